Background: an optimization exercise with open tools, aiming at small area. Do not read the settings as production practice. RTL that was checked went through simulation tests only; none was proved equivalent to the original. Order is by start time. A run may have started before the one above it ended, and the first run may already hold edits. The series may have gaps, and a smaller design here may also do less where the tests do not look. For runs 1 to 4, 7 and 8, only the layout was checked, not whether the RTL still works. Power figures rest on the tool's default switching activity, not on a simulated workload. The clock port is modelled as an ideal driver; clocking choices that lean on that would not hold on a real chip.

$ cat flow/config.mk
export PLATFORM = sky130hd
export DESIGN_NAME = pov_display_top
export DESIGN_NICKNAME = pov_display_top
export VERILOG_FILES = /design/flow/design.v
export SDC_FILE = /design/flow/constraint.sdc
export NUM_CORES = 4
export LEC_CHECK = 0
export CAP_MARGIN = 20
export CORE_MARGIN = 2
export CORE_UTILIZATION = 40
export SLEW_MARGIN = 20
$ cat flow/constraint.sdc
create_clock -name core_clock -period 5.0 [get_ports {clk}]
set_input_delay 1.0000 -clock core_clock [delete_from_list [all_inputs] [get_ports {clk}]]
set_output_delay 1.0000 -clock core_clock [all_outputs]
set_load 0.01 [all_outputs]
$ cat flow/design.v
`default_nettype none
`default_nettype wire
`default_nettype none
package pov_pkg;
    typedef enum logic [7:0] {
        OP_WRITE_COL   = 8'h10,
        OP_SET_ENABLE  = 8'h20,
        OP_READ_STATUS = 8'h30
    } spi_opcode_e;
    typedef enum logic [2:0] {
        DEC_OPCODE,
        DEC_INDEX,
        DEC_DATA,
        DEC_ENABLE,
        DEC_IGNORE
    } dec_state_e;
    typedef enum logic [1:0] {
        SEQ_IDLE,
        SEQ_LOAD,
        SEQ_SHIFT,
        SEQ_LATCH
    } seq_state_e;
    typedef logic [64-1:0] col_word_t;
endpackage
`default_nettype wire
`default_nettype none
module spi_frame_rx (
    input  logic       clk,
    input  logic       rst_n,
    input  logic       spi_sclk,
    input  logic       spi_cs_n,
    input  logic       spi_mosi,
    output logic       spi_miso,
    input  logic [7:0] tx_byte,
    output logic [7:0] rx_byte,
    output logic       byte_valid,
    output logic       frame_start
);
    logic [2:0] sclk_pipe;
    logic [2:0] cs_pipe;
    logic [1:0] mosi_pipe;
    logic       sclk_rise;
    logic       sclk_fall;
    logic       cs_fall;
    logic       cs_high;
    logic [2:0] bit_cnt;
    logic [7:0] rx_shift;
    logic [7:0] tx_shift;
    assign sclk_rise = sclk_pipe[1] & ~sclk_pipe[2];
    assign sclk_fall = ~sclk_pipe[1] & sclk_pipe[2];
    assign cs_fall   = ~cs_pipe[1] & cs_pipe[2];
    assign cs_high   = cs_pipe[1];
    assign rx_byte   = rx_shift;
    assign spi_miso  = tx_shift[7];
    always_ff @(posedge clk) begin
        if (!rst_n) begin
            sclk_pipe <= '0;
            cs_pipe   <= '1;
            mosi_pipe <= '0;
        end else begin
            sclk_pipe <= {sclk_pipe[1:0], spi_sclk};
            cs_pipe   <= {cs_pipe[1:0], spi_cs_n};
            mosi_pipe <= {mosi_pipe[0], spi_mosi};
        end
    end
    always_ff @(posedge clk) begin
        if (sclk_rise && !cs_high) begin
            rx_shift <= {rx_shift[6:0], mosi_pipe[1]};
        end
    end
    always_ff @(posedge clk) begin
        if (!rst_n) begin
            bit_cnt     <= '0;
            byte_valid  <= 1'b0;
            frame_start <= 1'b0;
            tx_shift    <= '0;
        end else begin
            byte_valid  <= 1'b0;
            frame_start <= cs_fall;
            if (cs_high) begin
                bit_cnt  <= '0;
                tx_shift <= '0;
            end else begin
                if (sclk_rise) begin
                    bit_cnt <= bit_cnt + 3'd1;
                    if (bit_cnt == 3'd7) begin
                        byte_valid <= 1'b1;
                    end
                end
                if (sclk_fall) begin
                    if (bit_cnt == 3'd0) begin
                        tx_shift <= tx_byte;
                    end else begin
                        tx_shift <= {tx_shift[6:0], 1'b0};
                    end
                end
            end
        end
    end
endmodule
`default_nettype wire
`default_nettype none
module command_decoder (
    input  logic                                clk,
    input  logic                                rst_n,
    input  logic [7:0]                          rx_byte,
    input  logic                                byte_valid,
    input  logic                                frame_start,
    output logic [7:0]                          tx_byte,
    input  logic [$clog2(8)-1:0]        col_addr,
    output pov_pkg::col_word_t                  col_data,
    input  logic [7:0]                          frame_count,
    output logic                                display_enable
);
    localparam int COL_AW     = $clog2(8);
    localparam int DATA_BYTES = 64 / 8;
    localparam int BYTE_W     = $clog2(DATA_BYTES);
    pov_pkg::dec_state_e state;
    pov_pkg::col_word_t  col_mem [8];
    pov_pkg::col_word_t  stage;
    logic [COL_AW-1:0]   wr_idx;
    logic [BYTE_W-1:0]   byte_cnt;
    logic                last_byte;
    logic                mem_we;
    assign col_data  = col_mem[col_addr];
    assign last_byte = byte_cnt == BYTE_W'(DATA_BYTES - 1);
    assign mem_we    = byte_valid && state == pov_pkg::DEC_DATA && last_byte;
    always_ff @(posedge clk) begin
        if (!rst_n) begin
            for (int i = 0; i < 8; i++) begin
                col_mem[i] <= '0;
            end
        end else if (mem_we) begin
            col_mem[wr_idx] <= {stage[64-9:0], rx_byte};
        end
    end
    always_ff @(posedge clk) begin
        if (byte_valid && state == pov_pkg::DEC_DATA) begin
            stage <= {stage[64-9:0], rx_byte};
        end
    end
    always_ff @(posedge clk) begin
        if (!rst_n) begin
            state          <= pov_pkg::DEC_OPCODE;
            wr_idx         <= '0;
            byte_cnt       <= '0;
            display_enable <= 1'b0;
            tx_byte        <= '0;
        end else if (frame_start) begin
            state   <= pov_pkg::DEC_OPCODE;
            tx_byte <= '0;
        end else if (byte_valid) begin
            tx_byte <= '0;
            case (state)
                pov_pkg::DEC_OPCODE: begin
                    case (rx_byte)
                        pov_pkg::OP_WRITE_COL:  state <= pov_pkg::DEC_INDEX;
                        pov_pkg::OP_SET_ENABLE: state <= pov_pkg::DEC_ENABLE;
                        pov_pkg::OP_READ_STATUS: begin
                            tx_byte <= frame_count;
                            state   <= pov_pkg::DEC_IGNORE;
                        end
                        default: state <= pov_pkg::DEC_IGNORE;
                    endcase
                end
                pov_pkg::DEC_INDEX: begin
                    wr_idx   <= rx_byte[COL_AW-1:0];
                    byte_cnt <= '0;
                    state    <= pov_pkg::DEC_DATA;
                end
                pov_pkg::DEC_DATA: begin
                    byte_cnt <= byte_cnt + 1'b1;
                    if (last_byte) begin
                        state <= pov_pkg::DEC_IGNORE;
                    end
                end
                pov_pkg::DEC_ENABLE: begin
                    display_enable <= rx_byte[0];
                    state          <= pov_pkg::DEC_IGNORE;
                end
                default: state <= pov_pkg::DEC_IGNORE;
            endcase
        end
    end
endmodule
`default_nettype wire
`default_nettype none
module column_timer (
    input  logic clk,
    input  logic rst_n,
    output logic shift_tick,
    output logic gclk
);
    localparam int DIV_W = (4 > 1) ? $clog2(4) : 1;
    logic [DIV_W-1:0] div_cnt;
    always_ff @(posedge clk) begin
        if (!rst_n) begin
            div_cnt    <= '0;
            shift_tick <= 1'b0;
            gclk       <= 1'b0;
        end else begin
            if (div_cnt == DIV_W'(4 - 1)) begin
                div_cnt    <= '0;
                shift_tick <= 1'b1;
            end else begin
                div_cnt    <= div_cnt + 1'b1;
                shift_tick <= 1'b0;
            end
            if (shift_tick) begin
                gclk <= ~gclk;
            end
        end
    end
endmodule
`default_nettype wire
`default_nettype none
module driver_sequencer (
    input  logic                         clk,
    input  logic                         rst_n,
    input  logic                         shift_tick,
    input  logic                         display_enable,
    output logic [$clog2(8)-1:0] col_addr,
    output logic                         load,
    output logic                         shift,
    output logic                         sclk,
    output logic                         lat,
    output logic [8-1:0]         col_sel,
    output logic [7:0]                   frame_count
);
    localparam int COL_AW = $clog2(8);
    localparam int BIT_AW = $clog2(16);
    localparam logic [8-1:0] SEL_ONE = {{(8-1){1'b0}}, 1'b1};
    pov_pkg::seq_state_e state;
    logic [BIT_AW-1:0]   bit_cnt;
    logic                last_bit;
    logic                last_col;
    assign last_bit = bit_cnt == BIT_AW'(16 - 1);
    assign last_col = col_addr == COL_AW'(8 - 1);
    assign load     = state == pov_pkg::SEQ_LOAD;
    assign sclk     = (state == pov_pkg::SEQ_SHIFT) && shift_tick;
    always_ff @(posedge clk) begin
        if (!rst_n) begin
            state       <= pov_pkg::SEQ_IDLE;
            bit_cnt     <= '0;
            col_addr    <= '0;
            shift       <= 1'b0;
            lat         <= 1'b0;
            col_sel     <= '0;
            frame_count <= '0;
        end else begin
            shift <= sclk;
            lat   <= 1'b0;
            case (state)
                pov_pkg::SEQ_IDLE: begin
                    col_sel <= '0;
                    if (display_enable && shift_tick) begin
                        state <= pov_pkg::SEQ_LOAD;
                    end
                end
                pov_pkg::SEQ_LOAD: begin
                    bit_cnt <= '0;
                    state   <= pov_pkg::SEQ_SHIFT;
                end
                pov_pkg::SEQ_SHIFT: begin
                    if (shift_tick) begin
                        bit_cnt <= bit_cnt + 1'b1;
                        if (last_bit) begin
                            state <= pov_pkg::SEQ_LATCH;
                        end
                    end
                end
                pov_pkg::SEQ_LATCH: begin
                    if (shift_tick) begin
                        lat     <= 1'b1;
                        col_sel <= SEL_ONE << col_addr;
                        if (last_col) begin
                            frame_count <= frame_count + 8'd1;
                        end
                        if (display_enable) begin
                            col_addr <= last_col ? '0 : col_addr + 1'b1;
                            state    <= pov_pkg::SEQ_LOAD;
                        end else begin
                            col_addr <= '0;
                            state    <= pov_pkg::SEQ_IDLE;
                        end
                    end
                end
                default: state <= pov_pkg::SEQ_IDLE;
            endcase
        end
    end
endmodule
`default_nettype wire
`default_nettype none
module column_shifter (
    input  logic                   clk,
    input  logic                   rst_n,
    input  pov_pkg::col_word_t     col_data,
    input  logic                   load,
    input  logic                   shift,
    output logic [4-1:0]  sin
);
    localparam int LB = 16;
    pov_pkg::col_word_t word_q;
    always_ff @(posedge clk) begin
        if (!rst_n) begin
            word_q <= '0;
        end else if (load) begin
            word_q <= col_data;
        end else if (shift) begin
            for (int k = 0; k < 4; k++) begin
                word_q[k*LB +: LB] <= {word_q[k*LB +: LB-1], 1'b0};
            end
        end
    end
    always_comb begin
        for (int k = 0; k < 4; k++) begin
            sin[k] = word_q[(k+1)*LB-1];
        end
    end
endmodule
`default_nettype wire
`default_nettype none
module pov_display_top (
    input  logic                  clk,
    input  logic                  rst_n,
    input  logic                  som_sclk,
    input  logic                  som_cs_n,
    input  logic                  som_mosi,
    output logic                  som_miso,
    output logic                  drv_sclk,
    output logic                  drv_lat,
    output logic                  drv_gclk,
    output logic [4-1:0] drv_sin,
    output logic [8-1:0]  col_sel
);
    logic [7:0] rx_byte;
    logic [7:0] tx_byte;
    logic       byte_valid;
    logic       frame_start;
    logic [$clog2(8)-1:0] col_addr;
    pov_pkg::col_word_t           col_data;
    logic [7:0]                   frame_count;
    logic                         display_enable;
    logic                         shift_tick;
    logic                         load;
    logic                         shift;
    spi_frame_rx u_spi_frame_rx (
        .clk(clk), .rst_n(rst_n),
        .spi_sclk(som_sclk), .spi_cs_n(som_cs_n),
        .spi_mosi(som_mosi), .spi_miso(som_miso),
        .tx_byte(tx_byte), .rx_byte(rx_byte),
        .byte_valid(byte_valid), .frame_start(frame_start)
    );
    command_decoder u_command_decoder (
        .clk(clk), .rst_n(rst_n),
        .rx_byte(rx_byte), .byte_valid(byte_valid),
        .frame_start(frame_start), .tx_byte(tx_byte),
        .col_addr(col_addr), .col_data(col_data),
        .frame_count(frame_count), .display_enable(display_enable)
    );
    column_timer u_column_timer (
        .clk(clk), .rst_n(rst_n),
        .shift_tick(shift_tick), .gclk(drv_gclk)
    );
    driver_sequencer u_driver_sequencer (
        .clk(clk), .rst_n(rst_n),
        .shift_tick(shift_tick), .display_enable(display_enable),
        .col_addr(col_addr), .load(load), .shift(shift),
        .sclk(drv_sclk), .lat(drv_lat), .col_sel(col_sel),
        .frame_count(frame_count)
    );
    column_shifter u_column_shifter (
        .clk(clk), .rst_n(rst_n),
        .col_data(col_data), .load(load), .shift(shift),
        .sin(drv_sin)
    );
endmodule
`default_nettype wire
$ cat flow/run.sh
#!/bin/bash
# synth_recipe.tcl (not shown) runs the flow's synth.tcl, then flattens the netlist and writes it again
# the make line also repeats each setting of config.mk as NAME=value (left out here)
make -C /OpenROAD-flow-scripts/flow DESIGN_CONFIG=/design/flow/config.mk WORK_HOME=/design/flow/orfs CLKGATE_MAP_FILE= SYNTH_SCRIPT=/design/flow/synth_recipe.tcl finish
==> flow_metrics.tcl, run 1 <==
set metrics [dict create \
    status "no timing/DRC/antenna violations" \
    multi_input_area_um2 9072 \
    p_per_area_nw_per_um2 373.9 \
    holdCritPathClass "reg -> reg" \
    layout.cells.non_filler 3340 \
    antenna_found_initial 0 \
    finalHoldViolations 0 \
    synth_edf_count 576 \
    wl_per_cell_um 22.09 \
    synth_cells 2344 \
    hold_buffers 0 \
    ys_types 52 \
    nNetsFinal 2335 \
    cts_num_sinks 713 \
    finClkSkew_ns 0.02556 \
    drive_gt1_share_pct 9.911 \
    n_antenna_cell 0 \
    grt_max_degree 127 \
    grtUsageTotal_pct 19.09 \
    syn_to_final_growth_pct 12.02 \
    syn_area_per_cell_um2 12.77 \
    gr-total-overflow 0 \
    crit_chain "inv_1 -> ha_1 -> and2_1 -> clkdlybuf4s50_1" \
    fmax_mhz 304.8 \
    required_ns 4.00 \
    cp_top_family "buffers and inverters" \
    ys_ff_latch 713 \
    power_leakage_nw 10.81 \
    dp_cells 3202 \
    via_per_inst 5.526 \
    setup.worst_path.class "reg -> out" \
    worst_pin_slew_ns 0.9722 \
    cp_max_fo 10 \
    grt_pass1_wl_um 112900 \
    slew_viol_final 0 \
    core_area_um2 74200 \
    power_w 0.01253 \
    slowest_stage "clkdlybuf4s50_1" \
    drt_first_pass_iters 5 \
    wirelength_um 73770 \
    gp_congestion 0.7389 \
    ys_dominant_reg_cell "edfxtp_1" \
    fill_cells 6566 \
    final_area_um2 33520 \
    clk_latency_ns 0.63 \
    postRouteAntennaNets 0 \
    vias 18457 \
    portBuffers 20 \
    timing.final.crit_share_pct 65.62 \
    fp.dieH_um 277.5 \
    ys_seq_area_share_pct 66.96 \
    cts_tree "done" \
    yosysWarnings 5 \
    cp-start-kind "flop" \
    seqCellArea_um2 20050 \
    async_flop_share_pct 0 \
    cp.arrival_ns 2.28 \
    clkTransAtPathRegs_ns 0.06 \
    drv_cap 0 \
    row_count 100 \
    root_buffer "clkbuf_16" \
    dieWidth_um 277.5 \
    grt_setup_unrepaired "no" \
    fin_crit_ns 3.281 \
    initial_core_util_pct 40.34 \
    cp_num_buf_inv 2 \
    slew_headroom_pct 35.06 \
    max_stage_delay_ns 0.56 \
    cts_buffer_depth 3 \
    synth.cell_area_um2 29930 \
    die-area_um2 77020 \
    dp_hpwl_um 36760 \
    end_kind "output pin" \
    pin_count 21 \
    cts-resized-gates 0 \
    grt_pass1_vias 18952 \
    cts_buffers 77 \
    drc 0 \
    post_cts_buffers 0 \
    setup-violations-final 0 \
    dpl_cell_area_um2 31010 \
    ir_drop_v 0.0002483 \
    drt-initial-drc-count 1589 \
    htree_levels 3 \
]
==> worst reg2reg max path: stages, from the launching register on <==
cell and delay, ns:
dfxtp_1 0.56, and4bb_4 0.51, nand4_1 0.55, o21ai_4 0.32, buf_4 0.76
==> cells in the mapped netlist (all sizes together) (3+ instances only) <==
cell type,count,area (um2)
edfxtp,576,17300
nor2,559,2288
mux2i,322,3223
nand2,206,773.2
dfxtp,137,2743
a22oi,129,968.4
buf,93,603.1
clkbuf,77,289.0
o22ai,60,375.4
a21oi,19,95.09
ha,18,225.2
inv,15,56.30
nand2b,14,87.58
and2,10,62.56
nand3,10,50.05
nor3,10,55.05
o21ai,10,50.05
nand4,9,56.30
a211oi,8,60.06
a22o,8,70.07
xor2,7,61.31
nor2b,6,37.54
a32oi,5,43.79
and3,4,25.02
mux4,4,90.09
nor3b,4,35.03
xnor2,3,26.28
==> registers in the layout, indices dropped and copies added (netlist names), 3 cells and up, named ones only <==
register,cells
u_command_decoder.stage,56
u_spi_frame_rx.rx_shift,8
u_driver_sequencer.frame_count,8
u_command_decoder.byte_cnt,3
u_driver_sequencer.col_addr,3
u_command_decoder.tx_byte,8
u_spi_frame_rx.cs_pipe,3
u_spi_frame_rx.sclk_pipe,3
u_spi_frame_rx.tx_shift,8
u_command_decoder.state,3
u_spi_frame_rx.bit_cnt,3
u_driver_sequencer.bit_cnt,4
u_driver_sequencer.col_sel,8
u_command_decoder.wr_idx,3
u_column_shifter.word_q,64
u_command_decoder.col_mem,512
==> power by group <==
group          switching (W)  internal, W  leakage, nW
Clock                0.00232      0.00338         1.24
Sequential         0.0000438      0.00653         6.96
Combinational       0.000189    0.0000671         2.61
Total                0.00255      0.00998         10.8
==> metal layers <==
metal,routed length [um],track usage [%]
met5,0,0
met1,31020,25.12
met4,1731,5.904
met3,4411,2.493
met2,36600,32.87
==> per-stage QoR <==
stage,setup WS (ns),hold slack (ns),TNS [ns],util (%)
2_1_floorplan,-0.4113,0.3855,-52.64,-
3_3_place_gp,1.235,0.3983,0,41.79
3_5_place_dp,1.229,0.3920,0,41.79
4_1_cts,1.683,0.4127,0,45.18
5_1_grt,1.635,0.4138,0,45.18
6_report,1.719,0.4066,0,45.18
==> logic make-up (layout without fill, tap and decap cells) <==
family                     after synthesis  after routing  synth area share [%]
AOI/OAI and AO/OA                      248            248                 5.795
xor gates and xnor gates                10             10                0.2927
adders and majority gates               18             18                0.7526
buffers and inverters                  185            212                 3.169
DFF                                    713            713                 66.96
muxes                                  326            326                 11.07
and+or+nand+nor                        844            844                 11.96
==> area by class of cell <==
| class | count | share of cell area (%) |
|---|---|---|
| clock buffer | 99 | 6.270 |
| clock inverter | 39 | 1.232 |
| inverter | 15 | 0.1679 |
| multi-input combinational | 1446 | 27.06 |
| sequential | 713 | 59.81 |
| tap | 969 | 3.616 |
| timing repair buffer | 59 | 1.844 |
==> path summary, 6_finish.rpt <==
path,slack [ns],startpoint,cells past startpoint,to
worst max register to register,1.87,u_command_decoder.state[1]$_SDFFE_PP0P_,4,u_command_decoder.col_mem[6][51]$_SDFFCE_PN0P_
worst min register to register,0.41,u_spi_frame_rx.cs_pipe[0]$_SDFF_PN1_,1,u_spi_frame_rx.cs_pipe[1]$_SDFF_PN1_
worst max-delay path,1.72,u_driver_sequencer.state[0]$_SDFFE_PN0P_,4,drv_sclk
worst min-delay path,0.41,u_spi_frame_rx.cs_pipe[0]$_SDFF_PN1_,1,u_spi_frame_rx.cs_pipe[1]$_SDFF_PN1_
==> placed cells by master, fill, tap and decap left out, types with 5 or more instances in the layout <==
cell             instances
buf_4                   29
nor2_2                  46
clkinv_1                12
inv_1                   14
nand2_1                205
nor2_4                  11
nor2_1                 502
a22o_1                   8
clkbuf_16               79
clkinv_2                12
nand3_1                 10
bufinv_16                8
clkdlybuf4s50_1         20
xor2_1                   7
nor3_1                   9
edfxtp_1               576
dfxtp_1                134
nand4_1                  9
nand2b_1                12
a32oi_1                  5
and2_1                   9
buf_12                  10
a211oi_1                 8
mux2i_1                322
a22oi_1                129
clkbuf_1                15
ha_1                    18
a21oi_1                 19
clkbuf_8                 5
o22ai_1                 60
o21ai_4                  8
==> run 2: changes to the inputs <==
--- a/flow/config.mk
+++ b/flow/config.mk
@@ -5,7 +5,9 @@
 export SDC_FILE = /design/flow/constraint.sdc
 export NUM_CORES = 4
 export LEC_CHECK = 0
+export ABC_AREA = 1
 export CAP_MARGIN = 20
 export CORE_MARGIN = 2
-export CORE_UTILIZATION = 40
+export CORE_UTILIZATION = 55
+export CTS_BUF_LIST = sky130_fd_sc_hd__clkbuf_4 sky130_fd_sc_hd__clkbuf_8
 export SLEW_MARGIN = 20
==> run 2 against run 1 <==
Compared with the run above:
- critical path type unchanged
- die area fell by 22%
- still clean on timing, DRC and antenna
- routed wire length increased by 14%
- clock skew up 0.0029 ns
- critical path depth rose by 1
- utilization is 16 points higher
==> flow_metrics.tcl, run 2 <==
set metrics [dict create \
    status "no timing/DRC/antenna violations" \
    dp_slack_ns 1.520 \
    nNetsFinal 3489 \
    wl_met2_um 40680 \
    synthXorXnorAreaFrac_pct 0.02735 \
    drt-initial-drc-count 1799 \
    root_buffer "clkbuf_8" \
    grt_max_degree 164 \
    clk_latency_ns 0.73 \
    synth_cells 3488 \
    synth_area_leaders "edfxtp_1, nand2_1, dfxtp_1" \
    via_per_inst 5.399 \
    postRouteAntennaNets 0 \
    wl_per_cell_um 19.40 \
    core_area_um2 57590 \
    yosysTopAreaCell "edfxtp_1" \
    finClkSkew_ns 0.02842 \
    dp_hpwl_um 41700 \
    fill_cells 4982 \
    synth_common_cells "nand2_1, edfxtp_1, inv_1, nor2_1, nand3_1" \
    synth_comb_area_leader "simple AND/OR/NAND/NOR gates" \
    slew_headroom_pct 19.97 \
    initial_core_util_pct 55.61 \
    final_area_um2 35040 \
    antenna_found_initial 1 \
    end_kind "output pin" \
    grt_pass1_vias 22811 \
    power_leakage_nw 14.87 \
    synth-compound-area-share_pct 3.630 \
    cp-start-kind "flop" \
    synth-simple-area-share_pct 22.79 \
    syn_to_final_growth_pct 9.425 \
    timing.final.crit_share_pct 65.62 \
    drc 0 \
    hold_buffers 0 \
    drv_cap 0 \
    yosysMostFrequentCell "nand2_1" \
    ys_types 30 \
    setup-violations-final 0 \
    ys_dominant_reg_cell "edfxtp_1" \
    grt_setup_unrepaired "no" \
    gp_congestion 0.7824 \
    ys_ff_latch 713 \
    wirelength_um 84150 \
    fin_crit_ns 3.281 \
    synthAdderAreaFrac_pct 0.7033 \
    drive_gt1_share_pct 7.925 \
    holdCritPathClass "reg -> reg" \
    synth_top_area_share_pct 54.01 \
    drt-met1-wl_um 35630 \
    p_per_area_nw_per_um2 367.8 \
    regMostFlops "u_command_decoder.col_mem" \
    finalHoldViolations 0 \
    dpl_cell_area_um2 32510 \
    cp.arrival_ns 2.28 \
    fmax_mhz 304.8 \
    cts-resized-gates 0 \
    htree_levels 3 \
    cts_buffers 117 \
    synth_edf_count 576 \
    setup.worst_path.class "reg -> out" \
    vias 23415 \
    ir_drop_v 0.0002312 \
    fin_setup_tns_ns 0 \
    dieWidth_um 245.3 \
    ys_seq_area_share_pct 62.58 \
    drt_first_pass_iters 5 \
    grtUsageTotal_pct 28.29 \
    top_layer_used "met4" \
    synth.cell_area_um2 32020 \
    pin_count 21 \
    synth.mux.area_fraction_pct 0 \
    post_cts_buffers 0 \
    fp.dieH_um 245.3 \
    syn_area_per_cell_um2 9.181 \
    async_flop_share_pct 0 \
    cts_tree "done" \
    yosysWarnings 5 \
    cts_buffer_depth 3 \
    reg2reg_setup_slack_ns 1.98 \
    grt_pass1_wl_um 129600 \
    gr-total-overflow 0 \
    largest_reg_flops 512 \
    cp_max_fo 5 \
    worst_pin_slew_ns 1.200 \
    layout_common_cells "nand2_1, edfxtp_1, nor2_1" \
    required_ns 4.00 \
    top_regs "u_command_decoder.col_mem: 512 flops, u_column_shifter.word_q: 64 flops, u_command_decoder.stage: 56 flops" \
    row_count 88 \
    die-area_um2 60170 \
    slew_viol_final 0 \
    met3_length_um 5953 \
    layout_commonest_cell "nand2_1" \
    cts_num_sinks 713 \
    worst_slack_ns 1.719 \
    portBuffers 20 \
    clkTransAtPathRegs_ns 0.06 \
]
-- run 2: report_power, final --
group          total [W]  internal (W)  switching (W)
registers        0.00679       0.00668       0.000110
clock network    0.00539       0.00301        0.00238
logic           0.000704      0.000217       0.000487
-- run 2: area by class of cell --
cell class / instances / area (um2) / area share [%]
flip-flops and latches: 713 / 20050 / 57.23
multi-input cells: 2008 / 8832 / 25.21
clock buffers: 174 / 2188 / 6.245
inverters: 565 / 2137 / 6.099
well taps: 765 / 957.2 / 2.732
repair buffers: 61 / 528.0 / 1.507
clock inverters: 50 / 340.3 / 0.9713
diodes: 1 / 2.502 / 0.007142
-- run 2: per-layer routing --
| layer | vias up | global-route usage [%] |
|---|---|---|
| met5 | - | 0 |
| met4 | 0 | 8.931 |
| met3 | 141 | 4.093 |
| met2 | 851 | 48.02 |
| met1 | 11330 | 37.64 |
| li1 | 11093 | - |
-- run 2: cells by family after synthesis --
logic type               Yosys count
XOR/XNOR                           1
AND/OR/NAND/NOR                 1792
adder cells (fa/ha/maj)           18
AO/OA/AOI/OAI                    197
buffers and inverters            767
flip-flops                       713
-- run 2: through the flow --
stage / power [W] / hold WS [ns] / instances / utilization (%)
CTS: 0.01294 / 0.4051 / 4336 / 60.84
global route: 0.01330 / 0.4161 / 4337 / 60.85
finish: 0.01289 / 0.3982 / 4337 / 60.85
detailed placement: 0.007610 / 0.3933 / 4112 / 56.45
floorplan: 0.007358 / 0.3855 / 3488 / -
global placement: 0.007584 / 0.3950 / 4112 / 56.45
-- run 2: worst paths after layout --
kind | from | end | cells after the start
worst max-delay path | u_driver_sequencer.state[0]$_SDFFE_PN0P_ | drv_sclk | 5
worst min-delay path | u_spi_frame_rx.mosi_pipe[1]$_SDFF_PN0_ | u_spi_frame_rx.rx_shift[0]$_DFFE_PP_ | 0
worst max register to register | u_command_decoder.state[0]$_SDFFE_PP0P_ | u_command_decoder.col_mem[2][57]$_SDFFCE_PN0P_ | 8
worst min register to register | u_spi_frame_rx.mosi_pipe[1]$_SDFF_PN0_ | u_spi_frame_rx.rx_shift[0]$_DFFE_PP_ | 0
-- run 2: critical path, cell delays in order, from the launching register on --
cell and delay [ns]:
dfxtp_1 0.44, inv_1 0.12, ha_1 0.26, nand2_1 0.15, inv_1 0.10, clkdlybuf4s50_1 0.48
==> run 3: changes to the inputs <==
--- a/flow/design.v
+++ b/flow/design.v
@@ -112,74 +112,82 @@
     input  logic [7:0]                          frame_count,
     output logic                                display_enable
 );
-    localparam int COL_AW     = $clog2(8);
-    localparam int DATA_BYTES = 64 / 8;
-    localparam int BYTE_W     = $clog2(DATA_BYTES);
-    pov_pkg::dec_state_e state;
+    localparam int COL_AW = $clog2(8);
+    localparam logic [3:0] S_OPC = 4'b0000;
+    localparam logic [3:0] S_IDX = 4'b0001;
+    localparam logic [3:0] S_ENA = 4'b0010;
+    localparam logic [3:0] S_IGN = 4'b0011;
+    logic [3:0]          st;
     pov_pkg::col_word_t  col_mem [8];
-    pov_pkg::col_word_t  stage;
+    logic [64-9:0] stage;
     logic [COL_AW-1:0]   wr_idx;
-    logic [BYTE_W-1:0]   byte_cnt;
-    logic                last_byte;
+    logic                in_data;
     logic                mem_we;
-    assign col_data  = col_mem[col_addr];
-    assign last_byte = byte_cnt == BYTE_W'(DATA_BYTES - 1);
-    assign mem_we    = byte_valid && state == pov_pkg::DEC_DATA && last_byte;
+    assign in_data  = st[3];
+    assign mem_we   = byte_valid && st == 4'b1111;
+    pov_pkg::col_word_t  wr_data;
+    logic [8-1:0] col_we;
+    assign wr_data = rst_n ? {stage, rx_byte} : '0;
+    always_comb begin
+        for (int i = 0; i < 8; i++) begin
+            col_we[i] = !rst_n || (mem_we && wr_idx == COL_AW'(i));
+        end
+    end
     always_ff @(posedge clk) begin
-        if (!rst_n) begin
-            for (int i = 0; i < 8; i++) begin
-                col_mem[i] <= '0;
+        for (int i = 0; i < 8; i++) begin
+            if (col_we[i]) begin
+                col_mem[i] <= wr_data;
             end
-        end else if (mem_we) begin
-            col_mem[wr_idx] <= {stage[64-9:0], rx_byte};
+        end
+    end
+    always_comb begin
+        col_data = '0;
+        for (int i = 0; i < 8; i++) begin
+            col_data = col_data | (col_mem[i] & {64{col_addr == COL_AW'(i)}});
         end
     end
     always_ff @(posedge clk) begin
-        if (byte_valid && state == pov_pkg::DEC_DATA) begin
-            stage <= {stage[64-9:0], rx_byte};
+        if (byte_valid && in_data) begin
+            stage <= {stage[64-17:0], rx_byte};
         end
     end
     always_ff @(posedge clk) begin
         if (!rst_n) begin
-            state          <= pov_pkg::DEC_OPCODE;
+            st             <= S_OPC;
             wr_idx         <= '0;
-            byte_cnt       <= '0;
             display_enable <= 1'b0;
             tx_byte        <= '0;
         end else if (frame_start) begin
-            state   <= pov_pkg::DEC_OPCODE;
+            st      <= S_OPC;
             tx_byte <= '0;
         end else if (byte_valid) begin
             tx_byte <= '0;
-            case (state)
-                pov_pkg::DEC_OPCODE: begin
-                    case (rx_byte)
-                        pov_pkg::OP_WRITE_COL:  state <= pov_pkg::DEC_INDEX;
-                        pov_pkg::OP_SET_ENABLE: state <= pov_pkg::DEC_ENABLE;
-                        pov_pkg::OP_READ_STATUS: begin
-                            tx_byte <= frame_count;
-                            state   <= pov_pkg::DEC_IGNORE;
-                        end
-                        default: state <= pov_pkg::DEC_IGNORE;
-                    endcase
-                end
-                pov_pkg::DEC_INDEX: begin
-                    wr_idx   <= rx_byte[COL_AW-1:0];
-                    byte_cnt <= '0;
-                    state    <= pov_pkg::DEC_DATA;
-                end
-                pov_pkg::DEC_DATA: begin
-                    byte_cnt <= byte_cnt + 1'b1;
-                    if (last_byte) begin
-                        state <= pov_pkg::DEC_IGNORE;
+            if (in_data) begin
+                st <= (st == 4'b1111) ? S_IGN : st + 4'd1;
+            end else begin
+                case (st)
+                    S_OPC: begin
+                        case (rx_byte)
+                            pov_pkg::OP_WRITE_COL:  st <= S_IDX;
+                            pov_pkg::OP_SET_ENABLE: st <= S_ENA;
+                            pov_pkg::OP_READ_STATUS: begin
+                                tx_byte <= frame_count;
+                                st      <= S_IGN;
+                            end
+                            default: st <= S_IGN;
+                        endcase
                     end
-                end
-                pov_pkg::DEC_ENABLE: begin
-                    display_enable <= rx_byte[0];
-                    state          <= pov_pkg::DEC_IGNORE;
-                end
-                default: state <= pov_pkg::DEC_IGNORE;
-            endcase
+                    S_IDX: begin
+                        wr_idx <= rx_byte[COL_AW-1:0];
+                        st     <= 4'b1000;
+                    end
+                    S_ENA: begin
+                        display_enable <= rx_byte[0];
+                        st             <= S_IGN;
+                    end
+                    default: st <= S_IGN;
+                endcase
+            end
         end
     end
 endmodule
@@ -221,68 +229,69 @@
     input  logic                         display_enable,
     output logic [$clog2(8)-1:0] col_addr,
     output logic                         load,
-    output logic                         shift,
+    output logic                         active,
+    output logic [3:0]                   bit_idx,
     output logic                         sclk,
     output logic                         lat,
     output logic [8-1:0]         col_sel,
     output logic [7:0]                   frame_count
 );
     localparam int COL_AW = $clog2(8);
-    localparam int BIT_AW = $clog2(16);
-    localparam logic [8-1:0] SEL_ONE = {{(8-1){1'b0}}, 1'b1};
     pov_pkg::seq_state_e state;
-    logic [BIT_AW-1:0]   bit_cnt;
-    logic                last_bit;
+    logic                shift;
+    logic                sel_v;
     logic                last_col;
-    assign last_bit = bit_cnt == BIT_AW'(16 - 1);
+    logic [COL_AW-1:0]   sel_idx;
     assign last_col = col_addr == COL_AW'(8 - 1);
     assign load     = state == pov_pkg::SEQ_LOAD;
     assign sclk     = (state == pov_pkg::SEQ_SHIFT) && shift_tick;
+    assign active   = (state == pov_pkg::SEQ_SHIFT) || shift;
+    assign sel_idx  = col_addr - 1'b1;
+    always_comb begin
+        for (int i = 0; i < 8; i++) begin
+            col_sel[i] = sel_v && sel_idx == COL_AW'(i);
+        end
+    end
     always_ff @(posedge clk) begin
         if (!rst_n) begin
             state       <= pov_pkg::SEQ_IDLE;
-            bit_cnt     <= '0;
+            bit_idx     <= '0;
             col_addr    <= '0;
             shift       <= 1'b0;
             lat         <= 1'b0;
-            col_sel     <= '0;
+            sel_v       <= 1'b0;
             frame_count <= '0;
         end else begin
             shift <= sclk;
             lat   <= 1'b0;
+            if (shift) begin
+                bit_idx <= bit_idx + 1'b1;
+            end
             case (state)
                 pov_pkg::SEQ_IDLE: begin
-                    col_sel <= '0;
+                    sel_v    <= 1'b0;
+                    col_addr <= '0;
                     if (display_enable && shift_tick) begin
                         state <= pov_pkg::SEQ_LOAD;
                     end
                 end
                 pov_pkg::SEQ_LOAD: begin
-                    bit_cnt <= '0;
-                    state   <= pov_pkg::SEQ_SHIFT;
+                    state <= pov_pkg::SEQ_SHIFT;
                 end
                 pov_pkg::SEQ_SHIFT: begin
-                    if (shift_tick) begin
-                        bit_cnt <= bit_cnt + 1'b1;
-                        if (last_bit) begin
-                            state <= pov_pkg::SEQ_LATCH;
-                        end
+                    if (shift_tick && bit_idx == 4'd15) begin
+                        state <= pov_pkg::SEQ_LATCH;
                     end
                 end
                 pov_pkg::SEQ_LATCH: begin
                     if (shift_tick) begin
-                        lat     <= 1'b1;
-                        col_sel <= SEL_ONE << col_addr;
+                        lat      <= 1'b1;
+                        sel_v    <= 1'b1;
+                        col_addr <= col_addr + 1'b1;
                         if (last_col) begin
                             frame_count <= frame_count + 8'd1;
                         end
-                        if (display_enable) begin
-                            col_addr <= last_col ? '0 : col_addr + 1'b1;
-                            state    <= pov_pkg::SEQ_LOAD;
-                        end else begin
-                            col_addr <= '0;
-                            state    <= pov_pkg::SEQ_IDLE;
-                        end
+                        state <= display_enable ? pov_pkg::SEQ_LOAD : pov_pkg::SEQ_IDLE;
                     end
                 end
                 default: state <= pov_pkg::SEQ_IDLE;
@@ -294,28 +303,22 @@
 `default_nettype none
 module column_shifter (
     input  logic                   clk,
-    input  logic                   rst_n,
     input  pov_pkg::col_word_t     col_data,
     input  logic                   load,
-    input  logic                   shift,
+    input  logic                   active,
+    input  logic [3:0]             bit_idx,
     output logic [4-1:0]  sin
 );
     localparam int LB = 16;
     pov_pkg::col_word_t word_q;
     always_ff @(posedge clk) begin
-        if (!rst_n) begin
-            word_q <= '0;
-        end else if (load) begin
+        if (load) begin
             word_q <= col_data;
-        end else if (shift) begin
-            for (int k = 0; k < 4; k++) begin
-                word_q[k*LB +: LB] <= {word_q[k*LB +: LB-1], 1'b0};
-            end
         end
     end
     always_comb begin
         for (int k = 0; k < 4; k++) begin
-            sin[k] = word_q[(k+1)*LB-1];
+            sin[k] = active && word_q[k*LB + (LB-1) - bit_idx];
         end
     end
 endmodule
@@ -344,7 +347,8 @@
     logic                         display_enable;
     logic                         shift_tick;
     logic                         load;
-    logic                         shift;
+    logic                         active;
+    logic [3:0]                   bit_idx;
     spi_frame_rx u_spi_frame_rx (
         .clk(clk), .rst_n(rst_n),
         .spi_sclk(som_sclk), .spi_cs_n(som_cs_n),
@@ -366,14 +370,13 @@
     driver_sequencer u_driver_sequencer (
         .clk(clk), .rst_n(rst_n),
         .shift_tick(shift_tick), .display_enable(display_enable),
-        .col_addr(col_addr), .load(load), .shift(shift),
-        .sclk(drv_sclk), .lat(drv_lat), .col_sel(col_sel),
-        .frame_count(frame_count)
+        .col_addr(col_addr), .load(load), .active(active),
+        .bit_idx(bit_idx), .sclk(drv_sclk), .lat(drv_lat),
+        .col_sel(col_sel), .frame_count(frame_count)
     );
     column_shifter u_column_shifter (
-        .clk(clk), .rst_n(rst_n),
-        .col_data(col_data), .load(load), .shift(shift),
-        .sin(drv_sin)
+        .clk(clk), .col_data(col_data), .load(load),
+        .active(active), .bit_idx(bit_idx), .sin(drv_sin)
     );
 endmodule
 `default_nettype wire
==> flow/config.mk (replaced) <==
export PLATFORM = sky130hd
export DESIGN_NAME = pov_display_top
export DESIGN_NICKNAME = pov_display_top
export VERILOG_FILES = /design/flow/design.v
export SDC_FILE = /design/flow/constraint.sdc
export NUM_CORES = 4
export LEC_CHECK = 0
export CAP_MARGIN = 20
export CORE_MARGIN = 2
export CORE_UTILIZATION = 40
export SLEW_MARGIN = 20
==> run 3 against run 2 <==
Compared with the run above:
- clock skew down 0.0085 ns
- routed wire length down 35%
- sequential power fell by 2%
- first-iteration DRC count fell by 14%
- highest routed layer unchanged
- still clean on timing, DRC and antenna
- cell count is 46% lower
==> flow_metrics.tcl, run 3 <==
set metrics [dict create \
    synth_area_leaders "edfxtp_1, a222oi_1, dfxtp_1" \
    yosysWarnings 6 \
    finClkSkew_ns 0.01996 \
    post_cts_buffers 0 \
    fin_crit_ns 4.183 \
    ys_seq_area_share_pct 79.32 \
    ys_ff_latch 701 \
    gr-total-overflow 0 \
    dieWidth_um 257.8 \
    drv_cap 0 \
    dp_hpwl_um 28810 \
    row_count 93 \
    cts-resized-gates 0 \
    finalHoldViolations 0 \
    drc 0 \
    syn_area_per_cell_um2 18.45 \
    htree_levels 3 \
    worst_slack_ns 0.8170 \
    slew_headroom_pct 29.86 \
    grt_pass1_wl_um 82810 \
    end_kind "output pin" \
    hold_buffers 0 \
    cts_tree "done" \
    async_flop_share_pct 0 \
    clk_latency_ns 0.61 \
    via_per_inst 5.681 \
    cp_max_fo 7 \
    max_stage_delay_ns 0.61 \
    root_buffer "clkbuf_16" \
    portBuffers 20 \
    sw_frac_of_total_pct 19.74 \
    fmax_mhz 239.1 \
    cp.arrival_ns 3.18 \
    regMostFlops "u_command_decoder.col_mem" \
    p_switching_w 0.002387 \
    drive_gt1_share_pct 10.52 \
    layout_commonest_cell "edfxtp_1" \
    postRouteAntennaNets 0 \
    vias 13282 \
    pin_count 21 \
    fill_cells 5433 \
    synth_cells 1397 \
    worst_pin_slew_ns 1.048 \
    crit_chain "inv_1 -> ha_1 -> nor2_1 -> nor3_1 -> a22oi_1 -> nand2_1 -> clkdlybuf4s50_1" \
    core_area_um2 64120 \
    top_regs "u_command_decoder.col_mem: 512 flops, u_column_shifter.word_q: 64 flops, u_command_decoder.stage: 56 flops" \
    syn_to_final_growth_pct 13.79 \
    ir_drop_v 0.0002733 \
    synth_top_area_share_pct 74.58 \
    synth.cell_area_um2 25770 \
    initial_core_util_pct 40.19 \
    ys_types 42 \
    power_leakage_nw 10.16 \
    grt_max_degree 75 \
    setup.worst_path.class "reg -> out" \
    slew_viol_final 0 \
    grt_pass1_vias 13279 \
    p_int_w 0.009706 \
    whs_ns 0.4083 \
    gp_congestion 0.7246 \
    wl_per_cell_um 23.57 \
    cts_buffer_depth 3 \
    synth_common_cells "edfxtp_1, a222oi_1, clkbuf_1, mux2i_1, and2_1" \
    setup-violations-final 0 \
    cp-start-kind "flop" \
    layout_common_cells "edfxtp_1, a222oi_1, clkbuf_16" \
    n_antenna_cell 0 \
    wirelength_um 55110 \
    drt-initial-drc-count 1550 \
    power_frac_clock_pct 42.6 \
    timing.final.crit_share_pct 83.66 \
    drt_first_pass_iters 9 \
    largest_reg_flops 512 \
    grtUsageTotal_pct 16.41 \
    fp.dieH_um 257.8 \
    holdCritPathClass "reg -> reg" \
    grt_setup_unrepaired "no" \
    antenna_found_initial 0 \
    status "no timing/DRC/antenna violations" \
    slowest_stage "nor3_1" \
    nNetsFinal 1452 \
    p_per_area_nw_per_um2 412.4 \
    cts_buffers 72 \
    power_frac_seq_pct 55.0 \
    yosysMostFrequentCell "edfxtp_1" \
    cts_num_sinks 701 \
    yosysTopAreaCell "edfxtp_1" \
    required_ns 4.00 \
    dp_slack_ns 1.484 \
    clkTransAtPathRegs_ns 0.06 \
    ys_dominant_reg_cell "edfxtp_1" \
    synth_edf_count 640 \
    power_frac_comb_pct 2.4 \
    die-area_um2 66470 \
]
run 3: cell types whose count changed after synthesis, moves of 71 or more:
cell and delta:
nor2_1 -506, a21oi_1 -85, nand3_1 -410, nand2_1 -774
mux2i_1 +75, a222oi_1 +128, inv_1 -542, dfxtp_1 -76
and2_1 +71
run 3: final cells by class:
type / count / area [um2] / area share [%]
sequential: 701 / 20440 / 69.70
multi-input combinational: 590 / 5074 / 17.30
clock buffer: 99 / 2009 / 6.852
tap: 855 / 1070 / 3.648
timing repair buffer: 46 / 417.9 / 1.425
clock inverter: 32 / 255.2 / 0.8704
inverter: 15 / 58.81 / 0.2005
run 3: power by group through the flow:
stage	logic, W	registers (W)	clock network (W)
CTS	0.000304	0.00665	0.00525
global placement	0.000296	0.00676	0
floorplan	0.000181	0.00678	0
finish	0.000296	0.00665	0.00515
global route	0.000323	0.00667	0.00548
detailed placement	0.000302	0.00677	0
run 3: kinds of logic after synthesis:
family / after synthesis / share of synthesized area, %
and+or+nand+nor: 212 / 4.418
DFF: 701 / 79.32
muxes: 91 / 4.312
AOI/OAI and AO/OA: 252 / 8.880
buffers and inverters: 106 / 1.578
adders and majority gates: 21 / 1.020
xor gates and xnor gates: 14 / 0.4758
run 3: per-stage QoR:
stage                     area, um2  power (W)  cells  utilization [%]  setup TNS [ns]
after detailed placement      27060   0.007076   2207            42.20               0
after CTS                     29320    0.01221   2338            45.74               0
final                         29320    0.01209   2338            45.74               0
after global routing          29320    0.01247   2338            45.74               0
after global placement        27060   0.007058   2207            42.20               0
after floorplan               25780   0.006959   1397                -         -358.44
run 3: path summary, 6_finish.rpt:
check | start | endpoint | slack, ns | depth (start not counted)
setup / recovery | u_driver_sequencer.state[0]$_SDFFE_PN0P_ | drv_sin[0] | 0.82 | 7
hold / removal | u_spi_frame_rx.cs_pipe[2]$_SDFF_PN1_ | u_spi_frame_rx.frame_start$_SDFF_PN0_ | 0.41 | 2
setup reg to reg | u_driver_sequencer.col_addr[0]$_SDFFE_PN0P_ | u_column_shifter.word_q[53]$_DFFE_PP_ | 1.95 | 6
hold reg to reg | u_spi_frame_rx.cs_pipe[2]$_SDFF_PN1_ | u_spi_frame_rx.frame_start$_SDFF_PN0_ | 0.41 | 2
run 3: routing by layer:
| metal | track usage, % | wire length, um | vias up |
|---|---|---|---|
| met5 | 0 | 0 | - |
| met4 | 4.448 | 1084 | 0 |
| met3 | 3.151 | 3115 | 80 |
| met2 | 27.28 | 27190 | 409 |
| met1 | 22.15 | 23720 | 6915 |
| li1 | - | - | 5878 |
run 3: critical path, delay by kind of cell (launching register included):
kind,cells,cell delay [ns]
AOI/OAI and AO/OA,1,0.19
adders and majority gates,1,0.30
and+or+nand+nor,3,0.97
buffers and inverters,2,0.73
DFF,1,0.36
==> run 4: changes to the inputs <==
--- a/flow/design.v
+++ b/flow/design.v
@@ -108,29 +108,75 @@
     input  logic                                frame_start,
     output logic [7:0]                          tx_byte,
     input  logic [$clog2(8)-1:0]        col_addr,
-    output pov_pkg::col_word_t                  col_data,
+    input  logic                                col_busy,
+    input  logic                                active,
+    input  logic [3:0]                          bit_idx,
+    output logic [4-1:0]               sin,
     input  logic [7:0]                          frame_count,
     output logic                                display_enable
 );
     localparam int COL_AW = $clog2(8);
+    localparam int LB     = 16;
     localparam logic [3:0] S_OPC = 4'b0000;
     localparam logic [3:0] S_IDX = 4'b0001;
     localparam logic [3:0] S_ENA = 4'b0010;
     localparam logic [3:0] S_IGN = 4'b0011;
-    logic [3:0]          st;
-    pov_pkg::col_word_t  col_mem [8];
-    logic [64-9:0] stage;
-    logic [COL_AW-1:0]   wr_idx;
-    logic                in_data;
-    logic                mem_we;
-    assign in_data  = st[3];
-    assign mem_we   = byte_valid && st == 4'b1111;
-    pov_pkg::col_word_t  wr_data;
+    logic [3:0]           st;
+    pov_pkg::col_word_t   col_mem [8];
+    pov_pkg::col_word_t   stage;
+    logic [COL_AW-1:0]    wr_idx;
+    logic                 in_data;
+    logic                 byte_in;
+    logic                 wr_req;
+    logic                 pend;
+    logic [COL_AW-1:0]    pend_col;
+    logic                 commit;
+    logic                 frozen;
+    logic [7:0]           hold;
+    logic                 hold_v;
+    assign in_data = st[3];
+    assign byte_in = byte_valid && in_data;
+    assign wr_req  = byte_valid && st == 4'b1111;
+    assign commit  = pend && !(col_busy && pend_col == col_addr);
+    assign frozen  = pend && !commit;
+    always_ff @(posedge clk) begin
+        if (!frozen) begin
+            if (hold_v) begin
+                stage <= {stage[64-9:0], hold};
+            end else if (byte_in) begin
+                stage <= {stage[64-9:0], rx_byte};
+            end
+        end
+        if (byte_in && (frozen || hold_v)) begin
+            hold <= rx_byte;
+        end
+    end
+    always_ff @(posedge clk) begin
+        if (!rst_n) begin
+            pend     <= 1'b0;
+            hold_v   <= 1'b0;
+        end else begin
+            if (wr_req) begin
+                pend <= 1'b1;
+            end else if (commit) begin
+                pend <= 1'b0;
+            end
+            if (frozen) begin
+                hold_v <= hold_v || byte_in;
+            end else begin
+                hold_v <= hold_v && byte_in;
+            end
+        end
+        if (wr_req) begin
+            pend_col <= wr_idx;
+        end
+    end
+    pov_pkg::col_word_t   wr_data;
     logic [8-1:0] col_we;
-    assign wr_data = rst_n ? {stage, rx_byte} : '0;
+    assign wr_data = rst_n ? stage : '0;
     always_comb begin
         for (int i = 0; i < 8; i++) begin
-            col_we[i] = !rst_n || (mem_we && wr_idx == COL_AW'(i));
+            col_we[i] = !rst_n || (commit && pend_col == COL_AW'(i));
         end
     end
     always_ff @(posedge clk) begin
@@ -140,15 +186,29 @@
             end
         end
     end
+    logic [8-1:0] csel;
+    logic [LB-1:0]        bsel;
+    logic [4-1:0] col_bit [8];
     always_comb begin
-        col_data = '0;
         for (int i = 0; i < 8; i++) begin
-            col_data = col_data | (col_mem[i] & {64{col_addr == COL_AW'(i)}});
+            csel[i] = active && col_addr == COL_AW'(i);
         end
-    end
-    always_ff @(posedge clk) begin
-        if (byte_valid && in_data) begin
-            stage <= {stage[64-17:0], rx_byte};
+        for (int j = 0; j < LB; j++) begin
+            bsel[j] = bit_idx == 4'(LB - 1 - j);
+        end
+        for (int i = 0; i < 8; i++) begin
+            for (int k = 0; k < 4; k++) begin
+                col_bit[i][k] = 1'b0;
+                for (int j = 0; j < LB; j++) begin
+                    col_bit[i][k] = col_bit[i][k] | (bsel[j] & col_mem[i][k*LB + j]);
+                end
+            end
+        end
+        for (int k = 0; k < 4; k++) begin
+            sin[k] = 1'b0;
+            for (int i = 0; i < 8; i++) begin
+                sin[k] = sin[k] | (csel[i] & col_bit[i][k]);
+            end
         end
     end
     always_ff @(posedge clk) begin
@@ -228,7 +288,7 @@
     input  logic                         shift_tick,
     input  logic                         display_enable,
     output logic [$clog2(8)-1:0] col_addr,
-    output logic                         load,
+    output logic                         col_busy,
     output logic                         active,
     output logic [3:0]                   bit_idx,
     output logic                         sclk,
@@ -243,7 +303,7 @@
     logic                last_col;
     logic [COL_AW-1:0]   sel_idx;
     assign last_col = col_addr == COL_AW'(8 - 1);
-    assign load     = state == pov_pkg::SEQ_LOAD;
+    assign col_busy = state == pov_pkg::SEQ_SHIFT;
     assign sclk     = (state == pov_pkg::SEQ_SHIFT) && shift_tick;
     assign active   = (state == pov_pkg::SEQ_SHIFT) || shift;
     assign sel_idx  = col_addr - 1'b1;
@@ -301,27 +361,6 @@
 endmodule
 `default_nettype wire
 `default_nettype none
-module column_shifter (
-    input  logic                   clk,
-    input  pov_pkg::col_word_t     col_data,
-    input  logic                   load,
-    input  logic                   active,
-    input  logic [3:0]             bit_idx,
-    output logic [4-1:0]  sin
-);
-    localparam int LB = 16;
-    pov_pkg::col_word_t word_q;
-    always_ff @(posedge clk) begin
-        if (load) begin
-            word_q <= col_data;
-        end
-    end
-    always_comb begin
-        for (int k = 0; k < 4; k++) begin
-            sin[k] = active && word_q[k*LB + (LB-1) - bit_idx];
-        end
-    end
-endmodule
 `default_nettype wire
 `default_nettype none
 module pov_display_top (
@@ -342,11 +381,10 @@
     logic       byte_valid;
     logic       frame_start;
     logic [$clog2(8)-1:0] col_addr;
-    pov_pkg::col_word_t           col_data;
     logic [7:0]                   frame_count;
     logic                         display_enable;
     logic                         shift_tick;
-    logic                         load;
+    logic                         col_busy;
     logic                         active;
     logic [3:0]                   bit_idx;
     spi_frame_rx u_spi_frame_rx (
@@ -360,7 +398,8 @@
         .clk(clk), .rst_n(rst_n),
         .rx_byte(rx_byte), .byte_valid(byte_valid),
         .frame_start(frame_start), .tx_byte(tx_byte),
-        .col_addr(col_addr), .col_data(col_data),
+        .col_addr(col_addr), .col_busy(col_busy),
+        .active(active), .bit_idx(bit_idx), .sin(drv_sin),
         .frame_count(frame_count), .display_enable(display_enable)
     );
     column_timer u_column_timer (
@@ -370,13 +409,9 @@
     driver_sequencer u_driver_sequencer (
         .clk(clk), .rst_n(rst_n),
         .shift_tick(shift_tick), .display_enable(display_enable),
-        .col_addr(col_addr), .load(load), .active(active),
+        .col_addr(col_addr), .col_busy(col_busy), .active(active),
         .bit_idx(bit_idx), .sclk(drv_sclk), .lat(drv_lat),
         .col_sel(col_sel), .frame_count(frame_count)
     );
-    column_shifter u_column_shifter (
-        .clk(clk), .col_data(col_data), .load(load),
-        .active(active), .bit_idx(bit_idx), .sin(drv_sin)
-    );
 endmodule
 `default_nettype wire
==> run 4 against run 3 <==
Compared with the run above:
- setup slack got worse by 0.66 ns
- total power decreased by 4.8%
- sequential share of layout area decreased by 3.3 points
- largest power group unchanged
==> flow_metrics.tcl, run 4 <==
set metrics [dict create \
    status "no timing/DRC/antenna violations" \
    ys_dominant_reg_cell "edfxtp_1" \
    cp.arrival_ns 3.85 \
    dieWidth_um 254.6 \
    worst_pin_slew_ns 1.017 \
    slew_headroom_pct 32.19 \
    synth_top_area_share_pct 71.13 \
    setup.worst_path.class "reg -> out" \
    timing.final.crit_share_pct 96.90 \
    largest_reg_flops 512 \
    nNetsFinal 1656 \
    cp-start-kind "flop" \
    cts_tree "done" \
    max_stage_delay_ns 0.55 \
    yosysWarnings 6 \
    slew_viol_final 0 \
    fin_setup_tns_ns 0 \
    drive_gt1_share_pct 11.20 \
    yosysTopAreaCell "edfxtp_1" \
    drt-initial-drc-count 1648 \
    root_buffer "clkbuf_16" \
    end_kind "output pin" \
    antenna_found_initial 1 \
    r2r-start "u_driver_sequencer.state[0]$_SDFFE_PN0P_" \
    reg2reg_setup_slack_ns 1.85 \
    power_frac_seq_pct 54.3 \
    whs_ns 0.4080 \
    synthAdderAreaFrac_pct 1.196 \
    async_flop_share_pct 0 \
    regMostFlops "u_command_decoder.col_mem" \
    dp_hpwl_um 37260 \
    reg2reg_depth 6 \
    core_area_um2 61940 \
    power_w 0.01152 \
    min_to "u_spi_frame_rx.frame_start$_SDFF_PN0_" \
    synth_common_cells "edfxtp_1, a22oi_1, a21oi_1, and2_1, nand2_1" \
    p_switching_w 0.002328 \
    worstHoldStart "u_spi_frame_rx.cs_pipe[2]$_SDFF_PN1_" \
    via_per_inst 5.755 \
    hold_depth 2 \
    cts_buffers 68 \
    synth_comb_area_leader "compound AO/OA/AOI/OAI gates" \
    grt_pass1_wl_um 92850 \
    crit_chain "inv_1 -> ha_4 -> buf_12 -> buf_12 -> a222oi_1 -> nand2_1 -> a32oi_2 -> nand3_1 -> nor4_1 -> nand3_1 -> clkdlybuf4s50_1" \
    cp_max_fo 35 \
    synth_cells 1588 \
    syn_area_per_cell_um2 15.82 \
    finalHoldViolations 0 \
    top_regs "u_command_decoder.col_mem: 512 flops, u_command_decoder.stage: 64 flops" \
    synth-compound-area-share_pct 12.08 \
    wirelength_um 62920 \
    r2r-end "u_command_decoder.col_mem[5][43]$_DFFE_PP_" \
    p_int_w 0.009187 \
    grtUsageTotal_pct 19.34 \
    setup-violations-final 0 \
    gp_congestion 0.8156 \
    yosysMostFrequentCell "edfxtp_1" \
    ys_types 63 \
    initial_core_util_pct 40.55 \
    synth.mux.area_fraction_pct 1.001 \
    layout_common_cells "edfxtp_1, a22oi_1, a21oi_1" \
    synthXorXnorAreaFrac_pct 0.6276 \
    fp.dieH_um 254.6 \
    sw_frac_of_total_pct 20.22 \
    grt_pass1_vias 14239 \
    vias 14486 \
    synth-simple-area-share_pct 6.765 \
    pin_count 21 \
    cp_num_buf_inv 4 \
    layout_commonest_cell "edfxtp_1" \
    slowest_stage "clkdlybuf4s50_1" \
    fin_crit_ns 4.845 \
    syn_to_final_growth_pct 14.66 \
    finClkSkew_ns 0.02350 \
    synth_edf_count 595 \
    portBuffers 20 \
    ys_seq_area_share_pct 76.15 \
    gr-total-overflow 0 \
    clkTransAtPathRegs_ns 0.06 \
    ys_ff_latch 658 \
    cp_top_family "buffers and inverters" \
    htree_levels 3 \
    power_frac_clock_pct 43.4 \
    holdCritPathClass "reg -> reg" \
    p_per_area_nw_per_um2 399.9 \
    wl_per_cell_um 25.00 \
    power_frac_comb_pct 2.3 \
    drv_cap 0 \
    hold_buffers 0 \
    cp-startpoint "u_driver_sequencer.bit_idx[0]$_SDFFE_PN0P_" \
    drc 0 \
    ir_drop_v 0.0002262 \
    cts_buffer_depth 3 \
    synth_area_leaders "edfxtp_1, dfxtp_1, a22oi_1" \
    grt_max_degree 79 \
    postRouteAntennaNets 0 \
    drt_first_pass_iters 9 \
    die-area_um2 64820 \
    row_count 91 \
    fill_cells 5342 \
    power_leakage_nw 9.811 \
    synth.cell_area_um2 25120 \
    fmax_mhz 206.4 \
    clk_latency_ns 0.61 \
    required_ns 4.00 \
    cts_num_sinks 658 \
]
==> run 4: how the worst max path moves through the flow <==
| stage | to | slack [ns] | depth (start not counted) |
|---|---|---|---|
| detailed placement | drv_sin[0] | 0.58 | 11 |
| floorplan | u_command_decoder.col_mem[6][0]$_DFFE_PP_ | -1.15 | 5 |
| CTS | drv_sin[1] | 0.05 | 9 |
| global route | drv_sin[2] | -0.005 | 11 |
| global placement | drv_sin[0] | 0.62 | 11 |
| finish | drv_sin[0] | 0.15 | 11 |
==> run 4: worst reg2reg max path: stages (launching register included) <==
cell and delay (ns):
dfxtp_1 0.33, inv_1 0.09, ha_1 0.34, nand3_1 0.18, o211ai_1 0.33, o21ai_4 0.70
buf_4 0.77
==> run 4: cells by family (layout without fill, tap and decap cells) <==
family                     count (synthesis)  after routing
muxes                                     24             24
adders and majority gates                 24             24
and+or+nand+nor                          330            330
DFF                                      658            658
other                                      0              2
xor gates and xnor gates                  18             18
AOI/OAI and AO/OA                        413            413
buffers and inverters                    121            211
==> run 4: metal layers <==
metal / track usage (%) / routed length (um) / up-vias / share of wire, %
li1: - / - / 6396 / -
met1: 25.70 / 25780 / 7355 / 41
met4: 6.332 / 1772 / 0 / 2.8
met2: 31.90 / 30680 / 634 / 49
met3: 3.919 / 4688 / 101 / 7.5
met5: 0 / 0 / - / 0
==> run 4: layout make-up <==
cell class              count  area (um2)  share of cell area (%)
well taps                 837        1047                   3.636
inverters                  17       63.81                  0.2216
clock inverters            35       369.1                   1.282
diodes                      2       5.005                 0.01738
clock buffers              86        1837                   6.378
repair buffers             73       710.7                   2.468
multi-input cells         809        5630                   19.55
flip-flops and latches    658       19140                   66.45
==> run 4: power by group through the flow <==
stage	combinational, W	sequential (W)	clock, W
2_1_floorplan	0.000160	0.00637	0
3_3_place_gp	0.000257	0.00636	0
3_5_place_dp	0.000265	0.00637	0
4_1_cts	0.000265	0.00625	0.00508
5_1_grt	0.000286	0.00627	0.00531
6_report	0.000264	0.00625	0.00500
==> run 4: metrics by stage <==
step	cells	instance area (um2)	utilization, %	setup WS, ns
3_5_place_dp	2388	26460	42.71	0.5848
5_1_grt	2515	28790	46.49	-0.004830
4_1_cts	2509	28670	46.29	0.05317
3_3_place_gp	2388	26460	42.71	0.6156
2_1_floorplan	1588	25130	-	-1.155
6_report	2517	28800	46.50	0.1548
==> run 4: timing repair <==
item | 4_1_cts | 5_1_grt
pin swaps | 0 | 6
endpoints found under the setup margin | 3 | 4
resized for setup | 4 | 7
setup buffers | 0 | 5
==> run 5: changes to the inputs <==
--- a/flow/design.v
+++ b/flow/design.v
@@ -128,89 +128,85 @@
     logic                 in_data;
     logic                 byte_in;
     logic                 wr_req;
-    logic                 pend;
+    logic                 pend_hi;
+    logic                 pend_lo;
     logic [COL_AW-1:0]    pend_col;
-    logic                 commit;
-    logic                 frozen;
-    logic [7:0]           hold;
-    logic                 hold_v;
-    assign in_data = st[3];
-    assign byte_in = byte_valid && in_data;
-    assign wr_req  = byte_valid && st == 4'b1111;
-    assign commit  = pend && !(col_busy && pend_col == col_addr);
-    assign frozen  = pend && !commit;
-    always_ff @(posedge clk) begin
-        if (!frozen) begin
-            if (hold_v) begin
-                stage <= {stage[64-9:0], hold};
-            end else if (byte_in) begin
-                stage <= {stage[64-9:0], rx_byte};
+    logic                 locked;
+    logic                 commit_hi;
+    logic                 commit_lo;
+    logic [8-1:0] col_valid;
+    assign in_data   = st[3];
+    assign byte_in   = byte_valid && in_data;
+    assign wr_req    = byte_valid && st == 4'b1111;
+    assign locked    = col_busy && pend_col == col_addr;
+    assign commit_hi = pend_hi && !(locked && !bit_idx[3]);
+    assign commit_lo = pend_lo && !locked;
+    always_ff @(posedge clk) begin
+        for (int n = 0; n < 8; n++) begin
+            if (byte_in && st[2:0] == 3'(n)) begin
+                stage[64-8-8*n +: 8] <= rx_byte;
             end
         end
-        if (byte_in && (frozen || hold_v)) begin
-            hold <= rx_byte;
-        end
     end
     always_ff @(posedge clk) begin
         if (!rst_n) begin
-            pend     <= 1'b0;
-            hold_v   <= 1'b0;
+            pend_hi   <= 1'b0;
+            pend_lo   <= 1'b0;
+            col_valid <= '0;
         end else begin
             if (wr_req) begin
-                pend <= 1'b1;
-            end else if (commit) begin
-                pend <= 1'b0;
+                pend_hi <= 1'b1;
+            end else if (commit_hi) begin
+                pend_hi <= 1'b0;
             end
-            if (frozen) begin
-                hold_v <= hold_v || byte_in;
-            end else begin
-                hold_v <= hold_v && byte_in;
+            if (wr_req) begin
+                pend_lo <= 1'b1;
+            end else if (commit_lo) begin
+                pend_lo <= 1'b0;
+            end
+            for (int i = 0; i < 8; i++) begin
+                if (commit_lo && pend_col == COL_AW'(i)) begin
+                    col_valid[i] <= 1'b1;
+                end
             end
         end
         if (wr_req) begin
             pend_col <= wr_idx;
         end
     end
-    pov_pkg::col_word_t   wr_data;
-    logic [8-1:0] col_we;
-    assign wr_data = rst_n ? stage : '0;
-    always_comb begin
-        for (int i = 0; i < 8; i++) begin
-            col_we[i] = !rst_n || (commit && pend_col == COL_AW'(i));
-        end
-    end
     always_ff @(posedge clk) begin
         for (int i = 0; i < 8; i++) begin
-            if (col_we[i]) begin
-                col_mem[i] <= wr_data;
+            for (int k = 0; k < 4; k++) begin
+                if (commit_hi && pend_col == COL_AW'(i)) begin
+                    col_mem[i][k*LB + LB/2 +: LB/2] <= stage[k*LB + LB/2 +: LB/2];
+                end
+                if (commit_lo && pend_col == COL_AW'(i)) begin
+                    col_mem[i][k*LB +: LB/2] <= stage[k*LB +: LB/2];
+                end
             end
         end
     end
-    logic [8-1:0] csel;
-    logic [LB-1:0]        bsel;
-    logic [4-1:0] col_bit [8];
+    logic [8-1:0]  csel;
+    logic [LB-1:0]         bsel;
+    logic [8-1:0]  col_bit [4];
     always_comb begin
         for (int i = 0; i < 8; i++) begin
-            csel[i] = active && col_addr == COL_AW'(i);
+            csel[i] = active && col_valid[i] && col_addr == COL_AW'(i);
         end
         for (int j = 0; j < LB; j++) begin
             bsel[j] = bit_idx == 4'(LB - 1 - j);
         end
-        for (int i = 0; i < 8; i++) begin
-            for (int k = 0; k < 4; k++) begin
-                col_bit[i][k] = 1'b0;
-                for (int j = 0; j < LB; j++) begin
-                    col_bit[i][k] = col_bit[i][k] | (bsel[j] & col_mem[i][k*LB + j]);
-                end
-            end
-        end
-        for (int k = 0; k < 4; k++) begin
-            sin[k] = 1'b0;
-            for (int i = 0; i < 8; i++) begin
-                sin[k] = sin[k] | (csel[i] & col_bit[i][k]);
-            end
+    end
+    for (genvar i = 0; i < 8; i++) begin : g_col
+        for (genvar k = 0; k < 4; k++) begin : g_lane
+            onehot_sel16 u_bit (
+                .d(col_mem[i][k*LB +: LB]), .s(bsel), .y(col_bit[k][i])
+            );
         end
     end
+    for (genvar k = 0; k < 4; k++) begin : g_sin
+        onehot_sel8 u_col (.d(col_bit[k]), .s(csel), .y(sin[k]));
+    end
     always_ff @(posedge clk) begin
         if (!rst_n) begin
             st             <= S_OPC;
@@ -361,6 +357,58 @@
 endmodule
 `default_nettype wire
 `default_nettype none
+module gate_a222oi (
+    input  logic a1, a2, b1, b2, c1, c2,
+    output logic y
+);
+    assign y = ~((a1 & a2) | (b1 & b2) | (c1 & c2));
+endmodule
+module gate_nand2 (
+    input  logic a, b,
+    output logic y
+);
+    assign y = ~(a & b);
+endmodule
+module gate_nand3 (
+    input  logic a, b, c,
+    output logic y
+);
+    assign y = ~(a & b & c);
+endmodule
+module gate_or2 (
+    input  logic a, b,
+    output logic y
+);
+    assign y = a | b;
+endmodule
+module onehot_sel16 (
+    input  logic [15:0] d,
+    input  logic [15:0] s,
+    output logic        y
+);
+    logic [5:0] n;
+    logic       p0, p1;
+    gate_a222oi u_t0 (.a1(d[0]),  .a2(s[0]),  .b1(d[1]),  .b2(s[1]),  .c1(d[2]),  .c2(s[2]),  .y(n[0]));
+    gate_a222oi u_t1 (.a1(d[3]),  .a2(s[3]),  .b1(d[4]),  .b2(s[4]),  .c1(d[5]),  .c2(s[5]),  .y(n[1]));
+    gate_a222oi u_t2 (.a1(d[6]),  .a2(s[6]),  .b1(d[7]),  .b2(s[7]),  .c1(d[8]),  .c2(s[8]),  .y(n[2]));
+    gate_a222oi u_t3 (.a1(d[9]),  .a2(s[9]),  .b1(d[10]), .b2(s[10]), .c1(d[11]), .c2(s[11]), .y(n[3]));
+    gate_a222oi u_t4 (.a1(d[12]), .a2(s[12]), .b1(d[13]), .b2(s[13]), .c1(d[14]), .c2(s[14]), .y(n[4]));
+    gate_nand2  u_t5 (.a(d[15]), .b(s[15]), .y(n[5]));
+    gate_nand3  u_p0 (.a(n[0]), .b(n[1]), .c(n[2]), .y(p0));
+    gate_nand3  u_p1 (.a(n[3]), .b(n[4]), .c(n[5]), .y(p1));
+    gate_or2    u_y  (.a(p0), .b(p1), .y(y));
+endmodule
+module onehot_sel8 (
+    input  logic [7:0] d,
+    input  logic [7:0] s,
+    output logic       y
+);
+    logic [2:0] n;
+    gate_a222oi u_t0 (.a1(d[0]), .a2(s[0]), .b1(d[1]), .b2(s[1]), .c1(d[2]), .c2(s[2]), .y(n[0]));
+    gate_a222oi u_t1 (.a1(d[3]), .a2(s[3]), .b1(d[4]), .b2(s[4]), .c1(d[5]), .c2(s[5]), .y(n[1]));
+    gate_a222oi u_t2 (.a1(d[6]), .a2(s[6]), .b1(d[7]), .b2(s[7]), .c1(1'b0), .c2(1'b0), .y(n[2]));
+    gate_nand3  u_y  (.a(n[0]), .b(n[1]), .c(n[2]), .y(y));
+endmodule
 `default_nettype wire
 `default_nettype none
 module pov_display_top (
--- a/flow/config.mk
+++ b/flow/config.mk
@@ -8,4 +8,8 @@
 export CAP_MARGIN = 20
 export CORE_MARGIN = 2
 export CORE_UTILIZATION = 40
+export CTS_BUF_LIST = sky130_fd_sc_hd__clkbuf_8
+export CTS_CLUSTER_DIAMETER = 60
+export CTS_CLUSTER_SIZE = 20
 export SLEW_MARGIN = 20
+export SYNTH_HIERARCHICAL = 1
==> run 5 against run 4 <==
Compared with the run above:
- synthesized cell count down 18%
- fmax down 0.79%
- flip-flop and latch count unchanged
- critical path type unchanged
- die area down 5.7%
- via count down 11%
- routed wire length down 9.4%
- design area down 9.1%
- non-clock buffer count down 17
- still clean
==> flow_metrics.tcl, run 5 <==
set metrics [dict create \
    synth_edf_count 587 \
    end_kind "output pin" \
    portBuffers 20 \
    layout_common_cells "edfxtp_1, a222oi_1, nand3_1" \
    cp-startpoint "u_driver_sequencer.bit_idx[2]$_SDFFE_PN0P_" \
    slew_viol_final 0 \
    drt-initial-drc-count 2058 \
    synth_area_leaders "edfxtp_1, a222oi_1, dfxtp_1" \
    grtUsageMet3_pct 3.093 \
    synth.cell_area_um2 23650 \
    drive_gt1_share_pct 11.71 \
    antenna_found_initial 2 \
    drv_cap 0 \
    clk_latency_ns 0.67 \
    busiest_layer "met2" \
    cts_buffer_depth 3 \
    fmax_mhz 204.8 \
    htree_levels 2 \
    gp_congestion 0.8217 \
    synth_cells 1296 \
    synth_common_cells "edfxtp_1, a222oi_1, nand3_1, dfxtp_1, nand2_1" \
    yosysMostFrequentCell "edfxtp_1" \
    final_area_um2 26170 \
    dp_hpwl_um 34450 \
    die-area_um2 61100 \
    pin_count 21 \
    ys_ff_latch 658 \
    yosysWarnings 13 \
    ys_types 62 \
    row_count 89 \
    syn_area_per_cell_um2 18.25 \
    async_flop_share_pct 0 \
    dpl_cell_area_um2 25220 \
    clkTransAtPathRegs_ns 0.11 \
    top_regs "u_command_decoder.col_mem: 512 flops, u_command_decoder.stage: 64 flops" \
    grt_max_degree 51 \
    r2r-end "u_command_decoder.col_mem[4][61]$_DFFE_PP_" \
    setup-violations-final 0 \
    gr-total-overflow 0 \
    grt_setup_unrepaired "no" \
    initial_core_util_pct 40.31 \
    fin_setup_tns_ns 0 \
    crit_end "drv_sin[1]" \
    syn_to_final_growth_pct 10.65 \
    ys_seq_area_share_pct 80.53 \
    holdCritPathClass "reg -> reg" \
    grt_pass1_vias 12546 \
    dp_cells 2112 \
    post_cts_buffers 0 \
    cts_num_sinks 658 \
    whs_ns 0.4266 \
    grt_pass1_wl_um 82960 \
    drc 0 \
    grt.met2_usage_pct 30.85 \
    worst_pin_slew_ns 0.9874 \
    timing.final.crit_share_pct 97.67 \
    fp.dieH_um 247.2 \
    layout_commonest_cell "edfxtp_1" \
    synth_top_area_share_pct 74.52 \
    required_ns 4.00 \
    core_area_um2 58690 \
    drt_first_pass_iters 13 \
    reg2reg_depth 5 \
    cp-start-kind "flop" \
    cp_max_fo 32 \
    r2r-start "u_driver_sequencer.col_addr[2]$_SDFFE_PN0P_" \
    nNetsFinal 1413 \
    postRouteAntennaNets 0 \
    slew_headroom_pct 34.01 \
    wirelength_um 56990 \
    fill_cells 5001 \
    via_per_inst 5.905 \
    setup.worst_path.class "reg -> out" \
    grtUsageTotal_pct 18.56 \
    wl_per_cell_um 26.08 \
    status "no timing/DRC/antenna violations" \
    ys_dominant_reg_cell "edfxtp_1" \
    largest_reg_flops 512 \
    regMostFlops "u_command_decoder.col_mem" \
    cts_buffers 44 \
    finClkSkew_ns 0.05231 \
    cts_tree "done" \
    dieWidth_um 247.2 \
    vias 12903 \
    fin_crit_ns 4.884 \
    yosysTopAreaCell "edfxtp_1" \
    cp.arrival_ns 3.88 \
    met1_usage_pct 25.28 \
    reg2reg_setup_slack_ns 2.22 \
    finalHoldViolations 0 \
    root_buffer "clkbuf_8" \
    layout.cells.non_filler 2185 \
]
run 5: cell type report:
type	instances	area (um2)	share of cell area [%]
antenna	3	7.507	0.02868
clock buffer	45	619.3	2.366
clock inverter	25	299.0	1.143
inverter	14	52.55	0.2008
multi-input combinational	611	4678	17.87
sequential	658	19060	72.82
tap	773	967.2	3.695
timing repair buffer	56	490.5	1.874
run 5: kinds of logic (layout without fill, tap and decap cells):
group	after synthesis	after routing	synth area share (%)
mux	13	13	0.5501
compound gates	236	236	9.178
fa+ha+maj	23	23	1.217
buf+inv	31	140	0.6506
other cells	4	11	0.06346
simple gates	317	317	7.263
xor+xnor	14	14	0.5501
flops	658	658	80.53
run 5: what timing repair did:
item / 4_1_cts / 5_1_grt
gates resized for setup: 5 / 7
endpoints found under the setup margin: 3 / 4
hold endpoints to repair: 0 / 0
pin swaps: 1 / 2
hold buffers: 0 / 0
gates cloned: 0 / 0
run 5: critical path, stage by stage (launching register included):
cell and delay, ns:
dfxtp_4 0.45, nand2b_4 0.22, nor3_2 0.05, buf_4 0.27, a222oi_1 0.55, nand3_1 0.24, or2_1 0.28, a222oi_1 0.35
nand3_1 0.26, clkdlybuf4s50_1 0.57
run 5: stage by stage:
step	util, %	setup WS, ns
6_report	44.60	0.1163
3_3_place_gp	42.92	0.5844
3_5_place_dp	42.97	0.5548
2_1_floorplan	-	0.3183
5_1_grt	44.59	0.01536
4_1_cts	44.56	-0.003254
run 5: routing by layer:
layer  vias up  wire (um)
li1       5626          -
met1      6635      23270
met2       568      27920
met3        74       4585
met4         0       1215
met5         -          0
run 5: worst min-delay path by stage:
stage / startpoint / to / cells after the start / slack [ns]
final: u_spi_frame_rx.mosi_pipe[1]$_SDFF_PN0_ / u_spi_frame_rx.rx_shift[0]$_DFFE_PP_ / 0 / 0.43
after global routing: u_spi_frame_rx.mosi_pipe[1]$_SDFF_PN0_ / u_spi_frame_rx.rx_shift[0]$_DFFE_PP_ / 0 / 0.44
after CTS: u_spi_frame_rx.cs_pipe[0]$_SDFF_PN1_ / u_spi_frame_rx.cs_pipe[1]$_SDFF_PN1_ / 1 / 0.43
after detailed placement: u_spi_frame_rx.mosi_pipe[1]$_SDFF_PN0_ / u_spi_frame_rx.rx_shift[0]$_DFFE_PP_ / 0 / 0.40
after global placement: u_spi_frame_rx.mosi_pipe[1]$_SDFF_PN0_ / u_spi_frame_rx.rx_shift[0]$_DFFE_PP_ / 0 / 0.39
after floorplan: u_spi_frame_rx.mosi_pipe[1]$_SDFF_PN0_ / u_spi_frame_rx.rx_shift[0]$_DFFE_PP_ / 0 / 0.39
run 5: Yosys stat by module (local to each module, per instance), a selection:
module	area (um2)	copies in the design	flip-flops and latches
onehot_sel8	3.754	4	0
gate_a222oi	10.01	172	0
gate_or2	6.256	32	0
gate_nand3	5.005	68	0
spi_frame_rx	1047	1	29
command_decoder	18940	1	605
gate_nand2	3.754	32	0
column_timer	130.1	1	4
driver_sequencer	1140	1	20
Power of run 5 is not shown: the default activity estimate is doubtful for this run.
==> run 6: changes to the inputs <==
--- a/flow/config.mk
+++ b/flow/config.mk
@@ -8,8 +8,7 @@
 export CAP_MARGIN = 20
 export CORE_MARGIN = 2
 export CORE_UTILIZATION = 40
-export CTS_BUF_LIST = sky130_fd_sc_hd__clkbuf_8
-export CTS_CLUSTER_DIAMETER = 60
-export CTS_CLUSTER_SIZE = 20
+export CTS_CLUSTER_DIAMETER = 80
+export CTS_CLUSTER_SIZE = 28
 export SLEW_MARGIN = 20
 export SYNTH_HIERARCHICAL = 1
==> run 6 against run 5 <==
Compared with the run above:
- clock-buffer cell count is 10 lower
- critical path type unchanged
- fmax down 1.3%
- register-to-register slack better by 0.02 ns
- critical endpoint unchanged
- via count barely moved
- first-iteration DRC count is 2.5% higher
- die area is the same
- sequential share of layout area grew 0.20 points
- synthesized cell count stayed put
- flip-flop and latch count unchanged
- largest cell class unchanged
- global-route usage fell by 0.29 points
- worst hold slack got worse by 0.0011 ns
- utilization fell by 0.13 points
==> flow_metrics.tcl, run 6 <==
set metrics [dict create \
    status "no timing/DRC/antenna violations" \
    fp.dieH_um 247.2 \
    finClkSkew_ns 0.03188 \
    clk_latency_ns 0.63 \
    grt_max_degree 51 \
    nNetsFinal 1398 \
    drt-met1-wl_um 22910 \
    postRouteAntennaNets 0 \
    synth_common_cells "edfxtp_1, a222oi_1, nand3_1, dfxtp_1, nand2_1" \
    cp_top_family "simple AND/OR/NAND/NOR gates" \
    layout_common_cells "edfxtp_1, a222oi_1, nand3_1" \
    htree_levels 1 \
    cp_max_fo 32 \
    setup-violations-final 0 \
    end_kind "output pin" \
    drt_first_pass_iters 13 \
    max_stage_delay_ns 0.57 \
    synth_top_area_share_pct 74.52 \
    pin_count 21 \
    final_util_pct 44.46 \
    fin_crit_ns 4.948 \
    setup.worst_path.class "reg -> out" \
    slew_viol_final 0 \
    ys_seq_area_share_pct 80.53 \
    wl_per_cell_um 26.24 \
    initial_core_util_pct 40.31 \
    hold_buffers 0 \
    clkTransAtPathRegs_ns 0.10 \
    drv_cap 0 \
    ys_types 62 \
    grt_pass1_wl_um 82390 \
    dp_hpwl_um 34450 \
    drt-initial-drc-count 2109 \
    fin_setup_tns_ns 0 \
    grtUsageTotal_pct 18.27 \
    antenna_found_initial 2 \
    drive_gt1_share_pct 9.458 \
    cts_num_sinks 658 \
    cts_buffer_depth 3 \
    wirelength_um 56640 \
    worst_pin_slew_ns 1.049 \
    finalHoldViolations 0 \
    cts_buffers 29 \
    async_flop_share_pct 0 \
    syn_to_final_growth_pct 10.31 \
    met3_length_um 4687 \
    required_ns 4.00 \
    dieWidth_um 247.2 \
    top_layer_used "met4" \
    portBuffers 20 \
    yosysMostFrequentCell "edfxtp_1" \
    yosysTopAreaCell "edfxtp_1" \
    cts_tree "done" \
    wl_met2_um 27870 \
    vias 12900 \
    final_area_um2 26090 \
    cp-start-kind "flop" \
    via_per_inst 5.975 \
    die-area_um2 61100 \
    slew_headroom_pct 29.99 \
    largest_reg_flops 512 \
    fmax_mhz 202.1 \
    timing.final.crit_share_pct 98.96 \
    ys_dominant_reg_cell "edfxtp_1" \
    grt_setup_unrepaired "yes" \
    reg2reg_setup_slack_ns 2.24 \
    post_cts_buffers 0 \
    holdCritPathClass "reg -> reg" \
    regMostFlops "u_command_decoder.col_mem" \
    synth_edf_count 587 \
    synth_area_leaders "edfxtp_1, a222oi_1, dfxtp_1" \
    root_buffer "clkbuf_16" \
    crit_chain "nand2b_2 -> nor3_2 -> buf_4 -> a222oi_1 -> nand3_1 -> or2_1 -> a222oi_1 -> nand3_1 -> clkdlybuf4s50_1" \
    dpl_cell_area_um2 25220 \
    grt_pass1_vias 12412 \
    ys_ff_latch 658 \
    slowest_stage "a222oi_1" \
    syn_area_per_cell_um2 18.25 \
    synth_cells 1296 \
    core_area_um2 58690 \
    row_count 89 \
    synth.cell_area_um2 23650 \
    yosysWarnings 13 \
    gr-total-overflow 0 \
    cp_num_buf_inv 2 \
    top_regs "u_command_decoder.col_mem: 512 flops, u_command_decoder.stage: 64 flops" \
    layout_commonest_cell "edfxtp_1" \
    cp.arrival_ns 3.95 \
    gp_congestion 0.8217 \
    drc 0 \
]
run 6: cell counts after synthesis:
No cell type changed its count.
run 6: final cells by class:
type,count,area [um2]
fill,5015,32590
sequential,658,19050
multi-input combinational,611,4666
tap,773,967.2
clock buffer,35,748.2
timing repair buffer,56,490.5
clock inverter,11,115.1
inverter,14,52.55
antenna,1,2.502
run 6: logic make-up after synthesis:
logic type / share of synthesized area (%)
buffers and inverters: 0.6506
adders and majority gates: 1.217
AOI/OAI and AO/OA: 9.178
and+or+nand+nor: 7.263
DFF: 80.53
muxes: 0.5501
xor gates and xnor gates: 0.5501
other: 0.06346
run 6: final timing paths:
kind                                                     from                                          to  cells past startpoint
setup / recovery   u_driver_sequencer.bit_idx[2]$_SDFFE_PN0P_                                  drv_sin[1]                      9
hold / removal         u_spi_frame_rx.mosi_pipe[1]$_SDFF_PN0_        u_spi_frame_rx.rx_shift[0]$_DFFE_PP_                      0
setup reg to reg  u_driver_sequencer.col_addr[1]$_SDFFE_PN0P_  u_command_decoder.col_mem[4][13]$_DFFE_PP_                      5
hold reg to reg        u_spi_frame_rx.mosi_pipe[1]$_SDFF_PN0_        u_spi_frame_rx.rx_shift[0]$_DFFE_PP_                      0
run 6: stage by stage:
step	instances	hold slack (ns)	setup WS [ns]
global placement	2111	0.3924	0.5844
global route	2158	0.4361	-0.01943
CTS	2158	0.4277	0.0004956
finish	2159	0.4255	0.05209
floorplan	1300	0.3855	0.3183
detailed placement	2112	0.4033	0.5548
run 6: worst register-to-register path: stages, from the launching register on:
cell and delay, ns:
dfxtp_1 0.63, xor2_1 0.30, or3b_4 0.22, o311ai_4 0.16, nor2_4 0.73, buf_4 0.43
run 6: modules after synthesis (local to each module, per instance), a selection:
module,flops+latches,cells
column_timer,4,10
gate_a222oi,0,1
gate_or2,0,1
onehot_sel8,0,1
command_decoder,605,768
gate_nand2,0,1
driver_sequencer,20,127
gate_nand3,0,1
spi_frame_rx,29,83
run 6: what timing repair did:
item	CTS	global route
setup endpoints to repair	2	4
pin swaps	1	1
gates resized for setup	3	3
endpoints found under the hold margin	0	0
gates cloned	0	0
run 6: layer usage:
layer / global-route usage (%) / vias to the layer above
li1: - / 5586
met1: 25.31 / 6628
met2: 30.95 / 627
met3: 2.388 / 59
met4: 3.787 / 0
met5: 0 / -
Power of run 6 is not shown: the default activity estimate is doubtful for this run.
==> run 7: changes to the inputs <==
--- a/flow/design.v
+++ b/flow/design.v
@@ -56,14 +56,15 @@
         if (!rst_n) begin
             sclk_pipe <= '0;
             cs_pipe   <= '1;
-            mosi_pipe <= '0;
         end else begin
             sclk_pipe <= {sclk_pipe[1:0], spi_sclk};
             cs_pipe   <= {cs_pipe[1:0], spi_cs_n};
-            mosi_pipe <= {mosi_pipe[0], spi_mosi};
         end
     end
     always_ff @(posedge clk) begin
+        mosi_pipe <= {mosi_pipe[0], spi_mosi};
+    end
+    always_ff @(posedge clk) begin
         if (sclk_rise && !cs_high) begin
             rx_shift <= {rx_shift[6:0], mosi_pipe[1]};
         end
@@ -296,16 +297,12 @@
     pov_pkg::seq_state_e state;
     logic                shift;
     logic                sel_v;
-    logic                last_col;
-    logic [COL_AW-1:0]   sel_idx;
-    assign last_col = col_addr == COL_AW'(8 - 1);
     assign col_busy = state == pov_pkg::SEQ_SHIFT;
     assign sclk     = (state == pov_pkg::SEQ_SHIFT) && shift_tick;
     assign active   = (state == pov_pkg::SEQ_SHIFT) || shift;
-    assign sel_idx  = col_addr - 1'b1;
     always_comb begin
         for (int i = 0; i < 8; i++) begin
-            col_sel[i] = sel_v && sel_idx == COL_AW'(i);
+            col_sel[i] = sel_v && col_addr == COL_AW'((i + 1) % 8);
         end
     end
     always_ff @(posedge clk) begin
@@ -343,10 +340,7 @@
                     if (shift_tick) begin
                         lat      <= 1'b1;
                         sel_v    <= 1'b1;
-                        col_addr <= col_addr + 1'b1;
-                        if (last_col) begin
-                            frame_count <= frame_count + 8'd1;
-                        end
+                        {frame_count, col_addr} <= {frame_count, col_addr} + 1'b1;
                         state <= display_enable ? pov_pkg::SEQ_LOAD : pov_pkg::SEQ_IDLE;
                     end
                 end
==> flow/flow/run.sh (new file) <==
#!/bin/bash
# Layout flow: the standard flow, with clock tree synthesis told not to
# add dummy loads for balancing and to cluster up to 28 sinks per buffer
export CTS_ARGS="-sink_clustering_enable -repair_clock_nets -dont_use_dummy_load -sink_clustering_size 28 -sink_clustering_max_diameter 80"
bash standard.sh > standard.log 2>&1
==> flow/standard.sh (new file) <==
#!/bin/bash
# synth_recipe.tcl (not shown) runs the flow's synth.tcl, then flattens the netlist and writes it again
# the make line also repeats each setting of config.mk as NAME=value (left out here)
make -C /OpenROAD-flow-scripts/flow DESIGN_CONFIG=/design/flow/config.mk WORK_HOME=/design/flow/orfs CLKGATE_MAP_FILE= SYNTH_SCRIPT=/design/flow/synth_recipe.tcl "${@:-finish}"
--- a/flow/config.mk
+++ b/flow/config.mk
@@ -8,7 +8,5 @@
 export CAP_MARGIN = 20
 export CORE_MARGIN = 2
 export CORE_UTILIZATION = 40
-export CTS_CLUSTER_DIAMETER = 80
-export CTS_CLUSTER_SIZE = 28
 export SLEW_MARGIN = 20
 export SYNTH_HIERARCHICAL = 1
removed: flow/run.sh
==> run 7 against run 6 <==
Compared with the run above:
- register-to-register slack improved by 0.11 ns
- sequential share of layout area increased by 0.65 points
- design area decreased by 0.88%
- first-iteration DRC count decreased by 17%
- global-route usage decreased by 0.14 points
- non-clock buffer count increased by 2
- cell count decreased by 1.3%
- die area decreased by 0.42%
- routed wire length decreased by 2.1%
- utilization increased by 0.19 points
- clock-buffer cell count decreased by 5
- area after synthesis decreased by 0.42%
- critical endpoint unchanged
==> flow_metrics.tcl, run 7 <==
set metrics [dict create \
    ys_ff_latch 658 \
    cts_tree "done" \
    dp_cells 2099 \
    fin_crit_ns 4.799 \
    wl_per_cell_um 26.02 \
    cts_buffer_depth 3 \
    antenna_found_initial 1 \
    root_buffer "clkbuf_16" \
    fmax_mhz 208.4 \
    grt_max_degree 34 \
    hold_depth 0 \
    slew_viol_final 0 \
    timing.final.crit_share_pct 95.99 \
    portBuffers 20 \
    die-area_um2 60840 \
    reg2reg_depth 5 \
    fill_cells 5064 \
    gr-total-overflow 0 \
    synth_cells 1287 \
    holdCritPathClass "reg -> reg" \
    postRouteAntennaNets 0 \
    end_kind "output pin" \
    yosysTopAreaCell "edfxtp_1" \
    drc 0 \
    drt_first_pass_iters 12 \
    cp_max_fo 26 \
    fp.dieH_um 246.7 \
    wirelength_um 55440 \
    drv_cap 0 \
    setup.worst_path.class "reg -> out" \
    drt-initial-drc-count 1755 \
    core_area_um2 57920 \
    ys_types 64 \
    layout.cells.non_filler 2131 \
    top_regs "u_command_decoder.col_mem: 512 flops, u_command_decoder.stage: 64 flops" \
    worst_pin_slew_ns 0.9752 \
    fin_setup_tns_ns 0 \
    synth_edf_count 587 \
    htree_levels 1 \
    synth_top_area_share_pct 74.84 \
    finalHoldViolations 0 \
    status "no timing/DRC/antenna violations" \
    cp.arrival_ns 3.80 \
    vias 12619 \
    post_cts_buffers 0 \
    ys_seq_area_share_pct 80.87 \
    finClkSkew_ns 0.06709 \
    yosysMostFrequentCell "edfxtp_1" \
    syn_to_final_growth_pct 9.806 \
    grtUsageTotal_pct 18.13 \
    dp_hpwl_um 34000 \
    layout_commonest_cell "edfxtp_1" \
    drive_gt1_share_pct 9.084 \
    nNetsFinal 1393 \
    setup-violations-final 0 \
    required_ns 4.00 \
    yosysWarnings 13 \
    cts_buffers 30 \
    synth.cell_area_um2 23550 \
    initial_core_util_pct 40.67 \
    grt_pass1_vias 12548 \
    reg2reg_setup_slack_ns 2.35 \
    pin_count 21 \
    via_per_inst 5.922 \
    dieWidth_um 246.7 \
    row_count 88 \
    gp_congestion 0.8161 \
    cts_num_sinks 658 \
    regMostFlops "u_command_decoder.col_mem" \
    syn_area_per_cell_um2 18.30 \
    largest_reg_flops 512 \
    clk_latency_ns 0.60 \
    layout_common_cells "edfxtp_1, a222oi_1, nand3_1" \
    synth_area_leaders "edfxtp_1, a222oi_1, dfxtp_1" \
    async_flop_share_pct 0 \
    ys_dominant_reg_cell "edfxtp_1" \
    slew_headroom_pct 34.75 \
    synth_common_cells "edfxtp_1, a222oi_1, nand3_1, dfxtp_1, nand2_1" \
    grt_setup_unrepaired "no" \
    grt_pass1_wl_um 81340 \
    clkTransAtPathRegs_ns 0.11 \
    cp-start-kind "flop" \
]
==> run 7: cell count changes in the layout (fill, tap and decap cells not counted), sizes merged, moves of 4 or more <==
cell / change
clkbuf: -5
nor2: +6
and2: -5
nand3: -4
o21ai: -4
a21boi: -5
clkinv: -8
==> run 7: modules after synthesis (local to each module, per instance), excerpt <==
| module | area [um2] | copies in the design | flops+latches | cells inside |
|---|---|---|---|---|
| command_decoder | 18940 | 1 | 605 | 768 |
| driver_sequencer | 1054 | 1 | 20 | 120 |
| spi_frame_rx | 1033 | 1 | 29 | 81 |
| column_timer | 130.1 | 1 | 4 | 10 |
| gate_a222oi | 10.01 | 172 | 0 | 1 |
| gate_or2 | 6.256 | 32 | 0 | 1 |
| gate_nand3 | 5.005 | 68 | 0 | 1 |
| gate_nand2 | 3.754 | 32 | 0 | 1 |
| onehot_sel8 | 3.754 | 4 | 0 | 1 |
==> run 7: repair_timing <==
action | CTS | global route
gates resized for setup | 3 | 5
setup endpoints to repair | 1 | 3
hold buffers | 0 | 0
pin swaps | 1 | 3
==> run 7: logic make-up (layout without fill, tap and decap cells) <==
logic type      count (synthesis)  in the layout  share of synthesized area (%)
simple gates                  312            312                          7.118
compound gates                237            237                          9.217
mux                            11             11                         0.4675
fa+ha+maj                      21             21                          1.116
buf+inv                        32            106                         0.6693
other cells                     4              9                        0.06373
flops                         658            658                          80.87
xor+xnor                       12             12                         0.4781
==> run 7: worst paths after layout <==
check,to,startpoint
setup reg to reg,u_command_decoder.col_mem[4][14]$_DFFE_PP_,u_driver_sequencer.col_addr[2]$_SDFFE_PN0P_
setup / recovery,drv_sin[1],u_driver_sequencer.bit_idx[1]$_SDFFE_PN0P_
hold reg to reg,u_spi_frame_rx.mosi_pipe[1]$_DFF_P_,u_spi_frame_rx.mosi_pipe[0]$_DFF_P_
hold / removal,u_spi_frame_rx.mosi_pipe[1]$_DFF_P_,u_spi_frame_rx.mosi_pipe[0]$_DFF_P_
==> run 7: routing by layer <==
metal | wire (um) | share of wire, % | vias up | global-route usage [%]
met2 | 27490 | 50 | 461 | 30.66
met4 | 1745 | 3.1 | 0 | 5.546
met1 | 22760 | 41 | 6522 | 24.48
met5 | 0 | 0 | - | 0
li1 | - | - | 5561 | -
met3 | 3451 | 6.2 | 75 | 2.344
==> run 7: critical path, cell delays in order (launching register included) <==
cell and delay, ns:
dfxtp_2 0.47, nand2b_2 0.23, nor2_2 0.12, buf_4 0.25, a222oi_1 0.51, nand3_1 0.28
or2_1 0.28, a222oi_1 0.35, nand3_1 0.18, clkdlybuf4s50_1 0.52
==> run 7: per-stage QoR <==
stage / utilization [%] / instance area, um2 / setup WS (ns) / hold slack [ns]
after CTS: 44.60 / 25830 / 0.02769 / 0.3393
final: 44.66 / 25860 / 0.2005 / 0.3380
after global routing: 44.65 / 25860 / 0.05902 / 0.3463
after global placement: 43.29 / 25070 / 0.5719 / 0.3175
after floorplan: - / 23570 / 0.2999 / 0.3096
after detailed placement: 43.29 / 25070 / 0.5731 / 0.3138
==> run 7: cell type report <==
class,count,area (um2),area share (%)
Tap cell,765,957.2,3.701
Clock buffer,30,750.7,2.903
Multi-Input combinational cell,601,4533,17.53
Sequential cell,658,19050,73.66
Timing Repair Buffer,58,500.5,1.935
Antenna cell,1,2.502,0.009675
Inverter,18,67.56,0.2612
Power of run 7 is not shown: the default activity estimate is doubtful for this run.
==> run 8: changes to the inputs <==
==> flow/run.sh (new file) <==
#!/bin/bash
# synth_recipe.tcl (not shown) runs the flow's synth.tcl, then flattens the netlist and writes it again
# the make line also repeats each setting of config.mk as NAME=value (left out here)
make -C /OpenROAD-flow-scripts/flow DESIGN_CONFIG=/design/flow/config.mk WORK_HOME=/design/flow/orfs CLKGATE_MAP_FILE= SYNTH_SCRIPT=/design/flow/synth_recipe.tcl finish
--- a/flow/config.mk
+++ b/flow/config.mk
@@ -7,6 +7,9 @@
 export LEC_CHECK = 0
 export CAP_MARGIN = 20
 export CORE_MARGIN = 2
-export CORE_UTILIZATION = 40
+export CORE_UTILIZATION = 60
+export CTS_CLUSTER_DIAMETER = 80
+export CTS_CLUSTER_SIZE = 28
+export PLACE_DENSITY = 0.7
 export SLEW_MARGIN = 20
 export SYNTH_HIERARCHICAL = 1
removed: flow/flow/run.sh
removed: flow/standard.sh
==> run 8 against run 7 <==
Compared with the run above:
- non-clock buffer count grew 8
- via count increased by 2.8%
- clock skew shrank 0.050 ns
- global-route usage up 8.5 points
- worst hold slack got worse by 0.0012 ns
- flip-flop and latch count unchanged
- fmax shrank 3.2%
- die area fell by 33%
- critical path type unchanged
- highest routed layer unchanged
==> flow_metrics.tcl, run 8 <==
set metrics [dict create \
    status "no timing/DRC/antenna violations" \
    slew_viol_final 0 \
    pin_count 21 \
    row_count 72 \
    synth_cells 1287 \
    layout_common_cells "edfxtp_1, a222oi_1, nand3_1" \
    async_flop_share_pct 0 \
    antenna_found_initial 0 \
    regMostFlops "u_command_decoder.col_mem" \
    fin_setup_tns_ns 0 \
    portBuffers 20 \
    gr-total-overflow 0 \
    top_regs "u_command_decoder.col_mem: 512 flops, u_command_decoder.stage: 64 flops" \
    required_ns 4.00 \
    multi_input_area_um2 4568 \
    cp_max_fo 32 \
    synthAdderAreaFrac_pct 1.116 \
    finClkSkew_ns 0.01685 \
    max_stage_delay_ns 0.66 \
    initial_core_util_pct 60.80 \
    drc 0 \
    synth-compound-area-share_pct 9.216 \
    seqCellArea_um2 19050 \
    dp_hpwl_um 34010 \
    cp-start-kind "flop" \
    cp_num_buf_inv 2 \
    root_buffer "clkbuf_16" \
    wl_per_cell_um 28.66 \
    syn_area_per_cell_um2 18.30 \
    ys_types 64 \
    synth.mux.area_fraction_pct 0.4675 \
    drv_cap 0 \
    yosysWarnings 13 \
    slew_headroom_pct 20.43 \
    grt_pass1_wl_um 79600 \
    synth-simple-area-share_pct 7.118 \
    synthXorXnorAreaFrac_pct 0.4781 \
    cts_num_sinks 658 \
    grt_pass1_vias 12552 \
    synth_area_leaders "edfxtp_1, a222oi_1, dfxtp_1" \
    dpl_cell_area_um2 24890 \
    postRouteAntennaNets 0 \
    fmax_mhz 201.6 \
    ys_dominant_reg_cell "edfxtp_1" \
    nNetsFinal 1400 \
    syn_to_final_growth_pct 9.620 \
    grtUsageTotal_pct 26.60 \
    dieWidth_um 202.1 \
    worstHoldStart "u_spi_frame_rx.mosi_pipe[0]$_DFF_P_" \
    holdCritPathClass "reg -> reg" \
    synth_edf_count 587 \
    cp_top_family "compound AO/OA/AOI/OAI gates" \
    gp_congestion 0.8258 \
    r2r-start "u_driver_sequencer.col_addr[1]$_SDFFE_PN0P_" \
    yosysTopAreaCell "edfxtp_1" \
    wirelength_um 54650 \
    r2r-end "u_command_decoder.col_mem[1][44]$_DFFE_PP_" \
    cts_buffer_depth 3 \
    fin_crit_ns 4.960 \
    drive_gt1_share_pct 9.942 \
    setup.worst_path.class "reg -> out" \
    cts_tree "done" \
    reg2reg_depth 5 \
    reg2reg_setup_slack_ns 2.12 \
    cp.arrival_ns 3.96 \
    yosysMostFrequentCell "edfxtp_1" \
    final_util_pct 66.65 \
    synth_common_cells "edfxtp_1, a222oi_1, nand3_1, dfxtp_1, nand2_1" \
    finalHoldViolations 0 \
    vias 12976 \
    crit_chain "nand2b_1 -> buf_4 -> nor2_4 -> a222oi_1 -> nand3_1 -> or2_1 -> a222oi_1 -> nand3_1 -> clkdlybuf4s50_1" \
    layout.cells.non_filler 1907 \
    grt_max_degree 34 \
    synth.cell_area_um2 23550 \
    core_area_um2 38740 \
    ys_seq_area_share_pct 80.87 \
    clkTransAtPathRegs_ns 0.10 \
    synth_top_area_share_pct 74.84 \
    fill_cells 2606 \
    largest_reg_flops 512 \
    setup-violations-final 0 \
    synth_comb_area_leader "compound AO/OA/AOI/OAI gates" \
    layout_commonest_cell "edfxtp_1" \
    fp.dieH_um 202.1 \
    via_per_inst 6.804 \
    die-area_um2 40860 \
    min_to "u_spi_frame_rx.mosi_pipe[1]$_DFF_P_" \
    slowest_stage "a222oi_1" \
    hold_depth 0 \
    end_kind "output pin" \
    dp_cells 1859 \
    htree_levels 1 \
    cts_buffers 29 \
    drt-initial-drc-count 2009 \
    grt_setup_unrepaired "no" \
    clk_latency_ns 0.58 \
    worst_pin_slew_ns 1.187 \
    ys_ff_latch 658 \
    final_area_um2 25820 \
    timing.final.crit_share_pct 99.20 \
    drt_first_pass_iters 13 \
]
[run 8: cell types whose count changed in the layout (fill, tap and decap cells not counted), sizes merged]
cell / delta
dlymetal6s2s: +1
bufinv: +1
clkbuf: +4
inv: +4
clkdlybuf4s50: -1
buf: +8
clkinv: +6
[run 8: final cells by class]
class	instances	share of cell area, %
clock inverter	11	0.4410
clock buffer	34	2.922
multi-input combinational	601	17.69
timing repair buffer	66	2.384
inverter	18	0.2617
tap	518	2.510
antenna	1	0.009692
sequential	658	73.78
[run 8: timing repair]
item	in CTS	in global routing
setup endpoints to repair	3	4
hold buffers	0	0
resized for setup	2	3
setup buffers	0	0
endpoints found under the hold margin	0	0
pin swaps	3	7
[run 8: worst max-delay path by stage]
stage	start	endpoint	slack [ns]	cells past startpoint
2_1_floorplan	u_driver_sequencer.col_addr[1]$_SDFFE_PN0P_	u_command_decoder.col_mem[1][10]$_DFFE_PP_	0.30	5
3_3_place_gp	u_driver_sequencer.bit_idx[1]$_SDFFE_PN0P_	drv_sin[3]	0.56	9
3_5_place_dp	u_driver_sequencer.bit_idx[1]$_SDFFE_PN0P_	drv_sin[3]	0.51	9
4_1_cts	u_driver_sequencer.bit_idx[1]$_SDFFE_PN0P_	drv_sin[3]	0.0005	9
5_1_grt	u_driver_sequencer.bit_idx[0]$_SDFFE_PN0P_	drv_sin[0]	0.03	9
6_report	u_driver_sequencer.bit_idx[0]$_SDFFE_PN0P_	drv_sin[2]	0.04	9
[run 8: modules after synthesis (local to each module, per instance), a selection]
module            cells inside  times used
command_decoder            768           1
driver_sequencer           120           1
gate_nand2                   1          32
gate_or2                     1          32
onehot_sel8                  1           4
spi_frame_rx                81           1
[run 8: per-stage QoR]
step / hold slack, ns / setup WS, ns
2_1_floorplan: 0.3096 / 0.2999
3_3_place_gp: 0.3203 / 0.5604
3_5_place_dp: 0.3191 / 0.5142
4_1_cts: 0.3434 / 0.0004534
5_1_grt: 0.3468 / 0.02964
6_report: 0.3368 / 0.04000
[run 8: cell families (layout without fill, tap and decap cells)]
family,count (synthesis),in the layout
mux,11,11
buf+inv,32,129
simple gates,312,312
fa+ha+maj,21,21
flops,658,658
xor+xnor,12,12
compound gates,237,237
other cells,4,9
[run 8: layer usage]
metal	global-route usage (%)	part of all wire, %
met1	36.18	37
met2	42.72	48
met3	4.692	9.1
met4	12.02	5.0
met5	0	0
[run 8: worst register-to-register path, cell delays in order, from the launching register on]
cell	delay (ns)
dfxtp_1	0.69
xor2_1	0.33
or3b_4	0.24
nor3b_2	0.10
nor4_4	0.69
buf_4	0.49
Power of run 8 is not shown: the default activity estimate is doubtful for this run.
==> run 9: changes to the inputs <==
==> flow/design.v (replaced) <==
`default_nettype none
`default_nettype wire
`default_nettype none
package pov_pkg;
    typedef enum logic [7:0] {
        OP_WRITE_COL   = 8'h10,
        OP_SET_ENABLE  = 8'h20,
        OP_READ_STATUS = 8'h30
    } spi_opcode_e;
    typedef enum logic [2:0] {
        DEC_OPCODE,
        DEC_INDEX,
        DEC_DATA,
        DEC_ENABLE,
        DEC_IGNORE
    } dec_state_e;
    typedef enum logic [1:0] {
        SEQ_IDLE,
        SEQ_LOAD,
        SEQ_SHIFT,
        SEQ_LATCH
    } seq_state_e;
    typedef logic [64-1:0] col_word_t;
endpackage
`default_nettype wire
`default_nettype none
module gate_a222oi (
    input  logic a1, a2, b1, b2, c1, c2,
    output logic y
);
    assign y = ~((a1 & a2) | (b1 & b2) | (c1 & c2));
endmodule
module gate_nand2 (
    input  logic a, b,
    output logic y
);
    assign y = ~(a & b);
endmodule
module gate_nand3 (
    input  logic a, b, c,
    output logic y
);
    assign y = ~(a & b & c);
endmodule
module gate_or2 (
    input  logic a, b,
    output logic y
);
    assign y = a | b;
endmodule
module onehot_sel16 (
    input  logic [15:0] d,
    input  logic [15:0] s,
    output logic        p0,
    output logic        p1
);
    logic [5:0] n;
    gate_a222oi u_t0 (.a1(d[0]),  .a2(s[0]),  .b1(d[1]),  .b2(s[1]),  .c1(d[2]),  .c2(s[2]),  .y(n[0]));
    gate_a222oi u_t1 (.a1(d[3]),  .a2(s[3]),  .b1(d[4]),  .b2(s[4]),  .c1(d[5]),  .c2(s[5]),  .y(n[1]));
    gate_a222oi u_t2 (.a1(d[6]),  .a2(s[6]),  .b1(d[7]),  .b2(s[7]),  .c1(d[8]),  .c2(s[8]),  .y(n[2]));
    gate_a222oi u_t3 (.a1(d[9]),  .a2(s[9]),  .b1(d[10]), .b2(s[10]), .c1(d[11]), .c2(s[11]), .y(n[3]));
    gate_a222oi u_t4 (.a1(d[12]), .a2(s[12]), .b1(d[13]), .b2(s[13]), .c1(d[14]), .c2(s[14]), .y(n[4]));
    gate_nand2  u_t5 (.a(d[15]), .b(s[15]), .y(n[5]));
    gate_nand3  u_p0 (.a(n[0]), .b(n[1]), .c(n[2]), .y(p0));
    gate_nand3  u_p1 (.a(n[3]), .b(n[4]), .c(n[5]), .y(p1));
endmodule
module onehot_or16 (
    input  logic [15:0] d,
    input  logic [15:0] s,
    output logic        y
);
    logic p0, p1;
    onehot_sel16 u_sel (.d(d), .s(s), .p0(p0), .p1(p1));
    gate_or2     u_y   (.a(p0), .b(p1), .y(y));
endmodule
`default_nettype wire
`default_nettype none
module pov_display_top (
    input  logic                  clk,
    input  logic                  rst_n,
    input  logic                  som_sclk,
    input  logic                  som_cs_n,
    input  logic                  som_mosi,
    output logic                  som_miso,
    output logic                  drv_sclk,
    output logic                  drv_lat,
    output logic                  drv_gclk,
    output logic [4-1:0] drv_sin,
    output logic [8-1:0]  col_sel
);
    localparam int COL_AW = $clog2(8);
    localparam int LB     = 16;
    localparam int DIV_W  = (4 > 1) ? $clog2(4) : 1;
    logic [2:0] sclk_pipe;
    logic [2:0] cs_pipe;
    logic [1:0] mosi_pipe;
    logic       sclk_rise;
    logic       sclk_fall;
    logic       cs_fall;
    logic       cs_high;
    logic [2:0] bit_cnt;
    logic [7:0] rx_byte;
    logic [7:0] tx_shift;
    logic [7:0] tx_byte;
    logic       byte_valid;
    logic       frame_start;
    assign sclk_rise = sclk_pipe[1] & ~sclk_pipe[2];
    assign sclk_fall = ~sclk_pipe[1] & sclk_pipe[2];
    assign cs_fall   = ~cs_pipe[1] & cs_pipe[2];
    assign cs_high   = cs_pipe[1];
    assign som_miso  = tx_shift[7];
    always_ff @(posedge clk) begin
        if (!rst_n) begin
            sclk_pipe <= '0;
            cs_pipe   <= '1;
        end else begin
            sclk_pipe <= {sclk_pipe[1:0], som_sclk};
            cs_pipe   <= {cs_pipe[1:0], som_cs_n};
        end
    end
    always_ff @(posedge clk) begin
        mosi_pipe <= {mosi_pipe[0], som_mosi};
    end
    always_ff @(posedge clk) begin
        if (sclk_rise && !cs_high) begin
            rx_byte <= {rx_byte[6:0], mosi_pipe[1]};
        end
    end
    always_ff @(posedge clk) begin
        if (!rst_n) begin
            bit_cnt     <= '0;
            byte_valid  <= 1'b0;
            frame_start <= 1'b0;
            tx_shift    <= '0;
        end else begin
            byte_valid  <= 1'b0;
            frame_start <= cs_fall;
            if (cs_high) begin
                bit_cnt  <= '0;
                tx_shift <= '0;
            end else begin
                if (sclk_rise) begin
                    bit_cnt <= bit_cnt + 3'd1;
                    if (bit_cnt == 3'd7) begin
                        byte_valid <= 1'b1;
                    end
                end
                if (sclk_fall) begin
                    if (bit_cnt == 3'd0) begin
                        tx_shift <= tx_byte;
                    end else begin
                        tx_shift <= {tx_shift[6:0], 1'b0};
                    end
                end
            end
        end
    end
    logic [DIV_W-1:0] div_cnt;
    logic             shift_tick;
    logic             after_tick;
    assign after_tick = div_cnt == DIV_W'(1);
    always_ff @(posedge clk) begin
        if (!rst_n) begin
            div_cnt    <= '0;
            shift_tick <= 1'b0;
            drv_gclk   <= 1'b0;
        end else begin
            if (div_cnt == DIV_W'(4 - 1)) begin
                div_cnt    <= '0;
                shift_tick <= 1'b1;
            end else begin
                div_cnt    <= div_cnt + 1'b1;
                shift_tick <= 1'b0;
            end
            if (shift_tick) begin
                drv_gclk <= ~drv_gclk;
            end
        end
    end
    pov_pkg::seq_state_e seq;
    logic [COL_AW-1:0]   col_addr;
    logic [7:0]          frame_count;
    logic [3:0]          bit_idx;
    logic                shift;
    logic                active;
    logic                col_busy;
    logic                sel_v;
    logic                display_enable;
    assign col_busy = seq == pov_pkg::SEQ_SHIFT;
    assign drv_sclk = col_busy && shift_tick;
    assign shift    = after_tick && (seq == pov_pkg::SEQ_SHIFT || seq == pov_pkg::SEQ_LATCH);
    assign active   = col_busy || shift;
    assign drv_lat  = sel_v && (seq == pov_pkg::SEQ_LOAD || seq == pov_pkg::SEQ_IDLE);
    always_comb begin
        for (int i = 0; i < 8; i++) begin
            col_sel[i] = sel_v && col_addr == COL_AW'((i + 1) % 8);
        end
    end
    always_ff @(posedge clk) begin
        if (!rst_n) begin
            seq         <= pov_pkg::SEQ_IDLE;
            bit_idx     <= '0;
            col_addr    <= '0;
            sel_v       <= 1'b0;
            frame_count <= '0;
        end else begin
            if (shift) begin
                bit_idx <= bit_idx + 1'b1;
            end
            case (seq)
                pov_pkg::SEQ_IDLE: begin
                    sel_v    <= 1'b0;
                    col_addr <= '0;
                    if (display_enable && shift_tick) begin
                        seq <= pov_pkg::SEQ_LOAD;
                    end
                end
                pov_pkg::SEQ_LOAD: begin
                    seq <= pov_pkg::SEQ_SHIFT;
                end
                pov_pkg::SEQ_SHIFT: begin
                    if (shift_tick && bit_idx == 4'd15) begin
                        seq <= pov_pkg::SEQ_LATCH;
                    end
                end
                pov_pkg::SEQ_LATCH: begin
                    if (shift_tick) begin
                        sel_v <= 1'b1;
                        {frame_count, col_addr} <= {frame_count, col_addr} + 1'b1;
                        seq <= display_enable ? pov_pkg::SEQ_LOAD : pov_pkg::SEQ_IDLE;
                    end
                end
                default: seq <= pov_pkg::SEQ_IDLE;
            endcase
        end
    end
    localparam logic [3:0] S_OPC = 4'b0000;
    localparam logic [3:0] S_IDX = 4'b0001;
    localparam logic [3:0] S_ENA = 4'b0010;
    localparam logic [3:0] S_IGN = 4'b0011;
    logic [3:0]           st;
    pov_pkg::col_word_t   col_mem [8];
    pov_pkg::col_word_t   stage;
    logic [COL_AW-1:0]    wr_idx;
    logic                 in_data;
    logic                 byte_in;
    logic                 wr_req;
    logic                 pend_hi;
    logic                 pend_lo;
    logic [COL_AW-1:0]    pend_col;
    logic                 locked;
    logic                 commit_hi;
    logic                 commit_lo;
    logic [8-1:0] col_valid;
    assign in_data   = st[3];
    assign byte_in   = byte_valid && in_data;
    assign wr_req    = byte_valid && st == 4'b1111;
    assign locked    = col_busy && pend_col == col_addr;
    assign commit_hi = pend_hi && !(locked && !bit_idx[3]);
    assign commit_lo = pend_lo && !locked;
    always_ff @(posedge clk) begin
        for (int n = 0; n < 8; n++) begin
            if (byte_in && st[2:0] == 3'(n)) begin
                stage[64-8-8*n +: 8] <= rx_byte;
            end
        end
    end
    always_ff @(posedge clk) begin
        if (!rst_n) begin
            pend_hi   <= 1'b0;
            pend_lo   <= 1'b0;
            col_valid <= '0;
        end else begin
            if (wr_req) begin
                pend_hi <= 1'b1;
            end else if (commit_hi) begin
                pend_hi <= 1'b0;
            end
            if (wr_req) begin
                pend_lo <= 1'b1;
            end else if (commit_lo) begin
                pend_lo <= 1'b0;
            end
            for (int i = 0; i < 8; i++) begin
                if (commit_lo && pend_col == COL_AW'(i)) begin
                    col_valid[i] <= 1'b1;
                end
            end
        end
        if (wr_req) begin
            pend_col <= wr_idx;
        end
    end
    always_ff @(posedge clk) begin
        for (int i = 0; i < 8; i++) begin
            for (int k = 0; k < 4; k++) begin
                if (commit_hi && pend_col == COL_AW'(i)) begin
                    col_mem[i][k*LB + LB/2 +: LB/2] <= stage[k*LB + LB/2 +: LB/2];
                end
                if (commit_lo && pend_col == COL_AW'(i)) begin
                    col_mem[i][k*LB +: LB/2] <= stage[k*LB +: LB/2];
                end
            end
        end
    end
    logic [8-1:0]  csel;
    logic [LB-1:0]         bsel;
    always_comb begin
        for (int i = 0; i < 8; i++) begin
            csel[i] = active && col_valid[i] && col_addr == COL_AW'(i);
        end
        for (int j = 0; j < LB; j++) begin
            bsel[j] = bit_idx == 4'(LB - 1 - j);
        end
    end
    logic [2*8-1:0] part [4];
    logic [2*8-1:0] psel;
    for (genvar i = 0; i < 8; i++) begin : g_col
        assign psel[2*i]   = csel[i];
        assign psel[2*i+1] = csel[i];
        for (genvar k = 0; k < 4; k++) begin : g_lane
            onehot_sel16 u_bit (
                .d(col_mem[i][k*LB +: LB]), .s(bsel),
                .p0(part[k][2*i]), .p1(part[k][2*i+1])
            );
        end
    end
    for (genvar k = 0; k < 4; k++) begin : g_sin
        onehot_or16 u_col (.d(part[k]), .s(psel), .y(drv_sin[k]));
    end
    always_ff @(posedge clk) begin
        if (!rst_n) begin
            st             <= S_OPC;
            wr_idx         <= '0;
            display_enable <= 1'b0;
            tx_byte        <= '0;
        end else if (frame_start) begin
            st      <= S_OPC;
            tx_byte <= '0;
        end else if (byte_valid) begin
            tx_byte <= '0;
            if (in_data) begin
                st <= (st == 4'b1111) ? S_IGN : st + 4'd1;
            end else begin
                case (st)
                    S_OPC: begin
                        case (rx_byte)
                            pov_pkg::OP_WRITE_COL:  st <= S_IDX;
                            pov_pkg::OP_SET_ENABLE: st <= S_ENA;
                            pov_pkg::OP_READ_STATUS: begin
                                tx_byte <= frame_count;
                                st      <= S_IGN;
                            end
                            default: st <= S_IGN;
                        endcase
                    end
                    S_IDX: begin
                        wr_idx <= rx_byte[COL_AW-1:0];
                        st     <= 4'b1000;
                    end
                    S_ENA: begin
                        display_enable <= rx_byte[0];
                        st             <= S_IGN;
                    end
                    default: st <= S_IGN;
                endcase
            end
        end
    end
endmodule
`default_nettype wire
==> flow/flow/run.sh (new file) <==
#!/bin/bash
# Layout flow: the standard flow (standard.sh) with two settings changed:
# - clock tree synthesis adds no dummy loads for balancing and clusters up to
#   28 flip-flops within 80 um per leaf buffer
# - port buffers are the plain buf_1 instead of a delay buffer
export CTS_ARGS="-sink_clustering_enable -repair_clock_nets -dont_use_dummy_load -sink_clustering_size 28 -sink_clustering_max_diameter 80"
export BUFFER_PORTS_ARGS="-buffer_cell sky130_fd_sc_hd__buf_1"
bash standard.sh > standard.log 2>&1
==> flow/standard.sh (new file) <==
#!/bin/bash
# synth_recipe.tcl (not shown) runs the flow's synth.tcl, then flattens the netlist and writes it again
# the make line also repeats each setting of config.mk as NAME=value (left out here)
make -C /OpenROAD-flow-scripts/flow DESIGN_CONFIG=/design/flow/config.mk WORK_HOME=/design/flow/orfs CLKGATE_MAP_FILE= SYNTH_SCRIPT=/design/flow/synth_recipe.tcl "${@:-finish}"
==> flow/config.mk (replaced) <==
export PLATFORM = sky130hd
export DESIGN_NAME = pov_display_top
export DESIGN_NICKNAME = pov_display_top
export VERILOG_FILES = /design/flow/design.v
export SDC_FILE = /design/flow/constraint.sdc
export NUM_CORES = 4
export LEC_CHECK = 0
export CAP_MARGIN = 0
export CORE_MARGIN = 2
export CORE_UTILIZATION = 40
export GPL_TIMING_DRIVEN = 0
export SLEW_MARGIN = 0
export SYNTH_HIERARCHICAL = 1
removed: flow/run.sh
==> run 9 against run 8 <==
Compared with the run above:
- setup slack gained 0.13 ns
- design area is essentially flat
- area after synthesis decreased by 0.44%
==> flow_metrics.tcl, run 9 <==
set metrics [dict create \
    cp-start-kind "flop" \
    syn_area_per_cell_um2 18.34 \
    finClkSkew_ns 0.03268 \
    grt_pass1_vias 12170 \
    ys_seq_area_share_pct 81.05 \
    synth-compound-area-share_pct 9.454 \
    wl_per_cell_um 25.55 \
    status "no timing/DRC/antenna violations" \
    gp_congestion 0.8008 \
    hold_buffers 0 \
    postRouteAntennaNets 0 \
    setup-violations-final 0 \
    synth_common_cells "edfxtp_1, a222oi_1, nand3_1, dfxtp_1, nand2_1" \
    synth_edf_count 587 \
    synth-simple-area-share_pct 6.333 \
    clkTransAtPathRegs_ns 0.10 \
    drt_first_pass_iters 11 \
    layout_common_cells "edfxtp_1, a222oi_1, nand3_1" \
    gr-total-overflow 0 \
    fill_cells 4978 \
    dpl_cell_area_um2 25050 \
    grtUsageMet3_pct 2.004 \
    async_flop_share_pct 0 \
    synth_cells 1279 \
    synth_comb_area_leader "compound AO/OA/AOI/OAI gates" \
    cp_num_buf_inv 1 \
    crit_chain "nor2b_1 -> and2_1 -> a222oi_1 -> nand3_1 -> a222oi_1 -> nand3_1 -> or2_1 -> buf_1" \
    cp_max_fo 32 \
    yosysTopAreaCell "edfxtp_1" \
    die-area_um2 60580 \
    cp.arrival_ns 3.83 \
    cts_buffers 28 \
    ys_ff_latch 656 \
    grtUsageTotal_pct 17.87 \
    core_area_um2 57810 \
    vias 12623 \
    dp_slack_ns 0.5918 \
    fin_setup_tns_ns 0 \
    pin_count 21 \
    grt_pass1_wl_um 80520 \
    ys_dominant_reg_cell "edfxtp_1" \
    multi_input_area_um2 4420 \
    synthXorXnorAreaFrac_pct 0.5549 \
    portBuffers 19 \
    nNetsFinal 1391 \
    top_regs "col_mem: 512 flops, stage: 64 flops" \
    fp.dieH_um 246.1 \
    synth_area_leaders "edfxtp_1, a222oi_1, dfxtp_1" \
    drc 0 \
    yosysWarnings 10 \
    htree_levels 1 \
    final_area_um2 25790 \
    cts_num_sinks 656 \
    grt_setup_unrepaired "no" \
    worst_slack_ns 0.1710 \
    grt_max_degree 34 \
    wirelength_um 54280 \
    synth.mux.area_fraction_pct 0.6029 \
    row_count 88 \
    ys_types 51 \
    busiest_layer "met2" \
    largest_reg_flops 512 \
    synth_top_area_share_pct 75.16 \
    cts_buffer_depth 3 \
    synthAdderAreaFrac_pct 1.334 \
    worst_pin_slew_ns 1.418 \
    slowest_stage "and2_1" \
    drv_cap 0 \
    cts_tree "done" \
    cp_top_family "simple AND/OR/NAND/NOR gates" \
    finalHoldViolations 0 \
    syn_to_final_growth_pct 9.993 \
    slew_viol_final 0 \
    regMostFlops "col_mem" \
    grt.met2_usage_pct 29.21 \
    dieWidth_um 246.1 \
    synth.cell_area_um2 23450 \
    holdCritPathClass "reg -> reg" \
    initial_core_util_pct 40.57 \
    via_per_inst 5.940 \
    timing.final.crit_share_pct 96.58 \
    drt-initial-drc-count 2081 \
    seqCellArea_um2 19010 \
    required_ns 4.00 \
    fin_crit_ns 4.829 \
    root_buffer "clkbuf_16" \
    dp_hpwl_um 35080 \
    met1_usage_pct 25.73 \
    clk_latency_ns 0.59 \
    fmax_mhz 207.1 \
    layout_commonest_cell "edfxtp_1" \
    end_kind "output pin" \
    post_cts_buffers 0 \
    max_stage_delay_ns 0.66 \
    setup.worst_path.class "reg -> out" \
    drive_gt1_share_pct 7.947 \
    yosysMostFrequentCell "edfxtp_1" \
    antenna_found_initial 2 \
    slew_headroom_pct 5.498 \
]
[run 9: cell count changes in the layout (fill, tap and decap cells not counted), moves of 9 or more]
| cell | delta |
|---|---|
| buf_6 | +15 |
| nor3_2 | -9 |
| nor2_1 | +22 |
| buf_4 | -38 |
| buf_1 | +20 |
| or2_1 | -28 |
| clkdlybuf4s50_1 | -18 |
[run 9: cell type report]
class                           count  share of cell area [%]
Multi-Input combinational cell    585                   17.14
Tap cell                          765                   3.711
Inverter                           19                  0.2765
Clock buffer                       28                   2.716
Sequential cell                   656                   73.69
Antenna cell                        1                0.009701
Timing Repair Buffer               52                   2.129
Buffer                             19                  0.3298
[run 9: stage by stage]
step | hold slack (ns) | utilization, % | std cells
6_report | 0.3687 | 44.62 | 2125
5_1_grt | 0.3807 | 44.62 | 2124
4_1_cts | 0.3725 | 44.55 | 2123
3_5_place_dp | 0.3568 | 43.34 | 2095
3_3_place_gp | 0.3540 | 42.35 | 2063
2_1_floorplan | 0.3096 | - | 1279
[run 9: final timing paths]
check,start,endpoint,slack (ns),depth (start not counted)
setup / recovery,bit_idx[3]$_SDFFE_PN0P_,drv_sin[0],0.17,8
hold / removal,mosi_pipe[0]$_DFF_P_,mosi_pipe[1]$_DFF_P_,0.37,0
setup reg to reg,seq[0]$_SDFFE_PN0P_,col_mem[0][50]$_DFFE_PP_,2.04,8
hold reg to reg,mosi_pipe[0]$_DFF_P_,mosi_pipe[1]$_DFF_P_,0.37,0
[run 9: what timing repair did]
item	in CTS	in global routing
setup endpoints to repair	1	1
resized for setup	1	1
pin swaps	1	0
[run 9: cell families (layout without fill, tap and decap cells)]
logic type / count (synthesis) / count (layout)
buffers and inverters: 38 / 118
XOR/XNOR: 14 / 14
adder cells (fa/ha/maj): 25 / 25
multiplexers: 14 / 14
other: 0 / 1
AO/OA/AOI/OAI: 236 / 236
AND/OR/NAND/NOR: 296 / 296
flip-flops: 656 / 656
[run 9: routing by layer]
metal,share of wire [%],vias to the layer above
met5,0,-
met4,1.9,0
met3,7.5,64
met2,48,526
met1,42,6478
li1,-,5555
[run 9: worst register-to-register path, stage by stage (launching register included)]
cell and delay [ns]:
dfxtp_1 0.34, inv_1 0.12, ha_1 0.31, inv_1 0.14
o41ai_2 0.88, nor3_2 0.36, buf_8 0.26, buf_6 0.15
buf_6 0.16
[run 9: Yosys stat by module (local to each module, per instance), a selection]
| module | cell area, um2 | cells |
|---|---|---|
| pov_display_top | 21130 | 987 |
| gate_a222oi | 10.01 | 1 |
| gate_or2 | 6.256 | 1 |
| gate_nand3 | 5.005 | 1 |
| gate_nand2 | 3.754 | 1 |
Power of run 9 is not shown: the default activity estimate is doubtful for this run.
==> run 10: changes to the inputs <==
--- a/flow/config.mk
+++ b/flow/config.mk
@@ -5,9 +5,8 @@
 export SDC_FILE = /design/flow/constraint.sdc
 export NUM_CORES = 4
 export LEC_CHECK = 0
-export CAP_MARGIN = 0
+export CAP_MARGIN = 20
 export CORE_MARGIN = 2
 export CORE_UTILIZATION = 40
-export GPL_TIMING_DRIVEN = 0
-export SLEW_MARGIN = 0
+export SLEW_MARGIN = 20
 export SYNTH_HIERARCHICAL = 1
==> run 10 against run 9 <==
Compared with the run above:
- largest cell class unchanged
- critical endpoint is now drv_sin[1]
- sequential share of layout area increased by 0.41 points
- global-route usage increased by 0.64 points
- via count shrank 0.35%
- register-to-register slack improved by 0.17 ns
- still clean
- area after synthesis is the same
==> flow_metrics.tcl, run 10 <==
set metrics [dict create \
    status "no timing/DRC/antenna violations" \
    fp.dieH_um 246.1 \
    slowest_stage "a222oi_1" \
    drive_gt1_share_pct 7.829 \
    clkTransAtPathRegs_ns 0.11 \
    drt_first_pass_iters 10 \
    finClkSkew_ns 0.04605 \
    layout_commonest_cell "edfxtp_1" \
    dpl_cell_area_um2 24850 \
    drv_cap 0 \
    via_per_inst 5.936 \
    worst_pin_slew_ns 1.042 \
    yosysMostFrequentCell "edfxtp_1" \
    cp_num_buf_inv 3 \
    setup.worst_path.class "reg -> out" \
    postRouteAntennaNets 0 \
    n_antenna_cell 0 \
    grt_pass1_vias 12350 \
    fin_setup_tns_ns 0 \
    crit_end "drv_sin[1]" \
    synth_top_area_share_pct 75.16 \
    clk_latency_ns 0.61 \
    htree_levels 1 \
    end_kind "output pin" \
    grtUsageTotal_pct 18.51 \
    gr-total-overflow 0 \
    finalHoldViolations 0 \
    pin_count 21 \
    async_flop_share_pct 0 \
    syn_area_per_cell_um2 18.34 \
    synth_edf_count 587 \
    nNetsFinal 1386 \
    setup-violations-final 0 \
    wirelength_um 56320 \
    ys_dominant_reg_cell "edfxtp_1" \
    synth_area_leaders "edfxtp_1, a222oi_1, dfxtp_1" \
    cts_buffer_depth 3 \
    row_count 88 \
    crit_chain "inv_1 -> ha_1 -> and3_1 -> buf_4 -> a222oi_1 -> nand3_1 -> a222oi_1 -> nand3_1 -> or2_1 -> buf_1" \
    cp_top_family "simple AND/OR/NAND/NOR gates" \
    initial_core_util_pct 40.57 \
    cp_max_fo 19 \
    timing.final.crit_share_pct 96.70 \
    cts-resized-gates 0 \
    dp_hpwl_um 35580 \
    reg2reg_setup_slack_ns 2.21 \
    slew_headroom_pct 30.56 \
    ys_seq_area_share_pct 81.05 \
    grt_setup_unrepaired "no" \
    portBuffers 20 \
    post_cts_buffers 0 \
    cp.arrival_ns 3.83 \
    synth.cell_area_um2 23450 \
    grt_max_degree 34 \
    grt_pass1_wl_um 82430 \
    largest_reg_flops 512 \
    syn_to_final_growth_pct 9.390 \
    cp-startpoint "bit_idx[0]$_SDFFE_PN0P_" \
    ys_ff_latch 656 \
    antenna_found_initial 0 \
    top_regs "col_mem: 512 flops, stage: 64 flops" \
    layout_common_cells "edfxtp_1, a222oi_1, nand3_1" \
    cts_num_sinks 656 \
    cts_buffers 28 \
    fin_crit_ns 4.835 \
    fmax_mhz 206.8 \
    core_area_um2 57810 \
    yosysWarnings 10 \
    final_area_um2 25650 \
    yosysTopAreaCell "edfxtp_1" \
    vias 12579 \
    r2r-start "seq[0]$_SDFFE_PN0P_" \
    reg2reg_depth 7 \
    drt-initial-drc-count 1789 \
    ys_types 51 \
    synth_cells 1279 \
    root_buffer "clkbuf_16" \
    die-area_um2 60580 \
    dieWidth_um 246.1 \
    regMostFlops "col_mem" \
    synth_common_cells "edfxtp_1, a222oi_1, nand3_1, dfxtp_1, nand2_1" \
    required_ns 4.00 \
    cts_tree "done" \
    max_stage_delay_ns 0.51 \
    hold_buffers 0 \
    cp-start-kind "flop" \
    wl_per_cell_um 26.58 \
    slew_viol_final 0 \
    holdCritPathClass "reg -> reg" \
    r2r-end "col_mem[7][26]$_DFFE_PP_" \
    drc 0 \
    cp.depth 10 \
    gp_congestion 0.8499 \
]
run 10: metrics by stage:
| step | setup slack [ns] | hold slack (ns) | instances | util [%] |
|---|---|---|---|---|
| 6_report | 0.1652 | 0.3430 | 2119 | 44.38 |
| 5_1_grt | 0.01895 | 0.3506 | 2119 | 44.38 |
| 4_1_cts | 0.1185 | 0.3456 | 2114 | 44.20 |
| 3_5_place_dp | 0.7888 | 0.3226 | 2086 | 42.99 |
| 3_3_place_gp | 0.6867 | 0.3248 | 2082 | 42.89 |
| 2_1_floorplan | 0.4658 | 0.3096 | 1279 | - |
run 10: cell families after synthesis:
logic type | Yosys count | synth area share [%]
adder cells (fa/ha/maj) | 25 | 1.334
AO/OA/AOI/OAI | 236 | 9.454
multiplexers | 14 | 0.6029
AND/OR/NAND/NOR | 296 | 6.333
XOR/XNOR | 14 | 0.5549
buffers and inverters | 38 | 0.6669
flip-flops | 656 | 81.05
run 10: cell type report:
| type | count | area (um2) |
|---|---|---|
| fillers | 4994 | 32150 |
| repair buffers | 66 | 514.2 |
| inverters | 19 | 71.32 |
| flip-flops and latches | 656 | 19010 |
| well taps | 765 | 957.2 |
| multi-input cells | 585 | 4402 |
| clock buffers | 28 | 700.7 |
run 10: Yosys stat by module (local to each module, per instance), excerpt:
module           copies in the design  flip-flops and latches
gate_nand2                         36                       0
pov_display_top                     1                     656
gate_a222oi                       180                       0
gate_nand3                         72                       0
gate_or2                            4                       0
run 10: worst min-delay path by stage:
stage,startpoint,to,slack [ns],depth (start not counted)
6_report,mosi_pipe[0]$_DFF_P_,mosi_pipe[1]$_DFF_P_,0.34,0
5_1_grt,mosi_pipe[0]$_DFF_P_,mosi_pipe[1]$_DFF_P_,0.35,0
4_1_cts,mosi_pipe[0]$_DFF_P_,mosi_pipe[1]$_DFF_P_,0.35,0
3_5_place_dp,mosi_pipe[0]$_DFF_P_,mosi_pipe[1]$_DFF_P_,0.32,0
3_3_place_gp,mosi_pipe[0]$_DFF_P_,mosi_pipe[1]$_DFF_P_,0.32,0
2_1_floorplan,mosi_pipe[0]$_DFF_P_,mosi_pipe[1]$_DFF_P_,0.31,0
run 10: worst reg2reg max path, stage by stage, from the launching register on:
cell	delay (ns)
dfxtp_1	0.34
inv_1	0.12
ha_1	0.31
inv_1	0.16
or4_4	0.58
o211ai_2	0.44
nor2_4	0.22
buf_4	0.32
run 10: metal layers:
metal  up-vias  share of wire, %  track usage [%]
li1       5539                 -                -
met1      6466                42            26.03
met3        69               7.4            2.440
met4         0               2.5            5.348
met5         -                 0                0
met2       505                48            30.20
Power of run 10 is not shown: the default activity estimate is doubtful for this run.
==> run 11: changes to the inputs <==
==> flow/flow/run.sh (replaced) <==
#!/bin/bash
# Layout flow: the standard flow (standard.sh) with two settings changed:
# - clock tree synthesis adds no dummy loads for balancing and clusters up to
#   32 flip-flops within 80 um per leaf buffer
# - port buffers are the plain buf_1 instead of a delay buffer
export CTS_ARGS="-sink_clustering_enable -repair_clock_nets -dont_use_dummy_load -sink_clustering_size 32 -sink_clustering_max_diameter 80"
export BUFFER_PORTS_ARGS="-buffer_cell sky130_fd_sc_hd__buf_1"
bash standard.sh > standard.log 2>&1
==> run 11 against run 10 <==
Compared with the run above:
- clock-buffer cell count down 2
- global-route usage barely moved
- worst hold slack worse by 0.00084 ns
- setup slack improved by 0.012 ns
- cell count is essentially flat
- sequential share of layout area rose by 0.14 points
- routed wire length down 0.10%
- clock skew grew 0.020 ns
- via count fell by 0.34%
- design area fell by 0.20%
- flip-flop and latch count stayed put
- first-iteration DRC count up 8.9%
- still clean on timing, DRC and antenna
==> flow_metrics.tcl, run 11 <==
set metrics [dict create \
    status "no timing/DRC/antenna violations" \
    setup-violations-final 0 \
    fmax_mhz 207.3 \
    r2r-start "seq[0]$_SDFFE_PN0P_" \
    worst_pin_slew_ns 1.044 \
    finalHoldViolations 0 \
    initial_core_util_pct 40.57 \
    reg2reg_depth 7 \
    yosysMostFrequentCell "edfxtp_1" \
    cts_buffers 26 \
    regMostFlops "col_mem" \
    grtUsageTotal_pct 18.54 \
    yosysWarnings 10 \
    cp-startpoint "bit_idx[0]$_SDFFE_PN0P_" \
    grt_max_degree 34 \
    grt_pass1_vias 12300 \
    fin_setup_tns_ns 0 \
    gp_congestion 0.8499 \
    hold_buffers 0 \
    slew_headroom_pct 30.42 \
    top_regs "col_mem: 512 flops, stage: 64 flops" \
    r2r-end "col_mem[7][13]$_DFFE_PP_" \
    timing.final.crit_share_pct 96.46 \
    ys_ff_latch 656 \
    required_ns 4.00 \
    seqCellArea_um2 19010 \
    core_area_um2 57810 \
    reg2reg_setup_slack_ns 2.20 \
    grt_pass1_wl_um 82460 \
    finClkSkew_ns 0.06640 \
    holdCritPathClass "reg -> reg" \
    dp_hpwl_um 35580 \
    via_per_inst 5.922 \
    ys_seq_area_share_pct 81.05 \
    wl_per_cell_um 26.58 \
    fin_crit_ns 4.823 \
    largest_reg_flops 512 \
    pin_count 21 \
    ys_dominant_reg_cell "edfxtp_1" \
    drv_cap 0 \
    layout_commonest_cell "edfxtp_1" \
    vias 12536 \
    synth_area_leaders "edfxtp_1, a222oi_1, dfxtp_1" \
    root_buffer "clkbuf_16" \
    setup.worst_path.class "reg -> out" \
    n_antenna_cell 0 \
    gr-total-overflow 0 \
    fp.dieH_um 246.1 \
    cts_tree "done" \
    post_cts_buffers 0 \
    synth.cell_area_um2 23450 \
    cts-resized-gates 0 \
    syn_to_final_growth_pct 9.177 \
    clkTransAtPathRegs_ns 0.12 \
    cts_num_sinks 656 \
    drt_first_pass_iters 12 \
    layout_common_cells "edfxtp_1, a222oi_1, nand3_1" \
    end_kind "output pin" \
    synth_top_area_share_pct 75.16 \
    clk_latency_ns 0.61 \
    grt_setup_unrepaired "no" \
    fill_cells 4999 \
    portBuffers 20 \
    drive_gt1_share_pct 7.692 \
    cp-start-kind "flop" \
    antenna_found_initial 1 \
    dieWidth_um 246.1 \
    synth_common_cells "edfxtp_1, a222oi_1, nand3_1, dfxtp_1, nand2_1" \
    cp.arrival_ns 3.82 \
    crit_end "drv_sin[2]" \
    htree_levels 1 \
    die-area_um2 60580 \
    ys_types 51 \
    row_count 88 \
    cts_buffer_depth 3 \
    synth_cells 1279 \
    nNetsFinal 1384 \
    yosysTopAreaCell "edfxtp_1" \
    wirelength_um 56260 \
    async_flop_share_pct 0 \
    drc 0 \
    syn_area_per_cell_um2 18.34 \
    multi_input_area_um2 4402 \
    slew_viol_final 0 \
    cp_max_fo 19 \
    postRouteAntennaNets 0 \
    synth_edf_count 587 \
    drt-initial-drc-count 1949 \
]
run 11: how the worst min path moves through the flow:
stage,startpoint,cells past startpoint,end,slack [ns]
final,mosi_pipe[0]$_DFF_P_,0,mosi_pipe[1]$_DFF_P_,0.34
after detailed placement,mosi_pipe[0]$_DFF_P_,0,mosi_pipe[1]$_DFF_P_,0.32
after CTS,mosi_pipe[0]$_DFF_P_,0,mosi_pipe[1]$_DFF_P_,0.35
after global routing,mosi_pipe[0]$_DFF_P_,0,mosi_pipe[1]$_DFF_P_,0.35
after global placement,mosi_pipe[0]$_DFF_P_,0,mosi_pipe[1]$_DFF_P_,0.32
after floorplan,mosi_pipe[0]$_DFF_P_,0,mosi_pipe[1]$_DFF_P_,0.31
run 11: layer usage:
metal  wire (um)  GRT usage (%)  up-vias  part of all wire [%]
met1       23290          26.06     6440                    41
met4        1522          5.579        0                   2.7
met2       26940          29.97      487                    48
li1            -              -     5535                     -
met3        4502          2.702       74                   8.0
met5           0              0        -                     0
run 11: final cells by class:
cell class / count / area share (%)
Timing Repair Buffer: 66 / 2.009
Clock buffer: 26 / 2.541
Inverter: 19 / 0.2786
Tap cell: 765 / 3.738
Multi-Input combinational cell: 585 / 17.19
Sequential cell: 656 / 74.24
run 11: cells by family after synthesis:
logic type	after synthesis	share of synthesized area, %
AO/OA/AOI/OAI	236	9.454
XOR/XNOR	14	0.5549
adder cells (fa/ha/maj)	25	1.334
buffers and inverters	38	0.6669
flip-flops	656	81.05
multiplexers	14	0.6029
AND/OR/NAND/NOR	296	6.333
run 11: critical path, stage by stage (launching register included):
cell      delay, ns
dfxtp_1        0.40
inv_1          0.10
ha_1           0.25
and3_1         0.41
buf_4          0.33
a222oi_1       0.43
nand3_1        0.21
a222oi_1       0.51
nand3_1        0.11
or2_1          0.29
buf_1          0.15
run 11: metrics by stage:
| stage | worst slack, ns | utilization (%) | hold slack, ns | cells | area [um2] |
|---|---|---|---|---|---|
| global placement | 0.6867 | 42.89 | 0.3248 | 2082 | 24790 |
| global route | 0.01719 | 44.29 | 0.3513 | 2117 | 25600 |
| floorplan | 0.4658 | - | 0.3096 | 1279 | 23450 |
| detailed placement | 0.7888 | 42.99 | 0.3226 | 2086 | 24850 |
| finish | 0.1769 | 44.29 | 0.3421 | 2117 | 25600 |
| CTS | 0.1126 | 44.12 | 0.3471 | 2112 | 25500 |
run 11: Yosys stat by module (local to each module, per instance), a selection:
module / flip-flops and latches / cells inside / cell area [um2] / copies in the design
gate_a222oi: 0 / 1 / 10.01 / 180
gate_nand3: 0 / 1 / 5.005 / 72
gate_nand2: 0 / 1 / 3.754 / 36
pov_display_top: 656 / 987 / 21130 / 1
gate_or2: 0 / 1 / 6.256 / 4
Power of run 11 is not shown: the default activity estimate is doubtful for this run.
==> run 12: changes to the inputs <==
==> flow/flow/run.sh (replaced) <==
#!/bin/bash
# Layout flow: the standard flow (standard.sh) with two settings changed:
# - clock tree synthesis adds no dummy loads for balancing and clusters up to
#   28 flip-flops within 80 um per leaf buffer
# - port buffers are the plain buf_1 instead of a delay buffer
export CTS_ARGS="-sink_clustering_enable -repair_clock_nets -dont_use_dummy_load -sink_clustering_size 28 -sink_clustering_max_diameter 80"
export BUFFER_PORTS_ARGS="-buffer_cell sky130_fd_sc_hd__buf_1"
bash standard.sh > standard.log 2>&1
--- a/flow/config.mk
+++ b/flow/config.mk
@@ -8,5 +8,6 @@
 export CAP_MARGIN = 20
 export CORE_MARGIN = 2
 export CORE_UTILIZATION = 40
+export PLACE_DENSITY = 0.75
 export SLEW_MARGIN = 20
 export SYNTH_HIERARCHICAL = 1
==> run 12 against run 11 <==
Compared with the run above:
- still clean
- area after synthesis unchanged
- synthesized cell count unchanged
- clock skew down 0.023 ns
- non-clock buffer count shrank 11
- setup slack improved by 0.087 ns
- design area down 0.24%
- die area did not move
==> flow_metrics.tcl, run 12 <==
set metrics [dict create \
    via_per_inst 6.084 \
    drc 0 \
    top_regs "col_mem: 512 flops, stage: 64 flops" \
    synth_common_cells "edfxtp_1, a222oi_1, nand3_1, dfxtp_1, nand2_1" \
    setup-violations-final 0 \
    vias 12820 \
    dp_cells 2075 \
    post_cts_buffers 0 \
    slowest_stage "a222oi_1" \
    core_area_um2 57810 \
    postRouteAntennaNets 0 \
    hold_buffers 0 \
    grt_max_degree 34 \
    dpl_cell_area_um2 24750 \
    cts_buffer_depth 3 \
    cp-start-kind "flop" \
    yosysMostFrequentCell "edfxtp_1" \
    ys_ff_latch 656 \
    cts_num_sinks 656 \
    async_flop_share_pct 0 \
    syn_to_final_growth_pct 8.915 \
    n_antenna_cell 0 \
    grt_pass1_wl_um 77580 \
    synth_cells 1279 \
    cp.arrival_ns 3.74 \
    yosysTopAreaCell "edfxtp_1" \
    synth_top_area_share_pct 75.16 \
    synth_area_leaders "edfxtp_1, a222oi_1, dfxtp_1" \
    grt_setup_unrepaired "no" \
    dieWidth_um 246.1 \
    hold_depth 0 \
    status "no timing/DRC/antenna violations" \
    synth.cell_area_um2 23450 \
    layout_commonest_cell "edfxtp_1" \
    cts_buffers 27 \
    wirelength_um 52270 \
    layout.cells.non_filler 2107 \
    worst_slack_ns 0.2637 \
    grtUsageTotal_pct 16.95 \
    clk_latency_ns 0.59 \
    drive_gt1_share_pct 6.930 \
    largest_reg_flops 512 \
    slew_headroom_pct 22.49 \
    holdCritPathClass "reg -> reg" \
    dp_slack_ns 0.8865 \
    syn_area_per_cell_um2 18.34 \
    drv_cap 0 \
    cts_tree "done" \
    setup.worst_path.class "reg -> out" \
    drt-initial-drc-count 2329 \
    yosysWarnings 10 \
    wl_per_cell_um 24.81 \
    end_kind "output pin" \
    clkTransAtPathRegs_ns 0.11 \
    cp_max_fo 17 \
    nNetsFinal 1374 \
    fp.dieH_um 246.1 \
    fmax_mhz 211.1 \
    slew_viol_final 0 \
    die-area_um2 60580 \
    reg2reg_depth 6 \
    initial_core_util_pct 40.57 \
    htree_levels 1 \
    root_buffer "clkbuf_16" \
    drt_first_pass_iters 10 \
    fin_crit_ns 4.736 \
    portBuffers 20 \
    gp_congestion 0.9045 \
    ys_seq_area_share_pct 81.05 \
    layout_common_cells "edfxtp_1, a222oi_1, nand3_1" \
    cts-resized-gates 0 \
    grt_pass1_vias 12386 \
    pin_count 21 \
    ys_dominant_reg_cell "edfxtp_1" \
    fin_setup_tns_ns 0 \
    crit_chain "inv_1 -> ha_1 -> and3_1 -> buf_4 -> a222oi_1 -> nand3_1 -> a222oi_1 -> nand3_1 -> or2_1 -> buf_1" \
    worst_pin_slew_ns 1.163 \
    ys_types 51 \
    timing.final.crit_share_pct 94.73 \
    row_count 88 \
    synth_edf_count 587 \
    gr-total-overflow 0 \
    dp_hpwl_um 32380 \
    finalHoldViolations 0 \
    regMostFlops "col_mem" \
    required_ns 4.00 \
    max_stage_delay_ns 0.50 \
    antenna_found_initial 0 \
    final_area_um2 25540 \
    finClkSkew_ns 0.04361 \
]
==> run 12: worst max-delay path: cells and delay by family (launching register included) <==
kind | cells | cell delay, ns
and+or+nand+nor | 4 | 1.02
AOI/OAI and AO/OA | 2 | 0.90
buffers and inverters | 3 | 0.59
DFF | 1 | 0.39
adders and majority gates | 1 | 0.21
==> run 12: modules after synthesis, one instance, submodules excluded, a selection <==
module / area, um2 / flip-flops and latches / cells / copies in the design
gate_or2: 6.256 / 0 / 1 / 4
gate_nand3: 5.005 / 0 / 1 / 72
pov_display_top: 21130 / 656 / 987 / 1
gate_a222oi: 10.01 / 0 / 1 / 180
gate_nand2: 3.754 / 0 / 1 / 36
==> run 12: metrics by stage <==
step	hold WS (ns)	utilization [%]
detailed placement	0.3212	42.81
global route	0.3421	44.19
CTS	0.3356	43.98
global placement	0.3191	42.77
finish	0.3317	44.19
floorplan	0.3096	-
==> run 12: logic make-up after synthesis <==
family | Yosys count | synth area share [%]
simple gates | 296 | 6.333
compound gates | 236 | 9.454
buf+inv | 38 | 0.6669
xor+xnor | 14 | 0.5549
fa+ha+maj | 25 | 1.334
flops | 656 | 81.05
mux | 14 | 0.6029
==> run 12: worst paths after layout <==
path / start / endpoint / slack (ns)
hold reg to reg: mosi_pipe[0]$_DFF_P_ / mosi_pipe[1]$_DFF_P_ / 0.33
setup / recovery: bit_idx[1]$_SDFFE_PN0P_ / drv_sin[3] / 0.26
setup reg to reg: seq[0]$_SDFFE_PN0P_ / col_valid[1]$_SDFFE_PN0P_ / 2.33
hold / removal: mosi_pipe[0]$_DFF_P_ / mosi_pipe[1]$_DFF_P_ / 0.33
==> run 12: layout make-up <==
class	instances	area (um2)
flip-flops and latches	656	19010
clock buffers	27	675.6
multi-input cells	585	4402
inverters	19	71.32
repair buffers	55	427.9
well taps	765	957.2
fillers	4860	32260
==> run 12: metal layers <==
| layer | vias to the layer above | track usage, % | wire, um |
|---|---|---|---|
| met5 | - | 0 | 0 |
| met4 | 0 | 4.759 | 1575 |
| met3 | 90 | 2.571 | 5090 |
| met2 | 768 | 27.82 | 25300 |
| met1 | 6431 | 23.53 | 20310 |
| li1 | 5531 | - | - |
Power of run 12 is not shown: the default activity estimate is doubtful for this run.
==> run 13: changes to the inputs <==
==> flow/flow/run.sh (replaced) <==
#!/bin/bash
# Layout flow: the standard flow (standard.sh) with two settings changed:
# - clock tree synthesis adds no dummy loads for balancing and clusters up to
#   28 flip-flops within 80 um per leaf buffer
# - port buffers are the plain buf_1 instead of a delay buffer
export CTS_ARGS="-sink_clustering_enable -repair_clock_nets -dont_use_dummy_load -sink_clustering_size 28 -sink_clustering_max_diameter 80 -buf_list \"sky130_fd_sc_hd__clkbuf_8 sky130_fd_sc_hd__clkbuf_16\""
export BUFFER_PORTS_ARGS="-buffer_cell sky130_fd_sc_hd__buf_1"
bash standard.sh > standard.log 2>&1
--- a/flow/config.mk
+++ b/flow/config.mk
@@ -8,6 +8,5 @@
 export CAP_MARGIN = 20
 export CORE_MARGIN = 2
 export CORE_UTILIZATION = 40
-export PLACE_DENSITY = 0.75
 export SLEW_MARGIN = 20
 export SYNTH_HIERARCHICAL = 1
==> run 13 against run 12 <==
Compared with the run above:
- still clean
- clock skew is 0.0024 ns higher
- cell count up 0.57%
- flip-flop and latch count unchanged
- clock-buffer cell count is 1 higher
- via count down 1.9%
- setup slack got worse by 0.098 ns
- largest cell class unchanged
==> flow_metrics.tcl, run 13 <==
set metrics [dict create \
    regMostFlops "col_mem" \
    die-area_um2 60580 \
    reg2reg_setup_slack_ns 2.21 \
    postRouteAntennaNets 0 \
    ys_types 51 \
    post_cts_buffers 0 \
    drt_first_pass_iters 10 \
    fin_setup_tns_ns 0 \
    min_to "mosi_pipe[1]$_DFF_P_" \
    slew_viol_final 0 \
    grt_pass1_wl_um 82430 \
    syn_area_per_cell_um2 18.34 \
    r2r-end "col_mem[7][26]$_DFFE_PP_" \
    cts_buffer_depth 3 \
    wirelength_um 56320 \
    clk_latency_ns 0.61 \
    seqCellArea_um2 19010 \
    grt_setup_unrepaired "no" \
    synth-compound-area-share_pct 9.454 \
    hold_buffers 0 \
    max_stage_delay_ns 0.51 \
    yosysTopAreaCell "edfxtp_1" \
    hold_depth 0 \
    drive_gt1_share_pct 7.829 \
    worst_pin_slew_ns 1.042 \
    cts_num_sinks 656 \
    antenna_found_initial 0 \
    grtUsageTotal_pct 18.51 \
    dieWidth_um 246.1 \
    drt-initial-drc-count 1789 \
    root_buffer "clkbuf_16" \
    synth.mux.area_fraction_pct 0.6029 \
    end_kind "output pin" \
    setup-violations-final 0 \
    async_flop_share_pct 0 \
    setup.worst_path.class "reg -> out" \
    synth-simple-area-share_pct 6.333 \
    finClkSkew_ns 0.04605 \
    synth_comb_area_leader "compound AO/OA/AOI/OAI gates" \
    htree_levels 1 \
    reg2reg_depth 7 \
    pin_count 21 \
    syn_to_final_growth_pct 9.390 \
    via_per_inst 5.936 \
    cts_buffers 28 \
    grt_pass1_vias 12350 \
    ys_seq_area_share_pct 81.05 \
    slew_headroom_pct 30.56 \
    worstHoldStart "mosi_pipe[0]$_DFF_P_" \
    synth_area_leaders "edfxtp_1, a222oi_1, dfxtp_1" \
    cp-start-kind "flop" \
    yosysWarnings 10 \
    yosysMostFrequentCell "edfxtp_1" \
    portBuffers 20 \
    synth_edf_count 587 \
    n_antenna_cell 0 \
    synth_top_area_share_pct 75.16 \
    timing.final.crit_share_pct 96.70 \
    drc 0 \
    synth_common_cells "edfxtp_1, a222oi_1, nand3_1, dfxtp_1, nand2_1" \
    cp.arrival_ns 3.83 \
    wl_per_cell_um 26.58 \
    cp.depth 10 \
    r2r-start "seq[0]$_SDFFE_PN0P_" \
    multi_input_area_um2 4402 \
    fmax_mhz 206.8 \
    ys_dominant_reg_cell "edfxtp_1" \
    synth.cell_area_um2 23450 \
    top_regs "col_mem: 512 flops, stage: 64 flops" \
    status "no timing/DRC/antenna violations" \
    ys_ff_latch 656 \
    initial_core_util_pct 40.57 \
    cts_tree "done" \
    fill_cells 4994 \
    synthXorXnorAreaFrac_pct 0.5549 \
    fp.dieH_um 246.1 \
    gp_congestion 0.8499 \
    finalHoldViolations 0 \
    grt_max_degree 34 \
    cp_num_buf_inv 3 \
    layout_common_cells "edfxtp_1, a222oi_1, nand3_1" \
    drv_cap 0 \
    cts-resized-gates 0 \
    largest_reg_flops 512 \
    nNetsFinal 1386 \
    vias 12579 \
    crit_chain "inv_1 -> ha_1 -> and3_1 -> buf_4 -> a222oi_1 -> nand3_1 -> a222oi_1 -> nand3_1 -> or2_1 -> buf_1" \
    gr-total-overflow 0 \
    row_count 88 \
    fin_crit_ns 4.835 \
    core_area_um2 57810 \
    required_ns 4.00 \
    dp_hpwl_um 35580 \
    synthAdderAreaFrac_pct 1.334 \
    synth_cells 1279 \
    holdCritPathClass "reg -> reg" \
    slowest_stage "a222oi_1" \
    clkTransAtPathRegs_ns 0.11 \
    layout_commonest_cell "edfxtp_1" \
    cp_top_family "simple AND/OR/NAND/NOR gates" \
    cp_max_fo 19 \
]
-- run 13: per-stage QoR --
step	std cells	hold slack, ns	utilization, %	setup slack [ns]	cell area [um2]
finish	2119	0.3430	44.38	0.1652	25650
global route	2119	0.3506	44.38	0.01895	25650
CTS	2114	0.3456	44.20	0.1185	25550
detailed placement	2086	0.3226	42.99	0.7888	24850
global placement	2082	0.3248	42.89	0.6867	24790
floorplan	1279	0.3096	-	0.4658	23450
-- run 13: logic make-up after synthesis --
kind of cell,Yosys count
muxes,14
AOI/OAI and AO/OA,236
DFF,656
adders and majority gates,25
buffers and inverters,38
xor gates and xnor gates,14
and+or+nand+nor,296
-- run 13: modules after synthesis, one instance, submodules excluded, excerpt --
module | copies in the design | cell area (um2)
gate_a222oi | 180 | 10.01
gate_nand2 | 36 | 3.754
gate_nand3 | 72 | 5.005
gate_or2 | 4 | 6.256
pov_display_top | 1 | 21130
-- run 13: layout make-up --
cell class | count | area share (%)
tap | 765 | 3.731
multi-input combinational | 585 | 17.16
sequential | 656 | 74.10
inverter | 19 | 0.2780
timing repair buffer | 66 | 2.005
clock buffer | 28 | 2.731
-- run 13: per-layer routing --
metal	global-route usage [%]	routed length, um	share of wire, %	vias up
met5	0	0	0	-
li1	-	-	-	5539
met1	26.03	23650	42	6466
met4	5.348	1409	2.5	0
met3	2.440	4168	7.4	69
met2	30.20	27100	48	505
-- run 13: worst max path at each step --
stage                             from                 endpoint  slack [ns]
6_report       bit_idx[0]$_SDFFE_PN0P_               drv_sin[1]        0.17
5_1_grt        bit_idx[0]$_SDFFE_PN0P_               drv_sin[1]        0.02
4_1_cts        bit_idx[0]$_SDFFE_PN0P_               drv_sin[1]        0.12
3_5_place_dp   bit_idx[0]$_SDFFE_PN0P_               drv_sin[1]        0.79
3_3_place_gp   bit_idx[0]$_SDFFE_PN0P_               drv_sin[1]        0.69
2_1_floorplan      seq[0]$_SDFFE_PN0P_  col_mem[2][0]$_DFFE_PP_        0.47
Power of run 13 is not shown: the default activity estimate is doubtful for this run.
==> run 14: changes to the inputs <==
==> flow/flow/run.sh (replaced) <==
#!/bin/bash
# Layout flow: the standard flow (standard.sh) with two settings changed:
# - clock tree synthesis adds no dummy loads for balancing and clusters up to
#   28 flip-flops within 80 um per leaf buffer
# - port buffers are the plain buf_1 instead of a delay buffer
export CTS_ARGS="-sink_clustering_enable -repair_clock_nets -dont_use_dummy_load -sink_clustering_size 28 -sink_clustering_max_diameter 80"
export BUFFER_PORTS_ARGS="-buffer_cell sky130_fd_sc_hd__buf_1"
bash standard.sh > standard.log 2>&1
--- a/flow/config.mk
+++ b/flow/config.mk
@@ -8,5 +8,6 @@
 export CAP_MARGIN = 20
 export CORE_MARGIN = 2
 export CORE_UTILIZATION = 40
+export PLACE_DENSITY = 0.92
 export SLEW_MARGIN = 20
 export SYNTH_HIERARCHICAL = 1
==> run 14 against run 13 <==
Compared with the run above:
- the layout now fails its checks (negative setup slack)
- die area unchanged
- global-route usage decreased by 0.85 points
- first-iteration DRC count up 57%
- clock-buffer cell count is 1 lower
- setup slack worse by 0.23 ns
- design area fell by 0.25%
- clock skew rose by 0.020 ns
- critical path type unchanged
- largest cell class unchanged
- highest routed layer unchanged
==> flow_metrics.tcl, run 14 <==
set metrics [dict create \
    cts_buffer_depth 3 \
    yosysTopAreaCell "edfxtp_1" \
    synth_common_cells "edfxtp_1, a222oi_1, nand3_1, dfxtp_1, nand2_1" \
    vias 13398 \
    root_buffer "clkbuf_16" \
    grt_pass1_vias 13042 \
    syn_to_final_growth_pct 9.113 \
    cts_num_sinks 656 \
    slowest_stage "a222oi_1" \
    cts_buffers 27 \
    gr-total-overflow 0 \
    final_util_pct 44.27 \
    cp_num_buf_inv 2 \
    hold_buffers 0 \
    regMostFlops "col_mem" \
    setup.worst_path.class "reg -> out" \
    synth_cells 1279 \
    clkTransAtPathRegs_ns 0.10 \
    fp.dieH_um 246.1 \
    gp_congestion 0.9196 \
    ys_types 51 \
    die-area_um2 60580 \
    slew_viol_final 0 \
    largest_reg_flops 512 \
    fin_crit_ns 5.070 \
    postRouteAntennaNets 0 \
    grt_setup_unrepaired "no" \
    drt_first_pass_iters 14 \
    timing.final.crit_share_pct 101.4 \
    top_regs "col_mem: 512 flops, stage: 64 flops" \
    yosysMostFrequentCell "edfxtp_1" \
    worst_slack_ns -0.06952 \
    ys_seq_area_share_pct 81.05 \
    layout_common_cells "edfxtp_1, a222oi_1, nand3_1" \
    syn_area_per_cell_um2 18.34 \
    drv_cap 0 \
    wirelength_um 55260 \
    fmax_mhz 197.3 \
    end_kind "output pin" \
    initial_core_util_pct 40.57 \
    status "complete, but fails checks" \
    ys_dominant_reg_cell "edfxtp_1" \
    finalHoldViolations 0 \
    drive_gt1_share_pct 7.041 \
    synth_edf_count 587 \
    dp_cells 2063 \
    synth_top_area_share_pct 75.16 \
    slew_headroom_pct 22.43 \
    wl_per_cell_um 26.31 \
    holdCritPathClass "reg -> reg" \
    layout_commonest_cell "edfxtp_1" \
    dp_hpwl_um 33360 \
    pin_count 21 \
    setup-violations-final 1 \
    row_count 88 \
    max_stage_delay_ns 0.61 \
    required_ns 4.00 \
    grt_pass1_wl_um 80790 \
    cp_max_fo 32 \
    grt_max_degree 34 \
    post_cts_buffers 0 \
    dieWidth_um 246.1 \
    via_per_inst 6.380 \
    core_area_um2 57810 \
    clk_latency_ns 0.61 \
    grtUsageTotal_pct 17.66 \
    cp_top_family "simple AND/OR/NAND/NOR gates" \
    ys_ff_latch 656 \
    reg2reg_setup_slack_ns 2.25 \
    nNetsFinal 1367 \
    n_antenna_cell 0 \
    cts-resized-gates 0 \
    htree_levels 1 \
    yosysWarnings 10 \
    finClkSkew_ns 0.06607 \
    async_flop_share_pct 0 \
    cp-start-kind "flop" \
    portBuffers 20 \
    cp.arrival_ns 4.07 \
    crit_chain "inv_1 -> ha_1 -> and2_2 -> a222oi_1 -> nand3_1 -> a222oi_1 -> nand3_1 -> or2_1 -> buf_1" \
    antenna_found_initial 0 \
    cts_tree "done" \
    synth.cell_area_um2 23450 \
    worst_pin_slew_ns 1.164 \
    drc 0 \
    layout.cells.non_filler 2100 \
    drt-initial-drc-count 2816 \
    synth_area_leaders "edfxtp_1, a222oi_1, dfxtp_1" \
    so.violations "negative setup slack" \
]
-- run 14: cell type report --
| cell class | count | area (um2) |
|---|---|---|
| Timing Repair Buffer | 48 | 450.4 |
| Clock buffer | 27 | 675.6 |
| Multi-Input combinational cell | 585 | 4425 |
| Tap cell | 765 | 957.2 |
| Inverter | 19 | 71.32 |
| Fill cell | 4710 | 32220 |
| Sequential cell | 656 | 19010 |
-- run 14: logic make-up (layout without fill, tap and decap cells) --
| group | Yosys count | after routing | share of synthesized area, % |
|---|---|---|---|
| AO/OA/AOI/OAI | 236 | 236 | 9.454 |
| XOR/XNOR | 14 | 14 | 0.5549 |
| adder cells (fa/ha/maj) | 25 | 25 | 1.334 |
| buffers and inverters | 38 | 94 | 0.6669 |
| flip-flops | 656 | 656 | 81.05 |
| multiplexers | 14 | 14 | 0.6029 |
| AND/OR/NAND/NOR | 296 | 296 | 6.333 |
-- run 14: worst register-to-register path, cell delays in order (launching register included) --
cell	delay, ns
dfxtp_1	0.34
inv_1	0.13
ha_1	0.32
inv_1	0.17
o41ai_2	0.90
nor2_4	0.35
buf_16	0.28
-- run 14: modules after synthesis, one instance, submodules excluded, a selection --
module           copies in the design  cells
gate_nand2                         36      1
pov_display_top                     1    987
gate_a222oi                       180      1
gate_or2                            4      1
gate_nand3                         72      1
-- run 14: stage by stage --
stage	TNS (ns)	instance area (um2)	worst slack (ns)	hold slack, ns
finish	-0.06952	25590	-0.06952	0.3310
CTS	0	25340	0.1433	0.3373
global placement	0	24650	0.8286	0.3210
global route	0	25590	0.02559	0.3517
detailed placement	0	24660	0.7709	0.3231
floorplan	0	23450	0.4658	0.3096
-- run 14: path summary, 6_finish.rpt --
kind                                         startpoint                  endpoint  depth (start not counted)
worst min register to register     mosi_pipe[0]$_DFF_P_      mosi_pipe[1]$_DFF_P_                          0
worst max-delay path            bit_idx[1]$_SDFFE_PN0P_                drv_sin[1]                          9
worst max register to register      seq[0]$_SDFFE_PN0P_  col_mem[1][18]$_DFFE_PP_                          6
worst min-delay path               mosi_pipe[0]$_DFF_P_      mosi_pipe[1]$_DFF_P_                          0
-- run 14: metal layers --
metal	track usage (%)	wire length [um]	up-vias
met5	0	0	-
met4	7.112	2460	0
met2	29.54	26750	1129
met1	21.94	18510	6598
li1	-	-	5495
met3	4.434	7537	176
Power of run 14 is not shown: the default activity estimate is doubtful for this run.
==> run 15: changes to the inputs <==
--- a/flow/config.mk
+++ b/flow/config.mk
@@ -8,6 +8,6 @@
 export CAP_MARGIN = 20
 export CORE_MARGIN = 2
 export CORE_UTILIZATION = 40
-export PLACE_DENSITY = 0.92
+export PLACE_DENSITY = 0.85
 export SLEW_MARGIN = 20
 export SYNTH_HIERARCHICAL = 1
==> run 15 against run 14 <==
Compared with the run above:
- now clean on timing, DRC and antenna
- global-route usage shrank 0.72 points
- via count shrank 2.1%
- register-to-register slack about the same
- synthesized cell count unchanged
- clock-buffer cell count unchanged
- die area did not move
- critical path depth did not move
- highest routed layer unchanged
==> flow_metrics.tcl, run 15 <==
set metrics [dict create \
    fill_cells 4749 \
    top_regs "col_mem: 512 flops, stage: 64 flops" \
    fin_crit_ns 4.759 \
    finClkSkew_ns 0.05096 \
    end_kind "output pin" \
    synth_common_cells "edfxtp_1, a222oi_1, nand3_1, dfxtp_1, nand2_1" \
    cp_max_fo 24 \
    yosysMostFrequentCell "edfxtp_1" \
    postRouteAntennaNets 0 \
    grt_setup_unrepaired "no" \
    cp.arrival_ns 3.76 \
    ys_dominant_reg_cell "edfxtp_1" \
    synth.cell_area_um2 23450 \
    r2r-start "pend_col[0]$_DFFE_PP_" \
    syn_area_per_cell_um2 18.34 \
    fp.dieH_um 246.1 \
    cts_num_sinks 656 \
    reg2reg_depth 4 \
    cts_tree "done" \
    layout_commonest_cell "edfxtp_1" \
    layout_common_cells "edfxtp_1, a222oi_1, nand3_1" \
    status "no timing/DRC/antenna violations" \
    setup.worst_path.class "reg -> out" \
    drive_gt1_share_pct 6.796 \
    synth_cells 1279 \
    drv_cap 0 \
    ys_seq_area_share_pct 81.05 \
    syn_to_final_growth_pct 8.856 \
    async_flop_share_pct 0 \
    ys_types 51 \
    required_ns 4.00 \
    worst_pin_slew_ns 1.196 \
    largest_reg_flops 512 \
    cp-start-kind "flop" \
    drt-initial-drc-count 2861 \
    antenna_found_initial 0 \
    yosysWarnings 10 \
    via_per_inst 6.234 \
    die-area_um2 60580 \
    grt_pass1_wl_um 77760 \
    ys_ff_latch 656 \
    clk_latency_ns 0.60 \
    cts_buffers 27 \
    synth_edf_count 587 \
    pin_count 21 \
    grt_max_degree 34 \
    row_count 88 \
    grtUsageTotal_pct 16.94 \
    gr-total-overflow 0 \
    portBuffers 20 \
    holdCritPathClass "reg -> reg" \
    cts_buffer_depth 3 \
    drc 0 \
    root_buffer "clkbuf_16" \
    vias 13117 \
    grt_pass1_vias 12519 \
    reg2reg_setup_slack_ns 2.26 \
    worstHoldStart "mosi_pipe[0]$_DFF_P_" \
    n_antenna_cell 0 \
    dp_hpwl_um 32840 \
    synth_area_leaders "edfxtp_1, a222oi_1, dfxtp_1" \
    synth_top_area_share_pct 75.16 \
    slew_viol_final 0 \
    wirelength_um 52990 \
    htree_levels 1 \
    finalHoldViolations 0 \
    cp-startpoint "bit_idx[1]$_SDFFE_PN0P_" \
    clkTransAtPathRegs_ns 0.11 \
    setup-violations-final 0 \
    fin_setup_tns_ns 0 \
    yosysTopAreaCell "edfxtp_1" \
    seqCellArea_um2 19010 \
    dieWidth_um 246.1 \
    drt_first_pass_iters 12 \
    post_cts_buffers 0 \
    regMostFlops "col_mem" \
    slew_headroom_pct 20.26 \
    multi_input_area_um2 4405 \
    timing.final.crit_share_pct 95.18 \
    gp_congestion 0.8741 \
    fmax_mhz 210.1 \
    hold_depth 0 \
    core_area_um2 57810 \
    wl_per_cell_um 25.18 \
    initial_core_util_pct 40.57 \
    nNetsFinal 1371 \
]
-- run 15: final timing paths --
check,endpoint
setup / recovery,drv_sin[0]
hold / removal,mosi_pipe[1]$_DFF_P_
setup reg to reg,col_mem[6][11]$_DFFE_PP_
hold reg to reg,mosi_pipe[1]$_DFF_P_
-- run 15: layout make-up --
class,instances,area share (%)
flip-flops and latches,656,74.46
multi-input cells,585,17.26
well taps,765,3.749
clock buffers,27,2.647
repair buffers,52,1.608
inverters,19,0.2794
-- run 15: stage by stage --
step	hold WS (ns)	setup WS, ns	util, %	instance area [um2]	cells
floorplan	0.3096	0.4658	-	23450	1279
global placement	0.3205	0.8830	42.73	24700	2070
detailed placement	0.3161	0.8319	42.74	24700	2070
CTS	0.3323	0.1495	43.90	25380	2097
global route	0.3352	0.1261	44.16	25530	2104
finish	0.3311	0.2412	44.16	25530	2104
-- run 15: repair_timing --
item,CTS,global route
hold buffers,0,0
resized for setup,0,1
endpoints found under the setup margin,0,1
-- run 15: cell families (layout without fill, tap and decap cells) --
group,after synthesis,count (layout),synth area share (%)
flops,656,656,81.05
compound gates,236,236,9.454
xor+xnor,14,14,0.5549
buf+inv,38,98,0.6669
fa+ha+maj,25,25,1.334
mux,14,14,0.6029
simple gates,296,296,6.333
-- run 15: worst max-delay path, stage by stage (launching register included) --
cell	delay, ns
dfxtp_1	0.40
inv_1	0.10
ha_1	0.24
and2_1	0.55
a222oi_1	0.54
nand3_1	0.26
a222oi_1	0.44
nand3_1	0.21
or2_1	0.27
buf_1	0.14
-- run 15: layer usage --
metal | share of wire (%) | vias up | GRT usage [%] | wire length, um
met5 | 0 | - | 0 | 0
met4 | 3.6 | 0 | 5.704 | 1931
met3 | 12 | 118 | 3.083 | 6351
li1 | - | 5511 | - | -
met1 | 36 | 6486 | 22.91 | 19020
met2 | 48 | 1002 | 27.65 | 25690
-- run 15: per-module statistics from Yosys, one instance, submodules excluded, a selection --
module           area (um2)  cells
gate_a222oi           10.01      1
gate_nand2            3.754      1
gate_nand3            5.005      1
gate_or2              6.256      1
pov_display_top       21130    987
Power of run 15 is not shown: the default activity estimate is doubtful for this run.
==> run 16: changes to the inputs <==
==> flow/flow/run.sh (replaced) <==
#!/bin/bash
# Layout flow: the standard flow (standard.sh) with two settings changed:
# - clock tree synthesis adds no dummy loads for balancing and clusters up to
#   30 flip-flops within 80 um per leaf buffer
# - port buffers are the plain buf_1 instead of a delay buffer
export CTS_ARGS="-sink_clustering_enable -repair_clock_nets -dont_use_dummy_load -sink_clustering_size 30 -sink_clustering_max_diameter 80"
export BUFFER_PORTS_ARGS="-buffer_cell sky130_fd_sc_hd__buf_1"
bash standard.sh > standard.log 2>&1
==> run 16 against run 15 <==
Compared with the run above:
- still clean on timing, DRC and antenna
- synthesized cell count unchanged
- global-route usage down 0.29 points
- flip-flop and latch count unchanged
- critical path depth did not move
- critical path type unchanged
- largest cell class unchanged
==> flow_metrics.tcl, run 16 <==
set metrics [dict create \
    largest_reg_flops 512 \
    layout_commonest_cell "edfxtp_1" \
    synth_area_leaders "edfxtp_1, a222oi_1, dfxtp_1" \
    initial_core_util_pct 40.57 \
    grt_pass1_vias 12412 \
    clk_latency_ns 0.59 \
    dp_slack_ns 0.8319 \
    drive_gt1_share_pct 6.657 \
    dieWidth_um 246.1 \
    die-area_um2 60580 \
    nNetsFinal 1369 \
    grt_setup_unrepaired "no" \
    hold_buffers 0 \
    syn_to_final_growth_pct 8.654 \
    vias 13014 \
    ys_types 51 \
    drt_first_pass_iters 13 \
    top_regs "col_mem: 512 flops, stage: 64 flops" \
    dp_hpwl_um 32840 \
    cts_num_sinks 656 \
    drc 0 \
    end_kind "output pin" \
    cp.arrival_ns 3.80 \
    pin_count 21 \
    portBuffers 20 \
    grtUsageTotal_pct 16.65 \
    row_count 88 \
    root_buffer "clkbuf_16" \
    reg2reg_depth 4 \
    required_ns 4.00 \
    worst_slack_ns 0.1960 \
    fin_crit_ns 4.804 \
    htree_levels 1 \
    antenna_found_initial 2 \
    reg2reg_setup_slack_ns 2.30 \
    holdCritPathClass "reg -> reg" \
    syn_area_per_cell_um2 18.34 \
    clkTransAtPathRegs_ns 0.10 \
    cts_tree "done" \
    fin_setup_tns_ns 0 \
    ys_dominant_reg_cell "edfxtp_1" \
    regMostFlops "col_mem" \
    synth_edf_count 587 \
    synth_top_area_share_pct 75.16 \
    setup-violations-final 0 \
    setup.worst_path.class "reg -> out" \
    synth_common_cells "edfxtp_1, a222oi_1, nand3_1, dfxtp_1, nand2_1" \
    slew_viol_final 0 \
    slew_headroom_pct 17.71 \
    hold_depth 0 \
    min_to "mosi_pipe[1]$_DFF_P_" \
    worstHoldStart "mosi_pipe[0]$_DFF_P_" \
    ys_seq_area_share_pct 81.05 \
    fp.dieH_um 246.1 \
    status "no timing/DRC/antenna violations" \
    wl_per_cell_um 24.81 \
    cp_max_fo 20 \
    yosysWarnings 10 \
    finClkSkew_ns 0.02711 \
    final_util_pct 44.08 \
    fmax_mhz 208.2 \
    gp_congestion 0.8741 \
    cts_buffer_depth 3 \
    core_area_um2 57810 \
    r2r-end "col_mem[6][45]$_DFFE_PP_" \
    drv_cap 0 \
    whs_ns 0.3383 \
    gr-total-overflow 0 \
    drt-initial-drc-count 2695 \
    via_per_inst 6.188 \
    yosysMostFrequentCell "edfxtp_1" \
    grt_pass1_wl_um 76470 \
    ys_ff_latch 656 \
    synth_cells 1279 \
    postRouteAntennaNets 0 \
    cp-start-kind "flop" \
    finalHoldViolations 0 \
    synth.cell_area_um2 23450 \
    r2r-start "pend_col[0]$_DFFE_PP_" \
    cts_buffers 25 \
    yosysTopAreaCell "edfxtp_1" \
    timing.final.crit_share_pct 96.08 \
    worst_pin_slew_ns 1.234 \
    layout_common_cells "edfxtp_1, a222oi_1, nand3_1" \
    wirelength_um 52170 \
    async_flop_share_pct 0 \
    grt_max_degree 34 \
]
==> run 16: worst max path at each step <==
stage,end,from,cells past startpoint
after floorplan,col_mem[2][0]$_DFFE_PP_,seq[0]$_SDFFE_PN0P_,5
after detailed placement,drv_sin[3],bit_idx[0]$_SDFFE_PN0P_,9
after CTS,drv_sin[3],bit_idx[0]$_SDFFE_PN0P_,9
after global placement,drv_sin[3],bit_idx[0]$_SDFFE_PN0P_,9
after global routing,drv_sin[3],bit_idx[0]$_SDFFE_PN0P_,9
final,drv_sin[3],bit_idx[0]$_SDFFE_PN0P_,9
==> run 16: critical path, stage by stage, from the launching register on <==
cell	delay (ns)
dfxtp_1	0.36
ha_1	0.26
and3_2	0.42
buf_4	0.28
a222oi_1	0.67
nand3_1	0.16
a222oi_1	0.50
nand3_1	0.12
or2_1	0.28
buf_1	0.16
==> run 16: per-layer routing <==
layer | wire [um] | up-vias | global-route usage (%)
met5 | 0 | - | 0
li1 | - | 5508 | -
met3 | 6416 | 122 | 2.996
met2 | 25110 | 980 | 27.31
met4 | 1882 | 0 | 5.241
met1 | 18760 | 6404 | 22.58
==> run 16: Yosys stat by module, one instance, submodules excluded, excerpt <==
module / flops+latches / cells / times used / area, um2
pov_display_top: 656 / 987 / 1 / 21130
gate_nand3: 0 / 1 / 72 / 5.005
gate_or2: 0 / 1 / 4 / 6.256
gate_a222oi: 0 / 1 / 180 / 10.01
gate_nand2: 0 / 1 / 36 / 3.754
==> run 16: kinds of logic (layout without fill, tap and decap cells) <==
kind of cell | count (synthesis) | in the layout | synth area share [%]
compound gates | 236 | 236 | 9.454
buf+inv | 38 | 96 | 0.6669
other cells | 0 | 1 | 0
fa+ha+maj | 25 | 25 | 1.334
flops | 656 | 656 | 81.05
simple gates | 296 | 296 | 6.333
xor+xnor | 14 | 14 | 0.5549
mux | 14 | 14 | 0.6029
==> run 16: area by class of cell <==
type | instances | area [um2]
fillers | 4750 | 32320
flip-flops and latches | 656 | 19010
multi-input cells | 585 | 4405
well taps | 765 | 957.2
clock buffers | 25 | 625.6
repair buffers | 52 | 410.4
inverters | 19 | 71.32
diodes | 1 | 2.502
==> run 16: metrics by stage <==
stage | cell area [um2] | instances
2_1_floorplan | 23450 | 1279
3_3_place_gp | 24700 | 2070
3_5_place_dp | 24700 | 2070
4_1_cts | 25330 | 2095
5_1_grt | 25480 | 2102
6_report | 25480 | 2103
==> run 16: what timing repair did <==
item                       in CTS  in global routing
setup buffers                   0                  0
gates resized for setup         0                  1
setup endpoints to repair       0                  1
Power of run 16 is not shown: the default activity estimate is doubtful for this run.

==> separate check: timing with driven ports <==
In the flow no input, the clock included, has a driving cell. The finished layouts below were timed again as built, in two steps. Step 1: set_driving_cell puts a clkbuf_16 on clk and a buf_2 on each other input, an assumption about the parent block. Step 2 times the ports against the registers' clock, not the clock port: input delays grow and output delays shrink by t, the midpoint of the rising clock arrivals with the driver on. a / b / c = no drivers / after step 1 / after step 2; a / b = the first two.
| run | t, ns | setup slack, ns | slew at the worst register clock pin (ns) | cell pins on the clock port's net |
|---|---|---|---|---|
| run 1 | 0.676 | 1.719 / 1.657 / 1.183 | 0.06 / 0.06 | 1 |
| run 2 | 0.766 | 1.719 / 1.664 / 1.556 | 0.07 / 0.07 | 1 |
| run 3 | 0.649 | 0.817 / 0.762 / 1.411 | 0.06 / 0.06 | 1 |
| run 4 | 0.651 | 0.155 / 0.099 / 0.750 | 0.06 / 0.06 | 1 |
| run 5 | 0.697 | 0.116 / 0.065 / 0.762 | 0.12 / 0.12 | 1 |
| run 6 | 0.661 | 0.052 / -0.003 / 0.659 | 0.11 / 0.11 | 1 |
| run 7 | 0.638 | 0.201 / 0.140 / 0.778 | 0.11 / 0.11 | 1 |
| run 8 | 0.629 | 0.040 / -0.014 / 0.615 | 0.11 / 0.11 | 1 |
| run 9 | 0.635 | 0.171 / 0.115 / 0.750 | 0.11 / 0.11 | 1 |
| run 10 | 0.643 | 0.165 / 0.111 / 0.753 | 0.11 / 0.11 | 1 |
| run 11 | 0.632 | 0.177 / 0.122 / 0.754 | 0.12 / 0.12 | 1 |
| run 12 | 0.623 | 0.264 / 0.210 / 0.833 | 0.11 / 0.11 | 1 |
| run 13 | 0.643 | 0.165 / 0.111 / 0.753 | 0.11 / 0.11 | 1 |
| run 14 | 0.627 | -0.070 / -0.122 / 0.506 | 0.11 / 0.11 | 1 |
| run 15 | 0.629 | 0.241 / 0.190 / 0.819 | 0.11 / 0.11 | 1 |
| run 16 | 0.627 | 0.196 / 0.146 / 0.772 | 0.11 / 0.11 | 1 |
For run 1, which loses most, drivers alone change the setup slack by -0.062 ns; drivers and shift together by -0.536 ns.
